Background: an optimization exercise with open tools, aiming at small area, a short achievable clock period and few clock cycles. Do not read the settings as production practice. Where RTL was checked, it was by simulation tests only, not by an equivalence proof against the original. Runs are listed by start time; runs that overlapped did not see each other's results, and the first one shown may already differ from the original design. Some runs may be left out. An edit can pass the tests and still lose a function that they never use. No functional check of the RTL was part of runs 2, 3, 10, 15 and 16. Power figures rest on the tool's default switching activity, not on a simulated workload.

==> flow/design.v <==
package lsch_pkg;
  localparam int SlotCount    = 16;
  localparam int TicketBits   = 16;
  localparam int SlotIdxBits  = $clog2(SlotCount);
  localparam int TotalBits    = TicketBits + SlotIdxBits;
  localparam int RndBits      = 31;
  localparam int OutTotalBits = 20;
  localparam logic [TicketBits-1:0]   TicketMax   = '1;
  localparam logic [OutTotalBits-1:0] OutTotalMax = '1;
  localparam logic [2:0] OpAssign  = 3'd0;
  localparam logic [2:0] OpReady   = 3'd1;
  localparam logic [2:0] OpMove    = 3'd2;
  localparam logic [2:0] OpRelease = 3'd3;
  localparam logic [2:0] OpDraw    = 3'd4;
  typedef logic [TicketBits-1:0]  ticket_t;
  typedef logic [TotalBits-1:0]   total_t;
  typedef logic [SlotIdxBits-1:0] slot_idx_t;
  typedef struct packed {
    logic [2:0]         operation;
    logic [3:0]         slot;
    logic [3:0]         other_slot;
    logic [15:0]        ticket_count;
    logic               is_ready;
    logic [RndBits-1:0] random_value;
  } req_t;
  typedef struct packed {
    logic                    found;
    logic [3:0]              winner_slot;
    logic [15:0]             moved;
    logic [OutTotalBits-1:0] total_ready;
  } res_t;
  function automatic logic [OutTotalBits-1:0] sat_total(input total_t t);
    sat_total = t;
  endfunction
endpackage
module lsch_ram #(
  parameter int Depth = 16,
  parameter int Width = 16
) (
  input  logic                     clk_i,
  input  logic                     we_i,
  input  logic [$clog2(Depth)-1:0] waddr_i,
  input  logic [Width-1:0]         wdata_i,
  input  logic [$clog2(Depth)-1:0] raddr_i,
  output logic [Width-1:0]         rdata_o
);
  logic [Width-1:0] mem [Depth];
  always_ff @(posedge clk_i) begin
    if (we_i) begin
      mem[waddr_i] <= wdata_i;
    end
  end
  always_ff @(posedge clk_i) begin
    rdata_o <= mem[raddr_i];
  end
endmodule
module lsch_mod (
  input  logic                         clk_i,
  input  logic                         rst_ni,
  input  logic                         start_i,
  input  logic [lsch_pkg::RndBits-1:0] dividend_i,
  input  lsch_pkg::total_t             divisor_i,
  output logic                         done_o,
  output lsch_pkg::total_t             rem_o
);
  localparam int CntBits = $clog2(lsch_pkg::RndBits);
  logic                         busy_q, done_q;
  logic [CntBits-1:0]           cnt_q;
  logic [lsch_pkg::RndBits-1:0] dvd_q;
  lsch_pkg::total_t             div_q, rem_q;
  logic [lsch_pkg::TotalBits:0] trial, div_ext;
  logic                         ge;
  logic [lsch_pkg::TotalBits:0] trial_sub;
  assign trial   = {rem_q, dvd_q[lsch_pkg::RndBits-1]};
  assign div_ext = {1'b0, div_q};
  assign ge      = trial >= div_ext;
  assign trial_sub = trial - div_ext;
  always_ff @(posedge clk_i or negedge rst_ni) begin
    if (!rst_ni) begin
      busy_q <= 1'b0;
      done_q <= 1'b0;
      cnt_q  <= '0;
    end else begin
      done_q <= 1'b0;
      if (start_i) begin
        busy_q <= 1'b1;
        cnt_q  <= 5'd30;
      end else if (busy_q) begin
        cnt_q <= cnt_q - 1'b1;
        if (cnt_q == '0) begin
          busy_q <= 1'b0;
          done_q <= 1'b1;
        end
      end
    end
  end
  always_ff @(posedge clk_i) begin
    if (start_i) begin
      dvd_q <= dividend_i;
      div_q <= divisor_i;
      rem_q <= '0;
    end else if (busy_q) begin
      dvd_q <= dvd_q << 1;
      rem_q <= ge ? trial_sub[lsch_pkg::TotalBits-1:0] : trial[lsch_pkg::TotalBits-1:0];
    end
  end
  assign done_o = done_q;
  assign rem_o  = rem_q;
endmodule
module lottery_scheduler (
  input  logic           clk_i,
  input  logic           rst_ni,
  input  logic           in_valid_i,
  output logic           in_stall_o,
  input  logic [58:0]    in_req_i,
  output logic           out_valid_o,
  input  logic           out_stall_i,
  output logic [40:0]    out_res_o
);
  lsch_pkg::req_t in_req;
  assign in_req = lsch_pkg::req_t'(in_req_i);
  typedef enum logic [6:0] {
    StIdle   = 7'b0000001,
    StRdSrc  = 7'b0000010,
    StRdDst  = 7'b0000100,
    StWrSrc  = 7'b0001000,
    StMod    = 7'b0010000,
    StWalk   = 7'b0100000,
    StResult = 7'b1000000
  } state_e;
  function automatic lsch_pkg::ticket_t sat_ticket(input logic [15:0] v);
    sat_ticket = v;
  endfunction
  state_e                           state_q, state_d;
  lsch_pkg::req_t                   req_q, req_d;
  lsch_pkg::total_t                 total_q, total_d;
  logic [lsch_pkg::SlotCount-1:0]   ready_q, ready_d, in_use_q, in_use_d;
  logic                             found_q, found_d;
  lsch_pkg::slot_idx_t              win_q, win_d, idx_q, idx_d;
  lsch_pkg::ticket_t                m_q, m_d, src_q, src_d;
  lsch_pkg::total_t                 acc_q, acc_d, target_q, target_d;
  lsch_pkg::res_t                   res_q, res_d;
  logic                             out_valid_q, out_valid_d;
  logic                             ram_we;
  lsch_pkg::slot_idx_t              ram_waddr, ram_raddr;
  lsch_pkg::ticket_t                ram_wdata, ram_rdata;
  logic                             mod_start, mod_done;
  lsch_pkg::total_t                 mod_rem;
  logic                             in_accept, out_free;
  lsch_pkg::slot_idx_t              in_s_idx, in_d_idx, s_idx, d_idx;
  logic                             in_s_ok, in_d_ok, in_live_s, in_live_d;
  lsch_pkg::ticket_t                req_sat, room, mv;
  logic                             walk_live, walk_last;
  lsch_pkg::total_t                 acc_sum;
  lsch_ram #(
    .Depth(lsch_pkg::SlotCount),
    .Width(lsch_pkg::TicketBits)
  ) u_ram (
    .clk_i  (clk_i),
    .we_i   (ram_we),
    .waddr_i(ram_waddr),
    .wdata_i(ram_wdata),
    .raddr_i(ram_raddr),
    .rdata_o(ram_rdata)
  );
  lsch_mod u_mod (
    .clk_i     (clk_i),
    .rst_ni    (rst_ni),
    .start_i   (mod_start),
    .dividend_i(in_req.random_value),
    .divisor_i (total_q),
    .done_o    (mod_done),
    .rem_o     (mod_rem)
  );
  assign in_stall_o  = (state_q != StIdle);
  assign in_accept   = in_valid_i && !in_stall_o;
  assign out_free    = !out_valid_q || !out_stall_i;
  assign out_valid_o = out_valid_q;
  assign out_res_o   = res_q;
  assign in_s_idx  = in_req.slot;
  assign in_d_idx  = in_req.other_slot;
  assign in_s_ok   = {28'd0, in_req.slot} < 32'd16;
  assign in_d_ok   = {28'd0, in_req.other_slot} < 32'd16;
  assign in_live_s = in_s_ok && in_use_q[in_s_idx];
  assign in_live_d = in_d_ok && in_use_q[in_d_idx];
  assign s_idx     = req_q.slot;
  assign d_idx     = req_q.other_slot;
  always_comb begin
    req_sat = sat_ticket(req_q.ticket_count);
    room    = lsch_pkg::TicketMax - ram_rdata;
    mv      = req_sat;
    if (src_q < mv) begin
      mv = src_q;
    end
    if (room < mv) begin
      mv = room;
    end
  end
  assign walk_live = ready_q[idx_q] && in_use_q[idx_q];
  assign walk_last = idx_q == 4'd15;
  assign acc_sum   = acc_q + (walk_live ? {4'd0, ram_rdata} : '0);
  always_comb begin
    state_d     = state_q;
    req_d       = req_q;
    total_d     = total_q;
    ready_d     = ready_q;
    in_use_d    = in_use_q;
    found_d     = found_q;
    win_d       = win_q;
    idx_d       = idx_q;
    m_d         = m_q;
    src_d       = src_q;
    acc_d       = acc_q;
    target_d    = target_q;
    res_d       = res_q;
    out_valid_d = out_valid_q && out_stall_i;
    ram_we      = 1'b0;
    ram_waddr   = s_idx;
    ram_wdata   = sat_ticket(req_q.ticket_count);
    ram_raddr   = '0;
    mod_start   = 1'b0;
    case (state_q)
      StIdle: begin
        ram_raddr = in_s_idx;
        if (in_accept) begin
          req_d   = in_req;
          found_d = 1'b0;
          win_d   = '0;
          m_d     = '0;
          state_d = StResult;
          case (in_req.operation)
            lsch_pkg::OpAssign: begin
              if (in_s_ok) state_d = StRdSrc;
            end
            lsch_pkg::OpReady: begin
              if (in_live_s && (ready_q[in_s_idx] != in_req.is_ready)) state_d = StRdSrc;
            end
            lsch_pkg::OpMove: begin
              if (in_live_s && in_live_d && (in_req.slot != in_req.other_slot)) begin
                state_d = StRdSrc;
              end
            end
            lsch_pkg::OpRelease: begin
              if (in_live_s) state_d = StRdSrc;
            end
            lsch_pkg::OpDraw: begin
              if (total_q != '0) begin
                mod_start = 1'b1;
                state_d   = StMod;
              end
            end
            default: ;
          endcase
        end
      end
      StRdSrc: begin
        ram_raddr = d_idx;
        state_d   = StResult;
        case (req_q.operation)
          lsch_pkg::OpAssign: begin
            if (in_use_q[s_idx] && ready_q[s_idx]) begin
              total_d = total_q - {4'd0, ram_rdata};
            end
            ram_we          = 1'b1;
            ready_d[s_idx]  = 1'b0;
            in_use_d[s_idx] = 1'b1;
          end
          lsch_pkg::OpReady: begin
            if (req_q.is_ready) begin
              total_d = total_q + {4'd0, ram_rdata};
            end else begin
              total_d = total_q - {4'd0, ram_rdata};
            end
            ready_d[s_idx] = req_q.is_ready;
          end
          lsch_pkg::OpMove: begin
            src_d   = ram_rdata;
            state_d = StRdDst;
          end
          lsch_pkg::OpRelease: begin
            if (ready_q[s_idx]) begin
              total_d = total_q - {4'd0, ram_rdata};
            end
            ready_d[s_idx]  = 1'b0;
            in_use_d[s_idx] = 1'b0;
          end
          default: ;
        endcase
      end
      StRdDst: begin
        ram_we    = 1'b1;
        ram_waddr = d_idx;
        ram_wdata = ram_rdata + mv;
        m_d       = mv;
        if (ready_q[s_idx] && !ready_q[d_idx]) begin
          total_d = total_q - {4'd0, mv};
        end else if (ready_q[d_idx] && !ready_q[s_idx]) begin
          total_d = total_q + {4'd0, mv};
        end
        state_d = StWrSrc;
      end
      StWrSrc: begin
        ram_we    = 1'b1;
        ram_wdata = src_q - m_q;
        state_d   = StResult;
      end
      StMod: begin
        if (mod_done) begin
          target_d = mod_rem + 1'b1;
          acc_d    = '0;
          idx_d    = '0;
          state_d  = StWalk;
        end
      end
      StWalk: begin
        ram_raddr = idx_q + 1'b1;
        acc_d     = acc_sum;
        if (walk_live && (target_q <= acc_sum)) begin
          found_d = 1'b1;
          win_d   = idx_q;
          state_d = StResult;
        end else if (walk_last) begin
          state_d = StResult;
        end else begin
          idx_d = idx_q + 1'b1;
        end
      end
      StResult: begin
        if (out_free) begin
          res_d.found       = found_q;
          res_d.winner_slot = win_q;
          res_d.moved       = m_q;
          res_d.total_ready = lsch_pkg::sat_total(total_q);
          out_valid_d       = 1'b1;
          state_d           = StIdle;
        end
      end
      default: state_d = StIdle;
    endcase
  end
  always_ff @(posedge clk_i or negedge rst_ni) begin
    if (!rst_ni) begin
      state_q     <= StIdle;
      total_q     <= '0;
      ready_q     <= '0;
      in_use_q    <= '0;
      out_valid_q <= 1'b0;
    end else begin
      state_q     <= state_d;
      total_q     <= total_d;
      ready_q     <= ready_d;
      in_use_q    <= in_use_d;
      out_valid_q <= out_valid_d;
    end
  end
  always_ff @(posedge clk_i) begin
    req_q    <= req_d;
    found_q  <= found_d;
    win_q    <= win_d;
    idx_q    <= idx_d;
    m_q      <= m_d;
    src_q    <= src_d;
    acc_q    <= acc_d;
    target_q <= target_d;
    res_q    <= res_d;
  end
endmodule
==> flow/run.sh <==
#!/bin/bash
# synth_recipe.tcl (not shown) runs the flow's synth.tcl, then flattens the netlist and writes it again
# the make line also repeats each setting of config.mk as NAME=value (left out here)
make -C /OpenROAD-flow-scripts/flow DESIGN_CONFIG=/design/flow/config.mk WORK_HOME=/design/flow/orfs CLKGATE_MAP_FILE= SYNTH_SCRIPT=/design/flow/synth_recipe.tcl finish
==> flow/config.mk <==
export PLATFORM = sky130hd
export DESIGN_NAME = lottery_scheduler
export DESIGN_NICKNAME = lottery_scheduler
export VERILOG_FILES = /design/flow/design.v
export SDC_FILE = /design/flow/constraint.sdc
export NUM_CORES = 4
export LEC_CHECK = 0
export CAP_MARGIN = 20
export CORE_MARGIN = 2
export CORE_UTILIZATION = 40
export SLEW_MARGIN = 20
==> flow/constraint.sdc <==
create_clock -name core_clock -period 8.0 [get_ports {clk_i}]
set_input_delay 1.6000 -clock core_clock [delete_from_list [all_inputs] [get_ports {clk_i}]]
set_output_delay 1.6000 -clock core_clock [all_outputs]
set_load 0.01 [all_outputs]
==> run notes, run 1 <==
Slowest-stage cell, CP=sky130_fd_sc_hd__or3b_2; CP Buf/Inv Count=2; total die area=around 79000 um^2; startpoint of the most critical register-to-register path=src_q[13]$_DFFE_PP_; Post-Route Setup TNS=0 ps; CTS Sinks=560; destination of the worst hold path=res_q[40]$_DFFE_PP_; register bit count reported by yosys=560; Routed wire per std cell=21.4 um; master cell of the clock root buffer=sky130_fd_sc_hd__clkbuf_16; overall power of the completed layout=between 0.01 and 0.015 W; antenna-violating nets left=0; Clock Power Share=0.241; antenna violations before repair=1; average cell area after synthesis=between 10 and 15 um^2; Hold WC Path Type=reg -> reg; standard cell area after detailed placement=between 30000 and 40000 um^2; total of warnings raised by yosys=3; Main synth FF type=sky130_fd_sc_hd__edfxtp_1; highest attainable clock frequency=about 130 MHz; Finish-stage setup viols=0; crit path setup slack, layout=between 500 and 600 ps; power spent charging and discharging nets=0.00491 W; Worst R2R Path Depth=31; hpwl dp=60200 um; commonest cells after routing, fill and taps aside=sky130_fd_sc_hd__nand2_1 (489), sky130_fd_sc_hd__edfxtp_1 (457), sky130_fd_sc_hd__ha_1 (175); layout net count=3254; post-route cell area=35200 um^2; number of inserted filler cells in the final layout=about 7000; gate count after technology mapping=around 2900; global-route wire length before repair=approximately 130000 um; Power Internal=between 0.007 and 0.008 W; number of distinct library cells after synthesis=83; overall routed net length=approximately 88000 um; Final Max Slew Viols=0; Initial Utilization=0.404; critical path data arrival time=between 8000 and 9000 ps; number of H-tree branching levels=3; fraction of layout cells with a size suffix above 1=0.0882; area of the core region=approximately 76000 um^2; DR vias=23183; cell type group with the largest total delay on the critical path=compound AO/OA/AOI/OAI gates; post-synth net total=3149; clock tree from TritonCTS=done; Overall Global Routing Usage=0.222; headroom to the max-slew limit=0.295; combinational power share=0.422; pwr dens=around 350 nW/um^2; register share of total power=0.337; Cell Rows=about 100; Worst Clk Skew=43.7 ps; crit end category=register; count of flip-flops with a built-in enable after synthesis=457; worst-case setup slack after placement=542 ps; overall die width=about 280 um; average via count per standard cell=5.66; number of global-route vias before repair=22493; maximum root-to-sink buffer count=3; transition time of the tightest slew-check pin=about 1100 ps; number of remaining DRC errors=0; crit-path max FO=30; switching share of power=0.399; kind of start point of the critical path=register; status=no timing/DRC/antenna violations; critical path type=reg -> reg; count of final hold-check violations=0; post-synthesis instance area=about 31000 um^2; minimum setup slack among reg-to-reg paths=slightly above 500 ps; required arrival time at the worst endpoint=8510 ps; maximum number of pins on one net before global-route repair=81; total CTS buffers=66; launch point of the worst hold path=found_q$_DFFE_PP_; count of cells along the worst hold path=0; proportion of register bits with asynchronous set or reset after synthesis=0.120; min Tclk post-route=about 7500 ps; endpoint of the most critical register-to-register path=total_q[18]$_DFFE_PN0P_; # port buffers=roughly 110; leading cell type in the layout, fill and taps excluded=sky130_fd_sc_hd__nand2_1; final worst path period share=0.937; max_cap viols=0; insertion delay to the later sink of the worst-skew pair=a little over 600 ps; ports placed on the boundary=about 110; VDD IR-drop max=roughly 260 uV; Leak=approximately 14 nW; clock slew at the register clock pins of the worst setup and hold paths=70 ps; residual overflow from global routing=0; Initial DRT Pass Iterations=6; layout overhead on the synthesized area=14.8%; Die Span Y=approximately 280 um; setup repair after global routing missed its margin=no; first-iteration detailed-routing DRC count=around 2100; sequential cell area fraction in the yosys report=0.525; routability cong.=0.933; largest incremental delay on the critical path=roughly 500 ps
Yosys cell counts, types with 42 or more instances:
| cell | n | share of area |
|---|---|---|
| sky130_fd_sc_hd__a211oi_1 | 42 | 0.010 |
| sky130_fd_sc_hd__a21o_1 | 45 | 0.011 |
| sky130_fd_sc_hd__a21oi_1 | 167 | 0.027 |
| sky130_fd_sc_hd__a31oi_1 | 58 | 0.012 |
| sky130_fd_sc_hd__and3_1 | 72 | 0.015 |
| sky130_fd_sc_hd__clkbuf_1 | 85 | 0.010 |
| sky130_fd_sc_hd__dfrtp_1 | 66 | 0.054 |
| sky130_fd_sc_hd__edfxtp_1 | 457 | 0.45 |
| sky130_fd_sc_hd__ha_1 | 175 | 0.071 |
| sky130_fd_sc_hd__inv_1 | 133 | 0.016 |
| sky130_fd_sc_hd__nand2_1 | 489 | 0.060 |
| sky130_fd_sc_hd__nand3_1 | 107 | 0.017 |
| sky130_fd_sc_hd__nor2_1 | 183 | 0.022 |
| sky130_fd_sc_hd__nor3_1 | 57 | 0.0093 |
| sky130_fd_sc_hd__o21ai_0 | 139 | 0.023 |
| sky130_fd_sc_hd__xnor2_1 | 77 | 0.022 |
| sky130_fd_sc_hd__xor2_1 | 51 | 0.015 |
final cells by class:
cell class                      instances  area [um^2]  area share
Tap cell                             1030         1290      0.0366
Sequential cell                       560        16100       0.457
Clock buffer                           86         1790      0.0507
Multi-Input combinational cell       2085        13700       0.389
Inverter                              133          499      0.0142
Antenna cell                            1         2.50   0.0000710
Clock inverter                         35          338     0.00959
Timing Repair Buffer                  163         1490      0.0424
stage by stage:
stage          hold WS, ps   util  cells
2_1_floorplan          400      -   2904
3_3_place_gp           415  0.436   3970
3_5_place_dp           410  0.436   3970
4_1_cts                423  0.464   4091
5_1_grt                436  0.464   4092
6_report               422  0.464   4093
power groups by stage:
stage                     Sequential, W  Combinational [W]  Clock, W
after floorplan                 0.00397            0.00381         0
after global placement          0.00419            0.00503         0
after detailed placement        0.00419            0.00512         0
after CTS                       0.00414            0.00517   0.00303
after global routing            0.00418            0.00577   0.00315
final                           0.00414            0.00519   0.00296
flip-flops by register name, summed over array words and instances, names as in the netlist, 5 cells and up, named ones only:
| register | flops |
|---|---|
| ready_q | 16 |
| u_ram.mem | 256 |
| u_mod.cnt_q | 5 |
| target_q | 20 |
| u_mod.div_q | 20 |
| m_q | 16 |
| req_q | 28 |
| acc_q | 20 |
| total_q | 20 |
| u_ram.rdata_o | 16 |
| res_q | 41 |
| state_q | 7 |
| u_mod.dvd_q | 31 |
| src_q | 16 |
| u_mod.rem_q | 20 |
worst max path at each step:
stage                                start  cells after the start  slack (ps)                     endpoint
global route        idx_q[1]$_SDFFCE_PN0P_                     27           4       idx_q[2]$_SDFFCE_PN0P_
detailed placement     src_q[13]$_DFFE_PP_                     30         540      total_q[18]$_DFFE_PN0P_
floorplan              src_q[15]$_DFFE_PP_                     32         980      total_q[18]$_DFFE_PN0P_
finish                 src_q[13]$_DFFE_PP_                     31         500      total_q[18]$_DFFE_PN0P_
global placement    idx_q[1]$_SDFFCE_PN0P_                     27         640       idx_q[0]$_SDFFCE_PN0P_
CTS                    src_q[13]$_DFFE_PP_                     29         480  u_ram.mem[15][14]$_DFFE_PP_
routing by layer:
metal / share of wire / vias up / wire [um] / GRT usage
li1: - / 10913 / - / -
met1: 0.44 / 11454 / 38500 / 0.298
met2: 0.48 / 675 / 42500 / 0.373
met3: 0.053 / 139 / 4650 / 0.0323
met4: 0.023 / 2 / 1980 / 0.0614
met5: 0.00015 / - / 13 / 0
worst register-to-register path: cells and delay by family, from the launching register on:
kind	cells	cell delay [ps]
AO/OA/AOI/OAI	16	3050
XOR/XNOR	1	170
adder cells (fa/ha/maj)	4	1240
buffers and inverters	2	400
flip-flops	1	480
multiplexers	2	410
AND/OR/NAND/NOR	6	1650
kinds of logic (layout without fill, tap and decap cells):
group                      after synthesis  count (layout)  share of synthesized area
buffers and inverters                  259             417                     0.0337
other                                    0               1                          0
muxes                                   78              78                     0.0382
DFF                                    560             560                      0.525
AOI/OAI and AO/OA                      624             624                      0.130
adders and majority gates              182             182                     0.0759
and+or+nand+nor                       1073            1073                      0.160
xor gates and xnor gates               128             128                     0.0365
what timing repair did:
action,CTS,global route
setup buffers,0,1
hold buffers,0,0
gates resized for setup,0,4
endpoints found under the setup margin,0,21
Testbench counts, summed over its fixed seeds: cycles 159,237.
==> run 2, diff against run 1 <==
==> flow/design.v (replaced) <==
package lsch_pkg;
  localparam int SlotCount    = 16;
  localparam int TicketBits   = 16;
  localparam int SlotIdxBits  = $clog2(SlotCount);
  localparam int TotalBits    = TicketBits + SlotIdxBits;
  localparam int RndBits      = 31;
  localparam int OutTotalBits = 20;
  localparam logic [TicketBits-1:0]   TicketMax   = '1;
  localparam logic [OutTotalBits-1:0] OutTotalMax = '1;
  localparam logic [2:0] OpAssign  = 3'd0;
  localparam logic [2:0] OpReady   = 3'd1;
  localparam logic [2:0] OpMove    = 3'd2;
  localparam logic [2:0] OpRelease = 3'd3;
  localparam logic [2:0] OpDraw    = 3'd4;
  typedef logic [TicketBits-1:0]  ticket_t;
  typedef logic [TotalBits-1:0]   total_t;
  typedef logic [SlotIdxBits-1:0] slot_idx_t;
  typedef struct packed {
    logic [2:0]         operation;
    logic [3:0]         slot;
    logic [3:0]         other_slot;
    logic [15:0]        ticket_count;
    logic               is_ready;
    logic [RndBits-1:0] random_value;
  } req_t;
  typedef struct packed {
    logic                    found;
    logic [3:0]              winner_slot;
    logic [15:0]             moved;
    logic [OutTotalBits-1:0] total_ready;
  } res_t;
  function automatic logic [OutTotalBits-1:0] sat_total(input total_t t);
    sat_total = t;
  endfunction
endpackage
module lsch_ram #(
  parameter int Depth = 16,
  parameter int Width = 16
) (
  input  logic                     clk_i,
  input  logic                     we_i,
  input  logic [$clog2(Depth)-1:0] waddr_i,
  input  logic [Width-1:0]         wdata_i,
  input  logic [$clog2(Depth)-1:0] raddr_i,
  output logic [Width-1:0]         rdata_o
);
  logic [Width-1:0] mem [Depth];
  always_ff @(posedge clk_i) begin
    if (we_i) begin
      mem[waddr_i] <= wdata_i;
    end
  end
  always_ff @(posedge clk_i) begin
    rdata_o <= mem[raddr_i];
  end
endmodule
module lsch_mod (
  input  logic                         clk_i,
  input  logic                         rst_ni,
  input  logic                         start_i,
  input  logic [lsch_pkg::RndBits-1:0] dividend_i,
  input  lsch_pkg::total_t             divisor_i,
  output logic                         done_o,
  output lsch_pkg::total_t             rem_o
);
  localparam int CntBits = $clog2(lsch_pkg::RndBits);
  logic                         busy_q, done_q;
  logic [CntBits-1:0]           cnt_q;
  logic [lsch_pkg::RndBits-1:0] dvd_q;
  lsch_pkg::total_t             div_q, rem_q;
  logic [lsch_pkg::TotalBits:0] trial, div_ext;
  logic                         ge;
  logic [lsch_pkg::TotalBits:0] trial_sub;
  assign trial   = {rem_q, dvd_q[lsch_pkg::RndBits-1]};
  assign div_ext = {1'b0, div_q};
  assign ge      = trial >= div_ext;
  assign trial_sub = trial - div_ext;
  always_ff @(posedge clk_i or negedge rst_ni) begin
    if (!rst_ni) begin
      busy_q <= 1'b0;
      done_q <= 1'b0;
      cnt_q  <= '0;
    end else begin
      done_q <= 1'b0;
      if (start_i) begin
        busy_q <= 1'b1;
        cnt_q  <= 5'd30;
      end else if (busy_q) begin
        cnt_q <= cnt_q - 1'b1;
        if (cnt_q == '0) begin
          busy_q <= 1'b0;
          done_q <= 1'b1;
        end
      end
    end
  end
  always_ff @(posedge clk_i) begin
    if (start_i) begin
      dvd_q <= dividend_i;
      div_q <= divisor_i;
      rem_q <= '0;
    end else if (busy_q) begin
      dvd_q <= dvd_q << 1;
      rem_q <= ge ? trial_sub[lsch_pkg::TotalBits-1:0] : trial[lsch_pkg::TotalBits-1:0];
    end
  end
  assign done_o = done_q;
  assign rem_o  = rem_q;
endmodule
module lottery_scheduler (
  input  logic           clk_i,
  input  logic           rst_ni,
  input  logic           in_valid_i,
  output logic           in_stall_o,
  input  logic [58:0]    in_req_i,
  output logic           out_valid_o,
  input  logic           out_stall_i,
  output logic [40:0]    out_res_o
);
  lsch_pkg::req_t in_req;
  assign in_req = lsch_pkg::req_t'(in_req_i);
  typedef enum logic [2:0] {
    StIdle  = 3'd0,
    StExec  = 3'd1,
    StDiv   = 3'd2,
    StWalk  = 3'd3,
    StMv1   = 3'd4,
    StMv2   = 3'd5,
    StMv3   = 3'd6,
    StMv4   = 3'd7
  } state_e;
  logic [15:0] tix_q [16];
  logic [15:0] use_q, rdy_q;
  logic [19:0] total_q;
  state_e      state_q;
  logic [2:0]  op_q;
  logic [3:0]  s_q, d_q;
  logic [15:0] t_q;
  logic        isr_q;
  logic [30:0] rv_q;
  logic [1:0]  gsel_q;       
  logic [19:0] rem_q;        
  logic [21:0] t3_q;         
  logic [3:0]  cnt_q;        
  logic        out_valid_q, pend_q, pfound_q, pmoved_q;
  logic [40:0] res_q;
  logic [15:0] g [4];
  logic [3:0]  glive;
  always_comb begin
    for (int i = 0; i < 4; i++) g[i] = tix_q[{gsel_q, 2'(i)}];
    glive = 4'((use_q & rdy_q) >> {gsel_q, 2'd0});
  end
  logic [1:0]  lsel;
  logic [15:0] tp;           
  assign lsel = (state_q == StExec) ? s_q[1:0] : d_q[1:0];
  assign tp   = g[lsel];
  logic s_use, s_rdy, d_use, d_rdy;
  assign s_use = use_q[s_q];
  assign s_rdy = rdy_q[s_q];
  assign d_use = use_q[d_q];
  assign d_rdy = rdy_q[d_q];
  logic exec_multi, busy;
  assign exec_multi = ((op_q == lsch_pkg::OpMove) && s_use && d_use && (s_q != d_q)) ||
                      ((op_q == lsch_pkg::OpDraw) && (total_q != 20'd0));
  assign busy       = pend_q || ((state_q != StIdle) && !((state_q == StExec) && !exec_multi));
  assign in_stall_o = busy;
  logic in_accept;
  assign in_accept  = in_valid_i && !in_stall_o;
  assign out_valid_o = out_valid_q;
  assign out_res_o   = res_q;
  logic out_free;
  assign out_free = !out_valid_q || !out_stall_i;
  logic [3:0]  jj;
  logic [19:0] rem_init;
  logic [31:0] rv_ext;
  assign rv_ext = {1'b0, rv_q};
  always_comb begin
    jj = 4'd0;
    for (int b = 0; b < 20; b++) begin
      if (total_q[b]) jj = 4'((b + 1) >> 1);
    end
    rem_init = 20'(rv_ext >> (6'd32 - {1'b0, jj, 1'b0}));
  end
  logic [1:0]  dig;
  logic [21:0] x;
  logic [22:0] d1, d2, d3;
  logic [19:0] rem_step;
  always_comb begin
    dig = rv_ext[{cnt_q, 1'b0} +: 2];
    x   = {rem_q, dig};
    d1  = {1'b0, x} - {3'b0, total_q};
    d2  = {1'b0, x} - {2'b0, total_q, 1'b0};
    d3  = {1'b0, x} - {1'b0, t3_q};
    if (!d3[22])      rem_step = d3[19:0];
    else if (!d2[22]) rem_step = d2[19:0];
    else if (!d1[22]) rem_step = d1[19:0];
    else              rem_step = x[19:0];
  end
  logic [21:0] nw0, nw1, nw2, nw3, r22;
  logic [21:0] sa, ca, sb, cb, sc, cc, ma, mb, mc;
  logic [21:0] e1, e2, e3, e4;
  always_comb begin
    r22 = {2'b0, rem_q};
    nw0 = ~{6'd0, glive[0] ? g[0] : 16'd0};
    nw1 = ~{6'd0, glive[1] ? g[1] : 16'd0};
    nw2 = ~{6'd0, glive[2] ? g[2] : 16'd0};
    nw3 = ~{6'd0, glive[3] ? g[3] : 16'd0};
    ma = (r22 & nw0) | (r22 & nw1) | (nw0 & nw1);
    sa = r22 ^ nw0 ^ nw1;
    ca = {ma[20:0], 1'b1};
    mb = (sa & ca) | (sa & nw2) | (ca & nw2);
    sb = sa ^ ca ^ nw2;
    cb = {mb[20:0], 1'b1};
    mc = (sb & cb) | (sb & nw3) | (cb & nw3);
    sc = sb ^ cb ^ nw3;
    cc = {mc[20:0], 1'b1};
    e1 = r22 + nw0 + 22'd1;
    e2 = sa + ca + 22'd1;
    e3 = sb + cb + 22'd1;
    e4 = sc + cc + 22'd1;
  end
  logic [3:0] neg;
  assign neg = {e4[21], e3[21], e2[21], e1[21]};
  logic [15:0] mv;
  always_comb begin
    if ((t_q <= t3_q[15:0]) && (t_q <= rem_q[15:0])) mv = t_q;
    else if (t3_q[15:0] <= rem_q[15:0])              mv = t3_q[15:0];
    else                                              mv = rem_q[15:0];
  end
  state_e      state_d;
  logic [15:0] use_d, rdy_d;
  logic [19:0] total_d;
  logic [19:0] rem_d;
  logic [21:0] t3_d;
  logic [3:0]  cnt_d;
  logic [1:0]  gsel_d;
  logic [15:0] t_d;
  logic        done;
  logic        rfound, rmoved;    
  logic        tw_en;
  logic [3:0]  tw_addr;
  logic [15:0] tw_data;
  always_comb begin
    state_d  = state_q;
    use_d    = use_q;
    rdy_d    = rdy_q;
    total_d  = total_q;
    rem_d    = rem_q;
    t3_d     = t3_q;
    cnt_d    = cnt_q;
    gsel_d   = gsel_q;
    t_d      = t_q;
    done     = 1'b0;
    rfound   = 1'b0;
    rmoved   = 1'b0;
    tw_en    = 1'b0;
    tw_addr  = s_q;
    tw_data  = t_q;
    if (!pend_q) begin
      case (state_q)
        StExec: begin
          case (op_q)
            lsch_pkg::OpAssign: begin
              done = 1'b1;
              if (s_use && s_rdy) total_d = total_q - {4'd0, tp};
              tw_en      = 1'b1;
              use_d[s_q] = 1'b1;
              rdy_d[s_q] = 1'b0;
            end
            lsch_pkg::OpReady: begin
              done = 1'b1;
              if (s_use && (s_rdy != isr_q)) begin
                rdy_d[s_q] = isr_q;
                if (isr_q) total_d = total_q + {4'd0, tp};
                else       total_d = total_q - {4'd0, tp};
              end
            end
            lsch_pkg::OpMove: begin
              if (s_use && d_use && (s_q != d_q)) begin
                t3_d    = {6'd0, tp};
                gsel_d  = d_q[3:2];
                state_d = StMv1;
              end else begin
                done = 1'b1;
              end
            end
            lsch_pkg::OpRelease: begin
              done = 1'b1;
              if (s_use) begin
                if (s_rdy) total_d = total_q - {4'd0, tp};
                use_d[s_q] = 1'b0;
                rdy_d[s_q] = 1'b0;
              end
            end
            lsch_pkg::OpDraw: begin
              if (total_q == 20'd0) begin
                done = 1'b1;
              end else begin
                t3_d    = {2'b0, total_q} + {1'b0, total_q, 1'b0};
                rem_d   = rem_init;
                cnt_d   = 4'd15 - jj;
                gsel_d  = 2'd0;
                state_d = StDiv;
              end
            end
            default: done = 1'b1;
          endcase
        end
        StDiv: begin
          rem_d = rem_step;
          cnt_d = cnt_q - 4'd1;
          if (cnt_q == 4'd0) state_d = StWalk;
        end
        StWalk: begin
          cnt_d = {gsel_q, neg[0] ? 2'd0 : neg[1] ? 2'd1 : neg[2] ? 2'd2 : 2'd3};
          if (neg != 4'd0) begin
            done   = 1'b1;
            rfound = 1'b1;
          end else begin
            rem_d  = e4[19:0];
            gsel_d = gsel_q + 2'd1;
          end
        end
        StMv1: begin
          rem_d   = {4'd0, ~tp};
          state_d = StMv2;
        end
        StMv2: begin
          t_d     = mv;
          state_d = StMv3;
        end
        StMv3: begin
          tw_en   = 1'b1;
          tw_addr = d_q;
          tw_data = ~rem_q[15:0] + t_q;
          if (s_rdy && !d_rdy)      total_d = total_q - {4'd0, t_q};
          else if (d_rdy && !s_rdy) total_d = total_q + {4'd0, t_q};
          state_d = StMv4;
        end
        StMv4: begin
          tw_en   = 1'b1;
          tw_data = t3_q[15:0] - t_q;
          done    = 1'b1;
          rmoved  = 1'b1;
        end
        default: ;
      endcase
    end
    if (done) state_d = StIdle;
    if (in_accept) begin
      state_d = StExec;
      gsel_d  = in_req.slot[3:2];
    end
  end
  logic        c_found;
  logic [3:0]  c_win;
  logic [15:0] c_moved;
  always_comb begin
    if (pend_q) begin
      c_found = pfound_q;
      c_win   = pfound_q ? cnt_q : 4'd0;
      c_moved = pmoved_q ? t_q : 16'd0;
    end else begin
      c_found = rfound;
      c_win   = rfound ? cnt_d : 4'd0;
      c_moved = rmoved ? t_q : 16'd0;
    end
  end
  always_ff @(posedge clk_i or negedge rst_ni) begin
    if (!rst_ni) begin
      state_q     <= StIdle;
      use_q       <= '0;
      rdy_q       <= '0;
      total_q     <= '0;
      out_valid_q <= 1'b0;
      pend_q      <= 1'b0;
    end else begin
      state_q <= state_d;
      use_q   <= use_d;
      rdy_q   <= rdy_d;
      total_q <= total_d;
      if (out_free) begin
        out_valid_q <= done || pend_q;
        pend_q      <= 1'b0;
      end else if (done) begin
        pend_q      <= 1'b1;
      end
    end
  end
  always_ff @(posedge clk_i) begin
    if (out_free) res_q <= {c_found, c_win, c_moved, pend_q ? total_q : total_d};
    if (done) begin
      pfound_q <= rfound;
      pmoved_q <= rmoved;
    end
    if (in_accept) begin
      op_q  <= in_req.operation;
      s_q   <= in_req.slot;
      d_q   <= in_req.other_slot;
      isr_q <= in_req.is_ready;
      rv_q  <= in_req.random_value;
    end
    t_q    <= in_accept ? in_req.ticket_count : t_d;
    gsel_q <= gsel_d;
    rem_q  <= rem_d;
    t3_q   <= t3_d;
    cnt_q  <= cnt_d;
    if (tw_en) tix_q[tw_addr] <= tw_data;
  end
endmodule
==> run 2 against run 1 <==
Final cell count up 12%. Synthesized cell count grew 13%. First-iteration DRC count increased by 31%. Count of clock-buffer cells in the layout is 17 lower. Fmax is 13% higher. Utilization is 1.1 points lower. Final area is 11% higher. Critical path depth shrank 14. Critical path type unchanged. Non-clock buffer count increased by 23. Still clean on timing, DRC and antenna. Via count up 20%. Wire length increased by 39%.
==> run notes, run 2 <==
cell count after placement=4493 (+13%); Cell Rows=108 (+6.9%); first-iteration detailed-routing DRC count=2819 (+31%); gate count after technology mapping=3293 (+13%); # port buffers=105 (unchanged); number of global-route vias before repair=26626 (+18%); total CTS buffers=54 (-18%); Finish-stage setup viols=0 (unchanged); antenna violations before repair=2 (+1); antenna-violating nets left=0 (unchanged); proportion of register bits with asynchronous set or reset after synthesis=0.123 (+0.00294); insertion delay to the later sink of the worst-skew pair=650 ps (+30 ps); overall die width=299 um (+6.5%); Met1 Routed Length=50700 um (+32%); total of warnings raised by yosys=2 (-1); standard cell area after detailed placement=37400 um^2 (+13%); Hold WC Path Type=reg -> reg; fraction of layout cells with a size suffix above 1=0.107 (+0.0191); leading cell type in the layout, fill and taps excluded=sky130_fd_sc_hd__edfxtp_1; Largest register FFs=256 (unchanged); Layout Utilization=0.453 (-0.0108); largest area contributor in the synthesized netlist=sky130_fd_sc_hd__edfxtp_1; final worst path period share=0.830 (-0.107); hpwl dp=94800 um (+57%); layout overhead on the synthesized area=12.6%; count of flip-flops with a built-in enable after synthesis=402 (-12%); Die Span Y=299 um (+6.5%); Main synth FF type=sky130_fd_sc_hd__edfxtp_1; sequential cell area fraction in the yosys report=0.391 (-0.134); crit-path max FO=29 (-3.3%); setup repair after global routing missed its margin=no; postcts setup bufs=0 (unchanged); transition time of the tightest slew-check pin=1160 ps (+104 ps); clock slew at the register clock pins of the worst setup and hold paths=70 ps (about the same); overall routed net length=122000 um (+39%); Final Max Slew Viols=0 (unchanged); Initial Utilization=0.402 (-0.00180); number of distinct library cells after synthesis=99 (+19%); Routed wire per std cell=26.5 um (+24%); status=no timing/DRC/antenna violations; Final Non-Filler Cells=4598 (+12%); post-cts sizing count=0 (unchanged); post-synthesis instance area=34900 um^2 (+14%); headroom to the max-slew limit=0.218 (-0.0777); ports placed on the boundary=106 (unchanged); Worst R2R Path Depth=17 (-45%); register with the highest flop count=tix_q; post-synth net total=3704 (+18%); clock tree from TritonCTS=done; crit end category=register; synth cell count leaders=sky130_fd_sc_hd__edfxtp_1 (402), sky130_fd_sc_hd__ha_1 (291), sky130_fd_sc_hd__inv_1 (247), sky130_fd_sc_hd__nor2_1 (234), sky130_fd_sc_hd__nand2_1 (224); number of H-tree branching levels=2 (-1); register bit count reported by yosys=465 (-17%); number of remaining DRC errors=0 (unchanged); kind of start point of the critical path=register; commonest cells after routing, fill and taps aside=sky130_fd_sc_hd__edfxtp_1 (402), sky130_fd_sc_hd__ha_1 (291), sky130_fd_sc_hd__inv_1 (247); maximum root-to-sink buffer count=3 (unchanged); master cell of the clock root buffer=sky130_fd_sc_hd__clkbuf_16; average cell area after synthesis=10.6 um^2 (+0.13%); number of inserted filler cells in the final layout=8046 (+16%); routability cong.=1.01 (+7.8%); hold buffers post-CTS=0 (unchanged); leading cell type by number of instances after synthesis=sky130_fd_sc_hd__edfxtp_1; ranking of synthesized cells by area=sky130_fd_sc_hd__edfxtp_1 (35%), sky130_fd_sc_hd__ha_1 (10%), sky130_fd_sc_hd__mux4_2 (7.6%); critical path data arrival time=7050 ps (-960 ps); post-route cell area=39300 um^2 (+11%); Yosys top cell area share=0.346 (-0.101); Initial DRT Pass Iterations=6 (unchanged); maximum number of pins on one net before global-route repair=58 (-28%); DR vias=27887 (+20%); count of cells along the worst hold path=1 (+1); global-route wire length before repair=179000 um (+33%); area of the core region=86600 um^2 (+14%); Post-Route Setup TNS=0 ps (unchanged); registers with the highest flip-flop counts=tix_q x256, res_q x41, rv_q x31; met3 wirelength from detailed routing=10400 um (+120%); average via count per standard cell=6.07 (+7.1%); CTS Sinks=465 (-17%); critical path type=reg -> reg; max_cap viols=0 (unchanged); min Tclk post-route=6640 ps (-859 ps); layout net count=3807 (+17%); total die area=89500 um^2 (+13%); Worst Clk Skew=55.5 ps (+11.8 ps); top metal layer carrying routed signals=met4; Overall Global Routing Usage=0.268 (+0.0460); residual overflow from global routing=0 (unchanged); required arrival time at the worst endpoint=8410 ps (-100 ps); count of final hold-check violations=0 (unchanged); DR WL met2=55200 um (+30%); highest attainable clock frequency=151 MHz (+13%)
-- run 2: changes by cell type after synthesis, moves of 51 or more --
cell,change
sky130_fd_sc_hd__nand2_1,-265
sky130_fd_sc_hd__ha_1,+116
sky130_fd_sc_hd__inv_1,+114
sky130_fd_sc_hd__mux4_2,+88
sky130_fd_sc_hd__nor2b_1,+58
sky130_fd_sc_hd__and3_1,-55
sky130_fd_sc_hd__edfxtp_1,-55
sky130_fd_sc_hd__nand3_1,-51
sky130_fd_sc_hd__nor2_1,+51
-- run 2: metal layers --
layer  vias up  global-route usage
met5         -                   0
met4         0               0.114
met3       245              0.0519
met2      1180               0.421
met1     13821               0.362
li1      12641                   -
-- run 2: final timing paths --
check	slack [ps]	endpoint	startpoint
worst max-delay path	1360	res_q[18]$_DFFE_PN_	state_q[0]$_DFFE_PN0P_
worst min-delay path	590	register	register
worst max register to register	1360	res_q[18]$_DFFE_PN_	state_q[0]$_DFFE_PN0P_
worst min register to register	590	register	register
max in group asynchronous	6200	total_q[17]$_DFF_PN0_	rst_ni
min in group asynchronous	1170	rdy_q[7]$_DFFE_PN0P_	rst_ni
-- run 2: area by class of cell --
class	count	area, um^2	share of cell area
inverters	251	942	0.0240
repair buffers	186	1660	0.0422
multi-input cells	2438	19800	0.504
diodes	3	7.51	0.000191
well taps	1155	1450	0.0368
clock buffers	69	1430	0.0364
flip-flops and latches	465	13600	0.347
clock inverters	31	352	0.00896
-- run 2: logic make-up after synthesis --
kind of cell | synth area share
flip-flops | 0.391
multiplexers | 0.106
AND/OR/NAND/NOR | 0.120
AO/OA/AOI/OAI | 0.171
buffers and inverters | 0.0441
XOR/XNOR | 0.0319
adder cells (fa/ha/maj) | 0.137
-- run 2: per-stage QoR --
step | setup slack, ps | hold slack [ps]
finish | 1360 | 590
CTS | 1580 | 582
detailed placement | 1660 | 568
global route | 994 | 621
global placement | 1750 | 558
floorplan | 1030 | 504
-- run 2: critical path, cell delays in order, from the launching register on --
cell                      delay, ps
sky130_fd_sc_hd__dfrtp_1        810
sky130_fd_sc_hd__nor3b_2        430
sky130_fd_sc_hd__buf_4          240
sky130_fd_sc_hd__mux2i_4        370
sky130_fd_sc_hd__buf_4          380
sky130_fd_sc_hd__mux2_2         370
sky130_fd_sc_hd__o21ai_0        830
sky130_fd_sc_hd__inv_1          160
sky130_fd_sc_hd__ha_1           380
sky130_fd_sc_hd__o21ba_2        240
sky130_fd_sc_hd__nor4_1         320
sky130_fd_sc_hd__o31ai_1        210
sky130_fd_sc_hd__o31a_1         300
sky130_fd_sc_hd__o41ai_1        720
sky130_fd_sc_hd__o21ai_0        160
sky130_fd_sc_hd__nand3_1        110
sky130_fd_sc_hd__o31ai_1         80
sky130_fd_sc_hd__o31ai_1        300
Power of run 2 is not shown: the default activity estimate is doubtful for this run.
==> run 3, diff against run 2 <==
--- a/flow/config.mk
+++ b/flow/config.mk
@@ -6,6 +6,8 @@
 export NUM_CORES = 4
 export LEC_CHECK = 0
+export ABC_CLOCK_PERIOD_IN_PS = 4000
 export CAP_MARGIN = 20
 export CORE_MARGIN = 2
 export CORE_UTILIZATION = 40
+export SETUP_SLACK_MARGIN = 3.5
 export SLEW_MARGIN = 20
==> run 3 against run 2 <==
Register-to-register slack gained 1100 ps. Wire length up 3.6%. Area after synthesis unchanged. Setup slack better by 1100 ps.
==> run notes, run 3 <==
register with the highest flop count=tix_q; layout net count=3978 (+4.5%); average via count per standard cell=6.13 (+1.0%); Slowest-stage cell, CP=sky130_fd_sc_hd__fa_1; Layout Utilization=0.492 (+0.0392); Initial Utilization=0.402 (unchanged); average cell area after synthesis=10.6 um^2 (unchanged); diode count=0 (-3); commonest cells after routing, fill and taps aside=sky130_fd_sc_hd__edfxtp_1 (402), sky130_fd_sc_hd__ha_1 (265), sky130_fd_sc_hd__nor2_1 (222), sky130_fd_sc_hd__inv_1 (222), sky130_fd_sc_hd__nand2_1 (214); routability cong.=1.00 (-0.36%); leading cell type in the layout, fill and taps excluded=sky130_fd_sc_hd__edfxtp_1; Yosys top cell area share=0.346 (unchanged); registers with the highest flip-flop counts=tix_q x256, res_q x41, rv_q x31; register bit count reported by yosys=465 (unchanged); critical path data arrival time=5870 ps (-1180 ps); antenna violations before repair=4 (+2); # port buffers=105 (unchanged); ranking of synthesized cells by area=sky130_fd_sc_hd__edfxtp_1 (35%), sky130_fd_sc_hd__ha_1 (10%), sky130_fd_sc_hd__mux4_2 (7.6%); total of warnings raised by yosys=2 (unchanged); leading cell type by number of instances after synthesis=sky130_fd_sc_hd__edfxtp_1; synth cell count leaders=sky130_fd_sc_hd__edfxtp_1 (402), sky130_fd_sc_hd__ha_1 (291), sky130_fd_sc_hd__inv_1 (247), sky130_fd_sc_hd__nor2_1 (234), sky130_fd_sc_hd__nand2_1 (224); total CTS buffers=52 (-3.7%); Cell Rows=108 (unchanged); post-synthesis instance area=34900 um^2 (unchanged); Finish-stage setup viols=0 (unchanged); first-iteration detailed-routing DRC count=3069 (+8.9%); insertion delay to the later sink of the worst-skew pair=640 ps (about the same); total die area=89500 um^2 (unchanged); CTS Sinks=465 (unchanged); Die Span Y=299 um (unchanged); max_cap viols=0 (unchanged); post-synth net total=3704 (unchanged); proportion of register bits with asynchronous set or reset after synthesis=0.123 (unchanged); crit end category=register; Main synth FF type=sky130_fd_sc_hd__edfxtp_1; Final Max Slew Viols=0 (unchanged); overall die width=299 um (unchanged); overall routed net length=126000 um (+3.6%); hold buffers post-CTS=0 (unchanged); global-route wire length before repair=184000 um (+2.8%); min Tclk post-route=5550 ps (-1090 ps); Most Frequent Cell on Critical Path=sky130_fd_sc_hd__buf_6; ports placed on the boundary=106 (unchanged); highest attainable clock frequency=180 MHz (+20%); required arrival time at the worst endpoint=8330 ps (-80 ps); Initial DRT Pass Iterations=9 (+3); antenna-violating nets left=0 (unchanged); number of global-route vias before repair=27864 (+4.6%); count of final hold-check violations=0 (unchanged); Largest register FFs=256 (unchanged); Worst Clk Skew=36.4 ps (-19.0 ps); number of H-tree branching levels=2 (unchanged); DR vias=29195 (+4.7%); Hold WC Path Type=reg -> reg; sequential cell area fraction in the yosys report=0.391 (unchanged); headroom to the max-slew limit=0.201 (-0.0171); kind of start point of the critical path=register; number of remaining DRC errors=0 (unchanged); clock tree from TritonCTS=done; maximum number of pins on one net before global-route repair=58 (unchanged); transition time of the tightest slew-check pin=1170 ps (+7.64 ps); area of the core region=86600 um^2 (unchanged); final worst path period share=0.693 (-0.136); hpwl dp=93700 um (-1.2%); layout overhead on the synthesized area=22.4%; clock slew at the register clock pins of the worst setup and hold paths=70 ps (about the same); master cell of the clock root buffer=sky130_fd_sc_hd__clkbuf_16; gate count after technology mapping=3293 (unchanged); maximum root-to-sink buffer count=3 (unchanged); setup repair after global routing missed its margin=yes; number of distinct library cells after synthesis=99 (unchanged); residual overflow from global routing=0 (unchanged); critical path type=reg -> reg; largest area contributor in the synthesized netlist=sky130_fd_sc_hd__edfxtp_1; Post-Route Setup TNS=0 ps (unchanged); count of flip-flops with a built-in enable after synthesis=402 (unchanged); fraction of layout cells with a size suffix above 1=0.213 (+0.105); Overall Global Routing Usage=0.275 (+0.00712); Fin Hold WS=570 ps (-19.9 ps); Routed wire per std cell=26.5 um (about the same); crit-path max FO=6 (-79%); status=no timing/DRC/antenna violations; largest incremental delay on the critical path=550 ps (-280 ps)
run 3: changes by cell type in the layout (fill, tap and decap cells not counted), moves of 15 or more:
cell / before / now
sky130_fd_sc_hd__buf_4: 79 / 187
sky130_fd_sc_hd__ha_1: 291 / 265
sky130_fd_sc_hd__inv_1: 247 / 222
sky130_fd_sc_hd__buf_6: 1 / 38
sky130_fd_sc_hd__clkinvlp_4: 2 / 17
sky130_fd_sc_hd__o21ai_0: 165 / 142
sky130_fd_sc_hd__a21oi_1: 216 / 193
sky130_fd_sc_hd__a21oi_2: 3 / 19
sky130_fd_sc_hd__ha_4: 0 / 23
run 3: what timing repair did:
action	in CTS	in global routing
pin swaps	96	89
cloned	7	0
gates resized for setup	288	111
hold endpoints to repair	0	0
endpoints found under the setup margin	153	151
setup buffers	129	46
run 3: kinds of logic (layout without fill, tap and decap cells):
kind of cell / after synthesis / after routing / share of synthesized area
simple gates: 863 / 863 / 0.120
compound gates: 882 / 883 / 0.171
fa+ha+maj: 348 / 348 / 0.137
flops: 465 / 465 / 0.391
xor+xnor: 127 / 127 / 0.0319
buf+inv: 390 / 706 / 0.0441
mux: 218 / 218 / 0.106
run 3: per-stage QoR:
stage	std cells	setup WS, ps	cell area [um^2]
CTS	4717	2560	41700
global placement	4484	1740	37400
floorplan	3293	2620	35100
finish	4765	2450	42700
global route	4765	2290	42700
detailed placement	4484	1760	37400
run 3: final timing paths:
check,start,end,slack [ps],cells past startpoint
max,gsel_q[0]$_DFFE_PP_,rem_q[6]$_DFFE_PP_,2450,25
min,register,register,570,1
max reg2reg,gsel_q[0]$_DFFE_PP_,rem_q[6]$_DFFE_PP_,2450,25
min reg2reg,register,register,570,1
max in group asynchronous,rst_ni,total_q[7]$_DFF_PN0_,6180,2
min in group asynchronous,rst_ni,rdy_q[11]$_DFFE_PN0P_,1130,2
run 3: worst max-delay path: cells and delay by family (launching register included):
family	cells	cell delay (ps)
AOI/OAI and AO/OA	5	790
buffers and inverters	8	1090
adders and majority gates	5	2060
DFF	1	470
and+or+nand+nor	7	790
run 3: routing by layer:
| layer | vias to the layer above | routed length [um] | track usage |
|---|---|---|---|
| met1 | 14465 | 52000 | 0.374 |
| met3 | 288 | 11400 | 0.0487 |
| li1 | 12997 | - | - |
| met5 | - | 23 | 0 |
| met4 | 2 | 6380 | 0.123 |
| met2 | 1443 | 56600 | 0.429 |
run 3: layout make-up:
type                       instances  area (um^2)
multi-input combinational       2439        21400
clock buffer                      61         1340
fill                            7776        44000
clock inverter                    36          407
sequential                       465        13600
inverter                         251          990
timing repair buffer             358         3450
tap                             1155         1450
Power of run 3 is not shown: default switching activity piles up to over one toggle a cycle in this logic, so the estimate is an artifact.
==> run 4, diff against run 3 <==
--- a/flow/design.v
+++ b/flow/design.v
@@ -144,4 +144,5 @@
   logic [3:0]  cnt_q;        
   logic        out_valid_q, pend_q, pfound_q, pmoved_q;
+  logic        nxt_q;        
   logic [40:0] res_q;
   logic [15:0] g [4];
@@ -151,8 +152,7 @@
     glive = 4'((use_q & rdy_q) >> {gsel_q, 2'd0});
   end
-  logic [1:0]  lsel;
+  logic [1:0]  lsel_q;       
   logic [15:0] tp;           
-  assign lsel = (state_q == StExec) ? s_q[1:0] : d_q[1:0];
-  assign tp   = g[lsel];
+  assign tp   = g[lsel_q];
   logic s_use, s_rdy, d_use, d_rdy;
   assign s_use = use_q[s_q];
@@ -163,5 +163,6 @@
   assign exec_multi = ((op_q == lsch_pkg::OpMove) && s_use && d_use && (s_q != d_q)) ||
                       ((op_q == lsch_pkg::OpDraw) && (total_q != 20'd0));
-  assign busy       = pend_q || ((state_q != StIdle) && !((state_q == StExec) && !exec_multi));
+  assign busy       = pend_q || ((state_q == StWalk) ? nxt_q :
+                      ((state_q != StIdle) && !((state_q == StExec) && !exec_multi)));
   assign in_stall_o = busy;
   logic in_accept;
@@ -182,19 +183,28 @@
     rem_init = 20'(rv_ext >> (6'd32 - {1'b0, jj, 1'b0}));
   end
-  logic [1:0]  dig;
-  logic [21:0] x;
-  logic [22:0] d1, d2, d3;
-  logic [19:0] rem_step;
+  function automatic logic [19:0] r4step(input logic [19:0] r, input logic [1:0] dg,
+                                         input logic [19:0] t, input logic [21:0] t3);
+    logic [21:0] xx;
+    logic [22:0] e1, e2, e3;
+    xx = {r, dg};
+    e1 = {1'b0, xx} - {3'b0, t};
+    e2 = {1'b0, xx} - {2'b0, t, 1'b0};
+    e3 = {1'b0, xx} - {1'b0, t3};
+    if (!e3[22])      r4step = e3[19:0];
+    else if (!e2[22]) r4step = e2[19:0];
+    else if (!e1[22]) r4step = e1[19:0];
+    else              r4step = xx[19:0];
+  endfunction
+  logic [3:0]  dig_q, dig_d;
+  logic [19:0] rem_a, rem_b;
   always_comb begin
-    dig = rv_ext[{cnt_q, 1'b0} +: 2];
-    x   = {rem_q, dig};
-    d1  = {1'b0, x} - {3'b0, total_q};
-    d2  = {1'b0, x} - {2'b0, total_q, 1'b0};
-    d3  = {1'b0, x} - {1'b0, t3_q};
-    if (!d3[22])      rem_step = d3[19:0];
-    else if (!d2[22]) rem_step = d2[19:0];
-    else if (!d1[22]) rem_step = d1[19:0];
-    else              rem_step = x[19:0];
+    rem_a = r4step(rem_q, dig_q[3:2], total_q, t3_q);
+    rem_b = r4step(rem_a, dig_q[1:0], total_q, t3_q);
   end
+  function automatic logic [3:0] dig_pair(input logic [31:0] v, input logic [3:0] i);
+    logic [33:0] w;
+    w = {v, 2'b00};
+    dig_pair = w[{i, 1'b0} +: 4];
+  endfunction
   logic [21:0] nw0, nw1, nw2, nw3, r22;
   logic [21:0] sa, ca, sb, cb, sc, cc, ma, mb, mc;
@@ -234,5 +244,5 @@
   logic [21:0] t3_d;
   logic [3:0]  cnt_d;
-  logic [1:0]  gsel_d;
+  logic [1:0]  gsel_d, lsel_d;
   logic [15:0] t_d;
   logic        done;
@@ -250,5 +260,7 @@
     cnt_d    = cnt_q;
     gsel_d   = gsel_q;
+    lsel_d   = lsel_q;
     t_d      = t_q;
+    dig_d    = dig_q;
     done     = 1'b0;
     rfound   = 1'b0;
@@ -280,4 +292,5 @@
                 t3_d    = {6'd0, tp};
                 gsel_d  = d_q[3:2];
+                lsel_d  = d_q[1:0];
                 state_d = StMv1;
               end else begin
@@ -300,4 +313,5 @@
                 rem_d   = rem_init;
                 cnt_d   = 4'd15 - jj;
+                dig_d   = dig_pair(rv_ext, 4'd15 - jj);
                 gsel_d  = 2'd0;
                 state_d = StDiv;
@@ -308,7 +322,13 @@
         end
         StDiv: begin
-          rem_d = rem_step;
-          cnt_d = cnt_q - 4'd1;
-          if (cnt_q == 4'd0) state_d = StWalk;
+          if (cnt_q == 4'd0) begin
+            rem_d   = rem_a;
+            state_d = StWalk;
+          end else begin
+            rem_d   = rem_b;
+            cnt_d   = cnt_q - 4'd2;
+            dig_d   = dig_pair(rv_ext, cnt_q - 4'd2);
+            if (cnt_q == 4'd1) state_d = StWalk;
+          end
         end
         StWalk: begin
@@ -347,8 +367,14 @@
       endcase
     end
-    if (done) state_d = StIdle;
+    if (done) begin
+      state_d = nxt_q ? StExec : StIdle;
+      gsel_d  = s_q[3:2];
+    end
     if (in_accept) begin
-      state_d = StExec;
-      gsel_d  = in_req.slot[3:2];
+      lsel_d = in_req.slot[1:0];
+      if ((state_q != StWalk) || done) begin
+        state_d = StExec;
+        gsel_d  = in_req.slot[3:2];
+      end
     end
   end
@@ -375,5 +401,8 @@
       out_valid_q <= 1'b0;
       pend_q      <= 1'b0;
+      nxt_q       <= 1'b0;
     end else begin
+      if (done)                                nxt_q <= 1'b0;
+      else if (in_accept && state_q == StWalk) nxt_q <= 1'b1;
       state_q <= state_d;
       use_q   <= use_d;
@@ -403,7 +432,9 @@
     t_q    <= in_accept ? in_req.ticket_count : t_d;
     gsel_q <= gsel_d;
+    lsel_q <= lsel_d;
     rem_q  <= rem_d;
     t3_q   <= t3_d;
     cnt_q  <= cnt_d;
+    dig_q  <= dig_d;
     if (tw_en) tix_q[tw_addr] <= tw_data;
   end
--- a/flow/config.mk
+++ b/flow/config.mk
@@ -6,8 +6,8 @@
 export NUM_CORES = 4
 export LEC_CHECK = 0
-export ABC_CLOCK_PERIOD_IN_PS = 4000
+export ABC_CLOCK_PERIOD_IN_PS = 4500
 export CAP_MARGIN = 20
 export CORE_MARGIN = 2
-export CORE_UTILIZATION = 40
+export CORE_UTILIZATION = 55
 export SETUP_SLACK_MARGIN = 3.5
 export SLEW_MARGIN = 20
==> run 4 against run 3 <==
Still clean. Critical path type unchanged. Critical path depth fell by 3. Global-route usage grew 15 points. Fmax down 8.4%. Synthesized cell count grew 15%. Via count grew 23%. Setup slack lost 510 ps. Critical endpoint unchanged.
==> run notes, run 4 <==
status=no timing/DRC/antenna violations; proportion of register bits with asynchronous set or reset after synthesis=0.123 (+0.000824); Final Non-Filler Cells=5159 (+8.3%); commonest cells after routing, fill and taps aside=sky130_fd_sc_hd__edfxtp_1 (406), sky130_fd_sc_hd__buf_4 (309), sky130_fd_sc_hd__ha_1 (301); maximum root-to-sink buffer count=3 (unchanged); master cell of the clock root buffer=sky130_fd_sc_hd__clkbuf_16; register bit count reported by yosys=470 (+1.1%); overall die width=268 um (-11%); Post-Route Setup TNS=0 ps (unchanged); DR vias=35838 (+23%); register with the highest flop count=tix_q; number of distinct library cells after synthesis=105 (+6.1%); count of final hold-check violations=0 (unchanged); antenna violations before repair=4 (unchanged); CP Buf/Inv Count=5 (-3); highest attainable clock frequency=165 MHz (-8.4%); Cell Rows=96 (-11%); CTS Sinks=470 (+1.1%); Slowest-stage cell, CP=sky130_fd_sc_hd__fa_1; Finish-stage setup viols=0 (unchanged); Die Span Y=268 um (-11%); number of global-route vias before repair=34362 (+23%); ranking of synthesized cells by area=sky130_fd_sc_hd__edfxtp_1 (32%), sky130_fd_sc_hd__ha_1 (12%), sky130_fd_sc_hd__mux4_2 (6.3%); hold buffers post-CTS=0 (unchanged); number of remaining DRC errors=0 (unchanged); Hold WC Path Type=reg -> reg; total of warnings raised by yosys=2 (unchanged); sequential cell area fraction in the yosys report=0.360 (-0.0309); # port buffers=105 (unchanged); largest area contributor in the synthesized netlist=sky130_fd_sc_hd__edfxtp_1; fraction of layout cells with a size suffix above 1=0.229 (+0.0158); ordered cell list for the critical path=buf_6 > buf_4 > clkinvlp_4 > fa_1 > nor2b_1 > o31ai_2 > a2111oi_4 > o21ai_0 > xnor2_1 > o221ai_1 > o21a_1 > ha_1 > a21o_1 > a21o_1 > a211o_1 > a221oi_4 > o21a_2 > buf_12 > buf_4 > nand2_8 > or2_1 > o221ai_1; critical path data arrival time=6520 ps (+650 ps); Fin Hold WS=583 ps (+13.3 ps); number of H-tree branching levels=2 (unchanged); headroom to the max-slew limit=0.207 (+0.00621); minimum setup slack among reg-to-reg paths=1950 ps (-510 ps); kind of start point of the critical path=register; endpoint of the most critical register-to-register path=rem_q[6]$_DFFE_PP_; Routed wire per std cell=30.4 um (+14%); cell count after placement=4780 (+6.6%); first-iteration detailed-routing DRC count=4762 (+55%); Initial DRT Pass Iterations=9 (unchanged); hpwl dp=111000 um (+19%); post-synth net total=4258 (+15%); ports placed on the boundary=106 (unchanged); layout overhead on the synthesized area=23.4%; standard cell area after detailed placement=40900 um^2 (+9.3%); max_cap viols=0 (unchanged); post-route cell area=47200 um^2 (+11%); insertion delay to the later sink of the worst-skew pair=650 ps (about the same); largest incremental delay on the critical path=560 ps (about the same); Final Max Slew Viols=0 (unchanged); Main synth FF type=sky130_fd_sc_hd__edfxtp_1; total CTS buffers=52 (unchanged); layout net count=4658 (+17%); total die area=71700 um^2 (-20%); antenna-violating nets left=0 (unchanged); overall routed net length=157000 um (+24%); post-synthesis instance area=38300 um^2 (+9.8%); crit-path max FO=7 (+1); number of inserted filler cells in the final layout=5129 (-34%); average cell area after synthesis=10.1 um^2 (-4.4%); gate count after technology mapping=3782 (+15%); required arrival time at the worst endpoint=8470 ps (+140 ps); cell type group with the largest total delay on the critical path=compound AO/OA/AOI/OAI gates; clock tree from TritonCTS=done; average via count per standard cell=6.95 (+13%); min Tclk post-route=6050 ps (+507 ps); setup repair after global routing missed its margin=yes; area of the core region=68700 um^2 (-21%); maximum number of pins on one net before global-route repair=82 (+41%); count of cells along the worst hold path=1 (unchanged); residual overflow from global routing=0 (unchanged); global-route wire length before repair=226000 um (+23%); routability cong.=1.04 (+3.9%); transition time of the tightest slew-check pin=1190 ps (+20.9 ps); critical path type=reg -> reg; clock slew at the register clock pins of the worst setup and hold paths=70 ps (about the same); Worst Clk Skew=33.9 ps (-2.56 ps); registers with the highest flip-flop counts=tix_q x256, res_q x41, rv_q x31; Largest register FFs=256 (unchanged); Worst R2R Path Depth=22 (-12%); final worst path period share=0.757 (+0.0634); Initial Utilization=0.557 (+0.154); Yosys top cell area share=0.319 (-0.0276); synth cell count leaders=sky130_fd_sc_hd__edfxtp_1 (406), sky130_fd_sc_hd__ha_1 (353), sky130_fd_sc_hd__nand2_1 (285), sky130_fd_sc_hd__a21oi_1 (274), sky130_fd_sc_hd__inv_1 (259); Overall Global Routing Usage=0.429 (+0.154); startpoint of the most critical register-to-register path=rem_q[0]$_DFFE_PP_; leading cell type by number of instances after synthesis=sky130_fd_sc_hd__edfxtp_1; leading cell type in the layout, fill and taps excluded=sky130_fd_sc_hd__edfxtp_1; count of flip-flops with a built-in enable after synthesis=406 (+1.0%); crit end category=register
[run 4: changes by cell type after synthesis, moves of 14 or more]
cell | before | now
sky130_fd_sc_hd__nand2_1 | 224 | 285
sky130_fd_sc_hd__nor2b_1 | 74 | 55
sky130_fd_sc_hd__nor3_1 | 71 | 95
sky130_fd_sc_hd__o31ai_1 | 16 | 35
sky130_fd_sc_hd__a21o_1 | 59 | 84
sky130_fd_sc_hd__ha_1 | 291 | 353
sky130_fd_sc_hd__xnor2_1 | 80 | 111
sky130_fd_sc_hd__mux2i_1 | 69 | 93
sky130_fd_sc_hd__o21ai_0 | 177 | 197
sky130_fd_sc_hd__a21oi_1 | 216 | 274
sky130_fd_sc_hd__o21ai_1 | 2 | 56
sky130_fd_sc_hd__o21a_1 | 46 | 60
sky130_fd_sc_hd__nor2_1 | 234 | 257
[run 4: logic make-up after synthesis]
family	count (synthesis)	synth area share
buffers and inverters	399	0.0412
adders and majority gates	413	0.147
muxes	228	0.0956
xor gates and xnor gates	170	0.0389
DFF	470	0.360
AOI/OAI and AO/OA	1118	0.195
and+or+nand+nor	984	0.123
[run 4: what timing repair did]
action	4_1_cts	5_1_grt
pin swaps	109	110
gates resized for setup	330	126
cloned	8	0
setup buffers	202	69
endpoints found under the setup margin	103	152
[run 4: routing by layer]
layer | wire length [um] | track usage | up-vias
met1 | 56400 | 0.543 | 17547
li1 | - | - | 15141
met3 | 18800 | 0.104 | 634
met4 | 10900 | 0.230 | 4
met2 | 70500 | 0.683 | 2512
met5 | 28 | 0 | -
[run 4: final cells by class]
type	instances	area [um^2]	area share
clock buffer	60	1330	0.0282
timing repair buffer	483	4450	0.0943
antenna	2	5.00	0.000106
inverter	260	1020	0.0216
multi-input combinational	2915	25100	0.531
clock inverter	38	382	0.00808
tap	931	1160	0.0247
sequential	470	13800	0.292
[run 4: how the worst max path moves through the flow]
stage | start | to | slack, ps | depth (start not counted)
finish | rem_q[0]$_DFFE_PP_ | rem_q[6]$_DFFE_PP_ | 1950 | 22
detailed placement | total_q[3]$_DFF_PN0_ | rem_q[4]$_DFFE_PP_ | 680 | 22
floorplan | gsel_q[0]$_DFF_P_ | rem_q[0]$_DFFE_PP_ | 2200 | 22
CTS | gsel_q[0]$_DFF_P_ | gsel_q[1]$_DFF_P_ | 2190 | 22
global placement | total_q[3]$_DFF_PN0_ | rem_q[4]$_DFFE_PP_ | 800 | 22
global route | dig_q[2]$_DFFE_PP_ | rem_q[14]$_DFFE_PP_ | 1800 | 29
[run 4: through the flow]
step / setup slack [ps] / utilization
global placement: 803 / 0.595
finish: 1950 / 0.687
detailed placement: 678 / 0.595
global route: 1800 / 0.687
CTS: 2190 / 0.670
floorplan: 2200 / -
Testbench counts for the RTL of run 4, summed over its fixed seeds: cycles 38,872.
Power of run 4 is left out for the same reason.
==> run 5, diff against run 4 <==
--- a/flow/config.mk
+++ b/flow/config.mk
@@ -6,8 +6,8 @@
 export NUM_CORES = 4
 export LEC_CHECK = 0
-export ABC_CLOCK_PERIOD_IN_PS = 4500
+export ABC_CLOCK_PERIOD_IN_PS = 5000
 export CAP_MARGIN = 20
 export CORE_MARGIN = 2
-export CORE_UTILIZATION = 55
-export SETUP_SLACK_MARGIN = 3.5
+export CORE_UTILIZATION = 40
+export SETUP_SLACK_MARGIN = 3.0
 export SLEW_MARGIN = 20
==> run 5 against run 4 <==
Still clean. Synthesized cell count unchanged. Final cell count grew 6.3%. Flip-flop and latch count unchanged. Clock skew is 3.5 ps higher. Non-clock buffer count shrank 10. Critical path type unchanged.
==> run notes, run 5 <==
largest family of logic cells by synthesized area=compound AO/OA/AOI/OAI gates; hold buffers post-CTS=0 (unchanged); share of the synthesized area in compound gates (AO/OA/AOI/OAI)=0.195 (unchanged); gate count after technology mapping=3782 (unchanged); headroom to the max-slew limit=0.227 (+0.0206); Hold WC Path Type=reg -> reg; count of cells along the worst hold path=2 (+1); crit path setup slack, layout=2010 ps (+67.0 ps); number of distinct library cells after synthesis=105 (unchanged); Cell Rows=113 (+18%); Post-Route Setup TNS=0 ps (unchanged); Worst R2R Path Depth=25 (+14%); count of final hold-check violations=0 (unchanged); register with the highest flop count=tix_q; routability cong.=1.02 (-1.8%); maximum number of pins on one net before global-route repair=59 (-28%); insertion delay to the later sink of the worst-skew pair=670 ps (+20 ps); largest incremental delay on the critical path=420 ps (-140 ps); DR vias=33855 (-5.5%); Main synth FF type=sky130_fd_sc_hd__edfxtp_1; proportion of register bits with asynchronous set or reset after synthesis=0.123 (unchanged); hpwl dp=108000 um (-2.7%); ranking of synthesized cells by area=sky130_fd_sc_hd__edfxtp_1 (32%), sky130_fd_sc_hd__ha_1 (12%), sky130_fd_sc_hd__mux4_2 (6.3%); Final Max Slew Viols=0 (unchanged); Finish-stage setup viols=0 (unchanged); number of global-route vias before repair=32235 (-6.2%); layout net count=4649 (-0.19%); overall routed net length=145000 um (-7.6%); antenna-violating nets left=0 (unchanged); share of synthesized cell area in full adder, half adder and majority cells=0.147 (unchanged); status=no timing/DRC/antenna violations; max_cap viols=0 (unchanged); leading cell type by number of instances after synthesis=sky130_fd_sc_hd__edfxtp_1; critical path type=reg -> reg; endpoint of the most critical register-to-register path=rem_q[4]$_DFFE_PP_; total die area=98100 um^2 (+37%); clock slew at the register clock pins of the worst setup and hold paths=60 ps (about the same); register bit count reported by yosys=470 (unchanged); first-iteration detailed-routing DRC count=4359 (-8.5%); synth cell count leaders=sky130_fd_sc_hd__edfxtp_1 (406), sky130_fd_sc_hd__ha_1 (353), sky130_fd_sc_hd__nand2_1 (285), sky130_fd_sc_hd__a21oi_1 (274), sky130_fd_sc_hd__inv_1 (259); CTS Sinks=470 (unchanged); post-synth net total=4258 (unchanged); kind of start point of the critical path=register; crit end category=register; Slowest-stage cell, CP=sky130_fd_sc_hd__edfxtp_1; minimum setup slack among reg-to-reg paths=2010 ps (+70 ps); multiplexer fraction of the synthesized cell area=0.0956 (unchanged); Initial DRT Pass Iterations=7 (-2); cell type group with the largest total delay on the critical path=compound AO/OA/AOI/OAI gates; residual overflow from global routing=0 (unchanged); registers with the highest flip-flop counts=tix_q x256, res_q x41, rv_q x31; ports placed on the boundary=106 (unchanged); transition time of the tightest slew-check pin=1140 ps (-45.8 ps); clock tree from TritonCTS=done; Yosys top cell area share=0.319 (unchanged); startpoint of the most critical register-to-register path=dig_q[2]$_DFFE_PP_; setup repair after global routing missed its margin=yes; antenna violations before repair=3 (-1); total CTS buffers=52 (unchanged); synthesized-area fraction occupied by xor and xnor cells=0.0389 (unchanged); crit-path max FO=7 (unchanged); Routed wire per std cell=26.4 um (-13%); master cell of the clock root buffer=sky130_fd_sc_hd__clkbuf_16; overall die width=313 um (+17%); number of remaining DRC errors=0 (unchanged); area of the core region=94900 um^2 (+38%); required arrival time at the worst endpoint=8400 ps (-70 ps); critical path data arrival time=6390 ps (-130 ps); highest attainable clock frequency=167 MHz (+1.1%); worst-case setup slack after placement=656 ps (-21.6 ps); number of H-tree branching levels=2 (unchanged); post-synthesis simple-gate area fraction=0.123 (unchanged); total of warnings raised by yosys=2 (unchanged); global-route wire length before repair=213000 um (-6.0%); layout overhead on the synthesized area=23.6%; Largest register FFs=256 (unchanged); # port buffers=105 (unchanged); Die Span Y=313 um (+17%); count of flip-flops with a built-in enable after synthesis=406 (unchanged); Overall Global Routing Usage=0.288 (-0.140); maximum root-to-sink buffer count=3 (unchanged); average via count per standard cell=6.18 (-11%); average cell area after synthesis=10.1 um^2 (unchanged); post-synthesis instance area=38300 um^2 (unchanged); CP Buf/Inv Count=5 (unchanged); leading cell type in the layout, fill and taps excluded=sky130_fd_sc_hd__edfxtp_1; final worst path period share=0.748 (-0.00838); Initial Utilization=0.403 (-0.154); largest area contributor in the synthesized netlist=sky130_fd_sc_hd__edfxtp_1; fraction of layout cells with a size suffix above 1=0.215 (-0.0137); min Tclk post-route=5990 ps (-67.0 ps); Worst Clk Skew=37.4 ps (+3.50 ps); sequential cell area fraction in the yosys report=0.360 (unchanged); commonest cells after routing, fill and taps aside=sky130_fd_sc_hd__edfxtp_1 (406), sky130_fd_sc_hd__ha_1 (311), sky130_fd_sc_hd__buf_4 (299)
[run 5: cell counts after synthesis]
No cell type changed its count.
[run 5: worst reg2reg max path: stages, from the launching register on]
cell	delay, ps
sky130_fd_sc_hd__edfxtp_1	420
sky130_fd_sc_hd__inv_2	120
sky130_fd_sc_hd__ha_4	140
sky130_fd_sc_hd__inv_2	40
sky130_fd_sc_hd__fa_2	410
sky130_fd_sc_hd__a211oi_2	250
sky130_fd_sc_hd__o211ai_1	170
sky130_fd_sc_hd__a211oi_2	220
sky130_fd_sc_hd__buf_4	160
sky130_fd_sc_hd__nor4_4	50
sky130_fd_sc_hd__buf_4	150
sky130_fd_sc_hd__or2_4	300
sky130_fd_sc_hd__mux2i_1	170
sky130_fd_sc_hd__o21ai_1	330
sky130_fd_sc_hd__a21oi_4	160
sky130_fd_sc_hd__ha_1	260
sky130_fd_sc_hd__or3_4	400
sky130_fd_sc_hd__a2111oi_4	390
sky130_fd_sc_hd__o41ai_4	110
sky130_fd_sc_hd__a211o_1	310
sky130_fd_sc_hd__a221oi_4	360
sky130_fd_sc_hd__o21a_4	220
sky130_fd_sc_hd__buf_12	160
sky130_fd_sc_hd__nor2_4	40
sky130_fd_sc_hd__a311oi_2	290
sky130_fd_sc_hd__o21ai_1	100
[run 5: what timing repair did]
item	in CTS	in global routing
setup buffers	193	60
setup endpoints to repair	84	85
endpoints found under the hold margin	0	0
pin swaps	98	93
gates cloned	6	0
resized for setup	269	136
[run 5: worst max-delay path by stage]
stage	to	startpoint	slack, ps	depth (start not counted)
2_1_floorplan	rem_q[0]$_DFFE_PP_	gsel_q[0]$_DFF_P_	2200	22
3_3_place_gp	rem_q[4]$_DFFE_PP_	total_q[1]$_DFF_PN0_	640	21
3_5_place_dp	rem_q[4]$_DFFE_PP_	total_q[1]$_DFF_PN0_	660	21
4_1_cts	rem_q[4]$_DFFE_PP_	dig_q[2]$_DFFE_PP_	2140	26
5_1_grt	rem_q[16]$_DFFE_PP_	dig_q[2]$_DFFE_PP_	1860	26
6_report	rem_q[4]$_DFFE_PP_	dig_q[2]$_DFFE_PP_	2010	25
[run 5: cells by family after synthesis]
family                   Yosys count
XOR/XNOR                         170
AND/OR/NAND/NOR                  984
buffers and inverters            399
multiplexers                     228
adder cells (fa/ha/maj)          413
AO/OA/AOI/OAI                   1118
flip-flops                       470
[run 5: stage by stage]
stage               std cells  instance area, um^2  hold slack (ps)  utilization
finish                   5482                47300              574        0.498
global route             5481                47300              598        0.498
CTS                      5421                46100              571        0.486
detailed placement       5125                41400              531        0.436
global placement         5125                41400              526        0.436
floorplan                3782                38600              491            -
[run 5: layout make-up]
cell class | count | area (um^2)
inverter | 260 | 1030
clock inverter | 41 | 444
sequential | 470 | 13800
timing repair buffer | 473 | 4300
tap | 1265 | 1580
antenna | 1 | 2.50
clock buffer | 56 | 1320
multi-input combinational | 2916 | 24800
fill | 8517 | 47600
[run 5: per-layer routing]
layer  wire [um]  vias up  GRT usage
met2       62900     1683      0.442
met1       59500    16586      0.393
li1            -    15172          -
met3       14400      410     0.0617
met5          19        -          0
met4        7960        4      0.128
Power of run 5 is left out for the same reason.
==> run 6, diff against run 5 <==
--- a/flow/design.v
+++ b/flow/design.v
@@ -124,9 +124,6 @@
     StExec  = 3'd1,
     StDiv   = 3'd2,
-    StWalk  = 3'd3,
-    StMv1   = 3'd4,
-    StMv2   = 3'd5,
-    StMv3   = 3'd6,
-    StMv4   = 3'd7
+    StMv1   = 3'd3,
+    StMv2   = 3'd4
   } state_e;
   logic [15:0] tix_q [16];
@@ -140,10 +137,16 @@
   logic [30:0] rv_q;
   logic [1:0]  gsel_q;       
+  logic [1:0]  lsel_q;       
   logic [19:0] rem_q;        
   logic [21:0] t3_q;         
   logic [3:0]  cnt_q;        
-  logic        out_valid_q, pend_q, pfound_q, pmoved_q;
-  logic        nxt_q;        
-  logic [40:0] res_q;
+  logic [3:0]  dig_q;        
+  logic        walk_q;       
+  logic [1:0]  pn_q;         
+  logic [19:0] wrem_q;       
+  logic        out_valid_q;
+  logic        res_found_q;
+  logic [3:0]  res_win_q;
+  logic [15:0] res_moved_q;
   logic [15:0] g [4];
   logic [3:0]  glive;
@@ -152,7 +155,6 @@
     glive = 4'((use_q & rdy_q) >> {gsel_q, 2'd0});
   end
-  logic [1:0]  lsel_q;       
-  logic [15:0] tp;           
-  assign tp   = g[lsel_q];
+  logic [15:0] tp;
+  assign tp = g[lsel_q];
   logic s_use, s_rdy, d_use, d_rdy;
   assign s_use = use_q[s_q];
@@ -160,20 +162,50 @@
   assign d_use = use_q[d_q];
   assign d_rdy = rdy_q[d_q];
-  logic exec_multi, busy;
+  logic out_free;
+  assign out_free = !out_valid_q || !out_stall_i;
+  logic exec_noop;
+  always_comb begin
+    case (op_q)
+      lsch_pkg::OpAssign:  exec_noop = 1'b0;
+      lsch_pkg::OpReady:   exec_noop = !(s_use && (s_rdy != isr_q));
+      lsch_pkg::OpMove:    exec_noop = !(s_use && d_use && (s_q != d_q));
+      lsch_pkg::OpRelease: exec_noop = !s_use;
+      lsch_pkg::OpDraw:    exec_noop = (total_q == 20'd0);
+      default:             exec_noop = 1'b1;
+    endcase
+  end
+  logic        silent;
+  assign silent = (state_q == StExec) && walk_q && exec_noop && (pn_q != 2'd3);
+  logic exec_multi, div_last, r_frees;
   assign exec_multi = ((op_q == lsch_pkg::OpMove) && s_use && d_use && (s_q != d_q)) ||
                       ((op_q == lsch_pkg::OpDraw) && (total_q != 20'd0));
-  assign busy       = pend_q || ((state_q == StWalk) ? nxt_q :
-                      ((state_q != StIdle) && !((state_q == StExec) && !exec_multi)));
-  assign in_stall_o = busy;
+  assign div_last   = (cnt_q[3:1] == 3'd0);
+  always_comb begin
+    case (state_q)
+      StIdle:  r_frees = 1'b1;
+      StExec:  r_frees = (!walk_q && (pn_q == 2'd0) && !exec_multi) || silent;
+      StDiv:   r_frees = div_last && !walk_q && (pn_q == 2'd0);
+      StMv2:   r_frees = 1'b1;
+      default: r_frees = 1'b0;
+    endcase
+  end
+  assign in_stall_o = !(out_free && r_frees);
   logic in_accept;
   assign in_accept  = in_valid_i && !in_stall_o;
   assign out_valid_o = out_valid_q;
-  assign out_res_o   = res_q;
-  logic out_free;
-  assign out_free = !out_valid_q || !out_stall_i;
+  assign out_res_o   = {res_found_q, res_win_q, res_moved_q, total_q};
+  logic        tchg;           
+  logic        fast_ok;
   logic [3:0]  jj;
   logic [19:0] rem_init;
-  logic [31:0] rv_ext;
+  logic [31:0] rv_ext, rv_src;
   assign rv_ext = {1'b0, rv_q};
+  assign tchg   = ((state_q == StExec) &&
+                   (((op_q == lsch_pkg::OpAssign) && s_use && s_rdy) ||
+                    ((op_q == lsch_pkg::OpReady) && s_use && (s_rdy != isr_q)) ||
+                    ((op_q == lsch_pkg::OpRelease) && s_use && s_rdy))) ||
+                  (state_q == StMv2);
+  assign fast_ok = !tchg && (total_q != 20'd0) && (in_req.operation == lsch_pkg::OpDraw);
+  assign rv_src  = (state_q == StExec && op_q == lsch_pkg::OpDraw) ? rv_ext : {1'b0, in_req.random_value};
   always_comb begin
     jj = 4'd0;
@@ -181,6 +213,11 @@
       if (total_q[b]) jj = 4'((b + 1) >> 1);
     end
-    rem_init = 20'(rv_ext >> (6'd32 - {1'b0, jj, 1'b0}));
+    rem_init = 20'(rv_src >> (6'd32 - {1'b0, jj, 1'b0}));
   end
+  function automatic logic [3:0] dig_pair(input logic [31:0] v, input logic [3:0] i);
+    logic [33:0] w;
+    w = {v, 2'b00};
+    dig_pair = w[{i, 1'b0} +: 4];
+  endfunction
   function automatic logic [19:0] r4step(input logic [19:0] r, input logic [1:0] dg,
                                          input logic [19:0] t, input logic [21:0] t3);
@@ -196,20 +233,15 @@
     else              r4step = xx[19:0];
   endfunction
-  logic [3:0]  dig_q, dig_d;
-  logic [19:0] rem_a, rem_b;
+  logic [19:0] rem_a, rem_b, rem_fin;
   always_comb begin
-    rem_a = r4step(rem_q, dig_q[3:2], total_q, t3_q);
-    rem_b = r4step(rem_a, dig_q[1:0], total_q, t3_q);
+    rem_a   = r4step(rem_q, dig_q[3:2], total_q, t3_q);
+    rem_b   = r4step(rem_a, dig_q[1:0], total_q, t3_q);
+    rem_fin = (cnt_q == 4'd0) ? rem_a : rem_b;
   end
-  function automatic logic [3:0] dig_pair(input logic [31:0] v, input logic [3:0] i);
-    logic [33:0] w;
-    w = {v, 2'b00};
-    dig_pair = w[{i, 1'b0} +: 4];
-  endfunction
   logic [21:0] nw0, nw1, nw2, nw3, r22;
   logic [21:0] sa, ca, sb, cb, sc, cc, ma, mb, mc;
   logic [21:0] e1, e2, e3, e4;
   always_comb begin
-    r22 = {2'b0, rem_q};
+    r22 = {2'b0, wrem_q};
     nw0 = ~{6'd0, glive[0] ? g[0] : 16'd0};
     nw1 = ~{6'd0, glive[1] ? g[1] : 16'd0};
@@ -232,20 +264,22 @@
   logic [3:0] neg;
   assign neg = {e4[21], e3[21], e2[21], e1[21]};
-  logic [15:0] mv;
-  always_comb begin
-    if ((t_q <= t3_q[15:0]) && (t_q <= rem_q[15:0])) mv = t_q;
-    else if (t3_q[15:0] <= rem_q[15:0])              mv = t3_q[15:0];
-    else                                              mv = rem_q[15:0];
-  end
+  logic [16:0] mv_sum;
+  assign mv_sum = {1'b0, tp} + {1'b0, t_q};
   state_e      state_d;
   logic [15:0] use_d, rdy_d;
   logic [19:0] total_d;
-  logic [19:0] rem_d;
+  logic [19:0] rem_d, wrem_d;
   logic [21:0] t3_d;
-  logic [3:0]  cnt_d;
+  logic [3:0]  cnt_d, dig_d;
   logic [1:0]  gsel_d, lsel_d;
   logic [15:0] t_d;
-  logic        done;
-  logic        rfound, rmoved;    
+  logic        walk_d;
+  logic        r_done;         
+  logic        w_done;         
+  logic        w_start;
+  logic        rmoved;
+  logic        p_out;          
+  logic        tot_en, tot_sub, tot_mv;
+  logic [19:0] tot_opnd;
   logic        tw_en;
   logic [3:0]  tw_addr;
@@ -257,23 +291,41 @@
     total_d  = total_q;
     rem_d    = rem_q;
+    wrem_d   = wrem_q;
     t3_d     = t3_q;
     cnt_d    = cnt_q;
+    dig_d    = dig_q;
     gsel_d   = gsel_q;
     lsel_d   = lsel_q;
     t_d      = t_q;
-    dig_d    = dig_q;
-    done     = 1'b0;
-    rfound   = 1'b0;
+    walk_d   = walk_q;
+    r_done   = 1'b0;
+    w_done   = 1'b0;
+    w_start  = 1'b0;
     rmoved   = 1'b0;
     tw_en    = 1'b0;
     tw_addr  = s_q;
     tw_data  = t_q;
-    if (!pend_q) begin
-      case (state_q)
-        StExec: begin
+    tot_en   = 1'b0;
+    tot_sub  = 1'b1;
+    tot_mv   = 1'b0;
+    if (walk_q && out_free) begin
+      wrem_d = e4[19:0];               
+      if (neg != 4'd0) begin
+        w_done = 1'b1;
+        walk_d = 1'b0;
+        gsel_d = s_q[3:2];             
+      end else begin
+        gsel_d = gsel_q + 2'd1;
+      end
+    end
+    case (state_q)
+      StExec: begin
+        if (silent) begin
+          state_d = StIdle;
+        end else if (!walk_q && (pn_q == 2'd0) && out_free) begin
           case (op_q)
             lsch_pkg::OpAssign: begin
-              done = 1'b1;
-              if (s_use && s_rdy) total_d = total_q - {4'd0, tp};
+              r_done = 1'b1;
+              tot_en     = s_use && s_rdy;
               tw_en      = 1'b1;
               use_d[s_q] = 1'b1;
@@ -281,9 +333,9 @@
             end
             lsch_pkg::OpReady: begin
-              done = 1'b1;
+              r_done = 1'b1;
               if (s_use && (s_rdy != isr_q)) begin
                 rdy_d[s_q] = isr_q;
-                if (isr_q) total_d = total_q + {4'd0, tp};
-                else       total_d = total_q - {4'd0, tp};
+                tot_en     = 1'b1;
+                tot_sub    = !isr_q;
               end
             end
@@ -291,15 +343,16 @@
               if (s_use && d_use && (s_q != d_q)) begin
                 t3_d    = {6'd0, tp};
+                t_d     = (t_q < tp) ? t_q : tp;
                 gsel_d  = d_q[3:2];
                 lsel_d  = d_q[1:0];
                 state_d = StMv1;
               end else begin
-                done = 1'b1;
+                r_done = 1'b1;
               end
             end
             lsch_pkg::OpRelease: begin
-              done = 1'b1;
+              r_done = 1'b1;
               if (s_use) begin
-                if (s_rdy) total_d = total_q - {4'd0, tp};
+                tot_en     = s_rdy;
                 use_d[s_q] = 1'b0;
                 rdy_d[s_q] = 1'b0;
@@ -308,89 +361,69 @@
             lsch_pkg::OpDraw: begin
               if (total_q == 20'd0) begin
-                done = 1'b1;
+                r_done = 1'b1;
               end else begin
                 t3_d    = {2'b0, total_q} + {1'b0, total_q, 1'b0};
                 rem_d   = rem_init;
                 cnt_d   = 4'd15 - jj;
-                dig_d   = dig_pair(rv_ext, 4'd15 - jj);
-                gsel_d  = 2'd0;
+                dig_d   = dig_pair(rv_src, 4'd15 - jj);
                 state_d = StDiv;
               end
             end
-            default: done = 1'b1;
+            default: r_done = 1'b1;
           endcase
         end
-        StDiv: begin
-          if (cnt_q == 4'd0) begin
-            rem_d   = rem_a;
-            state_d = StWalk;
-          end else begin
-            rem_d   = rem_b;
-            cnt_d   = cnt_q - 4'd2;
-            dig_d   = dig_pair(rv_ext, cnt_q - 4'd2);
-            if (cnt_q == 4'd1) state_d = StWalk;
-          end
-        end
-        StWalk: begin
-          cnt_d = {gsel_q, neg[0] ? 2'd0 : neg[1] ? 2'd1 : neg[2] ? 2'd2 : 2'd3};
-          if (neg != 4'd0) begin
-            done   = 1'b1;
-            rfound = 1'b1;
-          end else begin
-            rem_d  = e4[19:0];
-            gsel_d = gsel_q + 2'd1;
-          end
-        end
-        StMv1: begin
-          rem_d   = {4'd0, ~tp};
-          state_d = StMv2;
-        end
-        StMv2: begin
-          t_d     = mv;
-          state_d = StMv3;
+      end
+      StDiv: begin
+        if (!div_last) begin
+          rem_d = rem_b;
+          cnt_d = cnt_q - 4'd2;
+          dig_d = dig_pair(rv_ext, cnt_q - 4'd2);
+        end else if (!walk_q && (pn_q == 2'd0)) begin
+          w_start = 1'b1;
+          wrem_d  = rem_fin;
+          walk_d  = 1'b1;
+          gsel_d  = 2'd0;
+          state_d = StIdle;
         end
-        StMv3: begin
+      end
+      StMv1: begin
+        if (out_free) begin
           tw_en   = 1'b1;
           tw_addr = d_q;
-          tw_data = ~rem_q[15:0] + t_q;
-          if (s_rdy && !d_rdy)      total_d = total_q - {4'd0, t_q};
-          else if (d_rdy && !s_rdy) total_d = total_q + {4'd0, t_q};
-          state_d = StMv4;
+          tw_data = mv_sum[16] ? 16'hffff : mv_sum[15:0];
+          t_d     = mv_sum[16] ? ~tp : t_q;
+          state_d = StMv2;
         end
-        StMv4: begin
+      end
+      StMv2: begin
+        if (out_free) begin
           tw_en   = 1'b1;
           tw_data = t3_q[15:0] - t_q;
-          done    = 1'b1;
+          tot_mv  = 1'b1;
+          tot_en  = s_rdy != d_rdy;
+          tot_sub = s_rdy;
+          r_done  = 1'b1;
           rmoved  = 1'b1;
         end
-        default: ;
-      endcase
-    end
-    if (done) begin
-      state_d = nxt_q ? StExec : StIdle;
-      gsel_d  = s_q[3:2];
-    end
+      end
+      default: ;
+    endcase
+    if (r_done) state_d = StIdle;
+    p_out = !walk_q && (pn_q != 2'd0) && out_free;
+    tot_opnd = {4'd0, tot_mv ? t_q : tp};
+    if (tot_en) total_d = total_q + (tot_sub ? ~tot_opnd : tot_opnd) + {19'd0, tot_sub};
     if (in_accept) begin
-      lsel_d = in_req.slot[1:0];
-      if ((state_q != StWalk) || done) begin
-        state_d = StExec;
-        gsel_d  = in_req.slot[3:2];
+      lsel_d  = in_req.slot[1:0];
+      state_d = StExec;
+      if (!(walk_q && !w_done) && !w_start) gsel_d = in_req.slot[3:2];
+      if (fast_ok) begin
+        state_d = StDiv;
+        rem_d   = rem_init;
+        cnt_d   = 4'd15 - jj;
+        dig_d   = dig_pair(rv_src, 4'd15 - jj);
+        t3_d    = {2'b0, total_q} + {1'b0, total_q, 1'b0};
       end
     end
   end
-  logic        c_found;
-  logic [3:0]  c_win;
-  logic [15:0] c_moved;
-  always_comb begin
-    if (pend_q) begin
-      c_found = pfound_q;
-      c_win   = pfound_q ? cnt_q : 4'd0;
-      c_moved = pmoved_q ? t_q : 16'd0;
-    end else begin
-      c_found = rfound;
-      c_win   = rfound ? cnt_d : 4'd0;
-      c_moved = rmoved ? t_q : 16'd0;
-    end
-  end
   always_ff @(posedge clk_i or negedge rst_ni) begin
     if (!rst_ni) begin
@@ -399,27 +432,24 @@
       rdy_q       <= '0;
       total_q     <= '0;
+      walk_q      <= 1'b0;
+      pn_q        <= 2'd0;
       out_valid_q <= 1'b0;
-      pend_q      <= 1'b0;
-      nxt_q       <= 1'b0;
     end else begin
-      if (done)                                nxt_q <= 1'b0;
-      else if (in_accept && state_q == StWalk) nxt_q <= 1'b1;
       state_q <= state_d;
       use_q   <= use_d;
       rdy_q   <= rdy_d;
       total_q <= total_d;
-      if (out_free) begin
-        out_valid_q <= done || pend_q;
-        pend_q      <= 1'b0;
-      end else if (done) begin
-        pend_q      <= 1'b1;
-      end
+      walk_q  <= walk_d;
+      if (silent)     pn_q <= pn_q + 2'd1;
+      else if (p_out) pn_q <= pn_q - 2'd1;
+      if (out_free) out_valid_q <= r_done || w_done || p_out;
     end
   end
   always_ff @(posedge clk_i) begin
-    if (out_free) res_q <= {c_found, c_win, c_moved, pend_q ? total_q : total_d};
-    if (done) begin
-      pfound_q <= rfound;
-      pmoved_q <= rmoved;
+    if (out_free) begin            
+      res_found_q <= w_done;
+      res_win_q   <= w_done ? {gsel_q, neg[0] ? 2'd0 : neg[1] ? 2'd1 : neg[2] ? 2'd2 : 2'd3}
+                            : 4'd0;
+      res_moved_q <= rmoved ? t_q : 16'd0;
     end
     if (in_accept) begin
@@ -434,4 +464,5 @@
     lsel_q <= lsel_d;
     rem_q  <= rem_d;
+    wrem_q <= wrem_d;
     t3_q   <= t3_d;
     cnt_q  <= cnt_d;
==> run 6 against run 5 <==
Global-route usage shrank 2.1 points. Flip-flop and latch count down 1. Register-to-register slack improved by 130 ps. Fmax up 2.2%. Final area is 3.6% lower. Setup slack gained 130 ps.
==> run notes, run 6 <==
Initial Utilization=0.403 (-0.000591); area of combinational cells with multiple inputs=23700 um^2 (-4.4%); antenna-violating nets left=0 (unchanged); setup repair after global routing missed its margin=yes; share of synthesized cell area in full adder, half adder and majority cells=0.137 (-0.0101); Yosys top cell area share=0.281 (-0.0378); kind of start point of the critical path=register; Overall Global Routing Usage=0.268 (-0.0208); cell type group with the largest total delay on the critical path=compound AO/OA/AOI/OAI gates; count of final hold-check violations=0 (unchanged); # port buffers=105 (unchanged); number of distinct library cells after synthesis=92 (-12%); number of global-route vias before repair=29785 (-7.6%); synthesized-area fraction occupied by xor and xnor cells=0.0465 (+0.00762); Post-Route Setup TNS=0 ps (unchanged); ports placed on the boundary=106 (unchanged); post-synth net total=4010 (-5.8%); overall die width=305 um (-2.8%); Largest register FFs=256 (unchanged); ordered cell list for the critical path=buf_6 > ha_1 > inv_1 > fa_1 > a211oi_2 > o21a_1 > o31a_1 > buf_4 > o21a_1 > o211ai_1 > nand3_1 > o211ai_1 > a21oi_1 > nor2_1 > ha_1 > nor4_1 > a21oi_4 > buf_8 > buf_4 > a221oi_4 > o221ai_1; leading cell type by number of instances after synthesis=sky130_fd_sc_hd__edfxtp_1; Finish-stage setup viols=0 (unchanged); layout net count=4400 (-5.4%); Hold WC Path Type=reg -> reg; maximum root-to-sink buffer count=3 (unchanged); maximum number of pins on one net before global-route repair=60 (+1.7%); number of remaining DRC errors=0 (unchanged); average via count per standard cell=6.07 (-1.7%); Die Span Y=305 um (-2.8%); critical path type=reg -> reg; status=no timing/DRC/antenna violations; residual overflow from global routing=0 (unchanged); DR vias=31532 (-6.9%); max_cap viols=0 (unchanged); transition time of the tightest slew-check pin=1090 ps (-58.7 ps); proportion of register bits with asynchronous set or reset after synthesis=0.126 (+0.00240); post-synthesis instance area=36100 um^2 (-5.5%); area of the core region=89700 um^2 (-5.4%); antenna violations before repair=6 (+3); first-iteration detailed-routing DRC count=3680 (-16%); total CTS buffers=52 (unchanged); min Tclk post-route=5860 ps (-130 ps); sequential cell area fraction in the yosys report=0.362 (+0.00189); Initial DRT Pass Iterations=7 (unchanged); critical path data arrival time=6340 ps (-50 ps); hpwl dp=93700 um (-14%); gate count after technology mapping=3587 (-5.2%); commonest cells after routing, fill and taps aside=sky130_fd_sc_hd__edfxtp_1 (338), sky130_fd_sc_hd__buf_4 (281), sky130_fd_sc_hd__nand2_1 (267), sky130_fd_sc_hd__ha_1 (267), sky130_fd_sc_hd__inv_1 (240); multiplexer fraction of the synthesized cell area=0.118 (+0.0228); share of the synthesized area in compound gates (AO/OA/AOI/OAI)=0.180 (-0.0148); leading cell type in the layout, fill and taps excluded=sky130_fd_sc_hd__edfxtp_1; Routed wire per std cell=25.4 um (-3.9%); total die area=92800 um^2 (-5.5%); highest attainable clock frequency=171 MHz (+2.2%); number of H-tree branching levels=2 (unchanged); largest incremental delay on the critical path=780 ps (+360 ps); headroom to the max-slew limit=0.277 (+0.0491); insertion delay to the later sink of the worst-skew pair=650 ps (-20 ps); clock tree from TritonCTS=done; Cell Rows=110 (-2.7%); total of warnings raised by yosys=2 (unchanged); Final Max Slew Viols=0 (unchanged); register with the highest flop count=tix_q; clock slew at the register clock pins of the worst setup and hold paths=60 ps (about the same); largest family of logic cells by synthesized area=compound AO/OA/AOI/OAI gates; registers with the highest flip-flop counts=tix_q x256, rv_q x31, t3_q x22; required arrival time at the worst endpoint=8480 ps (+80 ps); average cell area after synthesis=10.1 um^2 (-0.42%); final worst path period share=0.732 (-0.0163); count of flip-flops with a built-in enable after synthesis=338 (-17%); master cell of the clock root buffer=sky130_fd_sc_hd__clkbuf_16; Main synth FF type=sky130_fd_sc_hd__edfxtp_1; ranking of synthesized cells by area=sky130_fd_sc_hd__edfxtp_1 (28%), sky130_fd_sc_hd__ha_1 (10%), sky130_fd_sc_hd__mux4_2 (7.4%); crit-path max FO=8 (+1); global-route wire length before repair=189000 um (-11%); register bit count reported by yosys=469 (-0.21%); CTS Sinks=469 (-0.21%); crit end category=register; routability cong.=0.988 (-3.3%); Sequential cell area=13100 um^2 (-5.0%); CP Buf/Inv Count=5 (unchanged); fraction of layout cells with a size suffix above 1=0.244 (+0.0287); Worst Clk Skew=29.4 ps (-7.97 ps); largest area contributor in the synthesized netlist=sky130_fd_sc_hd__edfxtp_1; post-synthesis simple-gate area fraction=0.113 (-0.0102); Slowest-stage cell, CP=sky130_fd_sc_hd__nor4_1; synth cell count leaders=sky130_fd_sc_hd__edfxtp_1 (338), sky130_fd_sc_hd__ha_1 (303), sky130_fd_sc_hd__nand2_1 (287), sky130_fd_sc_hd__inv_1 (260), sky130_fd_sc_hd__a21oi_1 (253); layout overhead on the synthesized area=26.2%; overall routed net length=132000 um (-8.9%); number of inserted filler cells in the final layout=7984 (-6.3%)
[run 6: cell count changes in the layout (fill, tap and decap cells not counted), sizes merged, moves of 24 or more]
cell	previous run	this run
a22oi	13	42
nor3	98	58
dfxtp	6	72
o221ai	30	6
ha	353	303
mux2i	93	129
edfxtp	406	338
[run 6: kinds of logic (layout without fill, tap and decap cells)]
kind of cell | after synthesis | count (layout)
compound gates | 1007 | 1012
xor+xnor | 192 | 192
fa+ha+maj | 361 | 361
buf+inv | 412 | 838
flops | 469 | 469
mux | 275 | 275
other cells | 0 | 1
simple gates | 871 | 872
[run 6: per-stage QoR]
step / instances / setup WS, ps / instance area (um^2) / hold slack, ps / util
floorplan: 3587 / 2340 / 36700 / 425 / -
global placement: 4821 / 1130 / 39200 / 441 / 0.437
detailed placement: 4821 / 1000 / 39200 / 453 / 0.437
CTS: 5084 / 2150 / 43600 / 466 / 0.486
global route: 5195 / 1970 / 45600 / 498 / 0.508
finish: 5196 / 2140 / 45600 / 468 / 0.508
[run 6: timing repair]
item,CTS,global route
hold buffers,0,0
setup buffers,156,103
pin swaps,121,154
hold endpoints to repair,0,0
gates cloned,11,8
gates resized for setup,279,242
endpoints found under the setup margin,364,343
[run 6: final cells by class]
| type | count | area share |
|---|---|---|
| tap | 1176 | 0.0323 |
| sequential | 469 | 0.287 |
| clock inverter | 32 | 0.00746 |
| antenna | 1 | 0.0000549 |
| clock buffer | 64 | 0.0308 |
| timing repair buffer | 476 | 0.0987 |
| inverter | 264 | 0.0228 |
| timing repair inverter | 2 | 0.000302 |
| multi-input combinational | 2712 | 0.520 |
[run 6: final timing paths]
path | start | depth (start not counted) | to | slack [ps]
worst min register to register | t3_q[19]$_DFF_P_ | 2 | t3_q[19]$_DFF_P_ | 470
max in group asynchronous | rst_ni | 2 | total_q[19]$_DFFE_PN0P_ | 6180
min in group asynchronous | rst_ni | 2 | asynchronous set/reset pin | 1150
worst max register to register | total_q[0]$_DFFE_PN0P_ | 21 | rem_q[3]$_DFF_P_ | 2140
worst max-delay path | total_q[0]$_DFFE_PN0P_ | 21 | rem_q[3]$_DFF_P_ | 2140
worst min-delay path | t3_q[19]$_DFF_P_ | 2 | t3_q[19]$_DFF_P_ | 470
[run 6: tightest hold or removal path: stages (launching register included)]
cell,delay [ps]
sky130_fd_sc_hd__dfxtp_1,320
sky130_fd_sc_hd__nand2_1,50
sky130_fd_sc_hd__o21ai_0,60
[run 6: routing by layer]
metal | part of all wire | GRT usage
met4 | 0.046 | 0.110
met3 | 0.082 | 0.0357
met2 | 0.46 | 0.426
met1 | 0.42 | 0.368
met5 | 0.00017 | 0
Testbench counts for the RTL of run 6, summed over its fixed seeds: cycles 30,578.
Power of run 6 is not shown: the default activity estimate is doubtful for this run.
==> run 7, diff against run 6 <==
--- a/flow/config.mk
+++ b/flow/config.mk
@@ -12,2 +12,3 @@
 export SETUP_SLACK_MARGIN = 3.0
 export SLEW_MARGIN = 20
+export TNS_END_PERCENT = 5
==> run 7 against run 6 <==
Worst hold slack better by 3.0 ps. Count of clock-buffer cells in the layout decreased by 3. Critical path depth unchanged. Critical path type unchanged. Critical endpoint is now gsel_q[1]$_DFF_P_. Highest routed layer is now met4.
==> run notes, run 7 <==
maximum root-to-sink buffer count=3 (unchanged); master cell of the clock root buffer=sky130_fd_sc_hd__clkbuf_16; total die area=92800 um^2 (unchanged); ordered cell list for the critical path=buf_12 > mux4_2 > and2_4 > fa_1 > fa_1 > fa_1 > ha_2 > inv_2 > fa_2 > a21o_1 > a21oi_2 > o21ai_1 > a21oi_2 > o21bai_2 > a41o_1 > o31a_1 > o32a_1 > o2111a_2 > and2_4 > o311a_1 > o21ai_1; proportion of register bits with asynchronous set or reset after synthesis=0.126 (unchanged); layout overhead on the synthesized area=22.7%; Worst R2R Path Depth=21 (unchanged); gate count after technology mapping=3587 (unchanged); count of flip-flops with a built-in enable after synthesis=338 (unchanged); worst-case setup slack after placement=920 ps (-82.4 ps); share of the synthesized area in compound gates (AO/OA/AOI/OAI)=0.180 (unchanged); Die Span Y=305 um (unchanged); headroom to the max-slew limit=0.277 (+0.000874); first-iteration detailed-routing DRC count=3522 (-4.3%); transition time of the tightest slew-check pin=1080 ps (-1.31 ps); Most Frequent Cell on Critical Path=sky130_fd_sc_hd__fa_1; # port buffers=105 (unchanged); critical path data arrival time=6400 ps (+60 ps); Yosys top cell area share=0.281 (unchanged); clock slew at the register clock pins of the worst setup and hold paths=70 ps (about the same); sequential cell area fraction in the yosys report=0.362 (unchanged); post-synth net total=4010 (unchanged); min Tclk post-route=5850 ps (-10.7 ps); DR vias=30821 (-2.3%); Routed wire per std cell=24.8 um (-2.4%); endpoint of the most critical register-to-register path=gsel_q[1]$_DFF_P_; minimum setup slack among reg-to-reg paths=2150 ps (about the same); total of warnings raised by yosys=2 (unchanged); largest area contributor in the synthesized netlist=sky130_fd_sc_hd__edfxtp_1; setup repair after global routing missed its margin=yes; highest attainable clock frequency=171 MHz (+0.18%); Initial DRT Pass Iterations=8 (+1); Cell Rows=110 (unchanged); Initial Utilization=0.403 (unchanged); fraction of layout cells with a size suffix above 1=0.208 (-0.0361); antenna-violating nets left=0 (unchanged); destination of the worst hold path=t3_q[18]$_DFF_P_; clock tree from TritonCTS=done; startpoint of the most critical register-to-register path=gsel_q[0]$_DFF_P_; overall routed net length=127000 um (-3.9%); maximum number of pins on one net before global-route repair=60 (unchanged); CTS Sinks=469 (unchanged); status=no timing/DRC/antenna violations; Final Max Slew Viols=0 (unchanged); crit-path max FO=8 (unchanged); post-synthesis simple-gate area fraction=0.113 (unchanged); layout net count=4323 (-1.8%); diode count=0 (-1); critical path type=reg -> reg; Overall Global Routing Usage=0.262 (-0.00559); register with the highest flop count=tix_q; max_cap viols=0 (unchanged); Worst Clk Skew=45.0 ps (+15.6 ps); leading cell type in the layout, fill and taps excluded=sky130_fd_sc_hd__edfxtp_1; area of the core region=89700 um^2 (unchanged); launch point of the worst hold path=t3_q[18]$_DFF_P_; multiplexer fraction of the synthesized cell area=0.118 (unchanged); leading cell type by number of instances after synthesis=sky130_fd_sc_hd__edfxtp_1; required arrival time at the worst endpoint=8550 ps (+70 ps); synthesized-area fraction occupied by xor and xnor cells=0.0465 (unchanged); register bit count reported by yosys=469 (unchanged); number of remaining DRC errors=0 (unchanged); post-synthesis instance area=36100 um^2 (unchanged); Finish-stage setup viols=0 (unchanged); hpwl dp=92400 um (-1.4%); average via count per standard cell=6.02 (-0.77%); Largest register FFs=256 (unchanged); Post-Route Setup TNS=0 ps (unchanged); largest incremental delay on the critical path=560 ps (-220 ps); number of H-tree branching levels=2 (unchanged); commonest cells after routing, fill and taps aside=sky130_fd_sc_hd__edfxtp_1 (338), sky130_fd_sc_hd__nand2_1 (274), sky130_fd_sc_hd__ha_1 (268); routability cong.=1.00 (+1.4%); global-route wire length before repair=186000 um (-1.9%); synth cell count leaders=sky130_fd_sc_hd__edfxtp_1 (338), sky130_fd_sc_hd__ha_1 (303), sky130_fd_sc_hd__nand2_1 (287), sky130_fd_sc_hd__inv_1 (260), sky130_fd_sc_hd__a21oi_1 (253); crit path setup slack, layout=2150 ps (+10.7 ps); average cell area after synthesis=10.1 um^2 (unchanged); total CTS buffers=51 (-1.9%); number of inserted filler cells in the final layout=8178 (+2.4%); number of distinct library cells after synthesis=92 (unchanged); count of cells along the worst hold path=2 (unchanged); post-route cell area=44300 um^2 (-2.8%); number of global-route vias before repair=29203 (-2.0%); Layout Utilization=0.494 (-0.0142); antenna violations before repair=0 (-6); Main synth FF type=sky130_fd_sc_hd__edfxtp_1; ranking of synthesized cells by area=sky130_fd_sc_hd__edfxtp_1 (28%), sky130_fd_sc_hd__ha_1 (10%), sky130_fd_sc_hd__mux4_2 (7.4%); ports placed on the boundary=106 (unchanged); overall die width=305 um (unchanged); kind of start point of the critical path=register; standard cell area after detailed placement=39100 um^2 (-0.24%); count of final hold-check violations=0 (unchanged); final worst path period share=0.731 (-0.00134); largest family of logic cells by synthesized area=compound AO/OA/AOI/OAI gates; share of synthesized cell area in full adder, half adder and majority cells=0.137 (unchanged); residual overflow from global routing=0 (unchanged); Slowest-stage cell, CP=sky130_fd_sc_hd__mux4_2; Hold WC Path Type=reg -> reg; crit end category=register; registers with the highest flip-flop counts=tix_q x256, rv_q x31, t3_q x22; insertion delay to the later sink of the worst-skew pair=650 ps (about the same)
[run 7: changes by cell type in the layout (fill, tap and decap cells not counted), moves of 6 or more]
cell | before | now
sky130_fd_sc_hd__buf_4 | 281 | 245
sky130_fd_sc_hd__buf_6 | 52 | 23
sky130_fd_sc_hd__o21ai_0 | 166 | 194
sky130_fd_sc_hd__a21oi_1 | 199 | 224
sky130_fd_sc_hd__a21oi_2 | 42 | 21
sky130_fd_sc_hd__o21ai_1 | 37 | 25
sky130_fd_sc_hd__nor2_1 | 211 | 222
sky130_fd_sc_hd__o21ai_4 | 13 | 3
sky130_fd_sc_hd__a221o_2 | 9 | 0
sky130_fd_sc_hd__nor2_2 | 14 | 6
sky130_fd_sc_hd__buf_12 | 23 | 16
sky130_fd_sc_hd__nand2_1 | 267 | 274
sky130_fd_sc_hd__o21ai_2 | 24 | 18
[run 7: per-layer routing]
layer  wire [um]  vias to the layer above  global-route usage
li1            -                    14024                   -
met1       53500                    15181               0.359
met2       57400                     1326               0.419
met3        9870                      290              0.0371
met4        5880                        0               0.103
met5           0                        -                   0
[run 7: worst max-delay path by stage]
stage,slack [ps],from,end
after detailed placement,920,t3_q[1]$_DFF_P_,wrem_q[15]$_DFF_P_
after global placement,960,t3_q[1]$_DFF_P_,rem_q[19]$_DFF_P_
after CTS,2050,gsel_q[0]$_DFF_P_,gsel_q[1]$_DFF_P_
after floorplan,2340,total_q[1]$_DFFE_PN0P_,rem_q[3]$_DFF_P_
final,2150,gsel_q[0]$_DFF_P_,gsel_q[1]$_DFF_P_
after global routing,2000,gsel_q[0]$_DFF_P_,gsel_q[1]$_DFF_P_
[run 7: critical path, delay by kind of cell, from the launching register on]
kind / cells / cell delay (ps)
adder cells (fa/ha/maj): 5 / 2030
buffers and inverters: 2 / 200
AND/OR/NAND/NOR: 2 / 380
multiplexers: 1 / 560
flip-flops: 1 / 490
AO/OA/AOI/OAI: 11 / 2080
[run 7: final cells by class]
type,count,area (um^2),area share
multi-input cells,2712,23200,0.523
flip-flops and latches,469,13100,0.295
repair buffers,401,3720,0.0840
well taps,1176,1470,0.0332
clock buffers,61,1380,0.0312
inverters,264,1050,0.0237
clock inverters,34,424,0.00957
repair inverters,1,8.76,0.000198
[run 7: what timing repair did]
item	in CTS	in global routing
resized for setup	166	190
gates cloned	8	6
hold buffers	0	0
pin swaps	65	84
setup buffers	101	87
endpoints found under the setup margin	337	334
endpoints found under the hold margin	0	0
[run 7: cells by family (layout without fill, tap and decap cells)]
logic type,after synthesis,in the layout
multiplexers,275,275
flip-flops,469,469
adder cells (fa/ha/maj),361,361
buffers and inverters,412,761
AO/OA/AOI/OAI,1007,1008
AND/OR/NAND/NOR,871,876
XOR/XNOR,192,192
[run 7: through the flow]
step	hold slack [ps]	cells
floorplan	425	3587
global placement	441	4821
detailed placement	450	4821
CTS	462	5025
global route	480	5118
finish	471	5118
Power of run 7 is not shown: the default activity estimate is doubtful for this run.
==> run 8, diff against run 7 <==
--- a/flow/config.mk
+++ b/flow/config.mk
@@ -6,9 +6,9 @@
 export NUM_CORES = 4
 export LEC_CHECK = 0
-export ABC_CLOCK_PERIOD_IN_PS = 5000
-export CAP_MARGIN = 20
+export ABC_CLOCK_PERIOD_IN_PS = 4000
+export CAP_MARGIN = 10
 export CORE_MARGIN = 2
 export CORE_UTILIZATION = 40
 export SETUP_SLACK_MARGIN = 3.0
-export SLEW_MARGIN = 20
+export SLEW_MARGIN = 10
 export TNS_END_PERCENT = 5
==> run 8 against run 7 <==
Still clean on timing, DRC and antenna. Flip-flop and latch count is the same. Register-to-register slack better by 30 ps. Clock skew is 20 ps higher. Setup slack better by 32 ps. Non-clock buffer count decreased by 12. First-iteration DRC count decreased by 11%. Global-route usage rose by 0.064 points. Via count decreased by 0.36%. Sequential share of layout area increased by 0.14 points. Critical endpoint unchanged.
==> run notes, run 8 <==
multiplexer fraction of the synthesized cell area=0.118 (unchanged); number of H-tree branching levels=2 (unchanged); number of remaining DRC errors=0 (unchanged); Initial Utilization=0.403 (unchanged); Finish-stage setup viols=0 (unchanged); total die area=92800 um^2 (unchanged); post-synthesis simple-gate area fraction=0.113 (unchanged); residual overflow from global routing=0 (unchanged); antenna-violating nets left=0 (unchanged); crit-path max FO=7 (-1); final worst path period share=0.727 (-0.00404); global-route wire length before repair=186000 um (+0.25%); Post-Route Setup TNS=0 ps (unchanged); CTS Sinks=469 (unchanged); count of flip-flops with a built-in enable after synthesis=338 (unchanged); largest area contributor in the synthesized netlist=sky130_fd_sc_hd__edfxtp_1; Hold WC Path Type=reg -> reg; total CTS buffers=50 (-2.0%); number of distinct library cells after synthesis=92 (unchanged); setup repair after global routing missed its margin=yes; share of the synthesized area in compound gates (AO/OA/AOI/OAI)=0.180 (unchanged); Cell Rows=110 (unchanged); count of final hold-check violations=0 (unchanged); hpwl dp=92400 um (about the same); overall routed net length=126000 um (-0.40%); post-synthesis instance area=36100 um^2 (unchanged); fraction of layout cells with a size suffix above 1=0.204 (-0.00323); Yosys top cell area share=0.281 (unchanged); CP Buf/Inv Count=2 (unchanged); crit end category=register; Routed wire per std cell=24.7 um (about the same); Worst Clk Skew=64.8 ps (+19.8 ps); number of global-route vias before repair=29408 (+0.70%); master cell of the clock root buffer=sky130_fd_sc_hd__clkbuf_16; ordered cell list for the critical path=buf_8 > mux4_2 > and2_4 > fa_1 > fa_1 > fa_1 > ha_2 > inv_2 > fa_2 > a21o_1 > a21oi_2 > o21ai_1 > a21oi_2 > o21bai_2 > a41o_1 > o31a_1 > o32a_1 > o2111a_2 > and2_1 > o311a_1 > o21ai_1; DR vias=30710 (-0.36%); first-iteration detailed-routing DRC count=3137 (-11%); ranking of synthesized cells by area=sky130_fd_sc_hd__edfxtp_1 (28%), sky130_fd_sc_hd__ha_1 (10%), sky130_fd_sc_hd__mux4_2 (7.4%); layout net count=4308 (-0.35%); average cell area after synthesis=10.1 um^2 (unchanged); Initial DRT Pass Iterations=5 (-3); Layout Utilization=0.492 (-0.00233); average via count per standard cell=6.02 (about the same); transition time of the tightest slew-check pin=1180 ps (+93.1 ps); Slowest-stage cell, CP=sky130_fd_sc_hd__mux4_2; status=no timing/DRC/antenna violations; register bit count reported by yosys=469 (unchanged); gate count after technology mapping=3587 (unchanged); proportion of register bits with asynchronous set or reset after synthesis=0.126 (unchanged); clock slew at the register clock pins of the worst setup and hold paths=70 ps (about the same); required arrival time at the worst endpoint=8560 ps (about the same); clock tree from TritonCTS=done; maximum number of pins on one net before global-route repair=60 (unchanged); total of warnings raised by yosys=2 (unchanged); max_cap viols=0 (unchanged); register with the highest flop count=tix_q; Final Max Slew Viols=0 (unchanged); overall die width=305 um (unchanged); Largest register FFs=256 (unchanged); maximum root-to-sink buffer count=3 (unchanged); headroom to the max-slew limit=0.212 (-0.0650); min Tclk post-route=5810 ps (-32.3 ps); leading cell type by number of instances after synthesis=sky130_fd_sc_hd__edfxtp_1; leading cell type in the layout, fill and taps excluded=sky130_fd_sc_hd__edfxtp_1; layout overhead on the synthesized area=22.1%; Overall Global Routing Usage=0.263 (+0.000638); largest incremental delay on the critical path=550 ps (about the same); kind of start point of the critical path=register; largest family of logic cells by synthesized area=compound AO/OA/AOI/OAI gates; sequential cell area fraction in the yosys report=0.362 (unchanged); ports placed on the boundary=106 (unchanged); Main synth FF type=sky130_fd_sc_hd__edfxtp_1; insertion delay to the later sink of the worst-skew pair=640 ps (about the same); # port buffers=105 (unchanged); critical path data arrival time=6380 ps (-20 ps); antenna violations before repair=4 (+4); cell type group with the largest total delay on the critical path=compound AO/OA/AOI/OAI gates; Die Span Y=305 um (unchanged); critical path type=reg -> reg; post-synth net total=4010 (unchanged); Most Frequent Cell on Critical Path=sky130_fd_sc_hd__fa_1; routability cong.=1.00 (unchanged); diode count=0 (unchanged); hold buffers post-CTS=0 (unchanged); registers with the highest flip-flop counts=tix_q x256, rv_q x31, t3_q x22; highest attainable clock frequency=172 MHz (+0.56%); share of synthesized cell area in full adder, half adder and majority cells=0.137 (unchanged); synthesized-area fraction occupied by xor and xnor cells=0.0465 (unchanged); commonest cells after routing, fill and taps aside=sky130_fd_sc_hd__edfxtp_1 (338), sky130_fd_sc_hd__nand2_1 (276), sky130_fd_sc_hd__ha_1 (266); area of the core region=89700 um^2 (unchanged); synth cell count leaders=sky130_fd_sc_hd__edfxtp_1 (338), sky130_fd_sc_hd__ha_1 (303), sky130_fd_sc_hd__nand2_1 (287), sky130_fd_sc_hd__inv_1 (260), sky130_fd_sc_hd__a21oi_1 (253)
-- run 8: routing by layer --
metal  vias to the layer above  wire length (um)  track usage
met5                         -                20            0
met4                         2              6700        0.116
met3                       315             10100       0.0378
met2                      1410             56100        0.416
met1                     14988             53300        0.358
li1                      13995                 -            -
-- run 8: kinds of logic (layout without fill, tap and decap cells) --
group           after synthesis  in the layout
xor+xnor                    192            192
fa+ha+maj                   361            361
compound gates             1007           1008
buf+inv                     412            747
flops                       469            469
mux                         275            275
simple gates                871            874
-- run 8: what timing repair did --
item,4_1_cts,5_1_grt
setup buffers,125,53
resized for setup,191,181
endpoints found under the setup margin,337,334
cloned,7,3
pin swaps,81,87
-- run 8: final timing paths --
check / from / to / slack [ps] / depth (start not counted)
worst min register to register: t3_q[16]$_DFF_P_ / t3_q[16]$_DFF_P_ / 460 / 2
worst max register to register: gsel_q[0]$_DFF_P_ / gsel_q[1]$_DFF_P_ / 2190 / 21
worst min-delay path: t3_q[16]$_DFF_P_ / t3_q[16]$_DFF_P_ / 460 / 2
max in group asynchronous: rst_ni / total_q[19]$_DFFE_PN0P_ / 6150 / 2
worst max-delay path: gsel_q[0]$_DFF_P_ / gsel_q[1]$_DFF_P_ / 2190 / 21
min in group asynchronous: rst_ni / asynchronous set/reset pin / 1130 / 2
-- run 8: final cells by class --
type                       instances  area, um^2
fill                            8174       45600
multi-input combinational       2710       23200
sequential                       469       13100
timing repair buffer             389        3600
tap                             1176        1470
clock buffer                      61        1360
inverter                         264        1040
clock inverter                    32         350
timing repair inverter             1        5.00
-- run 8: stage by stage --
step	instances	cell area (um^2)	hold WS [ps]	worst slack (ps)
floorplan	3587	36500	425	2340
global placement	4821	39100	441	957
detailed placement	4821	39100	450	941
CTS	5046	42800	463	2090
global route	5102	44100	486	2030
finish	5102	44100	463	2190
-- run 8: worst register-to-register path: cells and delay by family, from the launching register on --
kind / cells / cell delay [ps]
fa+ha+maj: 5 / 2030
flops: 1 / 450
buf+inv: 2 / 190
compound gates: 11 / 2160
mux: 1 / 550
simple gates: 2 / 370
Power of run 8 is not shown: the default activity estimate is doubtful for this run.
==> run 9, diff against run 8 <==
--- a/flow/config.mk
+++ b/flow/config.mk
@@ -10,5 +10,5 @@
 export CORE_MARGIN = 2
 export CORE_UTILIZATION = 40
-export SETUP_SLACK_MARGIN = 3.0
+export SETUP_SLACK_MARGIN = 3.5
 export SLEW_MARGIN = 10
 export TNS_END_PERCENT = 5
==> run 9 against run 8 <==
Sequential share of layout area down 0.21 points. Setup slack worse by 9.7 ps. Utilization up 0.34 points. Critical path depth unchanged. First-iteration DRC count up 5.0%.
==> run notes, run 9 <==
clock slew at the register clock pins of the worst setup and hold paths=60 ps (about the same); registers with the highest flip-flop counts=tix_q x256, rv_q x31, t3_q x22; post-synth net total=4010 (unchanged); total of warnings raised by yosys=2 (unchanged); number of inserted filler cells in the final layout=8131 (-0.53%); overall die width=305 um (unchanged); Main synth FF type=sky130_fd_sc_hd__edfxtp_1; Finish-stage setup viols=0 (unchanged); area of combinational cells with multiple inputs=23200 um^2 (+0.18%); ranking of synthesized cells by area=sky130_fd_sc_hd__edfxtp_1 (28%), sky130_fd_sc_hd__ha_1 (10%), sky130_fd_sc_hd__mux4_2 (7.4%); transition time of the tightest slew-check pin=1190 ps (+16.6 ps); commonest cells after routing, fill and taps aside=sky130_fd_sc_hd__edfxtp_1 (338), sky130_fd_sc_hd__nand2_1 (274), sky130_fd_sc_hd__ha_1 (265); largest area contributor in the synthesized netlist=sky130_fd_sc_hd__edfxtp_1; max_cap viols=0 (unchanged); layout overhead on the synthesized area=23.0%; layout net count=4330 (+0.51%); global-route wire length before repair=186000 um (+0.18%); sequential cell area fraction in the yosys report=0.362 (unchanged); leading cell type in the layout, fill and taps excluded=sky130_fd_sc_hd__edfxtp_1; Final Max Slew Viols=0 (unchanged); crit end category=register; ports placed on the boundary=106 (unchanged); Worst Clk Skew=64.6 ps (-0.225 ps); crit-path max FO=7 (unchanged); CTS Sinks=469 (unchanged); synth cell count leaders=sky130_fd_sc_hd__edfxtp_1 (338), sky130_fd_sc_hd__ha_1 (303), sky130_fd_sc_hd__nand2_1 (287), sky130_fd_sc_hd__inv_1 (260), sky130_fd_sc_hd__a21oi_1 (253); Cell Rows=110 (unchanged); Initial Utilization=0.403 (unchanged); number of H-tree branching levels=2 (unchanged); required arrival time at the worst endpoint=8560 ps (about the same); Overall Global Routing Usage=0.263 (+0.000499); Die Span Y=305 um (unchanged); master cell of the clock root buffer=sky130_fd_sc_hd__clkbuf_16; gate count after technology mapping=3587 (unchanged); startpoint of the most critical register-to-register path=gsel_q[0]$_DFF_P_; fraction of layout cells with a size suffix above 1=0.211 (+0.00697); residual overflow from global routing=0 (unchanged); DR vias=30844 (+0.44%); number of global-route vias before repair=29476 (+0.23%); endpoint of the most critical register-to-register path=gsel_q[1]$_DFF_P_; Final Non-Filler Cells=5124 (+0.43%); hpwl dp=92400 um (unchanged); minimum setup slack among reg-to-reg paths=2180 ps (about the same); maximum number of pins on one net before global-route repair=60 (unchanged); maximum root-to-sink buffer count=3 (unchanged); post-synthesis instance area=36100 um^2 (unchanged); min Tclk post-route=5820 ps (+9.69 ps); Largest register FFs=256 (unchanged); Initial DRT Pass Iterations=10 (+5); count of flip-flops with a built-in enable after synthesis=338 (unchanged); clock tree from TritonCTS=done; Layout Utilization=0.495 (+0.00339); highest attainable clock frequency=172 MHz (-0.17%); register bit count reported by yosys=469 (unchanged); kind of start point of the critical path=register; first-iteration detailed-routing DRC count=3294 (+5.0%); Sequential cell area=13100 um^2 (about the same); hold buffers post-CTS=0 (unchanged); final worst path period share=0.728 (+0.00121); critical path type=reg -> reg; Post-Route Setup TNS=0 ps (unchanged); routability cong.=1.00 (unchanged); Yosys top cell area share=0.281 (unchanged); # port buffers=105 (unchanged); register with the highest flop count=tix_q; total die area=92800 um^2 (unchanged); leading cell type by number of instances after synthesis=sky130_fd_sc_hd__edfxtp_1; diode count=0 (unchanged); status=no timing/DRC/antenna violations; count of final hold-check violations=0 (unchanged); antenna violations before repair=3 (-1); number of distinct library cells after synthesis=92 (unchanged); Hold WC Path Type=reg -> reg; average via count per standard cell=6.02 (about the same); Routed wire per std cell=24.8 um (about the same); average cell area after synthesis=10.1 um^2 (unchanged); launch point of the worst hold path=t3_q[16]$_DFF_P_; insertion delay to the later sink of the worst-skew pair=640 ps (about the same); Worst R2R Path Depth=21 (unchanged); area of the core region=89700 um^2 (unchanged); antenna-violating nets left=0 (unchanged); proportion of register bits with asynchronous set or reset after synthesis=0.126 (unchanged); setup repair after global routing missed its margin=yes; overall routed net length=127000 um (+0.50%); number of remaining DRC errors=0 (unchanged); critical path data arrival time=6380 ps (about the same); total CTS buffers=50 (unchanged); count of cells along the worst hold path=2 (unchanged); destination of the worst hold path=t3_q[16]$_DFF_P_; cell count after placement=4821 (unchanged); headroom to the max-slew limit=0.201 (-0.0111)
-- run 9: changes by cell type in the layout (fill, tap and decap cells not counted), moves of 3 or more --
| cell | change |
|---|---|
| sky130_fd_sc_hd__a21oi_2 | +3 |
| sky130_fd_sc_hd__buf_12 | +5 |
| sky130_fd_sc_hd__buf_4 | +18 |
| sky130_fd_sc_hd__buf_6 | -4 |
| sky130_fd_sc_hd__o21ai_0 | -8 |
| sky130_fd_sc_hd__o21ai_1 | +11 |
| sky130_fd_sc_hd__o21ai_2 | -4 |
-- run 9: area by class of cell --
| cell class | count | area share |
|---|---|---|
| Clock buffer | 61 | 0.0307 |
| Clock inverter | 32 | 0.00789 |
| Inverter | 264 | 0.0238 |
| Multi-Input combinational cell | 2710 | 0.523 |
| Sequential cell | 469 | 0.295 |
| Tap cell | 1176 | 0.0331 |
| Timing Repair Buffer | 410 | 0.0865 |
| Timing Repair inverter | 2 | 0.000366 |
-- run 9: what timing repair did --
action	CTS	global route
pin swaps	88	115
setup buffers	128	71
gates resized for setup	209	196
endpoints found under the setup margin	520	652
gates cloned	7	4
-- run 9: worst max-delay path by stage --
stage | start | to | slack [ps] | cells after the start
finish | gsel_q[0]$_DFF_P_ | gsel_q[1]$_DFF_P_ | 2180 | 21
floorplan | total_q[1]$_DFFE_PN0P_ | rem_q[3]$_DFF_P_ | 2340 | 27
global route | total_q[0]$_DFFE_PN0P_ | wrem_q[18]$_DFF_P_ | 2010 | 25
global placement | t3_q[1]$_DFF_P_ | rem_q[19]$_DFF_P_ | 960 | 25
CTS | gsel_q[0]$_DFF_P_ | gsel_q[1]$_DFF_P_ | 2090 | 21
detailed placement | t3_q[1]$_DFF_P_ | wrem_q[15]$_DFF_P_ | 940 | 24
-- run 9: through the flow --
stage	worst slack, ps	area, um^2	hold WS [ps]
finish	2180	44400	463
global route	2010	44400	486
CTS	2090	42900	463
detailed placement	941	39100	450
global placement	957	39100	441
floorplan	2340	36500	425
-- run 9: layer usage --
metal / global-route usage / vias up / share of wire
li1: - / 14025 / -
met1: 0.359 / 15083 / 0.42
met2: 0.416 / 1425 / 0.45
met3: 0.0378 / 309 / 0.079
met4: 0.117 / 2 / 0.053
met5: 0 / - / 0.00016
-- run 9: cells by family after synthesis --
group,Yosys count,share of synthesized area
muxes,275,0.118
AOI/OAI and AO/OA,1007,0.180
and+or+nand+nor,871,0.113
DFF,469,0.362
adders and majority gates,361,0.137
xor gates and xnor gates,192,0.0465
buffers and inverters,412,0.0440
-- run 9: worst max-delay path: stages (launching register included) --
cell	delay, ps
sky130_fd_sc_hd__dfxtp_4	450
sky130_fd_sc_hd__buf_8	150
sky130_fd_sc_hd__mux4_2	560
sky130_fd_sc_hd__and2_4	170
sky130_fd_sc_hd__fa_1	520
sky130_fd_sc_hd__fa_1	470
sky130_fd_sc_hd__fa_1	520
sky130_fd_sc_hd__ha_2	180
sky130_fd_sc_hd__inv_2	40
sky130_fd_sc_hd__fa_2	330
sky130_fd_sc_hd__a21o_1	190
sky130_fd_sc_hd__a21oi_2	140
sky130_fd_sc_hd__o21ai_1	100
sky130_fd_sc_hd__a21oi_2	170
sky130_fd_sc_hd__o21bai_2	110
sky130_fd_sc_hd__a41o_1	230
sky130_fd_sc_hd__o31a_1	320
sky130_fd_sc_hd__o32a_1	220
sky130_fd_sc_hd__o2111a_2	240
sky130_fd_sc_hd__and2_4	190
sky130_fd_sc_hd__o311a_1	280
sky130_fd_sc_hd__o21ai_1	150
Power of run 9 is not shown: the default activity estimate is doubtful for this run.
==> run 10, diff against run 9 <==
--- a/flow/design.v
+++ b/flow/design.v
@@ -426,4 +426,28 @@
     end
   end
+  logic start_any;
+  assign start_any = (in_accept && fast_ok) ||
+                     ((state_q == StExec) && (op_q == lsch_pkg::OpDraw) && !walk_q &&
+                      (pn_q == 2'd0) && out_free && (total_q != 20'd0));
+  logic [19:0] rem_n, wrem_n;
+  always_comb begin
+    if (start_any)                             rem_n = rem_init;
+    else if ((state_q == StDiv) && div_last)   rem_n = rem_q;
+    else                                       rem_n = rem_b;
+    if (w_start)                               wrem_n = rem_fin;
+    else if (!out_free)                        wrem_n = wrem_q;
+    else                                       wrem_n = e4[19:0];
+  end
+  logic [1:0] gsel_n, gsel_other;
+  always_comb begin
+    gsel_other = in_accept ? in_req.slot[3:2] : s_q[3:2];
+    if (walk_q) begin
+      if (!out_free)          gsel_n = gsel_q;
+      else if (neg != 4'd0)   gsel_n = gsel_other;
+      else                    gsel_n = gsel_q + 2'd1;
+    end else begin
+      gsel_n = gsel_d;
+    end
+  end
   always_ff @(posedge clk_i or negedge rst_ni) begin
     if (!rst_ni) begin
@@ -461,8 +485,8 @@
     end
     t_q    <= in_accept ? in_req.ticket_count : t_d;
-    gsel_q <= gsel_d;
+    gsel_q <= gsel_n;
     lsel_q <= lsel_d;
-    rem_q  <= rem_d;
-    wrem_q <= wrem_d;
+    rem_q  <= rem_n;
+    wrem_q <= wrem_n;
     t3_q   <= t3_d;
     cnt_q  <= cnt_d;
--- a/flow/config.mk
+++ b/flow/config.mk
@@ -10,5 +10,5 @@
 export CORE_MARGIN = 2
 export CORE_UTILIZATION = 40
-export SETUP_SLACK_MARGIN = 3.5
+export SETUP_SLACK_MARGIN = 3.0
 export SLEW_MARGIN = 10
 export TNS_END_PERCENT = 5
==> run 10 against run 9 <==
Still clean. Count of clock-buffer cells in the layout up 2. Via count grew 2.5%. First-iteration DRC count is 11% higher. Die area is 1.2% higher. Non-clock buffer count up 33. Area after synthesis up 1.2%. Final cell count grew 1.2%. Wire length rose by 2.8%. Worst hold slack improved by 14 ps. Critical path depth rose by 4. Final area increased by 1.7%. Critical path type unchanged. Critical endpoint is now gsel_q[0]$_DFFE_PN_.
==> run notes, run 10 <==
Finish-stage setup viols=0 (unchanged); Routed wire per std cell=25.2 um (+1.7%); leading cell type by number of instances after synthesis=sky130_fd_sc_hd__edfxtp_1; Yosys top cell area share=0.312 (+0.0310); headroom to the max-slew limit=0.281 (+0.0796); total CTS buffers=53 (+6.0%); CTS Sinks=471 (+0.43%); hpwl dp=95700 um (+3.6%); maximum root-to-sink buffer count=3 (unchanged); antenna violations before repair=2 (-1); master cell of the clock root buffer=sky130_fd_sc_hd__clkbuf_16; synth cell count leaders=sky130_fd_sc_hd__edfxtp_1 (380), sky130_fd_sc_hd__nand2_1 (329), sky130_fd_sc_hd__ha_1 (303), sky130_fd_sc_hd__a21oi_1 (244), sky130_fd_sc_hd__inv_1 (244); overall die width=306 um (+0.61%); number of H-tree branching levels=2 (unchanged); DR WL met2=59100 um (+4.7%); registers with the highest flip-flop counts=tix_q x256, rv_q x31, t3_q x22; hold buffers post-CTS=0 (unchanged); proportion of register bits with asynchronous set or reset after synthesis=0.125 (-0.000534); largest area contributor in the synthesized netlist=sky130_fd_sc_hd__edfxtp_1; crit end category=register; fraction of layout cells with a size suffix above 1=0.225 (+0.0142); setup repair after global routing missed its margin=yes; sequential cell area fraction in the yosys report=0.370 (+0.00813); Overall Global Routing Usage=0.270 (+0.00665); average via count per standard cell=6.10 (+1.3%); Main synth FF type=sky130_fd_sc_hd__edfxtp_1; global-route wire length before repair=193000 um (+3.3%); average cell area after synthesis=10.2 um^2 (+0.97%); ranking of synthesized cells by area=sky130_fd_sc_hd__edfxtp_1 (31%), sky130_fd_sc_hd__ha_1 (10%), sky130_fd_sc_hd__mux4_2 (7.2%); count of cells along the worst hold path=2 (unchanged); post-synth net total=4020 (+0.25%); endpoint of the most critical register-to-register path=gsel_q[0]$_DFFE_PN_; register with the highest flop count=tix_q; # port buffers=105 (unchanged); critical path type=reg -> reg; register bit count reported by yosys=471 (+0.43%); critical path data arrival time=6500 ps (+120 ps); number of distinct library cells after synthesis=99 (+7.6%); worst-case setup slack after placement=947 ps (+6.78 ps); Post-Route Setup TNS=0 ps (unchanged); clock slew at the register clock pins of the worst setup and hold paths=70 ps (about the same); Final Max Slew Viols=0 (unchanged); gate count after technology mapping=3597 (+0.28%); ports placed on the boundary=106 (unchanged); layout net count=4384 (+1.2%); met3 wirelength from detailed routing=10100 um (+1.2%); Met1 Routed Length=55900 um (+4.1%); kind of start point of the critical path=register; layout overhead on the synthesized area=23.5%; overall routed net length=130000 um (+2.8%); maximum number of pins on one net before global-route repair=60 (unchanged); crit path setup slack, layout=1850 ps (-321 ps); number of global-route vias before repair=29997 (+1.8%); Initial DRT Pass Iterations=7 (-3); routability cong.=1.03 (+2.3%); highest attainable clock frequency=163 MHz (-5.2%); DR vias=31602 (+2.5%); minimum setup slack among reg-to-reg paths=1850 ps (-320 ps); insertion delay to the later sink of the worst-skew pair=640 ps (about the same); destination of the worst hold path=t3_q[21]$_DFF_P_; Worst R2R Path Depth=25 (+19%); Die Span Y=306 um (+0.61%); post-synthesis instance area=36600 um^2 (+1.2%); count of final hold-check violations=0 (unchanged); leading cell type in the layout, fill and taps excluded=sky130_fd_sc_hd__edfxtp_1; min Tclk post-route=6150 ps (+321 ps); count of flip-flops with a built-in enable after synthesis=380 (+12%); transition time of the tightest slew-check pin=1070 ps (-120 ps); total die area=93900 um^2 (+1.2%); Initial Utilization=0.405 (+0.00253); crit-path max FO=6 (-1); max_cap viols=0 (unchanged); top metal layer carrying routed signals=met5; required arrival time at the worst endpoint=8360 ps (-200 ps); Worst Clk Skew=27.1 ps (-37.4 ps); status=no timing/DRC/antenna violations; Fin Hold WS=477 ps (+14.4 ps); launch point of the worst hold path=t3_q[21]$_DFF_P_; residual overflow from global routing=0 (unchanged); Cell Rows=110 (unchanged); total of warnings raised by yosys=2 (unchanged); Hold WC Path Type=reg -> reg; commonest cells after routing, fill and taps aside=sky130_fd_sc_hd__edfxtp_1 (380), sky130_fd_sc_hd__nand2_1 (324), sky130_fd_sc_hd__buf_4 (295); number of inserted filler cells in the final layout=8094 (-0.46%); area of the core region=90300 um^2 (+0.61%); number of remaining DRC errors=0 (unchanged); antenna-violating nets left=0 (unchanged); final worst path period share=0.768 (+0.0402); first-iteration detailed-routing DRC count=3672 (+11%); clock tree from TritonCTS=done; Largest register FFs=256 (unchanged)
run 10: cell types whose count changed after synthesis, moves of 10 or more:
| cell | before | now |
|---|---|---|
| sky130_fd_sc_hd__a31oi_1 | 33 | 43 |
| sky130_fd_sc_hd__dfxtp_1 | 72 | 32 |
| sky130_fd_sc_hd__edfxtp_1 | 338 | 380 |
| sky130_fd_sc_hd__inv_1 | 260 | 244 |
| sky130_fd_sc_hd__mux2i_1 | 129 | 80 |
| sky130_fd_sc_hd__nand2_1 | 287 | 329 |
| sky130_fd_sc_hd__nand2b_1 | 30 | 40 |
| sky130_fd_sc_hd__nand3_1 | 80 | 65 |
| sky130_fd_sc_hd__o21ai_0 | 235 | 181 |
| sky130_fd_sc_hd__o21ai_1 | 5 | 29 |
| sky130_fd_sc_hd__o21bai_1 | 38 | 24 |
| sky130_fd_sc_hd__or3_1 | 13 | 23 |
run 10: repair_timing:
item	4_1_cts	5_1_grt
endpoints found under the setup margin	355	369
resized for setup	206	178
pin swaps	86	81
setup buffers	150	77
cloned	8	1
run 10: how the worst max path moves through the flow:
stage,startpoint,endpoint,slack (ps),cells past startpoint
after floorplan,gsel_q[0]$_DFFE_PN_,gsel_q[0]$_DFFE_PN_,2370,25
after CTS,gsel_q[0]$_DFFE_PN_,gsel_q[0]$_DFFE_PN_,1940,28
after global placement,gsel_q[0]$_DFFE_PN_,gsel_q[1]$_DFFE_PN_,1130,25
after detailed placement,gsel_q[0]$_DFFE_PN_,gsel_q[1]$_DFFE_PN_,950,25
after global routing,gsel_q[0]$_DFFE_PN_,gsel_q[0]$_DFFE_PN_,1640,28
final,register,gsel_q[0]$_DFFE_PN_,1850,25
run 10: area by class of cell:
cell class                      count  area (um^2)  share of cell area
Clock buffer                       63         1360              0.0302
Multi-Input combinational cell   2744        23600               0.522
Antenna cell                        1         2.50           0.0000554
Sequential cell                   471        13600               0.300
Tap cell                         1176         1470              0.0326
Inverter                          248          981              0.0217
Clock inverter                     37          392             0.00867
Timing Repair Buffer              443         3820              0.0846
run 10: cells by family after synthesis:
group                    after synthesis  share of synthesized area
adder cells (fa/ha/maj)              360                      0.135
AND/OR/NAND/NOR                      936                      0.120
AO/OA/AOI/OAI                       1032                      0.188
XOR/XNOR                             184                     0.0440
flip-flops                           471                      0.370
buffers and inverters                390                     0.0410
multiplexers                         224                      0.103
run 10: stage by stage:
| stage | cell area, um^2 | std cells | util |
|---|---|---|---|
| 2_1_floorplan | 37100 | 3597 | - |
| 3_3_place_gp | 39800 | 4846 | 0.441 |
| 3_5_place_dp | 39800 | 4846 | 0.441 |
| 4_1_cts | 43800 | 5104 | 0.485 |
| 5_1_grt | 45200 | 5182 | 0.500 |
| 6_report | 45200 | 5183 | 0.500 |
run 10: critical path, stage by stage (launching register included):
cell	delay [ps]
sky130_fd_sc_hd__dfxtp_4	430
sky130_fd_sc_hd__buf_4	150
sky130_fd_sc_hd__mux4_2	560
sky130_fd_sc_hd__and2_1	220
sky130_fd_sc_hd__fa_1	420
sky130_fd_sc_hd__fa_1	590
sky130_fd_sc_hd__inv_2	50
sky130_fd_sc_hd__fa_1	440
sky130_fd_sc_hd__inv_1	70
sky130_fd_sc_hd__ha_2	180
sky130_fd_sc_hd__inv_2	40
sky130_fd_sc_hd__fa_2	330
sky130_fd_sc_hd__a21o_1	180
sky130_fd_sc_hd__a21oi_2	150
sky130_fd_sc_hd__o211ai_1	150
sky130_fd_sc_hd__a211oi_2	270
sky130_fd_sc_hd__a211o_1	200
sky130_fd_sc_hd__a21boi_1	70
sky130_fd_sc_hd__o21ai_1	170
sky130_fd_sc_hd__nor3b_4	210
sky130_fd_sc_hd__buf_6	150
sky130_fd_sc_hd__nor3_4	50
sky130_fd_sc_hd__buf_12	160
sky130_fd_sc_hd__a211o_4	370
sky130_fd_sc_hd__nor2_2	150
sky130_fd_sc_hd__o31ai_1	90
run 10: layer usage:
metal | vias up | GRT usage
li1 | 14269 | -
met1 | 15572 | 0.378
met2 | 1461 | 0.431
met3 | 298 | 0.0357
met4 | 2 | 0.0936
met5 | - | 0
Power of run 10 is not shown: default switching activity piles up to over one toggle a cycle in this logic, so the estimate is an artifact.
==> run 11, diff against run 10 <==
--- a/flow/design.v
+++ b/flow/design.v
@@ -426,28 +426,4 @@
     end
   end
-  logic start_any;
-  assign start_any = (in_accept && fast_ok) ||
-                     ((state_q == StExec) && (op_q == lsch_pkg::OpDraw) && !walk_q &&
-                      (pn_q == 2'd0) && out_free && (total_q != 20'd0));
-  logic [19:0] rem_n, wrem_n;
-  always_comb begin
-    if (start_any)                             rem_n = rem_init;
-    else if ((state_q == StDiv) && div_last)   rem_n = rem_q;
-    else                                       rem_n = rem_b;
-    if (w_start)                               wrem_n = rem_fin;
-    else if (!out_free)                        wrem_n = wrem_q;
-    else                                       wrem_n = e4[19:0];
-  end
-  logic [1:0] gsel_n, gsel_other;
-  always_comb begin
-    gsel_other = in_accept ? in_req.slot[3:2] : s_q[3:2];
-    if (walk_q) begin
-      if (!out_free)          gsel_n = gsel_q;
-      else if (neg != 4'd0)   gsel_n = gsel_other;
-      else                    gsel_n = gsel_q + 2'd1;
-    end else begin
-      gsel_n = gsel_d;
-    end
-  end
   always_ff @(posedge clk_i or negedge rst_ni) begin
     if (!rst_ni) begin
@@ -485,8 +461,8 @@
     end
     t_q    <= in_accept ? in_req.ticket_count : t_d;
-    gsel_q <= gsel_n;
+    gsel_q <= gsel_d;
     lsel_q <= lsel_d;
-    rem_q  <= rem_n;
-    wrem_q <= wrem_n;
+    rem_q  <= rem_d;
+    wrem_q <= wrem_d;
     t3_q   <= t3_d;
     cnt_q  <= cnt_d;
--- a/flow/config.mk
+++ b/flow/config.mk
@@ -10,4 +10,5 @@
 export CORE_MARGIN = 2
 export CORE_UTILIZATION = 40
+export CTS_BUF_LIST = sky130_fd_sc_hd__clkbuf_4 sky130_fd_sc_hd__clkbuf_8
 export SETUP_SLACK_MARGIN = 3.0
 export SLEW_MARGIN = 10
==> run 11 against run 10 <==
Area after synthesis down 1.2%. Critical endpoint is now gsel_q[1]$_DFF_P_. First-iteration DRC count down 9.9%. Worst hold slack worse by 15 ps. Wire length down 2.3%. Final area down 1.4%. Flip-flop and latch count down 2. Sequential share of layout area down 0.62 points. Highest routed layer is now met4. Register-to-register slack better by 350 ps.
==> run notes, run 11 <==
status=no timing/DRC/antenna violations; Initial DRT Pass Iterations=6 (-1); overall die width=305 um (-0.61%); Hold WC Path Type=reg -> reg; clock tree from TritonCTS=done; first-iteration detailed-routing DRC count=3310 (-9.9%); Final Non-Filler Cells=5200 (+0.33%); transition time of the tightest slew-check pin=1180 ps (+107 ps); global-route wire length before repair=187000 um (-3.1%); number of inserted filler cells in the final layout=8170 (+0.94%); critical path data arrival time=6430 ps (-70 ps); Overall Global Routing Usage=0.264 (-0.00567); post-synth net total=4010 (-0.25%); register bit count reported by yosys=469 (-0.42%); Main synth FF type=sky130_fd_sc_hd__edfxtp_1; total of warnings raised by yosys=2 (unchanged); Worst R2R Path Depth=21 (-16%); crit end category=register; hpwl dp=92400 um (-3.5%); Largest register FFs=256 (unchanged); startpoint of the most critical register-to-register path=gsel_q[0]$_DFF_P_; maximum number of pins on one net before global-route repair=60 (unchanged); average via count per standard cell=5.96 (-2.2%); layout overhead on the synthesized area=23.2%; synth cell count leaders=sky130_fd_sc_hd__edfxtp_1 (338), sky130_fd_sc_hd__ha_1 (303), sky130_fd_sc_hd__nand2_1 (287), sky130_fd_sc_hd__inv_1 (260), sky130_fd_sc_hd__a21oi_1 (253); Cell Rows=110 (unchanged); max_cap viols=0 (unchanged); total die area=92800 um^2 (-1.2%); count of flip-flops with a built-in enable after synthesis=338 (-11%); fraction of layout cells with a size suffix above 1=0.225 (about the same); number of global-route vias before repair=29560 (-1.5%); Post-Route Setup TNS=0 ps (unchanged); Routed wire per std cell=24.5 um (-2.6%); setup repair after global routing missed its margin=yes; hold buffers post-CTS=0 (unchanged); min Tclk post-route=5800 ps (-346 ps); leading cell type in the layout, fill and taps excluded=sky130_fd_sc_hd__edfxtp_1; Die Span Y=305 um (-0.61%); area of the core region=89700 um^2 (-0.61%); overall routed net length=127000 um (-2.3%); Initial Utilization=0.403 (-0.00253); endpoint of the most critical register-to-register path=gsel_q[1]$_DFF_P_; leading cell type by number of instances after synthesis=sky130_fd_sc_hd__edfxtp_1; master cell of the clock root buffer=sky130_fd_sc_hd__clkbuf_8; final worst path period share=0.725 (-0.0432); kind of start point of the critical path=register; registers with the highest flip-flop counts=tix_q x256, rv_q x31, t3_q x22; number of remaining DRC errors=0 (unchanged); CTS Sinks=469 (-0.42%); headroom to the max-slew limit=0.210 (-0.0706); capture point of the worst path=gsel_q[1]$_DFF_P_; crit-path max FO=7 (+1); critical path launch point=gsel_q[0]$_DFF_P_; proportion of register bits with asynchronous set or reset after synthesis=0.126 (+0.000534); layout net count=4377 (-0.16%); number of H-tree branching levels=3 (+1); register with the highest flop count=tix_q; count of final hold-check violations=0 (unchanged); post-synthesis instance area=36100 um^2 (-1.2%); antenna-violating nets left=0 (unchanged); # port buffers=105 (unchanged); maximum root-to-sink buffer count=3 (unchanged); critical path type=reg -> reg; Final Max Slew Viols=0 (unchanged); commonest cells after routing, fill and taps aside=sky130_fd_sc_hd__edfxtp_1 (338), sky130_fd_sc_hd__nand2_1 (271), sky130_fd_sc_hd__ha_1 (263); average cell area after synthesis=10.1 um^2 (-0.96%); minimum setup slack among reg-to-reg paths=2200 ps (+350 ps); clock slew at the register clock pins of the worst setup and hold paths=60 ps (about the same); antenna violations before repair=4 (+2); Worst Clk Skew=46.2 ps (+19.1 ps); gate count after technology mapping=3587 (-0.28%); Yosys top cell area share=0.281 (-0.0310); ports placed on the boundary=106 (unchanged); Finish-stage setup viols=0 (unchanged); DR vias=30996 (-1.9%); highest attainable clock frequency=172 MHz (+6.0%); routability cong.=1.00 (-2.2%); cell count after placement=4821 (-0.52%); number of distinct library cells after synthesis=92 (-7.1%); largest area contributor in the synthesized netlist=sky130_fd_sc_hd__edfxtp_1; residual overflow from global routing=0 (unchanged); insertion delay to the later sink of the worst-skew pair=720 ps (+80 ps); Fin Hold WS=462 ps (-14.8 ps); ranking of synthesized cells by area=sky130_fd_sc_hd__edfxtp_1 (28%), sky130_fd_sc_hd__ha_1 (10%), sky130_fd_sc_hd__mux4_2 (7.4%); sequential cell area fraction in the yosys report=0.362 (-0.00813); total CTS buffers=80 (+51%); required arrival time at the worst endpoint=8630 ps (+270 ps)
==> run 11: cell types whose count changed in the layout (fill, tap and decap cells not counted), moves of 41 or more <==
cell / change
sky130_fd_sc_hd__o21ai_0: +56
sky130_fd_sc_hd__clkbuf_16: -52
sky130_fd_sc_hd__dfxtp_1: +41
sky130_fd_sc_hd__clkbuf_8: +83
sky130_fd_sc_hd__nand2_1: -53
sky130_fd_sc_hd__mux2i_1: +46
sky130_fd_sc_hd__edfxtp_1: -42
==> run 11: per-stage QoR <==
step / setup slack, ps / utilization / cell area, um^2
3_5_place_dp: 941 / 0.436 / 39100
6_report: 2200 / 0.496 / 44500
4_1_cts: 2100 / 0.474 / 42600
3_3_place_gp: 957 / 0.436 / 39100
2_1_floorplan: 2340 / - / 36500
5_1_grt: 2030 / 0.496 / 44500
==> run 11: metal layers <==
metal,vias to the layer above,global-route usage,share of wire
met1,15055,0.359,0.42
li1,14141,-,-
met5,-,0,0
met4,0,0.121,0.055
met3,354,0.0444,0.080
met2,1446,0.414,0.44
==> run 11: cell type report <==
type | count | area (um^2) | share of cell area
clock inverters | 38 | 298 | 0.00669
inverters | 264 | 1060 | 0.0237
clock buffers | 112 | 1360 | 0.0305
well taps | 1176 | 1470 | 0.0330
diodes | 2 | 5.00 | 0.000112
repair buffers | 427 | 4000 | 0.0897
flip-flops and latches | 469 | 13100 | 0.294
multi-input cells | 2710 | 23200 | 0.522
repair inverters | 2 | 16.3 | 0.000365
==> run 11: cells by family after synthesis <==
kind of cell	Yosys count	synth area share
compound gates	1007	0.180
buf+inv	412	0.0440
fa+ha+maj	361	0.137
simple gates	871	0.113
flops	469	0.362
mux	275	0.118
xor+xnor	192	0.0465
==> run 11: worst max-delay path: stages (launching register included) <==
cell and delay (ps):
sky130_fd_sc_hd__dfxtp_4 450, sky130_fd_sc_hd__buf_12 150, sky130_fd_sc_hd__mux4_2 550, sky130_fd_sc_hd__and2_4 170, sky130_fd_sc_hd__fa_1 520, sky130_fd_sc_hd__fa_1 460, sky130_fd_sc_hd__fa_1 510, sky130_fd_sc_hd__ha_2 180
sky130_fd_sc_hd__inv_2 40, sky130_fd_sc_hd__fa_2 330, sky130_fd_sc_hd__a21o_1 190, sky130_fd_sc_hd__a21oi_2 140, sky130_fd_sc_hd__o21ai_1 100, sky130_fd_sc_hd__a21oi_2 180, sky130_fd_sc_hd__o21bai_2 110, sky130_fd_sc_hd__a41o_1 230
sky130_fd_sc_hd__o31a_1 320, sky130_fd_sc_hd__o32a_1 220, sky130_fd_sc_hd__o2111a_2 250, sky130_fd_sc_hd__and2_4 190, sky130_fd_sc_hd__o311a_1 280, sky130_fd_sc_hd__o21ai_1 130
==> run 11: what timing repair did <==
| action | 4_1_cts | 5_1_grt |
|---|---|---|
| resized for setup | 170 | 223 |
| gates cloned | 6 | 7 |
| pin swaps | 76 | 136 |
| setup buffers | 113 | 101 |
| setup endpoints to repair | 335 | 334 |
==> run 11: worst min path at each step <==
stage	startpoint	slack [ps]	end	cells after the start
finish	t3_q[18]$_DFF_P_	460	t3_q[18]$_DFF_P_	2
global route	t3_q[21]$_DFF_P_	480	t3_q[21]$_DFF_P_	2
CTS	t3_q[18]$_DFF_P_	460	t3_q[18]$_DFF_P_	2
detailed placement	t3_q[16]$_DFF_P_	450	t3_q[16]$_DFF_P_	2
global placement	t3_q[21]$_DFF_P_	440	t3_q[21]$_DFF_P_	2
floorplan	t3_q[16]$_DFF_P_	430	t3_q[16]$_DFF_P_	2
Testbench counts for the RTL of run 11, summed over its fixed seeds: cycles 30,578.
Power of run 11 is not shown: the default activity estimate is doubtful for this run.
==> run 12, diff against run 11 <==
--- a/flow/config.mk
+++ b/flow/config.mk
@@ -6,9 +6,9 @@
 export NUM_CORES = 4
 export LEC_CHECK = 0
+export ABC_AREA = 1
 export ABC_CLOCK_PERIOD_IN_PS = 4000
 export CAP_MARGIN = 10
 export CORE_MARGIN = 2
 export CORE_UTILIZATION = 40
-export CTS_BUF_LIST = sky130_fd_sc_hd__clkbuf_4 sky130_fd_sc_hd__clkbuf_8
 export SETUP_SLACK_MARGIN = 3.0
 export SLEW_MARGIN = 10
==> run 12 against run 11 <==
Register-to-register slack gained 500 ps. Final area grew 0.85%. Worst hold slack gained 27 ps. Setup slack gained 500 ps. Global-route usage grew 4.6 points. Count of clock-buffer cells in the layout shrank 52. First-iteration DRC count grew 26%. Wire length grew 23%. Sequential share of layout area shrank 0.24 points. Non-clock buffer count shrank 148. Synthesized cell count grew 41%.
==> run notes, run 12 <==
highest attainable clock frequency=189 MHz (+9.4%); fraction of layout cells with a size suffix above 1=0.110 (-0.115); count of final hold-check violations=0 (unchanged); post-route cell area=44900 um^2 (+0.85%); Die Span Y=315 um (+3.3%); ports placed on the boundary=106 (unchanged); Main synth FF type=sky130_fd_sc_hd__edfxtp_1; antenna-violating nets left=0 (unchanged); number of remaining DRC errors=0 (unchanged); CTS Sinks=469 (unchanged); kind of start point of the critical path=register; number of inserted filler cells in the final layout=9497 (+16%); critical path type=reg -> reg; # port buffers=105 (unchanged); leading cell type in the layout, fill and taps excluded=sky130_fd_sc_hd__nand2_1; Cell Rows=113 (+2.7%); number of global-route vias before repair=35903 (+21%); clock tree from TritonCTS=done; routability cong.=1.02 (+1.9%); endpoint of the most critical register-to-register path=gsel_q[0]$_DFF_P_; register bit count reported by yosys=469 (unchanged); master cell of the clock root buffer=sky130_fd_sc_hd__clkbuf_16; clock slew at the register clock pins of the worst setup and hold paths=70 ps (about the same); Worst R2R Path Depth=25 (+19%); maximum number of pins on one net before global-route repair=61 (+1.7%); post-synthesis instance area=38600 um^2 (+6.8%); total die area=98900 um^2 (+6.7%); sequential cell area fraction in the yosys report=0.339 (-0.0229); Final Max Slew Viols=0 (unchanged); critical path launch point=gsel_q[1]$_DFF_P_; Routed wire per std cell=24.0 um (-2.0%); Finish-stage setup viols=0 (unchanged); global-route wire length before repair=231000 um (+24%); crit-path max FO=15 (+8); count of cells along the worst hold path=2 (unchanged); required arrival time at the worst endpoint=8510 ps (-120 ps); Overall Global Routing Usage=0.310 (+0.0462); first-iteration detailed-routing DRC count=4171 (+26%); final worst path period share=0.663 (-0.0622); minimum setup slack among reg-to-reg paths=2700 ps (+500 ps); maximum root-to-sink buffer count=3 (unchanged); DR vias=37916 (+22%); insertion delay to the later sink of the worst-skew pair=640 ps (-80 ps); number of distinct library cells after synthesis=74 (-20%); max_cap viols=0 (unchanged); headroom to the max-slew limit=0.266 (+0.0558); Initial Utilization=0.405 (+0.00212); Sequential cell area=13100 um^2 (about the same); setup repair after global routing missed its margin=yes; hpwl dp=119000 um (+29%); standard cell area after detailed placement=41000 um^2 (+4.8%); commonest cells after routing, fill and taps aside=sky130_fd_sc_hd__nand2_1 (1179), sky130_fd_sc_hd__inv_1 (554), sky130_fd_sc_hd__nand3_1 (418); Largest register FFs=256 (unchanged); capture point of the worst path=gsel_q[0]$_DFF_P_; Post-Route Setup TNS=0 ps (unchanged); Yosys top cell area share=0.263 (-0.0178); number of H-tree branching levels=2 (-1); Worst Clk Skew=38.2 ps (-7.98 ps); Hold WC Path Type=reg -> reg; overall die width=315 um (+3.3%); Initial DRT Pass Iterations=8 (+2); transition time of the tightest slew-check pin=1100 ps (-83.2 ps); gate count after technology mapping=5054 (+41%); average cell area after synthesis=7.63 um^2 (-24%); residual overflow from global routing=0 (unchanged); min Tclk post-route=5300 ps (-497 ps); registers with the highest flip-flop counts=tix_q x256, rv_q x31, t3_q x22; largest area contributor in the synthesized netlist=sky130_fd_sc_hd__edfxtp_1; register with the highest flop count=tix_q; area of the core region=95300 um^2 (+6.2%); status=no timing/DRC/antenna violations; count of flip-flops with a built-in enable after synthesis=338 (unchanged); post-synth net total=5477 (+37%); synth cell count leaders=sky130_fd_sc_hd__nand2_1 (1197), sky130_fd_sc_hd__inv_1 (587), sky130_fd_sc_hd__nand3_1 (425), sky130_fd_sc_hd__a21oi_1 (403), sky130_fd_sc_hd__nor2_1 (350); layout overhead on the synthesized area=16.4%; startpoint of the most critical register-to-register path=gsel_q[1]$_DFF_P_; total of warnings raised by yosys=2 (unchanged); area of combinational cells with multiple inputs=23400 um^2 (+0.52%); leading cell type by number of instances after synthesis=sky130_fd_sc_hd__nand2_1; antenna violations before repair=5 (+1); overall routed net length=157000 um (+23%); proportion of register bits with asynchronous set or reset after synthesis=0.126 (unchanged); average via count per standard cell=5.80 (-2.7%); critical path data arrival time=5810 ps (-620 ps); ranking of synthesized cells by area=sky130_fd_sc_hd__edfxtp_1 (26%), sky130_fd_sc_hd__nand2_1 (12%), sky130_fd_sc_hd__ha_1 (9.8%); crit end category=register; total CTS buffers=52 (-35%); layout net count=5652 (+29%)
==> run 12: worst min-delay path by stage <==
| stage | slack [ps] | from | to |
|---|---|---|---|
| 2_1_floorplan | 450 | t3_q[16]$_DFF_P_ | t3_q[16]$_DFF_P_ |
| 3_3_place_gp | 470 | register | register |
| 3_5_place_dp | 480 | t3_q[19]$_DFF_P_ | t3_q[19]$_DFF_P_ |
| 4_1_cts | 490 | t3_q[19]$_DFF_P_ | t3_q[19]$_DFF_P_ |
| 5_1_grt | 520 | register | register |
| 6_report | 490 | t3_q[16]$_DFF_P_ | t3_q[16]$_DFF_P_ |
==> run 12: what timing repair did <==
action                                  CTS  global route
gates resized for setup                 230            52
hold buffers                              0             0
gates cloned                             12             1
endpoints found under the setup margin  338           353
setup buffers                            93             4
pin swaps                                37            12
==> run 12: per-layer routing <==
layer,vias up,part of all wire,routed length [um],track usage
met5,-,0.00047,73,0
met4,10,0.059,9310,0.154
met1,18133,0.41,64700,0.411
met3,359,0.081,12800,0.0433
li1,17661,-,-,-
met2,1753,0.45,70100,0.496
==> run 12: metrics by stage <==
stage	hold slack (ps)	cells	utilization	setup slack, ps
2_1_floorplan	451	5054	-	2990
3_3_place_gp	469	6330	0.430	1410
3_5_place_dp	482	6330	0.430	1300
4_1_cts	491	6530	0.469	2750
5_1_grt	522	6535	0.471	2550
6_report	489	6536	0.471	2700
==> run 12: layout make-up <==
cell class	count	area share
well taps	1265	0.0352
multi-input cells	3807	0.520
flip-flops and latches	469	0.292
clock buffers	60	0.0296
clock inverters	35	0.00808
repair inverters	6	0.000892
diodes	1	0.0000557
inverters	614	0.0548
repair buffers	279	0.0596
==> run 12: cells by family after synthesis <==
kind of cell,after synthesis,synth area share
AND/OR/NAND/NOR,2210,0.247
AO/OA/AOI/OAI,1063,0.165
buffers and inverters,780,0.0828
flip-flops,469,0.339
adder cells (fa/ha/maj),360,0.128
XOR/XNOR,158,0.0359
multiplexers,14,0.00363
==> run 12: critical path, cell delays in order, from the launching register on <==
cell and delay [ps]:
sky130_fd_sc_hd__dfxtp_4 420, sky130_fd_sc_hd__nor2_4 110, sky130_fd_sc_hd__o21ai_0 100, sky130_fd_sc_hd__inv_1 90, sky130_fd_sc_hd__nor4_4 290, sky130_fd_sc_hd__buf_6 170
sky130_fd_sc_hd__inv_6 70, sky130_fd_sc_hd__or2_2 320, sky130_fd_sc_hd__fa_1 550, sky130_fd_sc_hd__inv_1 60, sky130_fd_sc_hd__fa_1 510, sky130_fd_sc_hd__inv_1 70
sky130_fd_sc_hd__fa_1 580, sky130_fd_sc_hd__ha_4 240, sky130_fd_sc_hd__a21oi_2 170, sky130_fd_sc_hd__o21ai_0 110, sky130_fd_sc_hd__a31oi_1 280, sky130_fd_sc_hd__nand3_2 160
sky130_fd_sc_hd__nand2_2 120, sky130_fd_sc_hd__nor2_4 50, sky130_fd_sc_hd__nor2_2 130, sky130_fd_sc_hd__inv_2 70, sky130_fd_sc_hd__a21oi_2 170, sky130_fd_sc_hd__nand2_2 90
sky130_fd_sc_hd__nor2_1 150, sky130_fd_sc_hd__a21oi_1 50
Power of run 12 is left out: the tool's default activity adds up to more than one toggle a clock period on the data nets, which glitch-free logic cannot reach.
==> run 13, diff against run 12 <==
--- a/flow/config.mk
+++ b/flow/config.mk
@@ -11,5 +11,5 @@
 export CORE_MARGIN = 2
 export CORE_UTILIZATION = 40
-export SETUP_SLACK_MARGIN = 3.0
+export SETUP_SLACK_MARGIN = 3.5
 export SLEW_MARGIN = 10
 export TNS_END_PERCENT = 5
==> run 13 against run 12 <==
Final area increased by 6.5%. Non-clock buffer count increased by 147. First-iteration DRC count increased by 8.2%. Sequential share of layout area decreased by 1.7 points. Flip-flop and latch count unchanged. Register-to-register slack improved by 80 ps. Worst hold slack got worse by 8.4 ps. Final cell count increased by 2.2%. Via count increased by 2.3%. Critical endpoint is now in_stall_o.
==> run notes, run 13 <==
status=no timing/DRC/antenna violations; crit-path max FO=11 (-4); number of inserted filler cells in the final layout=9298 (-2.1%); Worst R2R Path Depth=27 (+8.0%); largest family of logic cells by synthesized area=simple AND/OR/NAND/NOR gates; required arrival time at the worst endpoint=6400 ps (-2110 ps); Initial DRT Pass Iterations=6 (-2); diode count=0 (-1); Die Span Y=315 um (unchanged); first-iteration detailed-routing DRC count=4513 (+8.2%); proportion of register bits with asynchronous set or reset after synthesis=0.126 (unchanged); ranking of synthesized cells by area=sky130_fd_sc_hd__edfxtp_1 (26%), sky130_fd_sc_hd__nand2_1 (12%), sky130_fd_sc_hd__ha_1 (9.8%); Final Max Slew Viols=0 (unchanged); total die area=98900 um^2 (unchanged); post-synthesis instance area=38600 um^2 (unchanged); number of H-tree branching levels=2 (unchanged); total of warnings raised by yosys=2 (unchanged); antenna-violating nets left=0 (unchanged); area of combinational cells with multiple inputs=24800 um^2 (+6.3%); hpwl dp=126000 um (+5.5%); Yosys top cell area share=0.263 (unchanged); post-synthesis simple-gate area fraction=0.247 (unchanged); layout overhead on the synthesized area=24.0%; leading cell type by number of instances after synthesis=sky130_fd_sc_hd__nand2_1; registers with the highest flip-flop counts=tix_q x256, rv_q x31, t3_q x22; insertion delay to the later sink of the worst-skew pair=650 ps (about the same); multiplexer fraction of the synthesized cell area=0.00363 (unchanged); # port buffers=105 (unchanged); Overall Global Routing Usage=0.337 (+0.0264); Finish-stage setup viols=0 (unchanged); hold buffers post-CTS=0 (unchanged); critical path launch point=d_q[1]$_DFFE_PP_; clock tree from TritonCTS=done; critical path type=reg -> out; DR vias=38797 (+2.3%); capture point of the worst path=in_stall_o; final worst path period share=0.654 (-0.00838); worst-case setup slack after placement=1590 ps (+282 ps); min Tclk post-route=5240 ps (-67.0 ps); Layout Utilization=0.502 (+0.0308); leading cell type in the layout, fill and taps excluded=sky130_fd_sc_hd__nand2_1; crit path setup slack, layout=2760 ps (+67.0 ps); routability cong.=1.02 (-0.37%); commonest cells after routing, fill and taps aside=sky130_fd_sc_hd__nand2_1 (1130), sky130_fd_sc_hd__inv_1 (526), sky130_fd_sc_hd__nand3_1 (388); register bit count reported by yosys=469 (unchanged); headroom to the max-slew limit=0.180 (-0.0860); max_cap viols=0 (unchanged); residual overflow from global routing=0 (unchanged); maximum number of pins on one net before global-route repair=61 (unchanged); total CTS buffers=52 (unchanged); synth cell count leaders=sky130_fd_sc_hd__nand2_1 (1197), sky130_fd_sc_hd__inv_1 (587), sky130_fd_sc_hd__nand3_1 (425), sky130_fd_sc_hd__a21oi_1 (403), sky130_fd_sc_hd__nor2_1 (350); Largest register FFs=256 (unchanged); antenna violations before repair=2 (-3); Worst Clk Skew=34.2 ps (-4.03 ps); transition time of the tightest slew-check pin=1230 ps (+130 ps); largest area contributor in the synthesized netlist=sky130_fd_sc_hd__edfxtp_1; post-synth net total=5477 (unchanged); Main synth FF type=sky130_fd_sc_hd__edfxtp_1; synthesized-area fraction occupied by xor and xnor cells=0.0359 (unchanged); gate count after technology mapping=5054 (unchanged); count of final hold-check violations=0 (unchanged); kind of start point of the critical path=register; area of the core region=95300 um^2 (unchanged); minimum setup slack among reg-to-reg paths=2780 ps (+80 ps); Cell Rows=113 (unchanged); number of distinct library cells after synthesis=74 (unchanged); Routed wire per std cell=25.4 um (+5.8%); endpoint of the most critical register-to-register path=wrem_q[10]$_DFF_P_; crit end category=output port; Sequential cell area=13100 um^2 (+0.18%); register with the highest flop count=tix_q; clock slew at the register clock pins of the worst setup and hold paths=60 ps (about the same); setup repair after global routing missed its margin=yes; Fin Hold WS=481 ps (-8.38 ps); fraction of layout cells with a size suffix above 1=0.180 (+0.0699); CTS Sinks=469 (unchanged); sequential cell area fraction in the yosys report=0.339 (unchanged); number of remaining DRC errors=0 (unchanged); critical path data arrival time=3640 ps (-2170 ps); Initial Utilization=0.405 (unchanged); maximum root-to-sink buffer count=3 (unchanged); ports placed on the boundary=106 (unchanged); startpoint of the most critical register-to-register path=gsel_q[1]$_DFF_P_; layout net count=5800 (+2.6%); highest attainable clock frequency=191 MHz (+1.3%); global-route wire length before repair=247000 um (+7.0%); count of flip-flops with a built-in enable after synthesis=338 (unchanged); share of the synthesized area in compound gates (AO/OA/AOI/OAI)=0.165 (unchanged); average via count per standard cell=5.81 (about the same); average cell area after synthesis=7.63 um^2 (unchanged); overall die width=315 um (unchanged); master cell of the clock root buffer=sky130_fd_sc_hd__clkbuf_16; Post-Route Setup TNS=0 ps (unchanged); Hold WC Path Type=reg -> reg; share of synthesized cell area in full adder, half adder and majority cells=0.128 (unchanged); overall routed net length=170000 um (+8.2%); number of global-route vias before repair=37035 (+3.2%)
-- run 13: logic make-up after synthesis --
logic type | count (synthesis)
AO/OA/AOI/OAI | 1063
XOR/XNOR | 158
adder cells (fa/ha/maj) | 360
buffers and inverters | 780
flip-flops | 469
multiplexers | 14
AND/OR/NAND/NOR | 2210
-- run 13: cell type report --
type / count / area share
Clock buffer: 61 / 0.0281
Inverter: 614 / 0.0526
Multi-Input combinational cell: 3809 / 0.519
Tap cell: 1265 / 0.0331
Sequential cell: 469 / 0.274
Timing Repair inverter: 5 / 0.000968
Timing Repair Buffer: 426 / 0.0853
Clock inverter: 34 / 0.00698
-- run 13: worst min-delay path by stage --
stage                           startpoint          endpoint  slack, ps  cells after the start
after floorplan           t3_q[16]$_DFF_P_  t3_q[16]$_DFF_P_        450                      2
after global placement    t3_q[16]$_DFF_P_  t3_q[16]$_DFF_P_        470                      2
after detailed placement  t3_q[21]$_DFF_P_  t3_q[21]$_DFF_P_        470                      2
after CTS                 t3_q[20]$_DFF_P_  t3_q[20]$_DFF_P_        480                      2
after global routing      t3_q[20]$_DFF_P_  t3_q[20]$_DFF_P_        520                      2
final                     t3_q[20]$_DFF_P_  t3_q[20]$_DFF_P_        480                      2
-- run 13: what timing repair did --
item	in CTS	in global routing
endpoints found under the setup margin	396	603
pin swaps	117	64
gates cloned	18	1
setup buffers	190	41
resized for setup	529	123
-- run 13: worst max-delay path, cell delays in order (launching register included) --
cell	delay, ps
sky130_fd_sc_hd__edfxtp_1	650
sky130_fd_sc_hd__clkinv_1	470
sky130_fd_sc_hd__nand3_1	220
sky130_fd_sc_hd__nand3_1	100
sky130_fd_sc_hd__nand3_1	100
sky130_fd_sc_hd__nand2_1	100
sky130_fd_sc_hd__nand3_1	120
sky130_fd_sc_hd__nand2_1	100
sky130_fd_sc_hd__nand4_1	180
sky130_fd_sc_hd__nand3_2	130
sky130_fd_sc_hd__nand2_1	80
sky130_fd_sc_hd__nand2_1	60
sky130_fd_sc_hd__nand2_2	130
sky130_fd_sc_hd__nand2_1	60
sky130_fd_sc_hd__clkdlybuf4s50_1	500
-- run 13: layer usage --
metal,global-route usage,wire length (um),up-vias
met2,0.526,74500,1893
met1,0.441,69200,18464
met5,0,14,-
met3,0.0517,13500,457
li1,-,-,17981
met4,0.202,12600,2
-- run 13: per-stage QoR --
| stage | std cells | instance area [um^2] |
|---|---|---|
| global route | 6683 | 47800 |
| detailed placement | 6338 | 41100 |
| global placement | 6338 | 41100 |
| finish | 6683 | 47800 |
| floorplan | 5054 | 38700 |
| CTS | 6641 | 47100 |
Power of run 13 is left out for the same reason.
==> run 14, diff against run 13 <==
--- a/flow/config.mk
+++ b/flow/config.mk
@@ -11,5 +11,5 @@
 export CORE_MARGIN = 2
 export CORE_UTILIZATION = 40
-export SETUP_SLACK_MARGIN = 3.5
+export SETUP_SLACK_MARGIN = 2.5
 export SLEW_MARGIN = 10
 export TNS_END_PERCENT = 5
==> run 14 against run 13 <==
Die area unchanged. Final area down 7.4%. Global-route usage fell by 3.1 points. Flip-flop and latch count unchanged. Synthesized cell count unchanged. Sequential share of layout area grew 2.1 points. Critical path depth unchanged. Register-to-register slack got worse by 180 ps.
==> run notes, run 14 <==
status=no timing/DRC/antenna violations; first-iteration detailed-routing DRC count=3964 (-12%); hold buffers post-CTS=0 (unchanged); Worst R2R Path Depth=29 (+7.4%); cell type group with the largest total delay on the critical path=simple AND/OR/NAND/NOR gates; Yosys top cell area share=0.263 (unchanged); average cell area after synthesis=7.63 um^2 (unchanged); destination of the worst hold path=t3_q[16]$_DFF_P_; insertion delay to the later sink of the worst-skew pair=630 ps (-20 ps); Finish-stage setup viols=0 (unchanged); ranking of synthesized cells by area=sky130_fd_sc_hd__edfxtp_1 (26%), sky130_fd_sc_hd__nand2_1 (12%), sky130_fd_sc_hd__ha_1 (9.8%); maximum root-to-sink buffer count=3 (unchanged); post-synthesis instance area=38600 um^2 (unchanged); sequential cell area fraction in the yosys report=0.339 (unchanged); count of flip-flops with a built-in enable after synthesis=338 (unchanged); layout net count=5628 (-3.0%); clock slew at the register clock pins of the worst setup and hold paths=60 ps (about the same); master cell of the clock root buffer=sky130_fd_sc_hd__clkbuf_16; Slowest-stage cell, CP=sky130_fd_sc_hd__edfxtp_1; Most Frequent Cell on Critical Path=sky130_fd_sc_hd__nand2_1; Initial Utilization=0.405 (unchanged); area of the core region=95300 um^2 (unchanged); gate count after technology mapping=5054 (unchanged); Largest register FFs=256 (unchanged); launch point of the worst hold path=t3_q[16]$_DFF_P_; total of warnings raised by yosys=2 (unchanged); count of final hold-check violations=0 (unchanged); clock tree from TritonCTS=done; leading cell type by number of instances after synthesis=sky130_fd_sc_hd__nand2_1; global-route wire length before repair=226000 um (-8.6%); register with the highest flop count=tix_q; Overall Global Routing Usage=0.306 (-0.0311); commonest cells after routing, fill and taps aside=sky130_fd_sc_hd__nand2_1 (1181), sky130_fd_sc_hd__inv_1 (562), sky130_fd_sc_hd__nand3_1 (412); crit end category=output port; number of distinct library cells after synthesis=74 (unchanged); antenna violations before repair=0 (-2); critical path type=reg -> out; Post-Route Setup TNS=0 ps (unchanged); fraction of layout cells with a size suffix above 1=0.0996 (-0.0803); layout overhead on the synthesized area=14.9%; final worst path period share=0.678 (+0.0232); CP Buf/Inv Count=2 (unchanged); residual overflow from global routing=0 (unchanged); leading cell type in the layout, fill and taps excluded=sky130_fd_sc_hd__nand2_1; overall die width=315 um (unchanged); antenna-violating nets left=0 (unchanged); Routed wire per std cell=23.8 um (-6.3%); min Tclk post-route=5420 ps (+185 ps); minimum setup slack among reg-to-reg paths=2600 ps (-180 ps); largest incremental delay on the critical path=650 ps (about the same); Worst Clk Skew=23.6 ps (-10.6 ps); CTS Sinks=469 (unchanged); overall routed net length=155000 um (-8.7%); total die area=98900 um^2 (unchanged); maximum number of pins on one net before global-route repair=61 (unchanged); routability cong.=1.03 (+1.6%); synth cell count leaders=sky130_fd_sc_hd__nand2_1 (1197), sky130_fd_sc_hd__inv_1 (587), sky130_fd_sc_hd__nand3_1 (425), sky130_fd_sc_hd__a21oi_1 (403), sky130_fd_sc_hd__nor2_1 (350); hpwl dp=121000 um (-4.4%); crit-path max FO=9 (-2); Hold WC Path Type=reg -> reg; number of global-route vias before repair=34992 (-5.5%); Initial DRT Pass Iterations=8 (+2); DR vias=37374 (-3.7%); ports placed on the boundary=106 (unchanged); number of remaining DRC errors=0 (unchanged); Die Span Y=315 um (unchanged); critical path data arrival time=3820 ps (+180 ps); endpoint of the most critical register-to-register path=rem_q[13]$_DFF_P_; Main synth FF type=sky130_fd_sc_hd__edfxtp_1; headroom to the max-slew limit=0.276 (+0.0956); average via count per standard cell=5.74 (-1.2%); post-synth net total=5477 (unchanged); Final Max Slew Viols=0 (unchanged); count of cells along the worst hold path=2 (unchanged); total CTS buffers=53 (+1.9%); max_cap viols=0 (unchanged); registers with the highest flip-flop counts=tix_q x256, rv_q x31, t3_q x22; register bit count reported by yosys=469 (unchanged); diode count=0 (unchanged); Cell Rows=113 (unchanged); highest attainable clock frequency=184 MHz (-3.4%); number of H-tree branching levels=2 (unchanged); required arrival time at the worst endpoint=6400 ps (about the same); kind of start point of the critical path=register; setup repair after global routing missed its margin=yes; ordered cell list for the critical path=clkinv_1 > nand3_1 > nand3_1 > nand2_1 > nand2_1 > nand3_2 > nand2_1 > nand4_1 > nand3_2 > nand2_1 > nand2_1 > nand2_2 > nand2_1 > clkdlybuf4s50_1; largest area contributor in the synthesized netlist=sky130_fd_sc_hd__edfxtp_1; # port buffers=105 (unchanged); proportion of register bits with asynchronous set or reset after synthesis=0.126 (unchanged); startpoint of the most critical register-to-register path=total_q[16]$_DFFE_PN0P_; transition time of the tightest slew-check pin=1080 ps (-146 ps)
[run 14: cell type report]
class | instances | area [um^2]
fill | 9623 | 51000
timing repair buffer | 258 | 2310
clock buffer | 69 | 1410
sequential | 469 | 13100
multi-input combinational | 3807 | 23100
inverter | 614 | 2440
clock inverter | 31 | 327
tap | 1265 | 1580
timing repair inverter | 2 | 17.5
[run 14: worst min-delay path: stages, from the launching register on]
cell	delay, ps
sky130_fd_sc_hd__dfxtp_1	310
sky130_fd_sc_hd__nand3_1	70
sky130_fd_sc_hd__o21ai_1	50
[run 14: how the worst max path moves through the flow]
stage                                  end  depth (start not counted)                   start  slack, ps
detailed placement       gsel_q[1]$_DFF_P_                         25       gsel_q[1]$_DFF_P_       1530
global route                    in_stall_o                         17  total_q[1]$_DFFE_PN0P_       2410
global placement         gsel_q[1]$_DFF_P_                         25       gsel_q[1]$_DFF_P_       1490
finish                          in_stall_o                         14        s_q[2]$_DFFE_PP_       2580
floorplan               wrem_q[19]$_DFF_P_                         28       gsel_q[0]$_DFF_P_       2530
CTS                 tix_q[9][13]$_DFFE_PP_                         21     lsel_q[1]$_DFFE_PP_       2420
[run 14: what timing repair did]
item | in CTS | in global routing
gates resized for setup | 89 | 176
cloned | 1 | 3
endpoints found under the setup margin | 165 | 307
setup buffers | 18 | 42
pin swaps | 5 | 20
[run 14: kinds of logic (layout without fill, tap and decap cells)]
family	after synthesis	in the layout	share of synthesized area
muxes	14	14	0.00363
adders and majority gates	360	360	0.128
xor gates and xnor gates	158	158	0.0359
AOI/OAI and AO/OA	1063	1063	0.165
and+or+nand+nor	2210	2212	0.247
buffers and inverters	780	974	0.0828
DFF	469	469	0.339
[run 14: stage by stage]
stage / cells / utilization / hold slack, ps / instance area [um^2] / setup slack, ps
floorplan: 5054 / - / 451 / 38600 / 2530
global placement: 6351 / 0.431 / 469 / 41100 / 1490
detailed placement: 6351 / 0.431 / 473 / 41100 / 1530
CTS: 6470 / 0.454 / 482 / 43200 / 2420
global route: 6515 / 0.465 / 505 / 44300 / 2410
finish: 6515 / 0.465 / 480 / 44300 / 2580
[run 14: per-layer routing]
metal	global-route usage	wire length (um)	vias to the layer above
met4	0.169	10100	0
met5	0	0	-
met1	0.406	64400	17761
met3	0.0402	11600	363
li1	-	-	17614
met2	0.482	68900	1636
Power of run 14 is left out for the same reason.
==> run 15, diff against run 14 <==
--- a/flow/design.v
+++ b/flow/design.v
@@ -426,4 +426,28 @@
     end
   end
+  logic start_any;
+  assign start_any = (in_accept && fast_ok) ||
+                     ((state_q == StExec) && (op_q == lsch_pkg::OpDraw) && !walk_q &&
+                      (pn_q == 2'd0) && out_free && (total_q != 20'd0));
+  logic [19:0] rem_n, wrem_n;
+  always_comb begin
+    if (start_any)                             rem_n = rem_init;
+    else if ((state_q == StDiv) && div_last)   rem_n = rem_q;
+    else                                       rem_n = rem_b;
+    if (w_start)                               wrem_n = rem_fin;
+    else if (!out_free)                        wrem_n = wrem_q;
+    else                                       wrem_n = e4[19:0];
+  end
+  logic [1:0] gsel_n, gsel_other;
+  always_comb begin
+    gsel_other = in_accept ? in_req.slot[3:2] : s_q[3:2];
+    if (walk_q) begin
+      if (!out_free)          gsel_n = gsel_q;
+      else if (neg != 4'd0)   gsel_n = gsel_other;
+      else                    gsel_n = gsel_q + 2'd1;
+    end else begin
+      gsel_n = gsel_d;
+    end
+  end
   always_ff @(posedge clk_i or negedge rst_ni) begin
     if (!rst_ni) begin
@@ -461,8 +485,8 @@
     end
     t_q    <= in_accept ? in_req.ticket_count : t_d;
-    gsel_q <= gsel_d;
+    gsel_q <= gsel_n;
     lsel_q <= lsel_d;
-    rem_q  <= rem_d;
-    wrem_q <= wrem_d;
+    rem_q  <= rem_n;
+    wrem_q <= wrem_n;
     t3_q   <= t3_d;
     cnt_q  <= cnt_d;
--- a/flow/config.mk
+++ b/flow/config.mk
@@ -11,5 +11,5 @@
 export CORE_MARGIN = 2
 export CORE_UTILIZATION = 40
-export SETUP_SLACK_MARGIN = 2.5
+export SETUP_SLACK_MARGIN = 3.0
 export SLEW_MARGIN = 10
 export TNS_END_PERCENT = 5
==> run 15 against run 14 <==
Final area grew 3.8%. Setup slack lost 90 ps. Clock skew grew 2.8 ps. Utilization grew 1.8 points. Die area shrank 0.36%. Fmax shrank 1.6%. Wire length shrank 1.6%. Largest cell class unchanged. Highest routed layer is now met5.
==> run notes, run 15 <==
headroom to the max-slew limit=0.310 (+0.0345); crit end category=register; fraction of layout cells with a size suffix above 1=0.134 (+0.0341); routability cong.=1.01 (-2.6%); insertion delay to the later sink of the worst-skew pair=660 ps (+30 ps); count of final hold-check violations=0 (unchanged); Hold WC Path Type=reg -> reg; Largest register FFs=256 (unchanged); diode count=0 (unchanged); crit-path max FO=5 (-4); # port buffers=105 (unchanged); ranking of synthesized cells by area=sky130_fd_sc_hd__edfxtp_1 (30%), sky130_fd_sc_hd__nand2_1 (12%), sky130_fd_sc_hd__ha_1 (9.9%); Main synth FF type=sky130_fd_sc_hd__edfxtp_1; first-iteration detailed-routing DRC count=4143 (+4.5%); master cell of the clock root buffer=sky130_fd_sc_hd__clkbuf_16; number of H-tree branching levels=2 (unchanged); post-synthesis instance area=38400 um^2 (-0.36%); hpwl dp=116000 um (-4.1%); total die area=98600 um^2 (-0.36%); register bit count reported by yosys=471 (+0.43%); number of global-route vias before repair=36245 (+3.6%); post-route cell area=46000 um^2 (+3.8%); clock slew at the register clock pins of the worst setup and hold paths=60 ps (about the same); average via count per standard cell=5.75 (+0.16%); status=no timing/DRC/antenna violations; gate count after technology mapping=5017 (-0.73%); Overall Global Routing Usage=0.303 (-0.00231); ports placed on the boundary=106 (unchanged); register with the highest flop count=tix_q; Initial Utilization=0.404 (-0.000871); antenna-violating nets left=0 (unchanged); maximum number of pins on one net before global-route repair=66 (+8.2%); worst-case setup slack after placement=1720 ps (+185 ps); kind of start point of the critical path=register; total of warnings raised by yosys=2 (unchanged); critical path data arrival time=5920 ps (+2100 ps); layout overhead on the synthesized area=19.6%; number of remaining DRC errors=0 (unchanged); transition time of the tightest slew-check pin=1020 ps (-56.7 ps); hold buffers post-CTS=0 (unchanged); Initial DRT Pass Iterations=6 (-2); max_cap viols=0 (unchanged); number of distinct library cells after synthesis=64 (-14%); Slowest-stage cell, CP=sky130_fd_sc_hd__fa_1; synth cell count leaders=sky130_fd_sc_hd__nand2_1 (1247), sky130_fd_sc_hd__inv_1 (526), sky130_fd_sc_hd__nand3_1 (393), sky130_fd_sc_hd__a21oi_1 (382), sky130_fd_sc_hd__edfxtp_1 (380); residual overflow from global routing=0 (unchanged); post-synth net total=5440 (-0.68%); highest attainable clock frequency=181 MHz (-1.6%); min Tclk post-route=5510 ps (+90.4 ps); leading cell type in the layout, fill and taps excluded=sky130_fd_sc_hd__nand2_1; Cell Rows=113 (unchanged); total CTS buffers=53 (unchanged); standard cell area after detailed placement=41100 um^2 (about the same); global-route wire length before repair=227000 um (+0.34%); commonest cells after routing, fill and taps aside=sky130_fd_sc_hd__nand2_1 (1188), sky130_fd_sc_hd__inv_1 (481), sky130_fd_sc_hd__edfxtp_1 (380); overall die width=314 um (-0.18%); largest area contributor in the synthesized netlist=sky130_fd_sc_hd__edfxtp_1; layout net count=5682 (+0.96%); Routed wire per std cell=23.2 um (-2.4%); clock tree from TritonCTS=done; Yosys top cell area share=0.297 (+0.0338); DR vias=37738 (+0.97%); registers with the highest flip-flop counts=tix_q x256, rv_q x31, t3_q x22; Worst Clk Skew=26.4 ps (+2.82 ps); maximum root-to-sink buffer count=3 (unchanged); Post-Route Setup TNS=0 ps (unchanged); antenna violations before repair=3 (+3); CTS Sinks=471 (+0.43%); area of the core region=95200 um^2 (-0.15%); count of flip-flops with a built-in enable after synthesis=380 (+12%); Layout Utilization=0.483 (+0.0183); number of inserted filler cells in the final layout=9308 (-3.3%); critical path type=reg -> reg; proportion of register bits with asynchronous set or reset after synthesis=0.125 (-0.000534); setup repair after global routing missed its margin=yes; sequential cell area fraction in the yosys report=0.352 (+0.0132); average cell area after synthesis=7.66 um^2 (+0.37%); Finish-stage setup viols=0 (unchanged); crit path setup slack, layout=2490 ps (-90.4 ps); largest incremental delay on the critical path=510 ps (-140 ps); final worst path period share=0.689 (+0.0113); overall routed net length=153000 um (-1.6%); Most Frequent Cell on Critical Path=sky130_fd_sc_hd__inv_1; required arrival time at the worst endpoint=8410 ps (+2010 ps); Final Max Slew Viols=0 (unchanged); leading cell type by number of instances after synthesis=sky130_fd_sc_hd__nand2_1; Die Span Y=314 um (-0.18%)
## run 15: cell types whose count changed after synthesis, moves of 16 or more
cell                       delta
sky130_fd_sc_hd__a21oi_1     -21
sky130_fd_sc_hd__a221oi_1    -16
sky130_fd_sc_hd__a22oi_1     -46
sky130_fd_sc_hd__a32o_1      +39
sky130_fd_sc_hd__buf_2       -20
sky130_fd_sc_hd__clkbuf_1    +25
sky130_fd_sc_hd__dfxtp_1     -40
sky130_fd_sc_hd__edfxtp_1    +42
sky130_fd_sc_hd__inv_1       -61
sky130_fd_sc_hd__nand2_1     +50
sky130_fd_sc_hd__nand3_1     -32
sky130_fd_sc_hd__nor2_1      +20
sky130_fd_sc_hd__o21ai_0     +63
sky130_fd_sc_hd__o22ai_1     +34
## run 15: routing by layer
layer / vias to the layer above / global-route usage / share of wire
met2: 1642 / 0.485 / 0.45
met4: 4 / 0.140 / 0.054
met1: 18006 / 0.410 / 0.42
met3: 352 / 0.0379 / 0.075
li1: 17734 / - / -
met5: - / 0 / 0.00016
## run 15: cell families (layout without fill, tap and decap cells)
family / after synthesis / after routing / synth area share
compound gates: 1087 / 1087 / 0.163
xor+xnor: 158 / 158 / 0.0360
fa+ha+maj: 360 / 360 / 0.128
buf+inv: 714 / 997 / 0.0734
flops: 471 / 471 / 0.352
mux: 18 / 18 / 0.00469
simple gates: 2209 / 2212 / 0.243
## run 15: through the flow
step | hold WS, ps | instances
3_3_place_gp | 472 | 6317
4_1_cts | 489 | 6550
5_1_grt | 517 | 6568
6_report | 490 | 6568
2_1_floorplan | 451 | 5017
3_5_place_dp | 480 | 6317
## run 15: worst max-delay path: cells and delay by family (launching register included)
kind,cells,cell delay [ps]
adder cells (fa/ha/maj),4,1800
AO/OA/AOI/OAI,5,620
AND/OR/NAND/NOR,12,1330
flip-flops,1,400
buffers and inverters,11,1120
## run 15: final timing paths
path / from / slack [ps] / to / cells after the start
min reg2reg: t3_q[18]$_DFF_P_ / 490 / t3_q[18]$_DFF_P_ / 2
min: t3_q[18]$_DFF_P_ / 490 / t3_q[18]$_DFF_P_ / 2
min in group asynchronous: rst_ni / 1200 / state_q[1]$_DFFE_PN0P_ / 2
max reg2reg: gsel_q[0]$_DFFE_PN_ / 2490 / wrem_q[12]$_DFFE_PP_ / 32
max: gsel_q[0]$_DFFE_PN_ / 2490 / wrem_q[12]$_DFFE_PP_ / 32
max in group asynchronous: rst_ni / 6120 / total_q[2]$_DFFE_PN0P_ / 2
## run 15: what timing repair did
action                     in CTS  in global routing
setup buffers                 128                 18
gates resized for setup       370                 62
pin swaps                      94                 47
setup endpoints to repair     353                358
gates cloned                    6                  0
## run 15: layout make-up
cell class | instances | area [um^2] | share of cell area
clock buffer | 63 | 1390 | 0.0301
clock inverter | 36 | 497 | 0.0108
inverter | 546 | 2170 | 0.0472
multi-input combinational | 3835 | 23600 | 0.514
sequential | 471 | 13600 | 0.295
tap | 1265 | 1580 | 0.0344
timing repair buffer | 350 | 3140 | 0.0683
timing repair inverter | 2 | 12.5 | 0.000272
Power of run 15 is left out for the same reason.
==> run 16, diff against run 15 <==
--- a/flow/design.v
+++ b/flow/design.v
@@ -130,4 +130,5 @@
   logic [15:0] use_q, rdy_q;
   logic [19:0] total_q;
+  logic        tz_q;         
   state_e      state_q;
   logic [2:0]  op_q;
@@ -171,5 +172,5 @@
       lsch_pkg::OpMove:    exec_noop = !(s_use && d_use && (s_q != d_q));
       lsch_pkg::OpRelease: exec_noop = !s_use;
-      lsch_pkg::OpDraw:    exec_noop = (total_q == 20'd0);
+      lsch_pkg::OpDraw:    exec_noop = tz_q;
       default:             exec_noop = 1'b1;
     endcase
@@ -179,5 +180,5 @@
   logic exec_multi, div_last, r_frees;
   assign exec_multi = ((op_q == lsch_pkg::OpMove) && s_use && d_use && (s_q != d_q)) ||
-                      ((op_q == lsch_pkg::OpDraw) && (total_q != 20'd0));
+                      ((op_q == lsch_pkg::OpDraw) && !tz_q);
   assign div_last   = (cnt_q[3:1] == 3'd0);
   always_comb begin
@@ -206,5 +207,5 @@
                     ((op_q == lsch_pkg::OpRelease) && s_use && s_rdy))) ||
                   (state_q == StMv2);
-  assign fast_ok = !tchg && (total_q != 20'd0) && (in_req.operation == lsch_pkg::OpDraw);
+  assign fast_ok = !tchg && !tz_q && (in_req.operation == lsch_pkg::OpDraw);
   assign rv_src  = (state_q == StExec && op_q == lsch_pkg::OpDraw) ? rv_ext : {1'b0, in_req.random_value};
   always_comb begin
@@ -360,5 +361,5 @@
             end
             lsch_pkg::OpDraw: begin
-              if (total_q == 20'd0) begin
+              if (tz_q) begin
                 r_done = 1'b1;
               end else begin
@@ -426,28 +427,4 @@
     end
   end
-  logic start_any;
-  assign start_any = (in_accept && fast_ok) ||
-                     ((state_q == StExec) && (op_q == lsch_pkg::OpDraw) && !walk_q &&
-                      (pn_q == 2'd0) && out_free && (total_q != 20'd0));
-  logic [19:0] rem_n, wrem_n;
-  always_comb begin
-    if (start_any)                             rem_n = rem_init;
-    else if ((state_q == StDiv) && div_last)   rem_n = rem_q;
-    else                                       rem_n = rem_b;
-    if (w_start)                               wrem_n = rem_fin;
-    else if (!out_free)                        wrem_n = wrem_q;
-    else                                       wrem_n = e4[19:0];
-  end
-  logic [1:0] gsel_n, gsel_other;
-  always_comb begin
-    gsel_other = in_accept ? in_req.slot[3:2] : s_q[3:2];
-    if (walk_q) begin
-      if (!out_free)          gsel_n = gsel_q;
-      else if (neg != 4'd0)   gsel_n = gsel_other;
-      else                    gsel_n = gsel_q + 2'd1;
-    end else begin
-      gsel_n = gsel_d;
-    end
-  end
   always_ff @(posedge clk_i or negedge rst_ni) begin
     if (!rst_ni) begin
@@ -456,4 +433,5 @@
       rdy_q       <= '0;
       total_q     <= '0;
+      tz_q        <= 1'b1;
       walk_q      <= 1'b0;
       pn_q        <= 2'd0;
@@ -464,4 +442,5 @@
       rdy_q   <= rdy_d;
       total_q <= total_d;
+      tz_q    <= (total_d == 20'd0);
       walk_q  <= walk_d;
       if (silent)     pn_q <= pn_q + 2'd1;
@@ -485,8 +464,8 @@
     end
     t_q    <= in_accept ? in_req.ticket_count : t_d;
-    gsel_q <= gsel_n;
+    gsel_q <= gsel_d;
     lsel_q <= lsel_d;
-    rem_q  <= rem_n;
-    wrem_q <= wrem_n;
+    rem_q  <= rem_d;
+    wrem_q <= wrem_d;
     t3_q   <= t3_d;
     cnt_q  <= cnt_d;
==> run 16 against run 15 <==
Still clean. Critical path depth is 3 lower. Final cell count is 2.8% higher. Synthesized cell count is 3.9% higher. Final area is 0.74% higher. Sequential share of layout area is 1.1 points lower. Count of clock-buffer cells in the layout is 1 lower. Non-clock buffer count is 30 lower. Register-to-register slack better by 100 ps. Global-route usage is 0.74 points higher. Largest cell class unchanged. Highest routed layer unchanged.
==> run notes, run 16 <==
status=no timing/DRC/antenna violations; Overall Global Routing Usage=0.311 (+0.00736); # port buffers=105 (unchanged); critical path data arrival time=5980 ps (+60 ps); leading cell type in the layout, fill and taps excluded=sky130_fd_sc_hd__nand2_1; Yosys top cell area share=0.261 (-0.0359); launch point of the worst hold path=t3_q[21]$_DFF_P_; antenna-violating nets left=0 (unchanged); ports placed on the boundary=106 (unchanged); kind of start point of the critical path=register; hold buffers post-CTS=0 (unchanged); area of the core region=96600 um^2 (+1.5%); average via count per standard cell=5.76 (+0.32%); crit end category=register; largest incremental delay on the critical path=570 ps (+60 ps); sequential cell area fraction in the yosys report=0.337 (-0.0153); count of final hold-check violations=0 (unchanged); layout overhead on the synthesized area=19.1%; highest attainable clock frequency=185 MHz (+1.9%); headroom to the max-slew limit=0.405 (+0.0953); fraction of layout cells with a size suffix above 1=0.136 (+0.00212); count of cells along the worst hold path=2 (unchanged); insertion delay to the later sink of the worst-skew pair=690 ps (+30 ps); post-synthesis instance area=38900 um^2 (+1.2%); maximum root-to-sink buffer count=3 (unchanged); number of distinct library cells after synthesis=74 (+16%); number of global-route vias before repair=36369 (+0.34%); DR vias=38937 (+3.2%); count of flip-flops with a built-in enable after synthesis=338 (-11%); number of H-tree branching levels=2 (unchanged); CTS Sinks=470 (-0.21%); average cell area after synthesis=7.46 um^2 (-2.6%); final worst path period share=0.676 (-0.0131); critical path type=reg -> reg; routability cong.=1.08 (+7.7%); commonest cells after routing, fill and taps aside=sky130_fd_sc_hd__nand2_1 (1226), sky130_fd_sc_hd__inv_1 (549), sky130_fd_sc_hd__nand3_1 (470); startpoint of the most critical register-to-register path=gsel_q[1]$_DFF_P_; register bit count reported by yosys=470 (-0.21%); minimum setup slack among reg-to-reg paths=2590 ps (+100 ps); destination of the worst hold path=t3_q[21]$_DFF_P_; max_cap viols=0 (unchanged); hpwl dp=119000 um (+3.3%); residual overflow from global routing=0 (unchanged); total die area=99700 um^2 (+1.2%); Finish-stage setup viols=0 (unchanged); master cell of the clock root buffer=sky130_fd_sc_hd__clkbuf_16; transition time of the tightest slew-check pin=885 ps (-138 ps); Largest register FFs=256 (unchanged); first-iteration detailed-routing DRC count=4442 (+7.2%); clock slew at the register clock pins of the worst setup and hold paths=70 ps (about the same); overall die width=316 um (+0.58%); register with the highest flop count=tix_q; Worst Clk Skew=87.4 ps (+61.0 ps); Main synth FF type=sky130_fd_sc_hd__edfxtp_1; ranking of synthesized cells by area=sky130_fd_sc_hd__edfxtp_1 (26%), sky130_fd_sc_hd__nand2_1 (12%), sky130_fd_sc_hd__ha_1 (9.4%); clock tree from TritonCTS=done; largest area contributor in the synthesized netlist=sky130_fd_sc_hd__edfxtp_1; overall routed net length=159000 um (+4.1%); setup repair after global routing missed its margin=yes; total of warnings raised by yosys=2 (unchanged); Slowest-stage cell, CP=sky130_fd_sc_hd__fa_1; proportion of register bits with asynchronous set or reset after synthesis=0.128 (+0.00239); required arrival time at the worst endpoint=8580 ps (+170 ps); layout net count=5848 (+2.9%); number of remaining DRC errors=0 (unchanged); maximum number of pins on one net before global-route repair=61 (-7.6%); Cell Rows=114 (+0.88%); Worst R2R Path Depth=29 (-9.4%); crit-path max FO=5 (unchanged); gate count after technology mapping=5214 (+3.9%); leading cell type by number of instances after synthesis=sky130_fd_sc_hd__nand2_1; registers with the highest flip-flop counts=tix_q x256, rv_q x31, t3_q x22; Die Span Y=316 um (+0.58%); endpoint of the most critical register-to-register path=gsel_q[0]$_DFF_P_; Final Max Slew Viols=0 (unchanged); number of inserted filler cells in the final layout=9549 (+2.6%); Post-Route Setup TNS=0 ps (unchanged); total CTS buffers=55 (+3.8%); post-synth net total=5627 (+3.4%); antenna violations before repair=4 (+1); Routed wire per std cell=23.5 um (+1.3%); Hold WC Path Type=reg -> reg; synth cell count leaders=sky130_fd_sc_hd__nand2_1 (1264), sky130_fd_sc_hd__inv_1 (587), sky130_fd_sc_hd__nand3_1 (488), sky130_fd_sc_hd__a21oi_1 (423), sky130_fd_sc_hd__nor2_1 (393); Initial Utilization=0.403 (-0.00121); Initial DRT Pass Iterations=6 (unchanged); min Tclk post-route=5410 ps (-105 ps); global-route wire length before repair=233000 um (+2.5%)
[run 16: worst max-delay path by stage]
stage                      startpoint           endpoint  slack [ps]  cells after the start
floorplan           gsel_q[1]$_DFF_P_  gsel_q[0]$_DFF_P_        2900                     32
global placement    gsel_q[1]$_DFF_P_  gsel_q[0]$_DFF_P_        1400                     27
detailed placement  gsel_q[1]$_DFF_P_  gsel_q[0]$_DFF_P_        1340                     26
CTS                 gsel_q[1]$_DFF_P_  gsel_q[0]$_DFF_P_        2650                     30
global route        gsel_q[1]$_DFF_P_  gsel_q[0]$_DFF_P_        2400                     30
finish              gsel_q[1]$_DFF_P_  gsel_q[0]$_DFF_P_        2590                     29
[run 16: through the flow]
step                      cell area, um^2  worst slack, ps  hold WS [ps]  utilization  cells
after floorplan                     39100             2900           447            -   5214
after global placement              41500             1400           463        0.430   6507
after detailed placement            41500             1340           471        0.430   6507
after CTS                           45200             2650           480        0.469   6698
after global routing                46300             2400           494        0.480   6755
final                               46300             2590           487        0.480   6755
[run 16: final cells by class]
cell class	count	area [um^2]	area share
Multi-Input combinational cell	3959	24300	0.525
Sequential cell	470	13100	0.284
Timing Repair Buffer	320	2950	0.0637
Inverter	627	2490	0.0537
Tap cell	1276	1600	0.0345
Clock buffer	62	1410	0.0305
Clock inverter	38	420	0.00908
Timing Repair inverter	2	18.8	0.000405
Antenna cell	1	2.50	0.0000540
[run 16: cells by family after synthesis]
family                   after synthesis  synth area share
AO/OA/AOI/OAI                       1059             0.158
XOR/XNOR                             143            0.0322
adder cells (fa/ha/maj)              350             0.124
buffers and inverters                792            0.0812
flip-flops                           470             0.337
multiplexers                          14           0.00360
AND/OR/NAND/NOR                     2386             0.264
[run 16: per-layer routing]
layer,GRT usage,vias to the layer above,wire (um)
met1,0.419,18435,66600
met4,0.146,2,8770
met2,0.492,1840,70400
li1,-,18257,-
met3,0.0443,403,13200
met5,0,-,8
[run 16: what timing repair did]
action                                  in CTS  in global routing
endpoints found under the setup margin     327                327
setup buffers                               80                 54
resized for setup                          279                156
pin swaps                                   40                 44
cloned                                      11                  2
[run 16: critical path: cells and delay by family, from the launching register on]
family                   cells  cell delay, ps
flip-flops                   1             370
adder cells (fa/ha/maj)      5            2090
AND/OR/NAND/NOR             10            1160
AO/OA/AOI/OAI                6             780
buffers and inverters        8             850
Power of run 16 is left out for the same reason.
==> run 17, diff against run 16 <==
--- a/flow/design.v
+++ b/flow/design.v
@@ -130,5 +130,4 @@
   logic [15:0] use_q, rdy_q;
   logic [19:0] total_q;
-  logic        tz_q;         
   state_e      state_q;
   logic [2:0]  op_q;
@@ -172,5 +171,5 @@
       lsch_pkg::OpMove:    exec_noop = !(s_use && d_use && (s_q != d_q));
       lsch_pkg::OpRelease: exec_noop = !s_use;
-      lsch_pkg::OpDraw:    exec_noop = tz_q;
+      lsch_pkg::OpDraw:    exec_noop = (total_q == 20'd0);
       default:             exec_noop = 1'b1;
     endcase
@@ -180,5 +179,5 @@
   logic exec_multi, div_last, r_frees;
   assign exec_multi = ((op_q == lsch_pkg::OpMove) && s_use && d_use && (s_q != d_q)) ||
-                      ((op_q == lsch_pkg::OpDraw) && !tz_q);
+                      ((op_q == lsch_pkg::OpDraw) && (total_q != 20'd0));
   assign div_last   = (cnt_q[3:1] == 3'd0);
   always_comb begin
@@ -207,5 +206,5 @@
                     ((op_q == lsch_pkg::OpRelease) && s_use && s_rdy))) ||
                   (state_q == StMv2);
-  assign fast_ok = !tchg && !tz_q && (in_req.operation == lsch_pkg::OpDraw);
+  assign fast_ok = !tchg && (total_q != 20'd0) && (in_req.operation == lsch_pkg::OpDraw);
   assign rv_src  = (state_q == StExec && op_q == lsch_pkg::OpDraw) ? rv_ext : {1'b0, in_req.random_value};
   always_comb begin
@@ -361,5 +360,5 @@
             end
             lsch_pkg::OpDraw: begin
-              if (tz_q) begin
+              if (total_q == 20'd0) begin
                 r_done = 1'b1;
               end else begin
@@ -433,5 +432,4 @@
       rdy_q       <= '0;
       total_q     <= '0;
-      tz_q        <= 1'b1;
       walk_q      <= 1'b0;
       pn_q        <= 2'd0;
@@ -442,5 +440,4 @@
       rdy_q   <= rdy_d;
       total_q <= total_d;
-      tz_q    <= (total_d == 20'd0);
       walk_q  <= walk_d;
       if (silent)     pn_q <= pn_q + 2'd1;
--- a/flow/config.mk
+++ b/flow/config.mk
@@ -10,5 +10,5 @@
 export CAP_MARGIN = 10
 export CORE_MARGIN = 2
-export CORE_UTILIZATION = 40
+export CORE_UTILIZATION = 48
 export SETUP_SLACK_MARGIN = 3.0
 export SLEW_MARGIN = 10
==> run 17 against run 16 <==
Still clean. Via count down 1.4%. Clock skew down 71 ps. Fmax up 2.1%. Setup slack better by 110 ps. Final cell count down 5.6%. Global-route usage up 6.1 points. Critical endpoint is now in_stall_o. Highest routed layer unchanged.
==> run notes, run 17 <==
routing layer with the top usage in global route=met2; post-synthesis instance area=38600 um^2 (-0.81%); transition time of the tightest slew-check pin=1210 ps (+323 ps); first-iteration detailed-routing DRC count=3824 (-14%); number of remaining DRC errors=0 (unchanged); kind of start point of the critical path=register; setup repair after global routing missed its margin=yes; Worst Clk Skew=16.1 ps (-71.3 ps); Final Max Slew Viols=0 (unchanged); register bit count reported by yosys=469 (-0.21%); endpoint of the most critical register-to-register path=gsel_q[1]$_DFF_P_; crit end category=output port; total die area=82600 um^2 (-17%); average cell area after synthesis=7.63 um^2 (+2.3%); Routed wire per std cell=24.9 um (+5.7%); routability cong.=1.08 (-0.68%); total CTS buffers=53 (-3.6%); GR Util met2=0.606 (+0.114); antenna-violating nets left=0 (unchanged); fraction of layout cells with a size suffix above 1=0.145 (+0.00897); layout net count=5704 (-2.5%); startpoint of the most critical register-to-register path=gsel_q[1]$_DFF_P_; Initial DRT Pass Iterations=9 (+3); leading cell type by number of instances after synthesis=sky130_fd_sc_hd__nand2_1; number of global-route vias before repair=36131 (-0.65%); global-route wire length before repair=230000 um (-1.1%); count of flip-flops with a built-in enable after synthesis=338 (unchanged); global-route met1 utilization=0.470 (+0.0508); diode count=0 (-1); maximum root-to-sink buffer count=3 (unchanged); CTS Sinks=469 (-0.21%); Worst R2R Path Depth=29 (unchanged); average via count per standard cell=6.03 (+4.5%); DR vias=38411 (-1.4%); clock tree from TritonCTS=done; min Tclk post-route=5300 ps (-111 ps); post-synth net total=5477 (-2.7%); layout overhead on the synthesized area=19.3%; hpwl dp=120000 um (+0.45%); number of H-tree branching levels=2 (unchanged); overall routed net length=159000 um (-0.23%); ranking of synthesized cells by area=sky130_fd_sc_hd__edfxtp_1 (26%), sky130_fd_sc_hd__nand2_1 (12%), sky130_fd_sc_hd__ha_1 (9.8%); # port buffers=105 (unchanged); Main synth FF type=sky130_fd_sc_hd__edfxtp_1; Hold WC Path Type=reg -> reg; critical path data arrival time=3700 ps (-2280 ps); final worst path period share=0.662 (-0.0139); highest attainable clock frequency=189 MHz (+2.1%); synth cell count leaders=sky130_fd_sc_hd__nand2_1 (1197), sky130_fd_sc_hd__inv_1 (587), sky130_fd_sc_hd__nand3_1 (425), sky130_fd_sc_hd__a21oi_1 (403), sky130_fd_sc_hd__nor2_1 (350); register with the highest flop count=tix_q; Overall Global Routing Usage=0.371 (+0.0606); minimum setup slack among reg-to-reg paths=2740 ps (+150 ps); met3 layer usage reported by global route=0.0502 (+0.00590); max_cap viols=0 (unchanged); critical path type=reg -> out; master cell of the clock root buffer=sky130_fd_sc_hd__clkbuf_16; gate count after technology mapping=5054 (-3.1%); insertion delay to the later sink of the worst-skew pair=630 ps (-60 ps); registers with the highest flip-flop counts=tix_q x256, rv_q x31, t3_q x22; required arrival time at the worst endpoint=6400 ps (-2180 ps); largest area contributor in the synthesized netlist=sky130_fd_sc_hd__edfxtp_1; Yosys top cell area share=0.263 (+0.00212); capture point of the worst path=in_stall_o; Finish-stage setup viols=0 (unchanged); area of the core region=79300 um^2 (-18%); count of final hold-check violations=0 (unchanged); Initial Utilization=0.487 (+0.0840); ports placed on the boundary=106 (unchanged); Post-Route Setup TNS=0 ps (unchanged); clock slew at the register clock pins of the worst setup and hold paths=60 ps (about the same); status=no timing/DRC/antenna violations; commonest cells after routing, fill and taps aside=sky130_fd_sc_hd__nand2_1 (1153), sky130_fd_sc_hd__inv_1 (540), sky130_fd_sc_hd__nand3_1 (400); crit-path max FO=16 (+11); proportion of register bits with asynchronous set or reset after synthesis=0.126 (-0.00186); leading cell type in the layout, fill and taps excluded=sky130_fd_sc_hd__nand2_1; maximum number of pins on one net before global-route repair=67 (+9.8%); number of distinct library cells after synthesis=74 (unchanged); residual overflow from global routing=0 (unchanged); total of warnings raised by yosys=2 (unchanged); Cell Rows=103 (-9.6%); headroom to the max-slew limit=0.186 (-0.220); antenna violations before repair=2 (-2); overall die width=287 um (-9.0%); critical path launch point=d_q[0]$_DFFE_PP_; Largest register FFs=256 (unchanged); hold buffers post-CTS=0 (unchanged); sequential cell area fraction in the yosys report=0.339 (+0.00206); Die Span Y=287 um (-9.0%)
[run 17: cell count changes in the layout (fill, tap and decap cells not counted), moves of 15 or more]
cell                      change
sky130_fd_sc_hd__nor2_1      -36
sky130_fd_sc_hd__ha_1        -16
sky130_fd_sc_hd__nand4_1     +15
sky130_fd_sc_hd__nand2_1     -73
sky130_fd_sc_hd__a21oi_1     -18
sky130_fd_sc_hd__ha_4        +24
sky130_fd_sc_hd__nand3_1     -70
sky130_fd_sc_hd__xnor2_1     +23
[run 17: timing repair]
| action | CTS | global route |
|---|---|---|
| cloned | 7 | 8 |
| setup buffers | 54 | 79 |
| gates resized for setup | 202 | 299 |
| pin swaps | 43 | 101 |
| endpoints found under the setup margin | 338 | 329 |
[run 17: metrics by stage]
step / area [um^2] / cells / hold slack (ps) / util / setup slack (ps)
floorplan: 38700 / 5054 / 451 / - / 2990
detailed placement: 40800 / 6128 / 476 / 0.515 / 1380
global route: 46000 / 6375 / 505 / 0.581 / 2560
global placement: 40800 / 6128 / 469 / 0.515 / 1330
finish: 46000 / 6375 / 491 / 0.581 / 2700
CTS: 44000 / 6288 / 485 / 0.555 / 2730
[run 17: layout make-up]
| type | count | area [um^2] |
|---|---|---|
| clock inverters | 40 | 432 |
| clock buffers | 59 | 1380 |
| fillers | 7411 | 33200 |
| multi-input cells | 3809 | 24200 |
| well taps | 1050 | 1310 |
| flip-flops and latches | 469 | 13100 |
| repair inverters | 6 | 52.6 |
| inverters | 614 | 2420 |
| repair buffers | 328 | 3090 |
[run 17: critical path: stages (launching register included)]
cell	delay, ps
sky130_fd_sc_hd__edfxtp_1	670
sky130_fd_sc_hd__inv_1	440
sky130_fd_sc_hd__nand2_1	170
sky130_fd_sc_hd__nand3_1	80
sky130_fd_sc_hd__nand3_1	100
sky130_fd_sc_hd__nand3_1	100
sky130_fd_sc_hd__nand2_1	150
sky130_fd_sc_hd__nand4_1	230
sky130_fd_sc_hd__nand2_1	150
sky130_fd_sc_hd__inv_1	70
sky130_fd_sc_hd__nand3_1	80
sky130_fd_sc_hd__nand2_1	60
sky130_fd_sc_hd__nand2_1	70
sky130_fd_sc_hd__nand2_2	90
sky130_fd_sc_hd__nand2_1	70
sky130_fd_sc_hd__clkdlybuf4s50_1	530
[run 17: cell families (layout without fill, tap and decap cells)]
kind of cell / count (synthesis) / count (layout) / synth area share
muxes: 14 / 14 / 0.00363
adders and majority gates: 360 / 360 / 0.128
buffers and inverters: 780 / 1047 / 0.0828
xor gates and xnor gates: 158 / 158 / 0.0359
DFF: 469 / 469 / 0.339
and+or+nand+nor: 2210 / 2214 / 0.247
AOI/OAI and AO/OA: 1063 / 1063 / 0.165
[run 17: worst min-delay path by stage]
stage          depth (start not counted)  slack (ps)               end        startpoint
2_1_floorplan                          2         450  t3_q[16]$_DFF_P_  t3_q[16]$_DFF_P_
3_3_place_gp                           2         470          register          register
3_5_place_dp                           2         480  t3_q[16]$_DFF_P_  t3_q[16]$_DFF_P_
4_1_cts                                2         490  t3_q[16]$_DFF_P_  t3_q[16]$_DFF_P_
5_1_grt                                2         510  t3_q[20]$_DFF_P_  t3_q[20]$_DFF_P_
6_report                               2         490  t3_q[16]$_DFF_P_  t3_q[16]$_DFF_P_
[run 17: routing by layer]
metal / wire, um / vias up
met5: 8 / -
li1: - / 17753
met3: 12800 / 482
met1: 61700 / 18263
met2: 72500 / 1911
met4: 11600 / 2
Testbench counts for the RTL of run 17, summed over its fixed seeds: cycles 30,578.
Power of run 17 is left out for the same reason.
==> run 18, diff against run 17 <==
--- a/flow/config.mk
+++ b/flow/config.mk
@@ -10,5 +10,6 @@
 export CAP_MARGIN = 10
 export CORE_MARGIN = 2
-export CORE_UTILIZATION = 48
+export CORE_UTILIZATION = 40
+export PLACE_DENSITY = 0.75
 export SETUP_SLACK_MARGIN = 3.0
 export SLEW_MARGIN = 10
==> run 18 against run 17 <==
Still clean on timing, DRC and antenna. Flip-flop and latch count did not move. Area after synthesis stayed put. Wire length fell by 2.2%. Critical path depth grew 10. Global-route usage decreased by 7.3 points. Worst hold slack improved by 5.1 ps. Critical endpoint is now wrem_q[14]$_DFF_P_.
==> run notes, run 18 <==
register with the highest flop count=tix_q; commonest cells after routing, fill and taps aside=sky130_fd_sc_hd__nand2_1 (1151), sky130_fd_sc_hd__inv_1 (535), sky130_fd_sc_hd__nand3_1 (404); setup repair after global routing missed its margin=yes; Yosys top cell area share=0.263 (unchanged); clock tree from TritonCTS=done; gate count after technology mapping=5054 (unchanged); required arrival time at the worst endpoint=8500 ps (+2100 ps); startpoint of the most critical register-to-register path=gsel_q[1]$_DFF_P_; crit-path max FO=6 (-10); post-synthesis instance area=38600 um^2 (unchanged); largest area contributor in the synthesized netlist=sky130_fd_sc_hd__edfxtp_1; headroom to the max-slew limit=0.176 (-0.00993); routing layer with the top usage in global route=met2; residual overflow from global routing=0 (unchanged); antenna violations before repair=4 (+2); endpoint of the most critical register-to-register path=wrem_q[14]$_DFF_P_; Routed wire per std cell=23.4 um (-5.8%); area of combinational cells with multiple inputs=24200 um^2 (+0.10%); minimum setup slack among reg-to-reg paths=2810 ps (+70 ps); number of global-route vias before repair=35797 (-0.92%); Finish-stage setup viols=0 (unchanged); layout net count=5731 (+0.47%); total CTS buffers=50 (-5.7%); registers with the highest flip-flop counts=tix_q x256, rv_q x31, t3_q x22; critical path data arrival time=5690 ps (+1990 ps); GR Util met2=0.459 (-0.147); total of warnings raised by yosys=2 (unchanged); Worst R2R Path Depth=25 (-14%); antenna-violating nets left=0 (unchanged); fraction of layout cells with a size suffix above 1=0.149 (+0.00402); Cell Rows=113 (+9.7%); global-route met1 utilization=0.390 (-0.0807); synth cell count leaders=sky130_fd_sc_hd__nand2_1 (1197), sky130_fd_sc_hd__inv_1 (587), sky130_fd_sc_hd__nand3_1 (425), sky130_fd_sc_hd__a21oi_1 (403), sky130_fd_sc_hd__nor2_1 (350); status=no timing/DRC/antenna violations; # port buffers=105 (unchanged); final worst path period share=0.649 (-0.0133); total die area=98900 um^2 (+20%); destination of the worst hold path=t3_q[18]$_DFF_P_; Die Span Y=315 um (+9.4%); post-route cell area=46600 um^2 (+1.2%); Final Max Slew Viols=0 (unchanged); average cell area after synthesis=7.63 um^2 (unchanged); register bit count reported by yosys=469 (unchanged); min Tclk post-route=5190 ps (-107 ps); crit end category=register; post-synth net total=5477 (unchanged); Layout Utilization=0.489 (-0.0917); routability cong.=1.07 (-0.58%); kind of start point of the critical path=register; leading cell type in the layout, fill and taps excluded=sky130_fd_sc_hd__nand2_1; max_cap viols=0 (unchanged); Largest register FFs=256 (unchanged); DR vias=39167 (+2.0%); number of distinct library cells after synthesis=74 (unchanged); crit path setup slack, layout=2810 ps (+107 ps); clock slew at the register clock pins of the worst setup and hold paths=70 ps (about the same); global-route wire length before repair=224000 um (-2.4%); ranking of synthesized cells by area=sky130_fd_sc_hd__edfxtp_1 (26%), sky130_fd_sc_hd__nand2_1 (12%), sky130_fd_sc_hd__ha_1 (9.8%); insertion delay to the later sink of the worst-skew pair=630 ps (about the same); count of cells along the worst hold path=2 (unchanged); overall die width=315 um (+9.4%); layout overhead on the synthesized area=20.8%; Overall Global Routing Usage=0.299 (-0.0726); count of final hold-check violations=0 (unchanged); number of inserted filler cells in the final layout=8953 (+21%); CTS Sinks=469 (unchanged); number of remaining DRC errors=0 (unchanged); proportion of register bits with asynchronous set or reset after synthesis=0.126 (unchanged); Main synth FF type=sky130_fd_sc_hd__edfxtp_1; area of the core region=95300 um^2 (+20%); critical path type=reg -> reg; hold buffers post-CTS=0 (unchanged); Post-Route Setup TNS=0 ps (unchanged); number of H-tree branching levels=2 (unchanged); Worst Clk Skew=29.0 ps (+12.9 ps); hpwl dp=114000 um (-4.9%); average via count per standard cell=5.92 (-1.8%); standard cell area after detailed placement=41000 um^2 (+0.41%); Initial DRT Pass Iterations=6 (-3); Initial Utilization=0.405 (-0.0819); launch point of the worst hold path=t3_q[18]$_DFF_P_; master cell of the clock root buffer=sky130_fd_sc_hd__clkbuf_16; leading cell type by number of instances after synthesis=sky130_fd_sc_hd__nand2_1; transition time of the tightest slew-check pin=1230 ps (+26.3 ps); maximum root-to-sink buffer count=3 (unchanged); Hold WC Path Type=reg -> reg; met3 layer usage reported by global route=0.0561 (+0.00582); first-iteration detailed-routing DRC count=5402 (+41%); worst-case setup slack after placement=1650 ps (+274 ps); Sequential cell area=13100 um^2 (about the same); maximum number of pins on one net before global-route repair=61 (-9.0%); sequential cell area fraction in the yosys report=0.339 (unchanged); highest attainable clock frequency=193 MHz (+2.1%); ports placed on the boundary=106 (unchanged); count of flip-flops with a built-in enable after synthesis=338 (unchanged); overall routed net length=155000 um (-2.2%)
run 18: cell type report:
cell class	count	share of cell area
flip-flops and latches	469	0.281
inverters	614	0.0532
multi-input cells	3810	0.520
repair buffers	357	0.0735
repair inverters	6	0.00118
clock inverters	26	0.00755
well taps	1265	0.0340
diodes	3	0.000161
clock buffers	67	0.0284
run 18: cells by family (layout without fill, tap and decap cells):
group | after synthesis | count (layout) | synth area share
buffers and inverters | 780 | 1070 | 0.0828
and+or+nand+nor | 2210 | 2215 | 0.247
adders and majority gates | 360 | 360 | 0.128
DFF | 469 | 469 | 0.339
muxes | 14 | 14 | 0.00363
xor gates and xnor gates | 158 | 158 | 0.0359
AOI/OAI and AO/OA | 1063 | 1063 | 0.165
other | 0 | 3 | 0
run 18: worst max path at each step:
stage,depth (start not counted),start,endpoint,slack (ps)
finish,25,gsel_q[1]$_DFF_P_,wrem_q[14]$_DFF_P_,2810
global route,27,gsel_q[1]$_DFF_P_,wrem_q[19]$_DFF_P_,2640
CTS,26,gsel_q[1]$_DFF_P_,gsel_q[1]$_DFF_P_,2890
detailed placement,27,gsel_q[0]$_DFF_P_,gsel_q[1]$_DFF_P_,1650
global placement,25,gsel_q[1]$_DFF_P_,gsel_q[1]$_DFF_P_,1640
floorplan,29,gsel_q[1]$_DFF_P_,gsel_q[1]$_DFF_P_,2990
run 18: metrics by stage:
| step | std cells | hold slack (ps) |
|---|---|---|
| 2_1_floorplan | 5054 | 451 |
| 3_3_place_gp | 6329 | 470 |
| 4_1_cts | 6531 | 494 |
| 3_5_place_dp | 6329 | 485 |
| 6_report | 6617 | 496 |
| 5_1_grt | 6615 | 510 |
run 18: layer usage:
layer,vias up,wire length (um)
met5,-,25
met4,4,11900
met3,493,16400
met2,2470,66900
met1,18389,59800
li1,17811,-
run 18: worst max-delay path, cell delays in order (launching register included):
cell                       delay (ps)
sky130_fd_sc_hd__dfxtp_4          370
sky130_fd_sc_hd__buf_6            130
sky130_fd_sc_hd__nand2_8          120
sky130_fd_sc_hd__buf_4            140
sky130_fd_sc_hd__a21oi_2           40
sky130_fd_sc_hd__nor4_4           270
sky130_fd_sc_hd__buf_6            200
sky130_fd_sc_hd__buf_6            140
sky130_fd_sc_hd__nand2_1           80
sky130_fd_sc_hd__fa_1             540
sky130_fd_sc_hd__inv_1             70
sky130_fd_sc_hd__fa_1             510
sky130_fd_sc_hd__inv_1             70
sky130_fd_sc_hd__fa_1             540
sky130_fd_sc_hd__ha_4             240
sky130_fd_sc_hd__a21oi_2          160
sky130_fd_sc_hd__nor2_1            60
sky130_fd_sc_hd__o21ai_1          150
sky130_fd_sc_hd__o211ai_1         140
sky130_fd_sc_hd__nor2_2           170
sky130_fd_sc_hd__o21ai_2          100
sky130_fd_sc_hd__a21boi_2         190
sky130_fd_sc_hd__xor2_1           230
sky130_fd_sc_hd__nor2_1            60
sky130_fd_sc_hd__a211oi_1         280
sky130_fd_sc_hd__a21oi_1           70
run 18: repair_timing:
item,CTS,global route
hold endpoints to repair,0,0
pin swaps,53,84
setup buffers,99,77
gates cloned,10,6
gates resized for setup,240,270
setup endpoints to repair,336,363
Power of run 18 is left out for the same reason.
==> run 19, diff against run 18 <==
--- a/flow/config.mk
+++ b/flow/config.mk
@@ -11,6 +11,5 @@
 export CORE_MARGIN = 2
 export CORE_UTILIZATION = 40
-export PLACE_DENSITY = 0.75
 export SETUP_SLACK_MARGIN = 3.0
 export SLEW_MARGIN = 10
-export TNS_END_PERCENT = 5
+export TNS_END_PERCENT = 0
==> run 19 against run 18 <==
Global-route usage up 0.91 points. First-iteration DRC count down 24%. Count of clock-buffer cells in the layout down 7. Clock skew up 11 ps.
==> run notes, run 19 <==
leading cell type by number of instances after synthesis=sky130_fd_sc_hd__nand2_1; required arrival time at the worst endpoint=8480 ps (-20 ps); ports placed on the boundary=106 (unchanged); ranking of synthesized cells by area=sky130_fd_sc_hd__edfxtp_1 (26%), sky130_fd_sc_hd__nand2_1 (12%), sky130_fd_sc_hd__ha_1 (9.8%); number of distinct library cells after synthesis=74 (unchanged); Post-Route Setup TNS=0 ps (unchanged); setup repair after global routing missed its margin=yes; Main synth FF type=sky130_fd_sc_hd__edfxtp_1; post-synthesis instance area=38600 um^2 (unchanged); routing layer with the top usage in global route=met2; routability cong.=1.02 (-4.7%); critical path data arrival time=5700 ps (about the same); met3 layer usage reported by global route=0.0410 (-0.0150); synth cell count leaders=sky130_fd_sc_hd__nand2_1 (1197), sky130_fd_sc_hd__inv_1 (587), sky130_fd_sc_hd__nand3_1 (425), sky130_fd_sc_hd__a21oi_1 (403), sky130_fd_sc_hd__nor2_1 (350); total die area=98900 um^2 (unchanged); Final Max Slew Viols=0 (unchanged); register bit count reported by yosys=469 (unchanged); registers with the highest flip-flop counts=tix_q x256, rv_q x31, t3_q x22; overall routed net length=158000 um (+2.1%); number of remaining DRC errors=0 (unchanged); Most Frequent Cell on Critical Path=sky130_fd_sc_hd__fa_1; GR Util met2=0.489 (+0.0298); Layout Utilization=0.482 (-0.00731); number of global-route vias before repair=35736 (-0.17%); standard cell area after detailed placement=41000 um^2 (about the same); commonest cells after routing, fill and taps aside=sky130_fd_sc_hd__nand2_1 (1168), sky130_fd_sc_hd__inv_1 (544), sky130_fd_sc_hd__nand3_1 (410); layout overhead on the synthesized area=19.0%; kind of start point of the critical path=register; Largest register FFs=256 (unchanged); Initial DRT Pass Iterations=6 (unchanged); sequential cell area fraction in the yosys report=0.339 (unchanged); largest area contributor in the synthesized netlist=sky130_fd_sc_hd__edfxtp_1; average cell area after synthesis=7.63 um^2 (unchanged); startpoint of the most critical register-to-register path=gsel_q[1]$_DFF_P_; count of final hold-check violations=0 (unchanged); final worst path period share=0.652 (+0.00354); Finish-stage setup viols=0 (unchanged); gate count after technology mapping=5054 (unchanged); # port buffers=105 (unchanged); total CTS buffers=52 (+4.0%); count of flip-flops with a built-in enable after synthesis=338 (unchanged); number of H-tree branching levels=2 (unchanged); DR vias=38199 (-2.5%); maximum number of pins on one net before global-route repair=61 (unchanged); CTS Sinks=469 (unchanged); leading cell type in the layout, fill and taps excluded=sky130_fd_sc_hd__nand2_1; Slowest-stage cell, CP=sky130_fd_sc_hd__fa_1; antenna-violating nets left=0 (unchanged); Routed wire per std cell=24.0 um (+2.5%); min Tclk post-route=5220 ps (+28.3 ps); residual overflow from global routing=0 (unchanged); crit end category=register; post-synth net total=5477 (unchanged); insertion delay to the later sink of the worst-skew pair=640 ps (about the same); clock slew at the register clock pins of the worst setup and hold paths=70 ps (about the same); total of warnings raised by yosys=2 (unchanged); area of the core region=95300 um^2 (unchanged); maximum root-to-sink buffer count=3 (unchanged); critical path type=reg -> reg; layout net count=5704 (-0.47%); fraction of layout cells with a size suffix above 1=0.133 (-0.0160); proportion of register bits with asynchronous set or reset after synthesis=0.126 (unchanged); antenna violations before repair=6 (+2); clock tree from TritonCTS=done; transition time of the tightest slew-check pin=1100 ps (-130 ps); global-route wire length before repair=229000 um (+2.3%); max_cap viols=0 (unchanged); Cell Rows=113 (unchanged); first-iteration detailed-routing DRC count=4103 (-24%); post-route cell area=45900 um^2 (-1.5%); master cell of the clock root buffer=sky130_fd_sc_hd__clkbuf_16; Worst Clk Skew=40.3 ps (+11.2 ps); ordered cell list for the critical path=nor2_4 > buf_12 > a22oi_1 > and2_4 > or2_4 > fa_1 > inv_1 > fa_1 > inv_2 > fa_1 > ha_4 > a21oi_4 > o21ai_1 > nand2_1 > nand3_2 > a21oi_4 > o21ai_2 > buf_4 > o21ai_0 > a21oi_1 > a211oi_2 > a21oi_1; overall die width=315 um (unchanged); Yosys top cell area share=0.263 (unchanged); headroom to the max-slew limit=0.262 (+0.0857); average via count per standard cell=5.80 (-2.1%); critical path launch point=gsel_q[1]$_DFF_P_; Die Span Y=315 um (unchanged); hpwl dp=119000 um (+4.7%); status=no timing/DRC/antenna violations; register with the highest flop count=tix_q; largest incremental delay on the critical path=570 ps (+30 ps); crit-path max FO=7 (+1); Initial Utilization=0.405 (unchanged); Overall Global Routing Usage=0.308 (+0.00908); highest attainable clock frequency=192 MHz (-0.54%); launch point of the worst hold path=t3_q[16]$_DFF_P_; global-route met1 utilization=0.411 (+0.0219); Hold WC Path Type=reg -> reg
==> run 19: cell counts after synthesis <==
No cell type changed its count.
==> run 19: timing repair <==
| item | CTS | global route |
|---|---|---|
| gates resized for setup | 166 | 234 |
| pin swaps | 27 | 84 |
| cloned | 11 | 9 |
| hold buffers | 0 | 0 |
| setup endpoints to repair | 338 | 353 |
| setup buffers | 74 | 68 |
==> run 19: area by class of cell <==
cell class | instances | area (um^2)
fill | 9393 | 49400
clock inverter | 35 | 363
inverter | 614 | 2480
sequential | 469 | 13100
multi-input combinational | 3808 | 23800
clock buffer | 60 | 1330
timing repair inverter | 7 | 56.3
antenna | 2 | 5.00
tap | 1265 | 1580
timing repair buffer | 329 | 3200
==> run 19: final timing paths <==
check | endpoint | slack, ps | cells after the start
max | wrem_q[15]$_DFF_P_ | 2780 | 22
min | t3_q[16]$_DFF_P_ | 490 | 2
min reg2reg | t3_q[16]$_DFF_P_ | 490 | 2
max in group asynchronous | asynchronous set/reset pin | 6210 | 2
min in group asynchronous | total_q[0]$_DFFE_PN0P_ | 1150 | 2
max reg2reg | wrem_q[15]$_DFF_P_ | 2780 | 22
==> run 19: logic make-up (layout without fill, tap and decap cells) <==
kind of cell,count (synthesis),in the layout,share of synthesized area
AOI/OAI and AO/OA,1063,1063,0.165
xor gates and xnor gates,158,158,0.0359
adders and majority gates,360,360,0.128
buffers and inverters,780,1045,0.0828
DFF,469,469,0.339
muxes,14,14,0.00363
other,0,2,0
and+or+nand+nor,2210,2213,0.247
==> run 19: per-stage QoR <==
| step | instances | hold slack (ps) | setup slack, ps |
|---|---|---|---|
| floorplan | 5054 | 451 | 2990 |
| global placement | 6330 | 469 | 1410 |
| detailed placement | 6330 | 482 | 1300 |
| CTS | 6510 | 491 | 2750 |
| global route | 6587 | 522 | 2640 |
| finish | 6589 | 491 | 2780 |
==> run 19: critical path: cells and delay by family (launching register included) <==
family | cells | cell delay [ps]
fa+ha+maj | 4 | 1860
buf+inv | 4 | 460
flops | 1 | 390
compound gates | 9 | 1270
simple gates | 5 | 1050
==> run 19: routing by layer <==
layer | vias to the layer above | share of wire
li1 | 17761 | -
met1 | 18220 | 0.41
met2 | 1834 | 0.44
met3 | 376 | 0.082
met4 | 8 | 0.063
met5 | - | 0.00037
Power of run 19 is left out for the same reason.
==> run 20, diff against run 19 <==
--- a/flow/design.v
+++ b/flow/design.v
@@ -167,8 +167,8 @@
   always_comb begin
     case (op_q)
-      lsch_pkg::OpAssign:  exec_noop = 1'b0;
+      lsch_pkg::OpAssign:  exec_noop = !(s_use && s_rdy);    
       lsch_pkg::OpReady:   exec_noop = !(s_use && (s_rdy != isr_q));
       lsch_pkg::OpMove:    exec_noop = !(s_use && d_use && (s_q != d_q));
-      lsch_pkg::OpRelease: exec_noop = !s_use;
+      lsch_pkg::OpRelease: exec_noop = !s_rdy;
       lsch_pkg::OpDraw:    exec_noop = (total_q == 20'd0);
       default:             exec_noop = 1'b1;
@@ -321,7 +321,5 @@
     case (state_q)
       StExec: begin
-        if (silent) begin
-          state_d = StIdle;
-        end else if (!walk_q && (pn_q == 2'd0) && out_free) begin
+        if (silent || (!walk_q && (pn_q == 2'd0) && out_free)) begin
           case (op_q)
             lsch_pkg::OpAssign: begin
@@ -409,5 +407,6 @@
       default: ;
     endcase
-    if (r_done) state_d = StIdle;
+    if (silent) r_done = 1'b0;           
+    if (r_done || silent) state_d = StIdle;
     p_out = !walk_q && (pn_q != 2'd0) && out_free;
     tot_opnd = {4'd0, tot_mv ? t_q : tp};
--- a/flow/config.mk
+++ b/flow/config.mk
@@ -13,3 +13,3 @@
 export SETUP_SLACK_MARGIN = 3.0
 export SLEW_MARGIN = 10
-export TNS_END_PERCENT = 0
+export TNS_END_PERCENT = 5
==> run 20 against run 19 <==
Count of clock-buffer cells in the layout increased by 6. Wire length is 7.0% lower. Synthesized cell count is 7.5% lower. Final area down 1.6%. Critical path depth increased by 2. Flip-flop and latch count unchanged. Final cell count shrank 6.2%. Area after synthesis fell by 4.4%. Die area fell by 4.3%. Largest cell class unchanged. Highest routed layer unchanged.
==> run notes, run 20 <==
proportion of register bits with asynchronous set or reset after synthesis=0.126 (unchanged); critical path type=reg -> reg; routability cong.=1.06 (+4.0%); register with the highest flop count=tix_q; # port buffers=105 (unchanged); Final Max Slew Viols=0 (unchanged); cell count after placement=5888 (-7.0%); number of H-tree branching levels=2 (unchanged); antenna-violating nets left=0 (unchanged); post-synth net total=5096 (-7.0%); post-synthesis simple-gate area fraction=0.212 (-0.0342); global-route wire length before repair=216000 um (-5.8%); largest area contributor in the synthesized netlist=sky130_fd_sc_hd__edfxtp_1; met3 layer usage reported by global route=0.0421 (+0.00108); count of final hold-check violations=0 (unchanged); total of warnings raised by yosys=2 (unchanged); Sequential cell area=13100 um^2 (+0.10%); max_cap viols=0 (unchanged); master cell of the clock root buffer=sky130_fd_sc_hd__clkbuf_16; leading cell type in the layout, fill and taps excluded=sky130_fd_sc_hd__nand2_1; number of remaining DRC errors=0 (unchanged); layout overhead on the synthesized area=22.4%; commonest cells after routing, fill and taps aside=sky130_fd_sc_hd__nand2_1 (979), sky130_fd_sc_hd__inv_1 (468), sky130_fd_sc_hd__a21oi_1 (384); critical path data arrival time=5880 ps (+180 ps); synthesized-area fraction occupied by xor and xnor cells=0.0373 (+0.00138); largest family of logic cells by synthesized area=simple AND/OR/NAND/NOR gates; Hold WC Path Type=reg -> reg; Routed wire per std cell=23.8 um (-0.89%); transition time of the tightest slew-check pin=1240 ps (+136 ps); registers with the highest flip-flop counts=tix_q x256, rv_q x31, t3_q x22; residual overflow from global routing=0 (unchanged); final worst path period share=0.668 (+0.0162); Largest register FFs=256 (unchanged); antenna violations before repair=2 (-4); gate count after technology mapping=4673 (-7.5%); ranking of synthesized cells by area=sky130_fd_sc_hd__edfxtp_1 (28%), sky130_fd_sc_hd__nand2_1 (10%), sky130_fd_sc_hd__ha_1 (10%); area of combinational cells with multiple inputs=23000 um^2 (-3.4%); hold buffers post-CTS=0 (unchanged); insertion delay to the later sink of the worst-skew pair=650 ps (about the same); post-synthesis instance area=36900 um^2 (-4.4%); average cell area after synthesis=7.89 um^2 (+3.4%); layout net count=5375 (-5.8%); global-route met1 utilization=0.396 (-0.0155); hpwl dp=108000 um (-9.8%); clock tree from TritonCTS=done; synth cell count leaders=sky130_fd_sc_hd__nand2_1 (1012), sky130_fd_sc_hd__inv_1 (518), sky130_fd_sc_hd__a21oi_1 (417), sky130_fd_sc_hd__edfxtp_1 (338), sky130_fd_sc_hd__o21ai_0 (321); Overall Global Routing Usage=0.302 (-0.00555); leading cell type by number of instances after synthesis=sky130_fd_sc_hd__nand2_1; Main synth FF type=sky130_fd_sc_hd__edfxtp_1; clock slew at the register clock pins of the worst setup and hold paths=60 ps (about the same); Worst Clk Skew=34.3 ps (-5.93 ps); startpoint of the most critical register-to-register path=gsel_q[0]$_DFF_P_; total die area=94600 um^2 (-4.3%); Finish-stage setup viols=0 (unchanged); count of flip-flops with a built-in enable after synthesis=338 (unchanged); Cell Rows=111 (-1.8%); number of distinct library cells after synthesis=77 (+4.1%); share of synthesized cell area in full adder, half adder and majority cells=0.134 (+0.00589); CTS Sinks=469 (unchanged); ports placed on the boundary=106 (unchanged); maximum root-to-sink buffer count=3 (unchanged); GR Util met2=0.488 (about the same); kind of start point of the critical path=register; area of the core region=91500 um^2 (-4.0%); Yosys top cell area share=0.275 (+0.0121); crit end category=register; fraction of layout cells with a size suffix above 1=0.158 (+0.0250); sequential cell area fraction in the yosys report=0.354 (+0.0156); crit-path max FO=9 (+2); multiplexer fraction of the synthesized cell area=0.00461 (+0.000982); Die Span Y=308 um (-2.2%); DR vias=36085 (-5.5%); status=no timing/DRC/antenna violations; diode count=0 (-2); critical path launch point=gsel_q[0]$_DFF_P_; required arrival time at the worst endpoint=8530 ps (+50 ps); number of inserted filler cells in the final layout=8798 (-6.3%); Final Non-Filler Cells=6183 (-6.2%); routing layer with the top usage in global route=met2; total CTS buffers=53 (+1.9%); maximum number of pins on one net before global-route repair=60 (-1.6%); setup repair after global routing missed its margin=yes; headroom to the max-slew limit=0.167 (-0.0943); overall routed net length=147000 um (-7.0%); register bit count reported by yosys=469 (unchanged); average via count per standard cell=5.84 (+0.67%); Initial DRT Pass Iterations=6 (unchanged); highest attainable clock frequency=187 MHz (-2.4%); Initial Utilization=0.403 (-0.00189); share of the synthesized area in compound gates (AO/OA/AOI/OAI)=0.184 (+0.0192); overall die width=308 um (-2.2%); min Tclk post-route=5350 ps (+130 ps); first-iteration detailed-routing DRC count=3895 (-5.1%); Post-Route Setup TNS=0 ps (unchanged); number of global-route vias before repair=34015 (-4.8%)
==> run 20: final timing paths <==
kind                                            to  slack, ps  cells after the start
setup / recovery                 gsel_q[1]$_DFF_P_       2650                     24
hold reg to reg                           register        490                      2
max in group asynchronous   total_q[1]$_DFFE_PN0P_       6210                      2
min in group asynchronous  total_q[15]$_DFFE_PN0P_       1130                      2
setup reg to reg                 gsel_q[1]$_DFF_P_       2650                     24
hold / removal                            register        490                      2
==> run 20: per-layer routing <==
metal  vias up  wire (um)
met5         -         13
met4         2       8950
met3       371      11600
met2      1656      66300
met1     17268      60300
li1      16788          -
==> run 20: worst max-delay path: stages (launching register included) <==
cell and delay, ps:
sky130_fd_sc_hd__dfxtp_4 390, sky130_fd_sc_hd__buf_4 130, sky130_fd_sc_hd__nor2_4 50, sky130_fd_sc_hd__buf_12 150, sky130_fd_sc_hd__bufbuf_16 300, sky130_fd_sc_hd__a221oi_2 330
sky130_fd_sc_hd__nor2_1 80, sky130_fd_sc_hd__buf_4 160, sky130_fd_sc_hd__fa_2 560, sky130_fd_sc_hd__fa_1 420, sky130_fd_sc_hd__inv_1 110, sky130_fd_sc_hd__fa_1 470
sky130_fd_sc_hd__ha_4 320, sky130_fd_sc_hd__nand4_1 240, sky130_fd_sc_hd__nor4_4 270, sky130_fd_sc_hd__nand3_1 140, sky130_fd_sc_hd__nand3_2 120, sky130_fd_sc_hd__nand2_2 70
sky130_fd_sc_hd__nor2_4 190, sky130_fd_sc_hd__nor2_4 70, sky130_fd_sc_hd__buf_6 130, sky130_fd_sc_hd__o21ai_4 190, sky130_fd_sc_hd__o22ai_1 90, sky130_fd_sc_hd__a21oi_1 170
sky130_fd_sc_hd__nor2_1 50
==> run 20: kinds of logic after synthesis <==
family                   after synthesis
AO/OA/AOI/OAI                       1135
flip-flops                           469
AND/OR/NAND/NOR                     1837
adder cells (fa/ha/maj)              360
buffers and inverters                699
multiplexers                          17
XOR/XNOR                             156
==> run 20: per-stage QoR <==
stage / worst slack [ps] / area [um^2] / hold WS, ps / util
floorplan: 2910 / 37100 / 453 / -
global placement: 1040 / 39600 / 468 / 0.432
detailed placement: 977 / 39600 / 482 / 0.432
CTS: 2620 / 44100 / 497 / 0.482
global route: 2500 / 45100 / 517 / 0.493
finish: 2650 / 45100 / 492 / 0.493
==> run 20: area by class of cell <==
cell class	instances	share of cell area
repair buffers	369	0.0792
clock buffers	66	0.0311
clock inverters	34	0.00846
inverters	546	0.0481
well taps	1186	0.0329
flip-flops and latches	469	0.291
repair inverters	6	0.000887
multi-input cells	3507	0.509
==> run 20: repair_timing <==
action                                  4_1_cts  5_1_grt
resized for setup                           322      132
setup buffers                               121       54
pin swaps                                    69       77
endpoints found under the setup margin      468      457
endpoints found under the hold margin         0        0
cloned                                       18        2
Testbench counts for the RTL of run 20, summed over its fixed seeds: cycles 30,200.
Power of run 20 is left out for the same reason.
==> run 21, diff against run 20 <==
--- a/flow/config.mk
+++ b/flow/config.mk
@@ -13,3 +13,3 @@
 export SETUP_SLACK_MARGIN = 3.0
 export SLEW_MARGIN = 10
-export TNS_END_PERCENT = 5
+export TNS_END_PERCENT = 0
==> run 21 against run 20 <==
Area after synthesis is the same. Count of clock-buffer cells in the layout unchanged. Critical path type unchanged. Critical endpoint is now gsel_q[0]$_DFF_P_. Synthesized cell count unchanged. Die area stayed put. Flip-flop and latch count unchanged. Largest cell class unchanged.
==> run notes, run 21 <==
Slowest-stage cell, CP=sky130_fd_sc_hd__fa_1; number of H-tree branching levels=2 (unchanged); clock slew at the register clock pins of the worst setup and hold paths=60 ps (about the same); register bit count reported by yosys=469 (unchanged); ports placed on the boundary=106 (unchanged); ranking of synthesized cells by area=sky130_fd_sc_hd__edfxtp_1 (28%), sky130_fd_sc_hd__nand2_1 (10%), sky130_fd_sc_hd__ha_1 (10%); CP Buf/Inv Count=7 (+1); leading cell type by number of instances after synthesis=sky130_fd_sc_hd__nand2_1; Most Frequent Cell on Critical Path=sky130_fd_sc_hd__nor2_4; Post-Route Setup TNS=0 ps (unchanged); first-iteration detailed-routing DRC count=3716 (-4.6%); insertion delay to the later sink of the worst-skew pair=640 ps (about the same); critical path data arrival time=5910 ps (+30 ps); Main synth FF type=sky130_fd_sc_hd__edfxtp_1; max_cap viols=0 (unchanged); DR vias=35474 (-1.7%); crit end category=register; number of remaining DRC errors=0 (unchanged); count of flip-flops with a built-in enable after synthesis=338 (unchanged); total of warnings raised by yosys=2 (unchanged); status=no timing/DRC/antenna violations; Die Span Y=308 um (unchanged); count of final hold-check violations=0 (unchanged); number of distinct library cells after synthesis=77 (unchanged); average cell area after synthesis=7.89 um^2 (unchanged); Cell Rows=111 (unchanged); post-route cell area=44100 um^2 (-2.3%); number of global-route vias before repair=33234 (-2.3%); master cell of the clock root buffer=sky130_fd_sc_hd__clkbuf_16; Worst Clk Skew=32.4 ps (-1.94 ps); standard cell area after detailed placement=39600 um^2 (unchanged); final worst path period share=0.673 (+0.00434); Finish-stage setup viols=0 (unchanged); setup repair after global routing missed its margin=yes; average via count per standard cell=5.79 (-0.78%); headroom to the max-slew limit=0.146 (-0.0209); Final Non-Filler Cells=6126 (-0.92%); Overall Global Routing Usage=0.295 (-0.00778); synth cell count leaders=sky130_fd_sc_hd__nand2_1 (1012), sky130_fd_sc_hd__inv_1 (518), sky130_fd_sc_hd__a21oi_1 (417), sky130_fd_sc_hd__edfxtp_1 (338), sky130_fd_sc_hd__o21ai_0 (321); Hold WC Path Type=reg -> reg; kind of start point of the critical path=register; crit-path max FO=8 (-1); CTS Sinks=469 (unchanged); residual overflow from global routing=0 (unchanged); register with the highest flop count=tix_q; registers with the highest flip-flop counts=tix_q x256, rv_q x31, t3_q x22; largest area contributor in the synthesized netlist=sky130_fd_sc_hd__edfxtp_1; layout overhead on the synthesized area=19.5%; post-synth net total=5096 (unchanged); hpwl dp=108000 um (unchanged); maximum root-to-sink buffer count=3 (unchanged); area of the core region=91500 um^2 (unchanged); global-route wire length before repair=211000 um (-2.4%); gate count after technology mapping=4673 (unchanged); Routed wire per std cell=23.6 um (-0.95%); # port buffers=105 (unchanged); proportion of register bits with asynchronous set or reset after synthesis=0.126 (unchanged); Final Max Slew Viols=0 (unchanged); layout net count=5317 (-1.1%); overall die width=308 um (unchanged); fraction of layout cells with a size suffix above 1=0.131 (-0.0267); required arrival time at the worst endpoint=8530 ps (about the same); leading cell type in the layout, fill and taps excluded=sky130_fd_sc_hd__nand2_1; maximum number of pins on one net before global-route repair=60 (unchanged); Yosys top cell area share=0.275 (unchanged); antenna violations before repair=1 (-1); total die area=94600 um^2 (unchanged); Initial DRT Pass Iterations=6 (unchanged); Initial Utilization=0.403 (unchanged); cell count after placement=5888 (unchanged); cell type group with the largest total delay on the critical path=adder cells; clock tree from TritonCTS=done; highest attainable clock frequency=186 MHz (-0.64%); min Tclk post-route=5380 ps (+34.7 ps); critical path type=reg -> reg; antenna-violating nets left=0 (unchanged); total CTS buffers=53 (unchanged); routability cong.=1.06 (unchanged); commonest cells after routing, fill and taps aside=sky130_fd_sc_hd__nand2_1 (993), sky130_fd_sc_hd__inv_1 (482), sky130_fd_sc_hd__a21oi_1 (392); transition time of the tightest slew-check pin=1270 ps (+31.2 ps); post-synthesis instance area=36900 um^2 (unchanged); overall routed net length=144000 um (-1.9%); largest incremental delay on the critical path=530 ps (-30 ps); minimum setup slack among reg-to-reg paths=2620 ps (-30 ps); sequential cell area fraction in the yosys report=0.354 (unchanged); Largest register FFs=256 (unchanged)
-- run 21: cell count changes in the layout (fill, tap and decap cells not counted), moves of 13 or more --
cell                      change
sky130_fd_sc_hd__nand2_1     +14
sky130_fd_sc_hd__buf_4       -39
sky130_fd_sc_hd__nand2_2     -13
sky130_fd_sc_hd__inv_1       +14
sky130_fd_sc_hd__ha_1        +20
sky130_fd_sc_hd__ha_4        -18
-- run 21: area by class of cell --
| cell class | count | area, um^2 |
|---|---|---|
| Sequential cell | 469 | 13100 |
| Tap cell | 1186 | 1480 |
| Fill cell | 8912 | 47400 |
| Antenna cell | 1 | 2.50 |
| Clock inverter | 34 | 382 |
| Timing Repair Buffer | 313 | 3050 |
| Multi-Input combinational cell | 3507 | 22500 |
| Clock buffer | 66 | 1410 |
| Inverter | 546 | 2150 |
| Timing Repair inverter | 4 | 25.0 |
-- run 21: timing repair --
item                                    4_1_cts  5_1_grt
endpoints found under the hold margin         0        0
hold buffers                                  0        0
pin swaps                                    26       65
endpoints found under the setup margin      468      457
setup buffers                                46       76
cloned                                        9        6
resized for setup                           184      147
-- run 21: kinds of logic after synthesis --
kind of cell / share of synthesized area
mux: 0.00461
buf+inv: 0.0740
fa+ha+maj: 0.134
compound gates: 0.184
flops: 0.354
xor+xnor: 0.0373
simple gates: 0.212
-- run 21: worst paths after layout --
kind                                      endpoint         startpoint  depth (start not counted)
max in group asynchronous   total_q[1]$_DFFE_PN0P_             rst_ni                          2
hold / removal                            register           register                          2
setup / recovery                 gsel_q[0]$_DFF_P_  gsel_q[1]$_DFF_P_                         26
hold reg to reg                           register           register                          2
min in group asynchronous  total_q[15]$_DFFE_PN0P_             rst_ni                          2
setup reg to reg                 gsel_q[0]$_DFF_P_  gsel_q[1]$_DFF_P_                         26
-- run 21: metrics by stage --
step	hold WS (ps)	utilization	setup WS, ps
6_report	492	0.482	2620
5_1_grt	517	0.482	2460
4_1_cts	497	0.466	2620
3_5_place_dp	482	0.432	977
3_3_place_gp	468	0.432	1040
2_1_floorplan	453	-	2910
-- run 21: metal layers --
metal	track usage	part of all wire	up-vias
met5	0	0.000062	-
met4	0.130	0.055	2
met3	0.0424	0.074	332
met2	0.476	0.45	1509
met1	0.391	0.42	16973
li1	-	-	16658
-- run 21: worst min-delay path, cell delays in order, from the launching register on --
cell and delay, ps:
sky130_fd_sc_hd__dfrtp_1 350, sky130_fd_sc_hd__nand2_1 50, sky130_fd_sc_hd__o21ai_0 60
Power of run 21 is left out for the same reason.
==> run 22, diff against run 21 <==
--- a/flow/config.mk
+++ b/flow/config.mk
@@ -10,5 +10,5 @@
 export CAP_MARGIN = 10
 export CORE_MARGIN = 2
-export CORE_UTILIZATION = 40
+export CORE_UTILIZATION = 44
 export SETUP_SLACK_MARGIN = 3.0
 export SLEW_MARGIN = 10
==> run 22 against run 21 <==
Area after synthesis unchanged. Count of clock-buffer cells in the layout shrank 3. Global-route usage increased by 2.4 points. Largest cell class unchanged. Clock skew rose by 3.2 ps.
==> run notes, run 22 <==
average via count per standard cell=5.81 (+0.40%); clock tree from TritonCTS=done; count of flip-flops with a built-in enable after synthesis=338 (unchanged); largest incremental delay on the critical path=520 ps (about the same); worst-case setup slack after placement=1190 ps (+214 ps); layout net count=5294 (-0.43%); maximum number of pins on one net before global-route repair=66 (+10%); post-synthesis instance area=36900 um^2 (unchanged); leading cell type in the layout, fill and taps excluded=sky130_fd_sc_hd__nand2_1; diode count=0 (-1); highest attainable clock frequency=183 MHz (-1.7%); min Tclk post-route=5470 ps (+91.8 ps); register with the highest flop count=tix_q; number of remaining DRC errors=0 (unchanged); total CTS buffers=54 (+1.9%); Initial Utilization=0.443 (+0.0398); kind of start point of the critical path=register; Die Span Y=293 um (-4.6%); master cell of the clock root buffer=sky130_fd_sc_hd__clkbuf_16; crit end category=register; Hold WC Path Type=reg -> reg; registers with the highest flip-flop counts=tix_q x256, rv_q x31, t3_q x22; Final Non-Filler Cells=5994 (-2.2%); headroom to the max-slew limit=0.226 (+0.0793); count of cells along the worst hold path=1 (-1); crit-path max FO=7 (-1); hpwl dp=107000 um (-0.84%); register bit count reported by yosys=469 (unchanged); critical path data arrival time=6030 ps (+120 ps); number of logic stages on the critical path including buffering=32 (+23%); met3 wirelength from detailed routing=9610 um (-11%); Worst Clk Skew=35.6 ps (+3.23 ps); leading cell type by number of instances after synthesis=sky130_fd_sc_hd__nand2_1; total die area=86100 um^2 (-9.0%); setup repair after global routing missed its margin=yes; CP Buf/Inv Count=9 (+2); transition time of the tightest slew-check pin=1160 ps (-112 ps); hold buffers post-CTS=0 (unchanged); startpoint of the most critical register-to-register path=gsel_q[0]$_DFF_P_; crit path setup slack, layout=2530 ps (-91.8 ps); sequential cell area fraction in the yosys report=0.354 (unchanged); proportion of register bits with asynchronous set or reset after synthesis=0.126 (unchanged); first-iteration detailed-routing DRC count=3139 (-16%); cell count after placement=5787 (-1.7%); Initial DRT Pass Iterations=5 (-1); number of H-tree branching levels=2 (unchanged); post-route cell area=43300 um^2 (-1.9%); clock slew at the register clock pins of the worst setup and hold paths=70 ps (about the same); fraction of layout cells with a size suffix above 1=0.116 (-0.0154); antenna violations before repair=4 (+3); # port buffers=105 (unchanged); Main synth FF type=sky130_fd_sc_hd__edfxtp_1; cell type group with the largest total delay on the critical path=adder cells; DR vias=34848 (-1.8%); global-route wire length before repair=208000 um (-1.2%); top metal layer carrying routed signals=met5; area of the core region=83300 um^2 (-9.0%); number of global-route vias before repair=33162 (-0.22%); total of warnings raised by yosys=2 (unchanged); launch point of the worst hold path=rdy_q[2]$_DFFE_PN0P_; Yosys top cell area share=0.275 (unchanged); Post-Route Setup TNS=0 ps (unchanged); required arrival time at the worst endpoint=8560 ps (+30 ps); Met1 Routed Length=58800 um (-3.0%); maximum root-to-sink buffer count=3 (unchanged); residual overflow from global routing=0 (unchanged); antenna-violating nets left=0 (unchanged); Routed wire per std cell=23.4 um (-0.95%); layout overhead on the synthesized area=17.3%; critical path launch point=gsel_q[0]$_DFF_P_; overall die width=293 um (-4.6%); Final Max Slew Viols=0 (unchanged); overall routed net length=140000 um (-3.1%); gate count after technology mapping=4673 (unchanged); insertion delay to the later sink of the worst-skew pair=650 ps (about the same); standard cell area after detailed placement=39500 um^2 (-0.27%); critical path type=reg -> reg; routability cong.=1.00 (-5.5%); status=no timing/DRC/antenna violations; final worst path period share=0.684 (+0.0115); largest area contributor in the synthesized netlist=sky130_fd_sc_hd__edfxtp_1; average cell area after synthesis=7.89 um^2 (unchanged); post-synth net total=5096 (unchanged); Cell Rows=106 (-4.5%); ranking of synthesized cells by area=sky130_fd_sc_hd__edfxtp_1 (28%), sky130_fd_sc_hd__nand2_1 (10%), sky130_fd_sc_hd__ha_1 (10%); ports placed on the boundary=106 (unchanged); number of distinct library cells after synthesis=77 (unchanged); commonest cells after routing, fill and taps aside=sky130_fd_sc_hd__nand2_1 (1001), sky130_fd_sc_hd__inv_1 (483), sky130_fd_sc_hd__a21oi_1 (399); DR WL met2=64200 um (-1.5%); max_cap viols=0 (unchanged); Worst R2R Path Depth=32 (+23%); count of final hold-check violations=0 (unchanged); Finish-stage setup viols=0 (unchanged); CTS Sinks=469 (unchanged); Slowest-stage cell, CP=sky130_fd_sc_hd__fa_1; Largest register FFs=256 (unchanged); Overall Global Routing Usage=0.318 (+0.0239); synth cell count leaders=sky130_fd_sc_hd__nand2_1 (1012), sky130_fd_sc_hd__inv_1 (518), sky130_fd_sc_hd__a21oi_1 (417), sky130_fd_sc_hd__edfxtp_1 (338), sky130_fd_sc_hd__o21ai_0 (321)
-- run 22: path summary, 6_finish.rpt --
check / endpoint / slack, ps
min in group asynchronous: total_q[15]$_DFFE_PN0P_ / 1160
hold reg to reg: rdy_q[2]$_DFFE_PN0P_ / 490
setup / recovery: wrem_q[18]$_DFF_P_ / 2530
max in group asynchronous: total_q[2]$_DFFE_PN0P_ / 6210
hold / removal: rdy_q[2]$_DFFE_PN0P_ / 490
setup reg to reg: wrem_q[18]$_DFF_P_ / 2530
-- run 22: layer usage --
| metal | vias to the layer above | track usage |
|---|---|---|
| met5 | - | 0 |
| met4 | 6 | 0.141 |
| met3 | 278 | 0.0415 |
| met2 | 1344 | 0.523 |
| met1 | 16643 | 0.420 |
| li1 | 16577 | - |
-- run 22: layout make-up --
| class | instances | area (um^2) |
|---|---|---|
| repair inverters | 5 | 33.8 |
| multi-input cells | 3506 | 22100 |
| clock inverters | 36 | 449 |
| inverters | 546 | 2150 |
| clock buffers | 63 | 1400 |
| fillers | 8080 | 40000 |
| repair buffers | 289 | 2660 |
| well taps | 1080 | 1350 |
| flip-flops and latches | 469 | 13100 |
-- run 22: cells by family after synthesis --
family	after synthesis	synth area share
and+or+nand+nor	1837	0.212
AOI/OAI and AO/OA	1135	0.184
buffers and inverters	699	0.0740
DFF	469	0.354
adders and majority gates	360	0.134
xor gates and xnor gates	156	0.0373
muxes	17	0.00461
-- run 22: per-stage QoR --
stage	hold WS [ps]	utilization
3_3_place_gp	473	0.474
4_1_cts	500	0.507
2_1_floorplan	453	-
6_report	494	0.519
3_5_place_dp	486	0.474
5_1_grt	517	0.519
-- run 22: timing repair --
action	CTS	global route
gates resized for setup	145	109
setup buffers	40	58
endpoints found under the setup margin	346	351
pin swaps	26	36
gates cloned	6	4
Power of run 22 is left out for the same reason.

separate check: timing with driven ports:
Ports are ideal in the flow. The routed layouts listed here were re-timed in OpenROAD.
Step 1 assumes that a clkbuf_16 drives the clock port and a buf_2 every other input.
Step 2 times the ports against the registers' clock, not the clock port: input delays grow and output delays shrink by t, the midpoint of the rising clock arrivals with the driver on.
Slacks: ideal ports / drivers / drivers and shift; pairs: ideal ports / drivers.
| run | shift t [ns] | setup WS [ns] | slew at the worst register clock pin (ns) | pins driven straight from the clock port |
|---|---|---|---|---|
| run 1 | 0.668 | 0.503 / 0.503 / 0.503 | 0.07 / 0.07 | 1 |
| run 2 | 0.695 | 1.362 / 1.362 / 1.362 | 0.07 / 0.07 | 1 |
| run 3 | 0.689 | 2.453 / 2.453 / 2.453 | 0.07 / 0.07 | 1 |
| run 4 | 0.704 | 1.945 / 1.945 / 1.945 | 0.08 / 0.08 | 1 |
| run 5 | 0.718 | 2.012 / 2.012 / 2.012 | 0.08 / 0.08 | 1 |
| run 6 | 0.695 | 2.142 / 2.142 / 2.142 | 0.07 / 0.07 | 1 |
| run 7 | 0.690 | 2.153 / 2.153 / 2.078 | 0.07 / 0.07 | 1 |
| run 8 | 0.675 | 2.185 / 2.160 / 1.705 | 0.07 / 0.07 | 1 |
| run 9 | 0.673 | 2.176 / 2.170 / 2.176 | 0.07 / 0.07 | 1 |
| run 10 | 0.694 | 1.854 / 1.854 / 1.797 | 0.07 / 0.07 | 1 |
| run 11 | 0.764 | 2.200 / 2.171 / 2.067 | 0.08 / 0.08 | 1 |
| run 12 | 0.698 | 2.697 / 2.697 / 2.310 | 0.07 / 0.07 | 1 |
| run 13 | 0.704 | 2.764 / 2.692 / 2.299 | 0.08 / 0.08 | 1 |
| run 14 | 0.691 | 2.579 / 2.506 / 2.202 | 0.07 / 0.07 | 1 |
| run 15 | 0.716 | 2.489 / 2.489 / 1.926 | 0.07 / 0.07 | 1 |
| run 16 | 0.718 | 2.593 / 2.593 / 2.251 | 0.07 / 0.07 | 1 |
| run 17 | 0.694 | 2.704 / 2.628 / 2.220 | 0.07 / 0.07 | 1 |
| run 18 | 0.686 | 2.811 / 2.811 / 2.377 | 0.07 / 0.07 | 1 |
| run 19 | 0.695 | 2.783 / 2.783 / 2.475 | 0.07 / 0.07 | 1 |
| run 20 | 0.705 | 2.653 / 2.653 / 2.299 | 0.07 / 0.07 | 1 |
| run 21 | 0.697 | 2.618 / 2.618 / 2.291 | 0.07 / 0.07 | 1 |
| run 22 | 0.693 | 2.527 / 2.527 / 2.136 | 0.07 / 0.07 | 1 |
After both steps setup and hold are still met in every run listed. The setup slack of run 15, which loses most, moves by 0.000 ns with the drivers and by -0.563 ns with both steps.
